Background: an optimization exercise with open tools, aiming at small area, a short achievable clock period and few clock cycles per item. Do not read the settings as production practice.
RTL that was checked went through simulation tests only; none was proved equivalent to the original.
Runs are listed by start time; runs that overlapped did not see each other's results, and the first one shown may already differ from the original design.
The series may have gaps, and a smaller design here may also do less where the tests do not look.
No functional check of the RTL was part of runs 4, 5 and 13.
Power figures rest on the tool's default switching activity, not on a simulated workload. No driver is modelled on the clock port, so clocking that relies on it looks cheaper here than on a real chip.

**flow/config.mk**
```make
export PLATFORM = sky130hd
export DESIGN_NAME = upscale2x_top
export DESIGN_NICKNAME = upscale2x_top
export VERILOG_FILES = /design/flow/design.v
export SDC_FILE = /design/flow/constraint.sdc
export NUM_CORES = 4
export LEC_CHECK = 0
export CAP_MARGIN = 20
export CORE_MARGIN = 2
export CORE_UTILIZATION = 50
export PLACE_DENSITY = 0.6
export SETUP_SLACK_MARGIN = 0.2
export SLEW_MARGIN = 20
```
**flow/constraint.sdc**
```tcl
create_clock -name core_clock -period 6.0 [get_ports {i_clk}]
set_input_delay 1.2000 -clock core_clock [delete_from_list [all_inputs] [get_ports {i_clk}]]
set_output_delay 1.2000 -clock core_clock [all_outputs]
set_load 0.01 [all_outputs]
```
**flow/design.v**
```verilog
package usc_pkg;
    localparam int CFG_W          = 11;
    localparam int CFG_IDX_W      = 1;
    localparam int COORD_W        = 11;
    localparam int DEF_MAX_WIDTH  = 256;
    localparam int DEF_MAX_HEIGHT = 1024;
    localparam int DEF_PIXEL_BITS = 8;
endpackage
module usc_line_ram #(
    parameter int LEN_W  = 8,
    parameter int DATA_W = usc_pkg::DEF_PIXEL_BITS
) (
    input  logic              i_clk,
    input  logic              i_push,
    input  logic [LEN_W-1:0]  i_len,
    input  logic [DATA_W-1:0] i_wdata,
    output logic [DATA_W-1:0] o_newest,
    output logic [DATA_W-1:0] o_second,
    output logic [DATA_W-1:0] o_tail
);
    logic [DATA_W-1:0]            r_s0;
    logic [DATA_W-1:0]            r_s1;
    logic [LEN_W:0][DATA_W-1:0]   seg_in;
    always_ff @(posedge i_clk) begin
        if (i_push) begin
            r_s0 <= i_wdata;
            r_s1 <= r_s0;
        end
    end
    assign seg_in[0] = r_s0;
    assign seg_in[1] = i_len[0] ? r_s1 : r_s0;
    for (genvar i = 1; i < LEN_W; i++) begin : g_seg
        localparam int N = 1 << i;
        logic [N*DATA_W-1:0] r_seg;
        always_ff @(posedge i_clk) begin
            if (i_push) begin
                r_seg <= {r_seg[(N-1)*DATA_W-1:0], seg_in[i]};
            end
        end
        assign seg_in[i+1] = i_len[i] ? r_seg[N*DATA_W-1 -: DATA_W] : seg_in[i];
    end
    assign o_newest = r_s0;
    assign o_second = r_s1;
    assign o_tail   = seg_in[LEN_W];
endmodule
module usc_emit #(
    parameter int PIXEL_BITS = usc_pkg::DEF_PIXEL_BITS,
    parameter int CW         = 8,
    parameter int RW         = 10
) (
    input  logic                  i_clk,
    input  logic                  i_rst_n,
    input  logic                  i_valid,
    input  logic [PIXEL_BITS-1:0] i_pix,
    input  logic [PIXEL_BITS-1:0] i_left,
    input  logic [PIXEL_BITS-1:0] i_upleft,
    input  logic [PIXEL_BITS-1:0] i_above,
    input  logic                  i_has_up,
    input  logic                  i_has_left,
    input  logic                  i_last_row,
    input  logic                  i_last_col,
    output logic                  o_take,
    output logic                  o_res_valid,
    input  logic                  i_res_ready,
    output logic [usc_pkg::COORD_W-1:0] o_res_row,
    output logic [usc_pkg::COORD_W-1:0] o_res_col,
    output logic [PIXEL_BITS-1:0] o_res_pixel,
    output logic                  o_res_run_last,
    output logic                  o_res_frame_end
);
    logic                  r_g_valid;
    logic [PIXEL_BITS-1:0] r_p;
    logic [PIXEL_BITS-1:0] r_mid;
    logic [PIXEL_BITS-1:0] r_v;
    logic [PIXEL_BITS-1:0] r_midprev;
    logic                  r_last_row;
    logic                  r_last_col;
    logic                  r_has_left;
    logic [RW-1:0]         r_row;
    logic [CW-1:0]         r_col;
    logic                  r_rb;
    logic                  r_ra;
    logic                  r_cb;
    logic                  r_ca;
    logic                  r_o_valid;
    logic [RW:0]           r_o_row;
    logic [CW:0]           r_o_col;
    logic [PIXEL_BITS-1:0] r_o_pix;
    logic                  r_o_last;
    logic                  r_o_fend;
    logic [PIXEL_BITS:0]   sum_mid;
    logic [PIXEL_BITS:0]   sum_v;
    logic [PIXEL_BITS:0]   sum_midprev;
    logic [PIXEL_BITS:0]   sum_diag;
    logic                  adv;
    logic                  row_end;
    logic                  col_end;
    logic                  last;
    logic                  load;
    assign sum_mid     = {1'b0, i_left} + {1'b0, i_pix};
    assign sum_v       = {1'b0, i_above} + {1'b0, i_pix};
    assign sum_midprev = {1'b0, i_upleft} + {1'b0, i_above};
    assign sum_diag    = {1'b0, r_midprev} + {1'b0, r_mid};
    assign adv     = !r_o_valid || i_res_ready;
    assign row_end = r_last_row ? r_ra : !r_rb;
    assign col_end = r_last_col ? r_ca : !r_cb;
    assign last    = row_end && col_end;
    assign load    = i_valid && (!r_g_valid || (adv && last));
    assign o_take  = load;
    always_ff @(posedge i_clk) begin
        if (!i_rst_n) begin
            r_g_valid  <= 1'b0;
            r_o_valid  <= 1'b0;
            r_last_row <= 1'b1;
            r_last_col <= 1'b1;
            r_row      <= '0;
            r_col      <= '0;
        end else begin
            if (adv) begin
                r_o_valid <= r_g_valid;
            end
            if (load) begin
                r_g_valid  <= 1'b1;
                r_last_row <= i_last_row;
                r_last_col <= i_last_col;
                if (r_last_col) begin
                    r_col <= '0;
                    r_row <= r_last_row ? '0 : r_row + 1'b1;
                end else begin
                    r_col <= r_col + 1'b1;
                end
            end else if (adv && last) begin
                r_g_valid  <= 1'b0;
            end
        end
    end
    always_ff @(posedge i_clk) begin
        if (load) begin
            r_rb <= i_has_up;
            r_ra <= 1'b0;
            r_cb <= i_has_left;
            r_ca <= 1'b0;
        end else if (r_g_valid && adv) begin
            if (col_end) begin
                r_cb <= r_has_left;
                r_ca <= 1'b0;
                r_rb <= 1'b0;
                r_ra <= !r_rb;
            end else begin
                r_cb <= 1'b0;
                r_ca <= !r_cb;
            end
        end
    end
    always_ff @(posedge i_clk) begin
        if (load) begin
            r_has_left <= i_has_left;
            r_p       <= i_pix;
            r_mid     <= sum_mid[PIXEL_BITS:1];
            r_v       <= sum_v[PIXEL_BITS:1];
            r_midprev <= sum_midprev[PIXEL_BITS:1];
        end
    end
    always_ff @(posedge i_clk) begin
        if (adv && r_g_valid) begin
            r_o_row  <= r_rb ? {r_row - 1'b1, 1'b1} : {r_row, r_ra};
            r_o_col  <= r_cb ? {r_col - 1'b1, 1'b1} : {r_col, r_ca};
            r_o_pix  <= r_rb ? (r_cb ? sum_diag[PIXEL_BITS:1] : r_v)
                             : (r_cb ? r_mid : r_p);
            r_o_last <= last;
            r_o_fend <= last && r_last_row && r_last_col;
        end
    end
    assign o_res_valid     = r_o_valid;
    assign o_res_row       = usc_pkg::COORD_W'(r_o_row);
    assign o_res_col       = usc_pkg::COORD_W'(r_o_col);
    assign o_res_pixel     = r_o_pix;
    assign o_res_run_last  = r_o_last;
    assign o_res_frame_end = r_o_fend;
endmodule
module image_upscale_2x_averaging #(
    parameter int MAX_WIDTH  = usc_pkg::DEF_MAX_WIDTH,
    parameter int MAX_HEIGHT = usc_pkg::DEF_MAX_HEIGHT,
    parameter int PIXEL_BITS = usc_pkg::DEF_PIXEL_BITS
) (
    input  logic                          i_clk,
    input  logic                          i_rst_n,
    input  logic                          i_cfg_we,
    input  logic [usc_pkg::CFG_IDX_W-1:0] i_cfg_idx,
    input  logic [usc_pkg::CFG_W-1:0]     i_cfg_data,
    input  logic                          i_pix_valid,
    output logic                          o_pix_ready,
    input  logic [PIXEL_BITS-1:0]         i_pix_data,
    output logic                          o_res_valid,
    input  logic                          i_res_ready,
    output logic [usc_pkg::COORD_W-1:0]   o_res_row,
    output logic [usc_pkg::COORD_W-1:0]   o_res_col,
    output logic [PIXEL_BITS-1:0]         o_res_pixel,
    output logic                          o_res_run_last,
    output logic                          o_res_frame_end
);
    localparam int CW = $clog2(MAX_WIDTH);
    localparam int RW = $clog2(MAX_HEIGHT);
    logic                           r_cw_we;
    logic [usc_pkg::CFG_IDX_W-1:0]  r_cw_idx;
    logic [usc_pkg::CFG_W-1:0]      r_cw_data;
    logic [CW-1:0]                  r_last_col;
    logic [RW-1:0]                  r_last_row;
    logic                           r_w_one;
    logic                           r_h_one;
    logic [CW-1:0]                  cw_last_col;
    logic [RW-1:0]                  cw_last_row;
    logic                           cfg_one;
    assign cfg_one = (i_cfg_data[usc_pkg::CFG_W-1:1] == '0);
    always_ff @(posedge i_clk) begin
        r_cw_we   <= i_cfg_we && i_rst_n;
        r_cw_idx  <= i_cfg_idx;
        r_cw_data <= i_cfg_data;
    end
    always_comb begin
        if (r_cw_data == '0) begin
            cw_last_col = '0;
        end else if (32'(r_cw_data) > MAX_WIDTH) begin
            cw_last_col = CW'(MAX_WIDTH - 1);
        end else begin
            cw_last_col = CW'(r_cw_data - 1'b1);
        end
        if (r_cw_data == '0) begin
            cw_last_row = '0;
        end else if (32'(r_cw_data) > MAX_HEIGHT) begin
            cw_last_row = RW'(MAX_HEIGHT - 1);
        end else begin
            cw_last_row = RW'(r_cw_data - 1'b1);
        end
    end
    always_ff @(posedge i_clk) begin
        if (!i_rst_n) begin
            r_last_col <= CW'(MAX_WIDTH - 1);
            r_last_row <= RW'(MAX_HEIGHT - 1);
            r_w_one    <= 1'b0;
            r_h_one    <= 1'b0;
        end else begin
            if (i_cfg_we && i_cfg_idx == 1'b0) r_w_one <= cfg_one;
            if (i_cfg_we && i_cfg_idx == 1'b1) r_h_one <= cfg_one;
            if (r_cw_we && r_cw_idx == 1'b0) r_last_col <= cw_last_col;
            if (r_cw_we && r_cw_idx == 1'b1) r_last_row <= cw_last_row;
        end
    end
    logic                  r_ready;
    logic                  r_a_valid;
    logic [PIXEL_BITS-1:0] r_a_pix;
    logic                  r_a_has_up;
    logic                  r_a_has_left;
    logic                  r_a_last_row;
    logic                  r_a_last_col;
    logic [CW-1:0]         r_col;
    logic [RW-1:0]         r_row;
    logic                  r_first;
    logic                  accept;
    logic                  cur_last_col;
    logic                  cur_last_row;
    logic                  r_b_valid;
    logic                  a_to_b;
    logic                  b_take;
    logic                  a_valid_n;
    logic                  b_valid_n;
    assign accept       = i_pix_valid && r_ready;
    assign o_pix_ready  = r_ready;
    assign cur_last_col = r_first ? r_w_one : (r_col == r_last_col);
    assign cur_last_row = r_first ? r_h_one : (r_row == r_last_row);
    always_ff @(posedge i_clk) begin
        if (!i_rst_n) begin
            r_col   <= '0;
            r_row   <= '0;
            r_first <= 1'b1;
        end else if (accept) begin
            r_first <= cur_last_col && cur_last_row;
            if (cur_last_col) begin
                r_col <= '0;
                r_row <= cur_last_row ? '0 : r_row + 1'b1;
            end else begin
                r_col <= r_col + 1'b1;
            end
        end
    end
    always_ff @(posedge i_clk) begin
        if (accept) begin
            r_a_pix      <= i_pix_data;
            r_a_has_up   <= (r_row != '0);
            r_a_has_left <= (r_col != '0);
            r_a_last_row <= cur_last_row;
            r_a_last_col <= cur_last_col;
        end
    end
    assign a_to_b    = r_a_valid && !r_b_valid;
    assign a_valid_n = accept || (r_a_valid && !a_to_b);
    assign b_valid_n = a_to_b || (r_b_valid && !b_take);
    always_ff @(posedge i_clk) begin
        if (!i_rst_n) begin
            r_a_valid <= 1'b0;
            r_b_valid <= 1'b0;
            r_ready   <= 1'b1;
        end else begin
            r_a_valid <= a_valid_n;
            r_b_valid <= b_valid_n;
            r_ready   <= !a_valid_n || !b_valid_n;
        end
    end
    logic [CW-1:0]         r_len;
    logic [PIXEL_BITS-1:0] b_pix;
    logic [PIXEL_BITS-1:0] b_left;
    logic [PIXEL_BITS-1:0] tail;
    logic [PIXEL_BITS-1:0] r_b_above;
    logic [PIXEL_BITS-1:0] r_b_upleft;
    logic                  r_b_has_up;
    logic                  r_b_has_left;
    logic                  r_b_last_row;
    logic                  r_b_last_col;
    always_ff @(posedge i_clk) begin
        if (a_to_b && !r_a_has_up) begin
            r_len <= r_last_col;
        end
    end
    usc_line_ram #(
        .LEN_W  (CW),
        .DATA_W (PIXEL_BITS)
    ) u_line_ram (
        .i_clk    (i_clk),
        .i_push   (a_to_b),
        .i_len    (r_len),
        .i_wdata  (r_a_pix),
        .o_newest (b_pix),
        .o_second (b_left),
        .o_tail   (tail)
    );
    always_ff @(posedge i_clk) begin
        if (a_to_b) begin
            r_b_above    <= tail;
            r_b_upleft   <= r_b_above;
            r_b_has_up   <= r_a_has_up;
            r_b_has_left <= r_a_has_left;
            r_b_last_row <= r_a_last_row;
            r_b_last_col <= r_a_last_col;
        end
    end
    usc_emit #(
        .PIXEL_BITS (PIXEL_BITS),
        .CW         (CW),
        .RW         (RW)
    ) u_emit (
        .i_clk           (i_clk),
        .i_rst_n         (i_rst_n),
        .i_valid         (r_b_valid),
        .i_pix           (b_pix),
        .i_left          (b_left),
        .i_upleft        (r_b_upleft),
        .i_above         (r_b_above),
        .i_has_up        (r_b_has_up),
        .i_has_left      (r_b_has_left),
        .i_last_row      (r_b_last_row),
        .i_last_col      (r_b_last_col),
        .o_take          (b_take),
        .o_res_valid     (o_res_valid),
        .i_res_ready     (i_res_ready),
        .o_res_row       (o_res_row),
        .o_res_col       (o_res_col),
        .o_res_pixel     (o_res_pixel),
        .o_res_run_last  (o_res_run_last),
        .o_res_frame_end (o_res_frame_end)
    );
endmodule
module upscale2x_top (
    input  logic        i_clk,
    input  logic        i_rst_n,
    input  logic        i_cfg_we,
    input  logic [0:0]  i_cfg_idx,
    input  logic [10:0] i_cfg_data,
    input  logic        i_pix_valid,
    output logic        o_pix_ready,
    input  logic [7:0]  i_pix_data,
    output logic        o_res_valid,
    input  logic        i_res_ready,
    output logic [10:0] o_res_row,
    output logic [10:0] o_res_col,
    output logic [7:0]  o_res_pixel,
    output logic        o_res_run_last,
    output logic        o_res_frame_end
);
    image_upscale_2x_averaging #(
        .MAX_WIDTH  (256),
        .MAX_HEIGHT (1024),
        .PIXEL_BITS (8)
    ) u_core (
        .i_clk           (i_clk),
        .i_rst_n         (i_rst_n),
        .i_cfg_we        (i_cfg_we),
        .i_cfg_idx       (i_cfg_idx),
        .i_cfg_data      (i_cfg_data),
        .i_pix_valid     (i_pix_valid),
        .o_pix_ready     (o_pix_ready),
        .i_pix_data      (i_pix_data),
        .o_res_valid     (o_res_valid),
        .i_res_ready     (i_res_ready),
        .o_res_row       (o_res_row),
        .o_res_col       (o_res_col),
        .o_res_pixel     (o_res_pixel),
        .o_res_run_last  (o_res_run_last),
        .o_res_frame_end (o_res_frame_end)
    );
endmodule
```
**flow/run.sh**
```bash
#!/bin/bash
# synth_recipe.tcl (not shown) runs the flow's synth.tcl, then flattens the netlist and writes it again
# the make line also repeats each setting of config.mk as NAME=value (left out here)
make -C /OpenROAD-flow-scripts/flow DESIGN_CONFIG=/design/flow/config.mk WORK_HOME=/design/flow/orfs CLKGATE_MAP_FILE= SYNTH_SCRIPT=/design/flow/synth_recipe.tcl finish
```
==> results of run 1 <==
## critical path: cells and delay by family (launching register included)
family	cells	cell delay [ns]
buffers and inverters	2	0.57
flip-flops	1	0.66
AND/OR/NAND/NOR	3	0.69
AO/OA/AOI/OAI	3	1.10
## logic make-up (layout without fill, tap and decap cells)
group / after synthesis / in the layout / share of synthesized area [%]
AOI/OAI and AO/OA: 147 / 147 / 1.33
xor gates and xnor gates: 93 / 93 / 1.15
adders and majority gates: 41 / 41 / 0.767
buffers and inverters: 80 / 498 / 0.453
DFF: 2232 / 2232 / 93.6
muxes: 40 / 40 / 0.755
other: 1 / 2 / 0.00530
and+or+nand+nor: 287 / 287 / 1.96
## area by class of cell
type | count | area (sq um)
Clock buffer | 262 | 5380
Clock inverter | 107 | 850
Fill cell | 10139 | 60900
Inverter | 46 | 173
Multi-Input combinational cell | 610 | 4240
Sequential cell | 2232 | 66200
Tap cell | 1890 | 2360
Timing Repair Buffer | 83 | 946
## registers in the layout, indices dropped and copies added, names as in the netlist, 9 cells and up
signal	count
u_core.u_line_ram.g_seg.r_seg	2032
u_core.r_cw_data	11
u_core.u_emit.r_o_row	11
u_core.r_last_row	10
u_core.r_row	10
u_core.u_emit.r_row	10
u_core.u_emit.r_o_col	9
## per-stage QoR
stage | std cells | instance area, sq um | hold slack, ns | util [%]
floorplan | 2922 | 70800 | 0.400 | -
global placement | 4860 | 73900 | 0.401 | 52.4
detailed placement | 4860 | 73900 | 0.405 | 52.4
CTS | 5229 | 80200 | 0.408 | 56.8
global route | 5230 | 80200 | 0.416 | 56.8
finish | 5230 | 80200 | 0.404 | 56.8
## power by group through the flow
stage | clock network, mW | registers [mW] | logic, mW
floorplan | 0 | 19.6 | 0.553
global placement | 0 | 18.7 | 0.780
detailed placement | 0 | 18.7 | 0.824
CTS | 12.4 | 18.4 | 0.816
global route | 13.0 | 18.5 | 0.896
finish | 11.9 | 18.4 | 0.803
## routing by layer
layer	routed length (um)	vias to the layer above
li1	-	12041
met5	0	-
met1	45800	13458
met2	39000	523
met4	2610	0
met3	3830	178
## cell usage after synthesis (18+ instances only)
cell type     n  area [sq um]
edfxtp_1   2153         64700
nand2_1      85           319
dfxtp_1      79          1580
nor2_1       62           233
xnor2_1      49           429
inv_1        44           165
xor2_1       44           385
o21ai_0      43           215
a21oi_1      39           195
ha_1         37           463
nand3_1      36           180
clkbuf_1     24          90.1
mux2_2       23           259
nor3_1       22           110
nor2b_1      18           113
## final timing paths
path | start | end | slack (ns) | cells after the start
worst max register to register | u_core.u_emit.r_rb | u_core.u_emit.r_row[4] | 2.83 | 8
worst max-delay path | u_core.u_emit.r_rb | u_core.u_emit.r_row[4] | 2.83 | 8
worst min register to register | u_core.u_line_ram.g_seg[7].r_seg[197] | u_core.u_line_ram.g_seg[7].r_seg[205] | 0.40 | 0
worst min-delay path | u_core.u_line_ram.g_seg[7].r_seg[197] | u_core.u_line_ram.g_seg[7].r_seg[205] | 0.40 | 0
==> flow_summary.yaml, run 1 <==
synth:
  syn_inst: 2921
  synthDistinctLibCells: 58
  ys_seq_elements: 2232
  synth.avg_cell_area_sq_um: 24.2
  synth-async-reset-ratio_pct: 0
  ys.flop_type: "edfxtp_1"
  yosys_warnings: 3
  synth_area_sq_um: 70800
  synth_edf_count: 2153
  yosysSeqAreaShare_pct: 93.6
clock_network:
  cts_buffers: 203
  root_buffer: "clkbuf_16"
  cts_sinks: 2232
  ctsHtreeMaxLevel: 4
  postCtsHoldBufs: 0
  clk_pin_slew_ns: 0.06
  cts_tree: "done"
  cts_resized: 0
  cts_max_path_buffers: 3
  clk_latency_ns: 0.80
  cts_setup_buffers: 0
drt:
  wl_um: 91300
  drt_iter0_markers: 2330
  wl_per_cell_um: 17.4
  dr_total_vias: 26200
  first_pass_iters: 5
  drc: 0
  routed_via_density: 5.01
  ant_nets: 0
critical_path:
  crit_type: "flip-flop to flip-flop"
  cpPeakStageDelay_ns: 0.66
  critPathMaxFanout: 53
  cp_slowest_cell: "edfxtp_1"
  arrival_ns: 3.82
  required_ns: 6.65
  start_kind: "flip-flop"
  end_kind: "flip-flop"
  crit_chain: "or2_4 -> a2111oi_4 -> o21ai_2 -> clkinv_1 -> buf_4 -> nand2_1 -> o21ai_1 -> nor2_1"
global_route:
  grt_antenna_before_repair: 2
  busiest_layer: "met1"
  grt_pass1_vias: 25998
  gr-usage-all-layers_pct: 12.5
  globalRouteMet2Util_pct: 17.2
  gr-total-overflow: 0
  use_met1_pct: 19.1
  grt_start_max_net_pins: 214
  grt_pass1_wl_um: 143000
  met3_usage_pct: 2.77
power:
  combPwrFrac_pct: 2.6
  seq_power_share_pct: 59.1
  peakVddDrop_mv: 0.301
  switching_share_pct: 19.6
  p_int_mw: 25.0
  p_leak_nw: 25.9
  power_mw: 31.1
  p_switching_mw: 6.10
  p_per_area_nw_per_um2: 388
  power.share.clock_pct: 38.3
sta:
  setup_violations: 0
  rsz0062_at_grt: "no"
  skew_ns: 0.0207
  setup_ws_ns: 2.83
  setup-tns-final_ns: 0
  fmax_mhz: 316
  tightest_slew_ns: 1.01
  slew_headroom_pct: 32.2
  hold_viol_final: 0
  period_minus_slack_ns: 3.17
  fin_crit_sh_pct: 52.8
  slew_viol_final: 0
worst_hold_path:
  hold_class: "flip-flop to flip-flop"
die:
  core_area_sq_um: 141000
  die_area_sq_um: 145000
  fp.dieW_um: 380
  die_y_um: 380
  initial_core_util_pct: 50.2
  row_count: 138
  ios: 59
layout:
  fin_nets: 3242
  area_delta_synth_final_pct: 13.3
  mostFrequentLayoutCells: "edfxtp_1, clkbuf_16, nand2_1"
  post_route_cells_drive_above_1_share_pct: 10.2
  layout_commonest_cell: "edfxtp_1"
  diodes: 0
placed_design:
  gp_congestion: 0.791
  preCtsSetupSlack_ns: 2.10
  port-buffer-count: 56
  dpl.hpwl_um: 44600
outcome:
  status: "complete, no violations"
flow_run:
  drv_cap: 0
Testbench counts, summed over its fixed seeds: cycles 176,696, items 176,616.
==> inputs of run 2 (changes only) <==
--- a/flow/design.v
+++ b/flow/design.v
@@ -8,39 +8,41 @@
 endpackage
 module usc_line_ram #(
-    parameter int LEN_W  = 8,
-    parameter int DATA_W = usc_pkg::DEF_PIXEL_BITS
+    parameter int SPACING = 4,
+    parameter int PORTS   = 64,
+    parameter int POS_W   = 8,
+    parameter int DATA_W  = usc_pkg::DEF_PIXEL_BITS
 ) (
     input  logic              i_clk,
-    input  logic              i_push,
-    input  logic [LEN_W-1:0]  i_len,
+    input  logic              i_we,
+    input  logic [POS_W-1:0]  i_slot_pos,
     input  logic [DATA_W-1:0] i_wdata,
-    output logic [DATA_W-1:0] o_newest,
-    output logic [DATA_W-1:0] o_second,
-    output logic [DATA_W-1:0] o_tail
+    output logic [DATA_W-1:0] o_rdata
 );
-    logic [DATA_W-1:0]            r_s0;
-    logic [DATA_W-1:0]            r_s1;
-    logic [LEN_W:0][DATA_W-1:0]   seg_in;
-    always_ff @(posedge i_clk) begin
-        if (i_push) begin
-            r_s0 <= i_wdata;
-            r_s1 <= r_s0;
-        end
-    end
-    assign seg_in[0] = r_s0;
-    assign seg_in[1] = i_len[0] ? r_s1 : r_s0;
-    for (genvar i = 1; i < LEN_W; i++) begin : g_seg
-        localparam int N = 1 << i;
-        logic [N*DATA_W-1:0] r_seg;
-        always_ff @(posedge i_clk) begin
-            if (i_push) begin
-                r_seg <= {r_seg[(N-1)*DATA_W-1:0], seg_in[i]};
+    localparam int RING = SPACING * PORTS;
+    localparam int PW   = (PORTS > 1) ? $clog2(PORTS) : 1;
+    logic [RING-1:0][DATA_W-1:0]  r_ring;
+    logic [PORTS-1:0][DATA_W-1:0] port_q;
+    logic [PW-1:0]                port;
+    assign port = PW'(i_slot_pos / SPACING);
+    for (genvar k = 0; k < PORTS; k++) begin : g_port
+        assign port_q[k] = r_ring[k * SPACING];
+    end
+    for (genvar j = 0; j < RING; j++) begin : g_stage
+        localparam int NEXT = (j + 1) % RING;
+        if (NEXT % SPACING == 0) begin : g_wr
+            always_ff @(posedge i_clk) begin
+                if (i_we && port == PW'(NEXT / SPACING)) begin
+                    r_ring[j] <= i_wdata;
+                end else begin
+                    r_ring[j] <= r_ring[NEXT];
+                end
+            end
+        end else begin : g_sh
+            always_ff @(posedge i_clk) begin
+                r_ring[j] <= r_ring[NEXT];
             end
         end
-        assign seg_in[i+1] = i_len[i] ? r_seg[N*DATA_W-1 -: DATA_W] : seg_in[i];
     end
-    assign o_newest = r_s0;
-    assign o_second = r_s1;
-    assign o_tail   = seg_in[LEN_W];
+    assign o_rdata = port_q[port];
 endmodule
 module usc_emit #(
@@ -53,6 +55,4 @@
     input  logic                  i_valid,
     input  logic [PIXEL_BITS-1:0] i_pix,
-    input  logic [PIXEL_BITS-1:0] i_left,
-    input  logic [PIXEL_BITS-1:0] i_upleft,
     input  logic [PIXEL_BITS-1:0] i_above,
     input  logic                  i_has_up,
@@ -71,6 +71,6 @@
     logic                  r_g_valid;
     logic [PIXEL_BITS-1:0] r_p;
+    logic [PIXEL_BITS-1:0] r_above;
     logic [PIXEL_BITS-1:0] r_mid;
-    logic [PIXEL_BITS-1:0] r_v;
     logic [PIXEL_BITS-1:0] r_midprev;
     logic                  r_last_row;
@@ -98,7 +98,7 @@
     logic                  last;
     logic                  load;
-    assign sum_mid     = {1'b0, i_left} + {1'b0, i_pix};
-    assign sum_v       = {1'b0, i_above} + {1'b0, i_pix};
-    assign sum_midprev = {1'b0, i_upleft} + {1'b0, i_above};
+    assign sum_mid     = {1'b0, r_p} + {1'b0, i_pix};
+    assign sum_midprev = {1'b0, r_above} + {1'b0, i_above};
+    assign sum_v       = {1'b0, r_above} + {1'b0, r_p};
     assign sum_diag    = {1'b0, r_midprev} + {1'b0, r_mid};
     assign adv     = !r_o_valid || i_res_ready;
@@ -157,6 +157,6 @@
             r_has_left <= i_has_left;
             r_p       <= i_pix;
+            r_above   <= i_above;
             r_mid     <= sum_mid[PIXEL_BITS:1];
-            r_v       <= sum_v[PIXEL_BITS:1];
             r_midprev <= sum_midprev[PIXEL_BITS:1];
         end
@@ -166,5 +166,5 @@
             r_o_row  <= r_rb ? {r_row - 1'b1, 1'b1} : {r_row, r_ra};
             r_o_col  <= r_cb ? {r_col - 1'b1, 1'b1} : {r_col, r_ca};
-            r_o_pix  <= r_rb ? (r_cb ? sum_diag[PIXEL_BITS:1] : r_v)
+            r_o_pix  <= r_rb ? (r_cb ? sum_diag[PIXEL_BITS:1] : sum_v[PIXEL_BITS:1])
                              : (r_cb ? r_mid : r_p);
             r_o_last <= last;
@@ -247,4 +247,10 @@
         end
     end
+    localparam int SPACING = 8;
+    localparam int PORTS   = (MAX_WIDTH + SPACING - 1) / SPACING;
+    localparam int RING    = SPACING * PORTS;
+    localparam int PW      = $clog2(RING);
+    localparam int QDEPTH  = 4;
+    localparam int QW      = $clog2(QDEPTH);
     logic                  r_ready;
     logic                  r_a_valid;
@@ -260,9 +266,4 @@
     logic                  cur_last_col;
     logic                  cur_last_row;
-    logic                  r_b_valid;
-    logic                  a_to_b;
-    logic                  b_take;
-    logic                  a_valid_n;
-    logic                  b_valid_n;
     assign accept       = i_pix_valid && r_ready;
     assign o_pix_ready  = r_ready;
@@ -293,55 +294,87 @@
         end
     end
-    assign a_to_b    = r_a_valid && !r_b_valid;
-    assign a_valid_n = accept || (r_a_valid && !a_to_b);
-    assign b_valid_n = a_to_b || (r_b_valid && !b_take);
+    logic [PW-1:0]         r_zero_pos;
+    logic [PW-1:0]         r_pos;
+    logic [PW-1:0]         zero_pos_n;
+    logic [PW-1:0]         pos_n;
+    logic [QW:0]           r_q_count;
+    logic [QW:0]           q_count_n;
+    logic                  step;
+    logic                  pop;
+    logic                  a_valid_n;
+    logic [PIXEL_BITS-1:0] above;
+    function automatic logic [PW-1:0] ring_dec(input logic [PW-1:0] p);
+        logic [PW-1:0] d;
+        if (p == '0) begin
+            d = PW'(RING - 1);
+        end else begin
+            d = p - 1'b1;
+        end
+        ring_dec = d;
+    endfunction
+    function automatic logic at_port(input logic [PW-1:0] p);
+        at_port = ((p % SPACING) == 0);
+    endfunction
+    assign step       = r_a_valid && at_port(r_pos) && (r_q_count != QDEPTH);
+    assign zero_pos_n = ring_dec(r_zero_pos);
+    assign pos_n      = !step ? ring_dec(r_pos) : (r_a_last_col ? zero_pos_n : r_pos);
+    assign a_valid_n  = accept || (r_a_valid && !step);
+    assign q_count_n  = r_q_count + step - pop;
     always_ff @(posedge i_clk) begin
         if (!i_rst_n) begin
-            r_a_valid <= 1'b0;
-            r_b_valid <= 1'b0;
-            r_ready   <= 1'b1;
+            r_zero_pos <= '0;
+            r_pos      <= '0;
+            r_a_valid  <= 1'b0;
+            r_q_count  <= '0;
+            r_ready    <= 1'b1;
         end else begin
-            r_a_valid <= a_valid_n;
-            r_b_valid <= b_valid_n;
-            r_ready   <= !a_valid_n || !b_valid_n;
-        end
-    end
-    logic [CW-1:0]         r_len;
-    logic [PIXEL_BITS-1:0] b_pix;
-    logic [PIXEL_BITS-1:0] b_left;
-    logic [PIXEL_BITS-1:0] tail;
-    logic [PIXEL_BITS-1:0] r_b_above;
-    logic [PIXEL_BITS-1:0] r_b_upleft;
-    logic                  r_b_has_up;
-    logic                  r_b_has_left;
-    logic                  r_b_last_row;
-    logic                  r_b_last_col;
-    always_ff @(posedge i_clk) begin
-        if (a_to_b && !r_a_has_up) begin
-            r_len <= r_last_col;
+            r_zero_pos <= zero_pos_n;
+            r_pos      <= pos_n;
+            r_a_valid  <= a_valid_n;
+            r_q_count  <= q_count_n;
+            r_ready    <= !a_valid_n || (at_port(pos_n) && (q_count_n != QDEPTH));
         end
     end
     usc_line_ram #(
-        .LEN_W  (CW),
-        .DATA_W (PIXEL_BITS)
+        .SPACING (SPACING),
+        .PORTS   (PORTS),
+        .POS_W   (PW),
+        .DATA_W  (PIXEL_BITS)
     ) u_line_ram (
-        .i_clk    (i_clk),
-        .i_push   (a_to_b),
-        .i_len    (r_len),
-        .i_wdata  (r_a_pix),
-        .o_newest (b_pix),
-        .o_second (b_left),
-        .o_tail   (tail)
+        .i_clk      (i_clk),
+        .i_we       (step),
+        .i_slot_pos (r_pos),
+        .i_wdata    (r_a_pix),
+        .o_rdata    (above)
     );
+    logic [QDEPTH-1:0][PIXEL_BITS-1:0] r_q_pix;
+    logic [QDEPTH-1:0][PIXEL_BITS-1:0] r_q_above;
+    logic [QDEPTH-1:0][3:0]            r_q_edges;
+    logic [QW-1:0]                     r_wptr;
+    logic [QW-1:0]                     r_rptr;
     always_ff @(posedge i_clk) begin
-        if (a_to_b) begin
-            r_b_above    <= tail;
-            r_b_upleft   <= r_b_above;
-            r_b_has_up   <= r_a_has_up;
-            r_b_has_left <= r_a_has_left;
-            r_b_last_row <= r_a_last_row;
-            r_b_last_col <= r_a_last_col;
+        if (!i_rst_n) begin
+            r_wptr <= '0;
+            r_rptr <= '0;
+        end else begin
+            if (step) r_wptr <= r_wptr + 1'b1;
+            if (pop)  r_rptr <= r_rptr + 1'b1;
+        end
+    end
+    always_ff @(posedge i_clk) begin
+        for (int i = 0; i < QDEPTH; i++) begin
+            if (step && r_wptr == QW'(i)) begin
+                r_q_pix[i]   <= r_a_pix;
+                r_q_above[i] <= above;
+                r_q_edges[i] <= {r_a_has_up, r_a_has_left, r_a_last_row, r_a_last_col};
+            end
         end
     end
+    logic [PIXEL_BITS-1:0] q_pix;
+    logic [PIXEL_BITS-1:0] q_above;
+    logic [3:0]            q_edges;
+    assign q_pix   = r_q_pix[r_rptr];
+    assign q_above = r_q_above[r_rptr];
+    assign q_edges = r_q_edges[r_rptr];
     usc_emit #(
         .PIXEL_BITS (PIXEL_BITS),
@@ -351,14 +384,12 @@
         .i_clk           (i_clk),
         .i_rst_n         (i_rst_n),
-        .i_valid         (r_b_valid),
-        .i_pix           (b_pix),
-        .i_left          (b_left),
-        .i_upleft        (r_b_upleft),
-        .i_above         (r_b_above),
-        .i_has_up        (r_b_has_up),
-        .i_has_left      (r_b_has_left),
-        .i_last_row      (r_b_last_row),
-        .i_last_col      (r_b_last_col),
-        .o_take          (b_take),
+        .i_valid         (r_q_count != '0),
+        .i_pix           (q_pix),
+        .i_above         (q_above),
+        .i_has_up        (q_edges[3]),
+        .i_has_left      (q_edges[2]),
+        .i_last_row      (q_edges[1]),
+        .i_last_col      (q_edges[0]),
+        .o_take          (pop),
         .o_res_valid     (o_res_valid),
         .i_res_ready     (i_res_ready),
==> run 2 against run 1 <==
  * Still clean
  * Maximum frequency down 15%
  * Combinational power rose to 4.0 times the previous value
  * Flip-flop and latch count up 74
  * Worst hold slack worse by 0.089 ns
  * Sequential share of layout area down 12 points
  * Total power up 7.5%
  * Die area down 18%
  * Via count down 4.3%
  * Synthesized cell count up 20%
  * Global-route usage up 3.8 points
  * Non-clock buffer count down 6
  * Critical endpoint is now u_core.u_line_ram.r_ring[1979]
==> flow_summary.yaml, run 2 <==
outcome:
  status: "complete, no violations"
critical_path:
  end_kind: "flip-flop"
  r2r_setup_slack_ns: 2.28
  r2r_end: "u_core.u_line_ram.r_ring[1979]"
  timing.rr.start: "u_core.r_pos[0]"
  required_ns: 6.65
  arrival_ns: 4.37
  critPathMaxFanout: 25
  worstRegToRegCells: 7
  crit_type: "flip-flop to flip-flop"
  start_kind: "flip-flop"
power:
  power.share.clock_pct: 39.2
  combPwrFrac_pct: 9.5
  power_mw: 33.5
  p_leak_nw: 26.6
  peakVddDrop_mv: 0.304
  p_int_mw: 25.8
  p_per_area_nw_per_um2: 496
  seq_power_share_pct: 51.3
  switching_share_pct: 23.0
  p_switching_mw: 7.71
clock_network:
  cts_tree: "done"
  cts_max_path_buffers: 3
  cts_sinks: 2306
  cts_resized: 0
  clk_pin_slew_ns: 0.06
  cts_buffers: 206
  clk_latency_ns: 0.78
  root_buffer: "clkbuf_16"
  ctsHtreeMaxLevel: 4
  cts_setup_buffers: 0
  postCtsHoldBufs: 0
synth:
  synth_area_sq_um: 58200
  synth_area_leaders: "dfxtp_1, edfxtp_1, mux2_2"
  yosysSeqAreaShare_pct: 82.1
  synth.avg_cell_area_sq_um: 16.6
  synth-async-reset-ratio_pct: 0
  ys_seq_elements: 2306
  synth_edf_count: 157
  ys.flop_type: "dfxtp_1"
  synthDistinctLibCells: 73
  synth_top_area_share_pct: 74.0
  syn_inst: 3497
  yosys_warnings: 3
  synth.most_common_cell: "dfxtp_1"
  synthTopCellsByCount: "dfxtp_1, mux2_2, edfxtp_1"
  synth_top_cell_by_area: "dfxtp_1"
drt:
  wl_per_cell_um: 17.7
  dr_total_vias: 25086
  routed_via_density: 4.65
  drt_iter0_markers: 1322
  ant_nets: 0
  drc: 0
  wl_um: 95700
  first_pass_iters: 5
layout:
  stdcell_area_sq_um: 67400
  post_route_cells_drive_above_1_share_pct: 19.0
  final_util_pct: 58.2
  area_delta_synth_final_pct: 15.9
  largest_register_ffs: 2048
  fin_nets: 3766
  mostFrequentLayoutCells: "dfxtp_1, mux2_2, clkbuf_16"
  largestRegisters: "u_core.u_line_ram.r_ring: 2048 flops, u_core.r_q_above: 32 flops, u_core.r_q_pix: 32 flops"
  layout_commonest_cell: "dfxtp_1"
  regMostFlops: "u_core.u_line_ram.r_ring"
  n_fill_cell: 8899
die:
  fp.dieW_um: 345
  die_area_sq_um: 119000
  ios: 59
  row_count: 125
  initial_core_util_pct: 50.3
  core_area_sq_um: 116000
  die_y_um: 345
sta:
  tightest_slew_ns: 1.11
  skew_ns: 0.0235
  slew_viol_final: 0
  fin_crit_sh_pct: 62.0
  rsz0062_at_grt: "no"
  hold_viol_final: 0
  setup-tns-final_ns: 0
  period_minus_slack_ns: 3.72
  setup_violations: 0
  slew_headroom_pct: 25.7
  fmax_mhz: 269
placed_design:
  gp_congestion: 0.783
  placed_cell_area_sq_um: 60400
  dpl.hpwl_um: 57200
  port-buffer-count: 56
global_route:
  grt_pass1_vias: 24865
  gr-total-overflow: 0
  gr-usage-all-layers_pct: 16.2
  grt_start_max_net_pins: 76
  grt_pass1_wl_um: 147000
  grt_antenna_before_repair: 13
flow_run:
  drv_cap: 0
worst_hold_path:
  hold_class: "flip-flop to flip-flop"
  hold_depth: 0
  holdCritStartpoint: "u_core.u_line_ram.r_ring[1892]"
  holdPathEnd: "u_core.u_line_ram.r_ring[1884]"
## run 2: cell count changes in the layout (fill, tap and decap cells not counted), sizes merged, moves of 16 or more
cell,change
clkbuf,+48
clkinv,-43
mux4,+95
edfxtp,-1996
and2,+16
dfxtp,+2070
mux2,+243
## run 2: metrics by stage
stage	setup slack [ns]	instances	hold WS, ns
after CTS	2.21	5387	0.309
after global routing	2.06	5387	0.310
after floorplan	1.87	3498	0.310
after detailed placement	2.00	5005	0.312
final	2.28	5390	0.314
after global placement	2.06	5005	0.310
## run 2: layout make-up
cell class | instances | area, sq um | area share, %
clock inverter | 72 | 873 | 1.30
clock buffer | 310 | 6100 | 9.06
multi-input combinational | 1055 | 9880 | 14.7
tap | 1524 | 1910 | 2.83
sequential | 2306 | 47700 | 70.8
timing repair buffer | 77 | 726 | 1.08
inverter | 43 | 161 | 0.239
antenna | 3 | 7.51 | 0.0111
## run 2: how the worst max path moves through the flow
stage | slack (ns) | cells after the start | to | from
4_1_cts | 2.21 | 7 | u_core.u_line_ram.r_ring[1720] | u_core.r_pos[0]
2_1_floorplan | 1.87 | 14 | u_core.r_ready | i_res_ready
3_5_place_dp | 2.00 | 13 | u_core.r_ready | i_res_ready
6_report | 2.28 | 7 | u_core.u_line_ram.r_ring[1979] | u_core.r_pos[0]
5_1_grt | 2.06 | 7 | u_core.u_line_ram.r_ring[1342] | u_core.r_pos[0]
3_3_place_gp | 2.06 | 13 | u_core.r_ready | i_res_ready
## run 2: critical path, stage by stage, from the launching register on
cell and delay (ns):
dfxtp_1 0.33, inv_1 0.10, ha_1 0.20, nand4b_1 0.69
inv_2 0.71, nand4_1 0.26, nor2_1 0.87, mux2_2 0.42
## run 2: logic make-up (layout without fill, tap and decap cells)
logic type / after synthesis / in the layout / synth area share (%)
buffers and inverters: 137 / 502 / 0.979
XOR/XNOR: 88 / 88 / 1.33
other: 1 / 5 / 0.00645
flip-flops: 2306 / 2306 / 82.1
multiplexers: 382 / 382 / 9.37
AND/OR/NAND/NOR: 384 / 384 / 3.44
adder cells (fa/ha/maj): 52 / 52 / 1.18
AO/OA/AOI/OAI: 147 / 147 / 1.62
## run 2: metal layers
layer  vias to the layer above  track usage [%]  share of wire (%)
met5                         -                0              0.019
met1                     12240             23.8                 51
li1                      12253                -                  -
met4                         2             5.46                2.4
met2                       419             23.9                 43
met3                       172             3.40                3.9
## run 2: power by group through the flow
stage	clock [mW]	sequential (mW)	combinational, mW
CTS	13.4	17.2	3.22
global placement	0	17.5	3.17
finish	13.1	17.2	3.19
detailed placement	0	17.5	3.20
floorplan	0	17.2	2.38
global route	14.1	17.3	3.52
Testbench counts for the RTL of run 2, summed over its fixed seeds: cycles 177,538, items 176,616.
==> inputs of run 3 (changes only) <==
--- a/flow/config.mk
+++ b/flow/config.mk
@@ -10,4 +10,4 @@
 export CORE_UTILIZATION = 50
 export PLACE_DENSITY = 0.6
-export SETUP_SLACK_MARGIN = 0.2
+export SETUP_SLACK_MARGIN = 3.4
 export SLEW_MARGIN = 20
==> run 3 against run 2 <==
  * Highest routed layer unchanged
  * Sequential power is essentially flat
  * Total power grew 2.3%
  * Critical path type unchanged
  * Routed wire length grew 2.5%
  * Clock skew grew 0.013 ns
  * Clock power is essentially flat
  * Largest cell class unchanged
  * Non-clock buffer count grew 43
  * Sequential share of layout area shrank 0.96 points
  * Worst hold slack lost 0.018 ns
  * Cell area grew 1.4%
==> flow_summary.yaml, run 3 <==
synth:
  synth_edf_count: 157
  synth.most_common_cell: "dfxtp_1"
  synth-compound-area-share_pct: 1.62
  synthDistinctLibCells: 73
  ys.flop_type: "dfxtp_1"
  synth-async-reset-ratio_pct: 0
  synthTopCellsByCount: "dfxtp_1, mux2_2, edfxtp_1"
  yosys.area_share.simple_pct: 3.44
  synth_top_cell_by_area: "dfxtp_1"
  ys_seq_elements: 2306
  synthXorXnorAreaFrac_pct: 1.33
  synth_comb_area_leader: "multiplexers"
  synthAdderAreaFrac_pct: 1.18
  synth.avg_cell_area_sq_um: 16.6
  yosysSeqAreaShare_pct: 82.1
  synth_top_area_share_pct: 74.0
  syn_inst: 3497
  yosys-mux-area-fraction_pct: 9.37
  synth_area_leaders: "dfxtp_1, edfxtp_1, mux2_2"
  synth_area_sq_um: 58200
  yosys_warnings: 3
critical_path:
  crit_type: "flip-flop to flip-flop"
  arrival_ns: 3.28
  required_ns: 6.62
  start_kind: "flip-flop"
  end_kind: "flip-flop"
  r2r_setup_slack_ns: 3.34
  critPathMaxFanout: 3
  timing.rr.start: "u_core.r_rptr[0]"
  worstRegToRegCells: 8
  r2r_end: "u_core.u_emit.r_mid[6]"
layout:
  layout_commonest_cell: "dfxtp_1"
  mostFrequentLayoutCells: "dfxtp_1, mux2_2, clkbuf_16"
  post_route_cells_drive_above_1_share_pct: 22.5
  regMostFlops: "u_core.u_line_ram.r_ring"
  largest_register_ffs: 2048
  fin_nets: 3809
  seq_area_sq_um: 47800
  multi_input_area_sq_um: 10200
  n_fill_cell: 8829
  largestRegisters: "u_core.u_line_ram.r_ring: 2048 flops, u_core.r_q_above: 32 flops, u_core.r_q_pix: 32 flops"
  diodes: 0
  final_cells: 5432
  area_delta_synth_final_pct: 17.5
clock_network:
  cts_sinks: 2306
  postCtsHoldBufs: 0
  clk_latency_ns: 0.79
  root_buffer: "clkbuf_16"
  ctsHtreeMaxLevel: 4
  cts_tree: "done"
  cts_buffers: 206
  clk_pin_slew_ns: 0.06
  cts_max_path_buffers: 3
drt:
  first_pass_iters: 4
  ant_nets: 0
  wl_um: 98000
  dr_total_vias: 25229
  drt_iter0_markers: 1348
  drc: 0
  wl_per_cell_um: 18.0
  routed_via_density: 4.64
flow_run:
  drv_cap: 0
sta:
  setup-tns-final_ns: 0
  slew_viol_final: 0
  fmax_mhz: 376
  tightest_slew_ns: 1.04
  rsz0062_at_grt: "yes"
  period_minus_slack_ns: 2.66
  slew_headroom_pct: 30.8
  skew_ns: 0.0362
  setup_ws_ns: 3.34
  fin_crit_sh_pct: 44.3
  setup_violations: 0
  hold_viol_final: 0
global_route:
  grt_pass1_vias: 25002
  gr-usage-all-layers_pct: 16.5
  grt_pass1_wl_um: 149000
  grt_antenna_before_repair: 4
  grt_start_max_net_pins: 62
  gr-total-overflow: 0
power:
  peakVddDrop_mv: 0.329
  p_switching_mw: 8.02
  switching_share_pct: 23.4
  seq_power_share_pct: 50.1
  combPwrFrac_pct: 10.7
  p_int_mw: 26.2
  p_per_area_nw_per_um2: 501
  power.share.clock_pct: 39.3
  p_leak_nw: 27.0
die:
  die_area_sq_um: 119000
  initial_core_util_pct: 50.3
  row_count: 125
  die_y_um: 345
  core_area_sq_um: 116000
  ios: 59
  fp.dieW_um: 345
placed_design:
  port-buffer-count: 56
  dp_cells: 5004
  gp_congestion: 0.800
  dpl.hpwl_um: 57400
  preCtsSetupSlack_ns: 2.10
worst_hold_path:
  holdCritStartpoint: "u_core.u_line_ram.r_ring[1745]"
  holdPathEnd: "u_core.u_line_ram.r_ring[1737]"
  hold_depth: 0
  hold_class: "flip-flop to flip-flop"
outcome:
  status: "complete, no violations"
## run 3: power by group through the flow
stage / logic (mW) / registers, mW / clock network [mW]
2_1_floorplan: 2.48 / 17.2 / 0
4_1_cts: 3.56 / 17.2 / 13.8
5_1_grt: 4.03 / 17.2 / 14.4
3_5_place_dp: 3.18 / 17.6 / 0
6_report: 3.66 / 17.1 / 13.4
3_3_place_gp: 3.14 / 17.6 / 0
## run 3: worst max path at each step
| stage | from | end | cells past startpoint |
|---|---|---|---|
| after floorplan | i_res_ready | u_core.r_ready | 14 |
| after global placement | i_res_ready | u_core.r_ready | 13 |
| after detailed placement | i_res_ready | u_core.r_ready | 13 |
| after CTS | u_core.r_rptr[0] | u_core.u_emit.r_mid[6] | 8 |
| after global routing | u_core.u_emit.r_last_row | u_core.u_emit.r_row[8] | 7 |
| final | u_core.r_rptr[0] | u_core.u_emit.r_mid[6] | 8 |
## run 3: what timing repair did
action / CTS / global route
setup buffers: 31 / 9
cloned: 2 / 2
pin swaps: 16 / 13
resized for setup: 199 / 35
endpoints found under the setup margin: 443 / 198
hold endpoints to repair: 0 / 0
## run 3: metrics by stage
| step | area, sq um | hold slack [ns] | utilization [%] | power [mW] |
|---|---|---|---|---|
| after floorplan | 58300 | 0.310 | - | 19.7 |
| after CTS | 68100 | 0.294 | 58.9 | 34.5 |
| after global placement | 60500 | 0.310 | 52.3 | 20.7 |
| after global routing | 68400 | 0.297 | 59.1 | 35.7 |
| after detailed placement | 60500 | 0.312 | 52.3 | 20.8 |
| final | 68400 | 0.296 | 59.1 | 34.2 |
## run 3: worst max-delay path: stages, from the launching register on
cell and delay [ns]:
dfxtp_4 0.38, buf_4 0.13, mux4_2 0.55, ha_4 0.24
and4b_1 0.18, o31ai_2 0.23, a211o_1 0.24, or4b_1 0.44
o211ai_1 0.11
## run 3: area by class of cell
class | instances | share of cell area, %
flip-flops and latches | 2306 | 69.9
well taps | 1524 | 2.79
multi-input cells | 1055 | 15.0
clock inverters | 85 | 1.69
inverters | 43 | 0.240
clock buffers | 299 | 8.85
repair buffers | 120 | 1.58
## run 3: cell families after synthesis
family | Yosys count
AO/OA/AOI/OAI | 147
XOR/XNOR | 88
adder cells (fa/ha/maj) | 52
buffers and inverters | 137
flip-flops | 2306
multiplexers | 382
other | 1
AND/OR/NAND/NOR | 384
## run 3: routing by layer
layer | routed length [um] | global-route usage, % | vias up
met4 | 2360 | 5.84 | 2
met2 | 43100 | 24.8 | 416
met5 | 10 | 0 | -
met1 | 48400 | 23.6 | 12319
met3 | 4150 | 3.57 | 165
li1 | - | - | 12327
==> inputs of run 4 (changes only) <==
--- a/flow/design.v
+++ b/flow/design.v
@@ -77,4 +77,5 @@
     logic                  r_last_col;
     logic                  r_has_left;
+    logic                  r_last;
     logic [RW-1:0]         r_row;
     logic [CW-1:0]         r_col;
@@ -98,4 +99,6 @@
     logic                  last;
     logic                  load;
+    logic                  first_last;
+    logic                  next_last;
     assign sum_mid     = {1'b0, r_p} + {1'b0, i_pix};
     assign sum_midprev = {1'b0, r_above} + {1'b0, i_above};
@@ -105,5 +108,8 @@
     assign row_end = r_last_row ? r_ra : !r_rb;
     assign col_end = r_last_col ? r_ca : !r_cb;
-    assign last    = row_end && col_end;
+    assign last    = r_last;
+    assign first_last = !i_has_up && !i_last_row && !i_has_left && !i_last_col;
+    assign next_last  = col_end ? ((r_rb ? !r_last_row : r_last_row) && !r_has_left && !r_last_col)
+                                : (row_end && (!r_cb || !r_last_col));
     assign load    = i_valid && (!r_g_valid || (adv && last));
     assign o_take  = load;
@@ -137,4 +143,5 @@
     always_ff @(posedge i_clk) begin
         if (load) begin
+            r_last <= first_last;
             r_rb <= i_has_up;
             r_ra <= 1'b0;
@@ -142,4 +149,5 @@
             r_ca <= 1'b0;
         end else if (r_g_valid && adv) begin
+            r_last <= next_last;
             if (col_end) begin
                 r_cb <= r_has_left;
@@ -300,4 +308,9 @@
     logic [QW:0]           r_q_count;
     logic [QW:0]           q_count_n;
+    logic                  r_q_full;
+    logic                  r_q_empty;
+    logic                  q_full_n;
+    logic                  q_empty_n;
+    logic                  r_at_port;
     logic                  step;
     logic                  pop;
@@ -316,9 +329,11 @@
         at_port = ((p % SPACING) == 0);
     endfunction
-    assign step       = r_a_valid && at_port(r_pos) && (r_q_count != QDEPTH);
+    assign step       = r_a_valid && r_at_port && !r_q_full;
     assign zero_pos_n = ring_dec(r_zero_pos);
     assign pos_n      = !step ? ring_dec(r_pos) : (r_a_last_col ? zero_pos_n : r_pos);
     assign a_valid_n  = accept || (r_a_valid && !step);
     assign q_count_n  = r_q_count + step - pop;
+    assign q_full_n   = (r_q_count == QDEPTH) ? !pop : ((r_q_count == QDEPTH - 1) && step && !pop);
+    assign q_empty_n  = (r_q_count == '0) ? !step : ((r_q_count == 1) && pop && !step);
     always_ff @(posedge i_clk) begin
         if (!i_rst_n) begin
@@ -327,4 +342,7 @@
             r_a_valid  <= 1'b0;
             r_q_count  <= '0;
+            r_q_full   <= 1'b0;
+            r_q_empty  <= 1'b1;
+            r_at_port  <= 1'b1;
             r_ready    <= 1'b1;
         end else begin
@@ -333,5 +351,8 @@
             r_a_valid  <= a_valid_n;
             r_q_count  <= q_count_n;
-            r_ready    <= !a_valid_n || (at_port(pos_n) && (q_count_n != QDEPTH));
+            r_q_full   <= q_full_n;
+            r_q_empty  <= q_empty_n;
+            r_at_port  <= at_port(pos_n);
+            r_ready    <= !a_valid_n || (at_port(pos_n) && !q_full_n);
         end
     end
@@ -384,5 +405,5 @@
         .i_clk           (i_clk),
         .i_rst_n         (i_rst_n),
-        .i_valid         (r_q_count != '0),
+        .i_valid         (!r_q_empty),
         .i_pix           (q_pix),
         .i_above         (q_above),
--- a/flow/config.mk
+++ b/flow/config.mk
@@ -9,4 +9,7 @@
 export CORE_MARGIN = 2
 export CORE_UTILIZATION = 50
+export CTS_BUF_LIST = sky130_fd_sc_hd__clkbuf_16
+export CTS_CLUSTER_DIAMETER = 50
+export CTS_CLUSTER_SIZE = 30
 export PLACE_DENSITY = 0.6
 export SETUP_SLACK_MARGIN = 3.4
==> run 4 against run 3 <==
  * Non-clock buffer count increased by 1
  * Worst setup slack got worse by 0.029 ns
  * Cell count fell by 2.7%
  * Cell area down 3.3%
  * Flip-flop and latch count rose by 4
  * Highest routed layer is now met4
  * Combinational power down 5%
  * Clock skew up 0.012 ns
  * Largest cell class unchanged
  * Global-route usage rose by 0.43 points
  * Critical path depth rose by 1
  * Worst hold slack lost 0.0024 ns
  * Total power fell by 8.5%
  * Critical endpoint is now u_core.u_emit.r_midprev[7]
  * Still clean
  * Clock power decreased by 21%
==> flow_summary.yaml, run 4 <==
synth:
  syn_inst: 3467
  synth-async-reset-ratio_pct: 0
  synth_top_area_share_pct: 74.2
  synth_edf_count: 158
  yosysSeqAreaShare_pct: 82.3
  yosys_warnings: 3
  synthTopCellsByCount: "dfxtp_1, mux2_2, edfxtp_1"
  ys.flop_type: "dfxtp_1"
  synth_area_sq_um: 58100
  synth_top_cell_by_area: "dfxtp_1"
  ys_seq_elements: 2310
  synth.most_common_cell: "dfxtp_1"
  synthDistinctLibCells: 70
  synth.avg_cell_area_sq_um: 16.8
  synth_area_leaders: "dfxtp_1, edfxtp_1, mux2_2"
clock_network:
  cts_buffers: 141
  cts_tree: "done"
  cts_max_path_buffers: 3
  cts_sinks: 2310
  ctsHtreeMaxLevel: 4
  root_buffer: "clkbuf_16"
  clk_latency_ns: 0.77
  postCtsHoldBufs: 0
  clk_pin_slew_ns: 0.09
layout:
  post_route_cells_drive_above_1_share_pct: 20.8
  final_util_pct: 57.1
  largestRegisters: "u_core.u_line_ram.r_ring: 2048 flops, u_core.r_q_above: 32 flops, u_core.r_q_pix: 32 flops"
  diodes: 0
  layout_commonest_cell: "dfxtp_1"
  area_delta_synth_final_pct: 13.9
  regMostFlops: "u_core.u_line_ram.r_ring"
  stdcell_area_sq_um: 66100
  largest_register_ffs: 2048
  final_cells: 5284
  mostFrequentLayoutCells: "dfxtp_1, mux2_2, edfxtp_1"
  fin_nets: 3718
outcome:
  status: "complete, no violations"
power:
  seq_power_share_pct: 55.1
  combPwrFrac_pct: 11.1
  power_mw: 31.3
  switching_share_pct: 25.1
  p_int_mw: 23.5
  peakVddDrop_mv: 0.246
  power.share.clock_pct: 33.8
  p_per_area_nw_per_um2: 474
  p_leak_nw: 25.9
  p_switching_mw: 7.88
die:
  initial_core_util_pct: 50.2
  die_y_um: 345
  die_area_sq_um: 119000
  core_area_sq_um: 116000
  row_count: 125
  fp.dieW_um: 345
  ios: 59
critical_path:
  end_kind: "flip-flop"
  crit_type: "flip-flop to flip-flop"
  required_ns: 6.47
  arrival_ns: 3.16
  start_kind: "flip-flop"
  critPathMaxFanout: 4
drt:
  first_pass_iters: 5
  drc: 0
  wl_um: 99400
  ant_nets: 0
  routed_via_density: 4.69
  drt_iter0_markers: 1505
  dr_total_vias: 24777
  wl_per_cell_um: 18.8
sta:
  rsz0062_at_grt: "yes"
  tightest_slew_ns: 0.971
  period_minus_slack_ns: 2.69
  fmax_mhz: 372
  slew_viol_final: 0
  skew_ns: 0.0481
  setup-tns-final_ns: 0
  setup_ws_ns: 3.31
  setup_violations: 0
  hold_viol_final: 0
  slew_headroom_pct: 35.3
  fin_crit_sh_pct: 44.8
  whs_ns: 0.294
placed_design:
  dpl.hpwl_um: 61300
  dp_cells: 4987
  port-buffer-count: 56
  preCtsSetupSlack_ns: 2.49
  placed_cell_area_sq_um: 60500
  gp_congestion: 0.762
worst_hold_path:
  hold_class: "flip-flop to flip-flop"
global_route:
  grt_pass1_wl_um: 148000
  grt_pass1_vias: 24229
  grt_antenna_before_repair: 4
  gr-total-overflow: 0
  gr-usage-all-layers_pct: 16.9
  grt_start_max_net_pins: 63
flow_run:
  drv_cap: 0
==> run 4: cell type report <==
type,instances,area [sq um]
fill,8946,49600
tap,1524,1910
clock inverter,111,1350
inverter,40,168
timing repair buffer,121,1120
multi-input combinational,1028,9980
sequential,2310,47800
clock buffer,150,3750
==> run 4: cells by family after synthesis <==
| logic type | after synthesis | synth area share [%] |
|---|---|---|
| other | 1 | 0.00646 |
| DFF | 2310 | 82.3 |
| buffers and inverters | 130 | 0.935 |
| muxes | 377 | 9.31 |
| and+or+nand+nor | 352 | 3.06 |
| adders and majority gates | 51 | 1.16 |
| AOI/OAI and AO/OA | 148 | 1.70 |
| xor gates and xnor gates | 98 | 1.48 |
==> run 4: worst paths after layout <==
| path | from | end | slack, ns | cells past startpoint |
|---|---|---|---|---|
| hold reg to reg | u_core.u_line_ram.r_ring[442] | u_core.u_line_ram.r_ring[434] | 0.29 | 0 |
| setup / recovery | u_core.r_rptr[0] | u_core.u_emit.r_midprev[7] | 3.31 | 9 |
| setup reg to reg | u_core.r_rptr[0] | u_core.u_emit.r_midprev[7] | 3.31 | 9 |
| hold / removal | u_core.u_line_ram.r_ring[442] | u_core.u_line_ram.r_ring[434] | 0.29 | 0 |
==> run 4: critical path: stages, from the launching register on <==
cell	delay [ns]
dfxtp_4	0.44
buf_12	0.14
mux4_2	0.59
buf_6	0.17
fa_2	0.38
a21o_1	0.18
a21oi_2	0.14
o21bai_1	0.12
a21oi_2	0.18
o21ai_1	0.09
==> run 4: what timing repair did <==
| action | in CTS | in global routing |
|---|---|---|
| setup buffers | 28 | 8 |
| resized for setup | 148 | 31 |
| pin swaps | 16 | 14 |
| setup endpoints to repair | 382 | 48 |
==> run 4: power groups by stage <==
| stage | Clock, mW | Sequential (mW) | Combinational [mW] |
|---|---|---|---|
| floorplan | 0 | 17.3 | 2.24 |
| global placement | 0 | 17.8 | 2.88 |
| detailed placement | 0 | 17.8 | 2.92 |
| CTS | 10.9 | 17.3 | 3.44 |
| global route | 11.5 | 17.4 | 3.78 |
| finish | 10.6 | 17.3 | 3.47 |
==> run 4: metal layers <==
metal  up-vias  routed length, um  GRT usage, %
li1      12064                  -             -
met4         0               1900          4.92
met5         -                  0             0
met1     12218              50600          24.9
met3       135               3590          2.98
met2       360              43400          25.7
==> inputs of run 5 (changes only) <==
--- a/flow/config.mk
+++ b/flow/config.mk
@@ -10,6 +10,6 @@
 export CORE_UTILIZATION = 50
 export CTS_BUF_LIST = sky130_fd_sc_hd__clkbuf_16
-export CTS_CLUSTER_DIAMETER = 50
-export CTS_CLUSTER_SIZE = 30
+export CTS_CLUSTER_DIAMETER = 60
+export CTS_CLUSTER_SIZE = 25
 export PLACE_DENSITY = 0.6
 export SETUP_SLACK_MARGIN = 3.4
==> run 5 against run 4 <==
  * Highest routed layer unchanged
  * Sequential share of layout area grew 1.4 points
  * Cell count is 1.2% lower
  * First-iteration DRC count rose by 0.60%
  * Largest cell class unchanged
  * Critical path type unchanged
  * Area after synthesis stayed put
  * Core utilization shrank 1.1 points
  * Clock power shrank 15%
  * Via count is 0.69% lower
  * Critical endpoint is now u_core.u_emit.r_midprev[6]
==> flow_summary.yaml, run 5 <==
die:
  row_count: 125
  fp.dieW_um: 345
  initial_core_util_pct: 50.2
  die_area_sq_um: 119000
  ios: 59
  core_area_sq_um: 116000
  die_y_um: 345
placed_design:
  dp_cells: 4987
  preCtsSetupSlack_ns: 2.49
  gp_congestion: 0.762
  dpl.hpwl_um: 61300
  port-buffer-count: 56
  placed_cell_area_sq_um: 60500
outcome:
  status: "complete, no violations"
synth:
  synth-compound-area-share_pct: 1.70
  synth.avg_cell_area_sq_um: 16.8
  syn_inst: 3467
  synth_edf_count: 158
  synth_top_area_share_pct: 74.2
  synth_area_sq_um: 58100
  ys.flop_type: "dfxtp_1"
  yosys_warnings: 3
  synth_comb_area_leader: "multiplexers"
  synth_top_cell_by_area: "dfxtp_1"
  synthXorXnorAreaFrac_pct: 1.48
  yosys.area_share.simple_pct: 3.06
  synth-async-reset-ratio_pct: 0
  synthTopCellsByCount: "dfxtp_1, mux2_2, edfxtp_1"
  synthAdderAreaFrac_pct: 1.16
  synthDistinctLibCells: 70
  ys_seq_elements: 2310
  yosys-mux-area-fraction_pct: 9.31
  yosysSeqAreaShare_pct: 82.3
  synth.most_common_cell: "dfxtp_1"
  synth_area_leaders: "dfxtp_1, edfxtp_1, mux2_2"
critical_path:
  crit_start: "u_core.r_rptr[0]"
  cpPeakStageDelay_ns: 0.60
  crit_chain: "buf_12 -> buf_12 -> mux4_2 -> ha_4 -> or3_4 -> o21ai_2 -> a21oi_2 -> a21o_1 -> a21oi_2 -> xnor2_1"
  arrival_ns: 3.16
  start_kind: "flip-flop"
  critPathMaxFanout: 4
  required_ns: 6.48
  timing.rr.start: "u_core.r_rptr[0]"
  end_kind: "flip-flop"
  crit_type: "flip-flop to flip-flop"
  cp_slowest_cell: "mux4_2"
sta:
  whs_ns: 0.311
  hold_viol_final: 0
  slew_viol_final: 0
  rsz0062_at_grt: "yes"
  tightest_slew_ns: 0.981
  period_minus_slack_ns: 2.68
  setup-tns-final_ns: 0
  slew_headroom_pct: 34.6
  setup_violations: 0
  skew_ns: 0.0266
  fin_crit_sh_pct: 44.6
  fmax_mhz: 374
  setup_ws_ns: 3.32
global_route:
  grt_pass1_vias: 24100
  grt_start_max_net_pins: 63
  grt_antenna_before_repair: 3
  gr-total-overflow: 0
  gr-usage-all-layers_pct: 16.8
  grt_pass1_wl_um: 148000
drt:
  drt_iter0_markers: 1514
  wl_um: 99400
  dr_total_vias: 24605
  drc: 0
  ant_nets: 0
  first_pass_iters: 6
  routed_via_density: 4.71
  wl_per_cell_um: 19.0
clock_network:
  clk_pin_slew_ns: 0.09
  clk_latency_ns: 0.73
  cts_max_path_buffers: 3
  ctsHtreeMaxLevel: 3
  root_buffer: "clkbuf_16"
  cts_buffers: 121
  postCtsHoldBufs: 0
  cts_sinks: 2310
  cts_tree: "done"
layout:
  n_fill_cell: 9077
  stdcell_area_sq_um: 64900
  final_util_pct: 56.1
  largestRegisters: "u_core.u_line_ram.r_ring: 2048 flops, u_core.r_q_above: 32 flops, u_core.r_q_pix: 32 flops"
  regMostFlops: "u_core.u_line_ram.r_ring"
  final_cells: 5221
  fin_nets: 3690
  mostFrequentLayoutCells: "dfxtp_1, mux2_2, edfxtp_1"
  area_delta_synth_final_pct: 11.7
  largest_register_ffs: 2048
  layout_commonest_cell: "dfxtp_1"
  post_route_cells_drive_above_1_share_pct: 19.0
worst_hold_path:
  holdCritStartpoint: "u_core.u_line_ram.r_ring[348]"
  hold_class: "flip-flop to flip-flop"
power:
  p_per_area_nw_per_um2: 458
  peakVddDrop_mv: 0.259
  power_mw: 29.7
  p_leak_nw: 25.3
flow_run:
  drv_cap: 0
run 5: cell types whose count changed in the layout (fill, tap and decap cells not counted), moves of 4 or more:
cell and change:
clkinv_2 +4, clkdlybuf4s15_1 +5, clkinvlp_4 -5, buf_6 -5, buf_4 -5, clkinv_8 -13
clkinv_4 -4, inv_6 -13, clkinv_1 +6, clkbuf_16 -26, buf_2 -7
run 5: final cells by class:
cell class                 count  area [sq um]  area share, %
antenna                        1          2.50        0.00386
clock buffer                 124          3100           4.78
clock inverter                81           818           1.26
inverter                      40           165          0.255
multi-input combinational   1028          9980           15.4
sequential                  2310         47800           73.7
tap                         1524          1910           2.94
timing repair buffer         112          1060           1.63
timing repair inverter         1          5.00        0.00771
run 5: repair_timing:
item / in CTS / in global routing
pin swaps: 8 / 7
hold endpoints to repair: 0 / 0
gates resized for setup: 131 / 26
endpoints found under the setup margin: 405 / 68
setup buffers: 20 / 7
gates cloned: 0 / 1
run 5: critical path: cells and delay by family (launching register included):
family                     cells  cell delay, ns
AOI/OAI and AO/OA              4            0.44
muxes                          1            0.60
and+or+nand+nor                1            0.36
xor gates and xnor gates       1            0.09
DFF                            1            0.41
buffers and inverters          2            0.24
adders and majority gates      1            0.28
run 5: power breakdown:
group | internal, mW | total, mW | switching [mW]
logic | 1.56 | 3.39 | 1.83
clock network | 4.08 | 9.06 | 4.97
registers | 16.7 | 17.3 | 0.575
run 5: per-layer routing:
| metal | routed length (um) | global-route usage [%] | share of wire [%] |
|---|---|---|---|
| met5 | 0 | 0 | 0 |
| met4 | 2000 | 4.70 | 2.0 |
| met3 | 3300 | 2.46 | 3.3 |
| met2 | 43200 | 25.6 | 43 |
| met1 | 50900 | 25.0 | 51 |
run 5: worst paths after layout:
path	end	slack, ns	cells after the start
hold / removal	u_core.u_line_ram.r_ring[340]	0.31	0
setup / recovery	u_core.u_emit.r_midprev[6]	3.32	10
setup reg to reg	u_core.u_emit.r_midprev[6]	3.32	10
hold reg to reg	u_core.u_line_ram.r_ring[340]	0.31	0
run 5: kinds of logic after synthesis:
group,after synthesis
multiplexers,377
AO/OA/AOI/OAI,148
adder cells (fa/ha/maj),51
XOR/XNOR,98
buffers and inverters,130
flip-flops,2310
other,1
AND/OR/NAND/NOR,352
==> inputs of run 6 (changes only) <==
--- a/flow/design.v
+++ b/flow/design.v
@@ -56,6 +56,4 @@
     input  logic [PIXEL_BITS-1:0] i_pix,
     input  logic [PIXEL_BITS-1:0] i_above,
-    input  logic                  i_has_up,
-    input  logic                  i_has_left,
     input  logic                  i_last_row,
     input  logic                  i_last_col,
@@ -77,4 +75,7 @@
     logic                  r_last_col;
     logic                  r_has_left;
+    logic                  r_has_up;
+    logic                  has_up;
+    logic                  has_left;
     logic                  r_last;
     logic [RW-1:0]         r_row;
@@ -109,5 +110,7 @@
     assign col_end = r_last_col ? r_ca : !r_cb;
     assign last    = r_last;
-    assign first_last = !i_has_up && !i_last_row && !i_has_left && !i_last_col;
+    assign has_left   = !r_last_col;
+    assign has_up     = r_last_col ? !r_last_row : r_has_up;
+    assign first_last = !has_up && !i_last_row && !has_left && !i_last_col;
     assign next_last  = col_end ? ((r_rb ? !r_last_row : r_last_row) && !r_has_left && !r_last_col)
                                 : (row_end && (!r_cb || !r_last_col));
@@ -144,7 +147,7 @@
         if (load) begin
             r_last <= first_last;
-            r_rb <= i_has_up;
+            r_rb <= has_up;
             r_ra <= 1'b0;
-            r_cb <= i_has_left;
+            r_cb <= has_left;
             r_ca <= 1'b0;
         end else if (r_g_valid && adv) begin
@@ -163,5 +166,6 @@
     always_ff @(posedge i_clk) begin
         if (load) begin
-            r_has_left <= i_has_left;
+            r_has_left <= has_left;
+            r_has_up   <= has_up;
             r_p       <= i_pix;
             r_above   <= i_above;
@@ -210,34 +214,22 @@
     localparam int CW = $clog2(MAX_WIDTH);
     localparam int RW = $clog2(MAX_HEIGHT);
-    logic                           r_cw_we;
-    logic [usc_pkg::CFG_IDX_W-1:0]  r_cw_idx;
-    logic [usc_pkg::CFG_W-1:0]      r_cw_data;
     logic [CW-1:0]                  r_last_col;
     logic [RW-1:0]                  r_last_row;
-    logic                           r_w_one;
-    logic                           r_h_one;
     logic [CW-1:0]                  cw_last_col;
     logic [RW-1:0]                  cw_last_row;
-    logic                           cfg_one;
-    assign cfg_one = (i_cfg_data[usc_pkg::CFG_W-1:1] == '0);
-    always_ff @(posedge i_clk) begin
-        r_cw_we   <= i_cfg_we && i_rst_n;
-        r_cw_idx  <= i_cfg_idx;
-        r_cw_data <= i_cfg_data;
-    end
     always_comb begin
-        if (r_cw_data == '0) begin
+        if (i_cfg_data == '0) begin
             cw_last_col = '0;
-        end else if (32'(r_cw_data) > MAX_WIDTH) begin
+        end else if (32'(i_cfg_data) > MAX_WIDTH) begin
             cw_last_col = CW'(MAX_WIDTH - 1);
         end else begin
-            cw_last_col = CW'(r_cw_data - 1'b1);
+            cw_last_col = CW'(i_cfg_data - 1'b1);
         end
-        if (r_cw_data == '0) begin
+        if (i_cfg_data == '0) begin
             cw_last_row = '0;
-        end else if (32'(r_cw_data) > MAX_HEIGHT) begin
+        end else if (32'(i_cfg_data) > MAX_HEIGHT) begin
             cw_last_row = RW'(MAX_HEIGHT - 1);
         end else begin
-            cw_last_row = RW'(r_cw_data - 1'b1);
+            cw_last_row = RW'(i_cfg_data - 1'b1);
         end
     end
@@ -246,11 +238,7 @@
             r_last_col <= CW'(MAX_WIDTH - 1);
             r_last_row <= RW'(MAX_HEIGHT - 1);
-            r_w_one    <= 1'b0;
-            r_h_one    <= 1'b0;
-        end else begin
-            if (i_cfg_we && i_cfg_idx == 1'b0) r_w_one <= cfg_one;
-            if (i_cfg_we && i_cfg_idx == 1'b1) r_h_one <= cfg_one;
-            if (r_cw_we && r_cw_idx == 1'b0) r_last_col <= cw_last_col;
-            if (r_cw_we && r_cw_idx == 1'b1) r_last_row <= cw_last_row;
+        end else if (i_cfg_we) begin
+            if (i_cfg_idx == 1'b0) r_last_col <= cw_last_col;
+            if (i_cfg_idx == 1'b1) r_last_row <= cw_last_row;
         end
     end
@@ -264,11 +252,8 @@
     logic                  r_a_valid;
     logic [PIXEL_BITS-1:0] r_a_pix;
-    logic                  r_a_has_up;
-    logic                  r_a_has_left;
     logic                  r_a_last_row;
     logic                  r_a_last_col;
     logic [CW-1:0]         r_col;
     logic [RW-1:0]         r_row;
-    logic                  r_first;
     logic                  accept;
     logic                  cur_last_col;
@@ -276,13 +261,11 @@
     assign accept       = i_pix_valid && r_ready;
     assign o_pix_ready  = r_ready;
-    assign cur_last_col = r_first ? r_w_one : (r_col == r_last_col);
-    assign cur_last_row = r_first ? r_h_one : (r_row == r_last_row);
+    assign cur_last_col = (r_col == r_last_col);
+    assign cur_last_row = (r_row == r_last_row);
     always_ff @(posedge i_clk) begin
         if (!i_rst_n) begin
             r_col   <= '0;
             r_row   <= '0;
-            r_first <= 1'b1;
         end else if (accept) begin
-            r_first <= cur_last_col && cur_last_row;
             if (cur_last_col) begin
                 r_col <= '0;
@@ -296,6 +279,4 @@
         if (accept) begin
             r_a_pix      <= i_pix_data;
-            r_a_has_up   <= (r_row != '0);
-            r_a_has_left <= (r_col != '0);
             r_a_last_row <= cur_last_row;
             r_a_last_col <= cur_last_col;
@@ -371,31 +352,30 @@
     logic [QDEPTH-1:0][PIXEL_BITS-1:0] r_q_pix;
     logic [QDEPTH-1:0][PIXEL_BITS-1:0] r_q_above;
-    logic [QDEPTH-1:0][3:0]            r_q_edges;
-    logic [QW-1:0]                     r_wptr;
-    logic [QW-1:0]                     r_rptr;
-    always_ff @(posedge i_clk) begin
-        if (!i_rst_n) begin
-            r_wptr <= '0;
-            r_rptr <= '0;
-        end else begin
-            if (step) r_wptr <= r_wptr + 1'b1;
-            if (pop)  r_rptr <= r_rptr + 1'b1;
+    logic [QDEPTH-1:0][1:0]            r_q_last;
+    for (genvar i = 0; i < QDEPTH; i++) begin : g_q
+        logic [PIXEL_BITS-1:0] next_pix;
+        logic [PIXEL_BITS-1:0] next_above;
+        logic [1:0]            next_last;
+        if (i < QDEPTH - 1) begin : g_mid
+            assign next_pix   = r_q_pix[i + 1];
+            assign next_above = r_q_above[i + 1];
+            assign next_last  = r_q_last[i + 1];
+        end else begin : g_end
+            assign next_pix   = r_q_pix[i];
+            assign next_above = r_q_above[i];
+            assign next_last  = r_q_last[i];
         end
-    end
-    always_ff @(posedge i_clk) begin
-        for (int i = 0; i < QDEPTH; i++) begin
-            if (step && r_wptr == QW'(i)) begin
+        always_ff @(posedge i_clk) begin
+            if (step && r_q_count == (QW+1)'(pop ? i + 1 : i)) begin
                 r_q_pix[i]   <= r_a_pix;
                 r_q_above[i] <= above;
-                r_q_edges[i] <= {r_a_has_up, r_a_has_left, r_a_last_row, r_a_last_col};
+                r_q_last[i]  <= {r_a_last_row, r_a_last_col};
+            end else if (pop) begin
+                r_q_pix[i]   <= next_pix;
+                r_q_above[i] <= next_above;
+                r_q_last[i]  <= next_last;
             end
         end
     end
-    logic [PIXEL_BITS-1:0] q_pix;
-    logic [PIXEL_BITS-1:0] q_above;
-    logic [3:0]            q_edges;
-    assign q_pix   = r_q_pix[r_rptr];
-    assign q_above = r_q_above[r_rptr];
-    assign q_edges = r_q_edges[r_rptr];
     usc_emit #(
         .PIXEL_BITS (PIXEL_BITS),
@@ -406,10 +386,8 @@
         .i_rst_n         (i_rst_n),
         .i_valid         (!r_q_empty),
-        .i_pix           (q_pix),
-        .i_above         (q_above),
-        .i_has_up        (q_edges[3]),
-        .i_has_left      (q_edges[2]),
-        .i_last_row      (q_edges[1]),
-        .i_last_col      (q_edges[0]),
+        .i_pix           (r_q_pix[0]),
+        .i_above         (r_q_above[0]),
+        .i_last_row      (r_q_last[0][1]),
+        .i_last_col      (r_q_last[0][0]),
         .o_take          (pop),
         .o_res_valid     (o_res_valid),
==> run 6 against run 5 <==
  * Clock skew rose by 0.0050 ns
  * Via count increased by 0.22%
  * Total power grew 1.1%
  * Cell count grew 1.3%
  * Still clean on timing, DRC and antenna
  * Non-clock buffer count increased by 7
  * Worst setup slack worse by 0.028 ns
  * Critical path depth decreased by 2
  * Sequential share of layout area decreased by 0.95 points
  * Area after synthesis shrank 1.1%
  * Clock power fell by 0.4%
==> flow_summary.yaml, run 6 <==
drt:
  routed_via_density: 4.66
  dr_total_vias: 24658
  wl_per_cell_um: 18.5
  ant_nets: 0
  drt_iter0_markers: 1327
  drc: 0
  first_pass_iters: 5
  wl_um: 98100
sta:
  setup_violations: 0
  skew_ns: 0.0316
  rsz0062_at_grt: "yes"
  setup-tns-final_ns: 0
  slew_headroom_pct: 25.8
  tightest_slew_ns: 1.10
  period_minus_slack_ns: 2.70
  slew_viol_final: 0
  whs_ns: 0.314
  fmax_mhz: 370
  hold_viol_final: 0
  fin_crit_sh_pct: 45.1
die:
  die_y_um: 343
  fp.dieW_um: 343
  row_count: 124
  die_area_sq_um: 118000
  core_area_sq_um: 114000
  initial_core_util_pct: 50.3
  ios: 59
synth:
  ys.flop_type: "dfxtp_1"
  yosys_warnings: 3
  synth-async-reset-ratio_pct: 0
  ys_seq_elements: 2281
  synthDistinctLibCells: 66
  syn_inst: 3545
  synthTopCellsByCount: "dfxtp_1, mux2_2, edfxtp_1"
  synth_area_sq_um: 57400
  synth.most_common_cell: "dfxtp_1"
  synth.avg_cell_area_sq_um: 16.2
  synth_top_cell_by_area: "dfxtp_1"
  synth_top_area_share_pct: 74.3
  synth_area_leaders: "dfxtp_1, edfxtp_1, mux2_2"
  yosysSeqAreaShare_pct: 82.1
  synth_edf_count: 149
layout:
  regMostFlops: "u_core.u_line_ram.r_ring"
  stdcell_area_sq_um: 64800
  largest_register_ffs: 2048
  post_route_cells_drive_above_1_share_pct: 19.5
  largestRegisters: "u_core.u_line_ram.r_ring: 2048 flops, u_core.r_q_above: 32 flops, u_core.r_q_pix: 32 flops"
  mostFrequentLayoutCells: "dfxtp_1, mux2_2, edfxtp_1"
  n_fill_cell: 8981
  layout_commonest_cell: "dfxtp_1"
  final_cells: 5291
  area_delta_synth_final_pct: 12.8
  fin_nets: 3772
power:
  peakVddDrop_mv: 0.275
  combPwrFrac_pct: 12.3
  p_switching_mw: 7.52
  p_leak_nw: 25.4
  switching_share_pct: 25.0
  seq_power_share_pct: 57.7
  p_int_mw: 22.5
  power_mw: 30.1
  power.share.clock_pct: 30.0
  p_per_area_nw_per_um2: 464
placed_design:
  placed_cell_area_sq_um: 59800
  dpl.hpwl_um: 59300
  dp_cells: 5045
  gp_congestion: 0.774
  port-buffer-count: 56
critical_path:
  end_kind: "flip-flop"
  arrival_ns: 3.17
  critPathMaxFanout: 5
  required_ns: 6.47
  crit_type: "flip-flop to flip-flop"
  start_kind: "flip-flop"
clock_network:
  root_buffer: "clkbuf_16"
  cts_max_path_buffers: 3
  clk_pin_slew_ns: 0.09
  cts_tree: "done"
  clk_latency_ns: 0.73
  postCtsHoldBufs: 0
  cts_buffers: 121
  ctsHtreeMaxLevel: 3
  cts_sinks: 2281
outcome:
  status: "complete, no violations"
global_route:
  grt_pass1_vias: 24581
  gr-usage-all-layers_pct: 16.8
  grt_antenna_before_repair: 3
  gr-total-overflow: 0
  grt_pass1_wl_um: 149000
  grt_start_max_net_pins: 38
worst_hold_path:
  hold_class: "flip-flop to flip-flop"
flow_run:
  drv_cap: 0
-- run 6: cell count changes in the layout (fill, tap and decap cells not counted), moves of 21 or more --
cell | before | now
mux4_2 | 104 | 60
a21oi_1 | 30 | 68
nand2_1 | 101 | 132
o21ai_0 | 24 | 50
mux2_2 | 261 | 282
-- run 6: path summary, 6_finish.rpt --
kind	from	to	slack, ns	depth (start not counted)
max	u_core.r_pos[3]	u_core.r_q_above[1]	3.30	8
min	u_core.u_line_ram.r_ring[810]	u_core.u_line_ram.r_ring[802]	0.31	0
max reg2reg	u_core.r_pos[3]	u_core.r_q_above[1]	3.30	8
min reg2reg	u_core.u_line_ram.r_ring[810]	u_core.u_line_ram.r_ring[802]	0.31	0
-- run 6: kinds of logic (layout without fill, tap and decap cells) --
| family | count (synthesis) | count (layout) | share of synthesized area [%] |
|---|---|---|---|
| AO/OA/AOI/OAI | 201 | 201 | 2.12 |
| XOR/XNOR | 96 | 96 | 1.46 |
| adder cells (fa/ha/maj) | 46 | 46 | 1.07 |
| buffers and inverters | 132 | 363 | 0.996 |
| flip-flops | 2281 | 2281 | 82.1 |
| multiplexers | 402 | 402 | 8.97 |
| other | 1 | 3 | 0.00653 |
| AND/OR/NAND/NOR | 386 | 387 | 3.26 |
-- run 6: what timing repair did --
action	4_1_cts	5_1_grt
gates cloned	6	1
resized for setup	175	32
pin swaps	8	7
setup buffers	29	9
endpoints found under the setup margin	428	81
-- run 6: per-stage QoR --
| stage | util, % | setup WS [ns] |
|---|---|---|
| after floorplan | - | 2.90 |
| after global placement | 52.4 | 1.34 |
| after detailed placement | 52.4 | 1.28 |
| after CTS | 56.7 | 3.30 |
| after global routing | 56.8 | 3.24 |
| final | 56.8 | 3.30 |
-- run 6: layout make-up --
class / count / area [sq um] / share of cell area (%)
well taps: 1512 / 1890 / 2.92
diodes: 1 / 2.50 / 0.00386
clock inverters: 75 / 806 / 1.24
repair buffers: 119 / 1260 / 1.94
clock buffers: 125 / 3130 / 4.83
repair inverters: 2 / 32.5 / 0.0502
multi-input cells: 1134 / 10300 / 15.9
flip-flops and latches: 2281 / 47200 / 72.8
inverters: 42 / 189 / 0.292
-- run 6: critical path, stage by stage, from the launching register on --
cell     delay (ns)
dfxtp_4        0.40
buf_8          0.12
buf_6          0.13
buf_16         0.14
mux4_2         0.55
mux2i_4        0.26
o22ai_4        0.14
a221o_1        0.39
mux2_4         0.30
-- run 6: metal layers --
| metal | part of all wire [%] | vias up | track usage (%) |
|---|---|---|---|
| met5 | 0 | - | 0 |
| met4 | 2.3 | 0 | 4.45 |
| met3 | 4.1 | 147 | 3.20 |
| met2 | 44 | 349 | 26.3 |
| met1 | 49 | 11984 | 24.2 |
| li1 | - | 12178 | - |
-- run 6: power groups by stage --
stage / logic [mW] / clock network [mW] / registers [mW]
after detailed placement: 3.00 / 0 / 17.8
final: 3.69 / 9.02 / 17.4
after CTS: 3.65 / 9.27 / 17.4
after floorplan: 2.43 / 0 / 17.4
after global routing: 4.05 / 9.86 / 17.5
after global placement: 2.95 / 0 / 17.8
Testbench counts for the RTL of run 6, summed over its fixed seeds: cycles 177,538, items 176,616.
==> inputs of run 7 (changes only) <==
--- a/flow/design.v
+++ b/flow/design.v
@@ -8,23 +8,22 @@
 endpackage
 module usc_line_ram #(
-    parameter int SPACING = 4,
-    parameter int PORTS   = 64,
-    parameter int POS_W   = 8,
+    parameter int SPACING = 8,
+    parameter int PORTS   = 32,
     parameter int DATA_W  = usc_pkg::DEF_PIXEL_BITS
 ) (
-    input  logic              i_clk,
-    input  logic              i_we,
-    input  logic [POS_W-1:0]  i_slot_pos,
-    input  logic [DATA_W-1:0] i_wdata,
-    output logic [DATA_W-1:0] o_rdata
+    input  logic                 i_clk,
+    input  logic                 i_we,
+    input  logic [PORTS/4-1:0]   i_sel_hi,
+    input  logic [3:0]           i_sel_lo,
+    input  logic [DATA_W-1:0]    i_wdata,
+    output logic [DATA_W-1:0]    o_rdata
 );
     localparam int RING = SPACING * PORTS;
-    localparam int PW   = (PORTS > 1) ? $clog2(PORTS) : 1;
     logic [RING-1:0][DATA_W-1:0]  r_ring;
     logic [PORTS-1:0][DATA_W-1:0] port_q;
-    logic [PW-1:0]                port;
-    assign port = PW'(i_slot_pos / SPACING);
+    logic [PORTS-1:0]             sel;
     for (genvar k = 0; k < PORTS; k++) begin : g_port
-        assign port_q[k] = r_ring[k * SPACING];
+        assign sel[k]    = i_sel_hi[k / 4] && i_sel_lo[k % 4];
+        assign port_q[k] = sel[k] ? r_ring[k * SPACING] : '0;
     end
     for (genvar j = 0; j < RING; j++) begin : g_stage
@@ -32,5 +31,5 @@
         if (NEXT % SPACING == 0) begin : g_wr
             always_ff @(posedge i_clk) begin
-                if (i_we && port == PW'(NEXT / SPACING)) begin
+                if (i_we && sel[NEXT / SPACING]) begin
                     r_ring[j] <= i_wdata;
                 end else begin
@@ -44,5 +43,10 @@
         end
     end
-    assign o_rdata = port_q[port];
+    always_comb begin
+        o_rdata = '0;
+        for (int k = 0; k < PORTS; k++) begin
+            o_rdata = o_rdata | port_q[k];
+        end
+    end
 endmodule
 module usc_emit #(
@@ -287,4 +291,7 @@
     logic [PW-1:0]         zero_pos_n;
     logic [PW-1:0]         pos_n;
+    logic [PORTS/4-1:0]    r_sel_hi;
+    logic [3:0]            r_sel_lo;
+    logic [PW-1:0]         port_n;
     logic [QW:0]           r_q_count;
     logic [QW:0]           q_count_n;
@@ -312,4 +319,5 @@
     assign step       = r_a_valid && r_at_port && !r_q_full;
     assign zero_pos_n = ring_dec(r_zero_pos);
+    assign port_n     = pos_n / SPACING;
     assign pos_n      = !step ? ring_dec(r_pos) : (r_a_last_col ? zero_pos_n : r_pos);
     assign a_valid_n  = accept || (r_a_valid && !step);
@@ -321,4 +329,6 @@
             r_zero_pos <= '0;
             r_pos      <= '0;
+            r_sel_hi   <= (PORTS/4)'(1);
+            r_sel_lo   <= 4'(1);
             r_a_valid  <= 1'b0;
             r_q_count  <= '0;
@@ -330,4 +340,6 @@
             r_zero_pos <= zero_pos_n;
             r_pos      <= pos_n;
+            r_sel_hi   <= (PORTS/4)'(1) << (port_n / 4);
+            r_sel_lo   <= 4'(1) << (port_n % 4);
             r_a_valid  <= a_valid_n;
             r_q_count  <= q_count_n;
@@ -341,10 +353,10 @@
         .SPACING (SPACING),
         .PORTS   (PORTS),
-        .POS_W   (PW),
         .DATA_W  (PIXEL_BITS)
     ) u_line_ram (
         .i_clk      (i_clk),
         .i_we       (step),
-        .i_slot_pos (r_pos),
+        .i_sel_hi   (r_sel_hi),
+        .i_sel_lo   (r_sel_lo),
         .i_wdata    (r_a_pix),
         .o_rdata    (above)
==> run 7 against run 6 <==
  * Cell area down 1.1%
  * Area after synthesis decreased by 0.37%
  * Highest routed layer unchanged
  * Routed wire length grew 7.7%
  * Core utilization decreased by 0.49 points
  * First-iteration DRC count rose by 27%
  * Largest power group unchanged
  * Critical path type unchanged
  * Still clean
==> flow_summary.yaml, run 7 <==
drt:
  first_pass_iters: 5
  wl_um: 106000
  routed_via_density: 4.78
  wl_per_cell_um: 19.8
  ant_nets: 0
  dr_total_vias: 25456
  drt_iter0_markers: 1688
  drc: 0
sta:
  tightest_slew_ns: 1.07
  setup_violations: 0
  fin_crit_sh_pct: 43.8
  period_minus_slack_ns: 2.63
  fmax_mhz: 381
  rsz0062_at_grt: "yes"
  hold_viol_final: 0
  slew_headroom_pct: 28.8
  slew_viol_final: 0
  setup-tns-final_ns: 0
  setup_ws_ns: 3.37
  skew_ns: 0.0309
  whs_ns: 0.314
clock_network:
  clk_latency_ns: 0.72
  cts_buffers: 121
  root_buffer: "clkbuf_16"
  cts_tree: "done"
  cts_sinks: 2293
  clk_pin_slew_ns: 0.09
  ctsHtreeMaxLevel: 3
  cts_max_path_buffers: 3
  postCtsHoldBufs: 0
synth:
  synth_top_area_share_pct: 75.0
  yosys_warnings: 3
  ys.flop_type: "dfxtp_1"
  synth_area_leaders: "dfxtp_1, edfxtp_1, mux2_2"
  yosysSeqAreaShare_pct: 82.8
  synth.avg_cell_area_sq_um: 16.0
  synthDistinctLibCells: 81
  syn_inst: 3579
  synth_area_sq_um: 57200
  ys_seq_elements: 2293
  synth_edf_count: 149
  synth_top_cell_by_area: "dfxtp_1"
  synthTopCellsByCount: "dfxtp_1, mux2_2, edfxtp_1"
  synth-async-reset-ratio_pct: 0
  synth.most_common_cell: "dfxtp_1"
critical_path:
  end_kind: "flip-flop"
  crit_type: "flip-flop to flip-flop"
  timing.rr.start: "u_core.r_sel_lo[3]"
  start_kind: "flip-flop"
  required_ns: 6.58
  r2r_end: "u_core.u_line_ram.r_ring[1210]"
  worstRegToRegCells: 4
  arrival_ns: 3.21
  critPathMaxFanout: 8
  r2r_setup_slack_ns: 3.37
power:
  p_switching_mw: 7.45
  peakVddDrop_mv: 0.262
  combPwrFrac_pct: 10.9
  p_per_area_nw_per_um2: 461
  seq_power_share_pct: 58.3
  switching_share_pct: 25.2
  p_leak_nw: 25.3
  power_mw: 29.5
  power.share.clock_pct: 30.7
  p_int_mw: 22.1
layout:
  post_route_cells_drive_above_1_share_pct: 16.8
  area_delta_synth_final_pct: 12.0
  layout_commonest_cell: "dfxtp_1"
  fin_nets: 3801
  largest_register_ffs: 2048
  mostFrequentLayoutCells: "dfxtp_1, mux2_2, edfxtp_1"
  largestRegisters: "u_core.u_line_ram.r_ring: 2048 flops, u_core.r_q_above: 32 flops, u_core.r_q_pix: 32 flops"
  regMostFlops: "u_core.u_line_ram.r_ring"
  n_fill_cell: 9031
  final_util_pct: 56.3
global_route:
  grt_antenna_before_repair: 2
  grt_pass1_vias: 24510
  grt_pass1_wl_um: 156000
  use_met1_pct: 26.0
  globalRouteMet2Util_pct: 28.5
  met3_usage_pct: 2.69
  grt_start_max_net_pins: 42
  gr-total-overflow: 0
  busiest_layer: "met2"
  gr-usage-all-layers_pct: 18.0
worst_hold_path:
  hold_depth: 0
  hold_class: "flip-flop to flip-flop"
  holdPathEnd: "u_core.u_line_ram.r_ring[477]"
  holdCritStartpoint: "u_core.u_line_ram.r_ring[485]"
die:
  fp.dieW_um: 342
  die_area_sq_um: 117000
  core_area_sq_um: 114000
  ios: 59
  row_count: 124
  die_y_um: 342
  initial_core_util_pct: 50.2
outcome:
  status: "complete, no violations"
placed_design:
  port-buffer-count: 56
  preCtsSetupSlack_ns: 1.52
  gp_congestion: 0.766
  dpl.hpwl_um: 65200
flow_run:
  drv_cap: 0
-- run 7: changes by cell type after synthesis, sizes merged, moves of 9 or more --
| cell | delta |
|---|---|
| mux2i | -36 |
| mux2 | +9 |
| a22oi | +78 |
| dfxtp | +12 |
| nand2 | -35 |
| mux4 | -56 |
| a22o | +26 |
| o21ai | -18 |
| a222oi | +18 |
| o22ai | -9 |
-- run 7: kinds of logic (layout without fill, tap and decap cells) --
group / count (synthesis) / after routing / synth area share [%]
other: 1 / 5 / 0.00655
adder cells (fa/ha/maj): 46 / 46 / 1.07
multiplexers: 319 / 319 / 6.35
AND/OR/NAND/NOR: 368 / 373 / 3.25
XOR/XNOR: 96 / 96 / 1.48
flip-flops: 2293 / 2293 / 82.8
buffers and inverters: 134 / 362 / 0.947
AO/OA/AOI/OAI: 322 / 322 / 4.06
-- run 7: through the flow --
step / cell area [sq um] / instances
finish: 64100 / 5328
global route: 64100 / 5325
CTS: 64000 / 5323
detailed placement: 59700 / 5096
global placement: 59700 / 5096
floorplan: 57400 / 3580
-- run 7: area by class of cell --
cell class / count / area, sq um / share of cell area [%]
timing repair inverter: 2 / 17.5 / 0.0273
timing repair buffer: 109 / 986 / 1.54
inverter: 45 / 201 / 0.314
tap: 1512 / 1890 / 2.95
sequential: 2293 / 47400 / 74.0
clock buffer: 128 / 3200 / 5.00
antenna: 3 / 7.51 / 0.0117
clock inverter: 78 / 749 / 1.17
multi-input combinational: 1158 / 9600 / 15.0
-- run 7: power groups by stage --
stage	combinational, mW	clock, mW	sequential, mW
6_report	3.23	9.08	17.2
3_3_place_gp	3.08	0	17.5
4_1_cts	3.23	9.32	17.2
5_1_grt	3.54	9.88	17.3
2_1_floorplan	2.16	0	17.3
3_5_place_dp	3.12	0	17.6
-- run 7: how the worst max path moves through the flow --
stage                  startpoint  cells past startpoint                        endpoint
6_report       u_core.r_sel_lo[3]                      4  u_core.u_line_ram.r_ring[1210]
2_1_floorplan         i_res_ready                     10             u_core.r_q_above[0]
4_1_cts        u_core.r_sel_lo[1]                      5   u_core.u_line_ram.r_ring[319]
3_5_place_dp          i_res_ready                      8            u_core.r_q_above[22]
3_3_place_gp          i_res_ready                      8            u_core.r_q_above[22]
5_1_grt        u_core.r_sel_lo[1]                      5   u_core.u_line_ram.r_ring[319]
-- run 7: critical path, cell delays in order, from the launching register on --
cell and delay [ns]:
dfxtp_1 0.40, clkinv_1 0.41, nor2_2 0.47, nand2_1 0.65, mux2_2 0.54
-- run 7: metal layers --
layer	wire, um	share of wire (%)
met1	51000	48
met2	47500	45
met3	4890	4.6
met4	2210	2.1
met5	0	0
-- run 7: what timing repair did --
| action | 4_1_cts | 5_1_grt |
|---|---|---|
| setup endpoints to repair | 304 | 106 |
| setup buffers | 14 | 2 |
| pin swaps | 10 | 9 |
| gates cloned | 7 | 0 |
| gates resized for setup | 109 | 20 |
Testbench counts for the RTL of run 7, summed over its fixed seeds: cycles 177,538, items 176,616.
==> inputs of run 8 (changes only) <==
--- a/flow/config.mk
+++ b/flow/config.mk
@@ -8,9 +8,9 @@
 export CAP_MARGIN = 20
 export CORE_MARGIN = 2
-export CORE_UTILIZATION = 50
+export CORE_UTILIZATION = 65
 export CTS_BUF_LIST = sky130_fd_sc_hd__clkbuf_16
 export CTS_CLUSTER_DIAMETER = 60
 export CTS_CLUSTER_SIZE = 25
-export PLACE_DENSITY = 0.6
+export PLACE_DENSITY = 0.75
 export SETUP_SLACK_MARGIN = 3.4
 export SLEW_MARGIN = 20
==> run 8 against run 7 <==
  * Still clean on timing, DRC and antenna
  * Flip-flop and latch count is the same
  * Routed wire length grew 3.1%
  * Worst hold slack gained 0.0064 ns
  * Total power shrank 2.9%
  * Sequential power is essentially flat
  * Cell area shrank 2.0%
  * Cell count shrank 7.7%
  * Largest power group unchanged
==> flow_summary.yaml, run 8 <==
outcome:
  status: "complete, no violations"
die:
  row_count: 108
  die_y_um: 301
  core_area_sq_um: 87000
  die_area_sq_um: 90400
  initial_core_util_pct: 65.7
  ios: 59
  fp.dieW_um: 301
placed_design:
  placed_cell_area_sq_um: 59200
  dpl.hpwl_um: 65700
  gp_congestion: 0.826
  port-buffer-count: 56
global_route:
  grt_antenna_before_repair: 2
  gr-total-overflow: 0
  grt_pass1_wl_um: 162000
  gr-usage-all-layers_pct: 24.1
  grt_start_max_net_pins: 37
  grt_pass1_vias: 26553
clock_network:
  clk_pin_slew_ns: 0.09
  cts_max_path_buffers: 3
  ctsHtreeMaxLevel: 3
  root_buffer: "clkbuf_16"
  postCtsHoldBufs: 0
  clk_latency_ns: 0.70
  cts_sinks: 2293
  cts_tree: "done"
  cts_buffers: 109
synth:
  synthDistinctLibCells: 81
  yosysSeqAreaShare_pct: 82.8
  yosys-mux-area-fraction_pct: 6.35
  synth_top_cell_by_area: "dfxtp_1"
  synth.most_common_cell: "dfxtp_1"
  ys_seq_elements: 2293
  synthXorXnorAreaFrac_pct: 1.48
  yosys_warnings: 3
  synth_top_area_share_pct: 75.0
  synth-async-reset-ratio_pct: 0
  synthTopCellsByCount: "dfxtp_1, mux2_2, edfxtp_1"
  synth-compound-area-share_pct: 4.06
  ys.flop_type: "dfxtp_1"
  synth_area_leaders: "dfxtp_1, edfxtp_1, mux2_2"
  synthAdderAreaFrac_pct: 1.07
  synth_comb_area_leader: "multiplexers"
  syn_inst: 3579
  yosys.area_share.simple_pct: 3.25
  synth.avg_cell_area_sq_um: 16.0
  synth_edf_count: 149
  synth_area_sq_um: 57200
layout:
  fin_nets: 3781
  final_util_pct: 72.2
  regMostFlops: "u_core.u_line_ram.r_ring"
  stdcell_area_sq_um: 62800
  layout_commonest_cell: "dfxtp_1"
  largestRegisters: "u_core.u_line_ram.r_ring: 2048 flops, u_core.r_q_above: 32 flops, u_core.r_q_pix: 32 flops"
  area_delta_synth_final_pct: 9.80
  n_fill_cell: 5198
  post_route_cells_drive_above_1_share_pct: 15.3
  mostFrequentLayoutCells: "dfxtp_1, mux2_2, edfxtp_1"
  largest_register_ffs: 2048
drt:
  drc: 0
  wl_um: 109000
  top_layer: "met4"
  drt_iter0_markers: 2065
  m1WireLength_um: 48700
  first_pass_iters: 5
  wl_met3_um: 5550
  route.met2.wl_um: 50900
  ant_nets: 0
  dr_total_vias: 26116
  wl_per_cell_um: 22.2
  routed_via_density: 5.31
worst_hold_path:
  hold_class: "flip-flop to flip-flop"
  holdPathEnd: "u_core.u_line_ram.r_ring[1413]"
  hold_depth: 0
  holdCritStartpoint: "u_core.u_line_ram.r_ring[1421]"
sta:
  setup-tns-final_ns: 0
  slew_headroom_pct: 26.3
  rsz0062_at_grt: "yes"
  setup_violations: 0
  tightest_slew_ns: 1.10
  skew_ns: 0.0221
  fmax_mhz: 371
  hold_viol_final: 0
  period_minus_slack_ns: 2.70
  fin_crit_sh_pct: 44.9
  slew_viol_final: 0
critical_path:
  arrival_ns: 3.28
  end_kind: "flip-flop"
  r2r_setup_slack_ns: 3.30
  critPathMaxFanout: 13
  required_ns: 6.58
  r2r_end: "u_core.u_line_ram.r_ring[1663]"
  timing.rr.start: "u_core.r_sel_lo[2]"
  start_kind: "flip-flop"
  worstRegToRegCells: 6
  crit_type: "flip-flop to flip-flop"
power:
  p_leak_nw: 24.9
  p_per_area_nw_per_um2: 457
  power_mw: 28.7
  peakVddDrop_mv: 0.329
flow_run:
  drv_cap: 0
run 8: changes by cell type in the layout (fill, tap and decap cells not counted), moves of 6 or more:
| cell | before | now |
|---|---|---|
| clkdlybuf4s15_1 | 29 | 6 |
| dlygate4sd2_1 | 3 | 26 |
| clkbuf_16 | 128 | 112 |
| inv_12 | 12 | 1 |
| nand2_1 | 91 | 101 |
| nand2_2 | 17 | 8 |
| clkinvlp_4 | 9 | 3 |
run 8: timing repair:
action	4_1_cts	5_1_grt
pin swaps	13	11
gates cloned	4	0
endpoints found under the setup margin	253	147
resized for setup	68	24
setup buffers	15	5
run 8: power by group:
group,switching (mW),internal (mW)
clock network,4.57,3.66
registers,0.586,16.7
logic,1.97,1.25
total,7.12,21.6
run 8: final cells by class:
| class | instances | area, sq um | area share [%] |
|---|---|---|---|
| inverter | 45 | 199 | 0.317 |
| sequential | 2293 | 47400 | 75.5 |
| tap | 1155 | 1450 | 2.30 |
| timing repair inverter | 2 | 17.5 | 0.0279 |
| clock buffer | 112 | 2800 | 4.46 |
| clock inverter | 49 | 483 | 0.769 |
| timing repair buffer | 104 | 930 | 1.48 |
| multi-input combinational | 1155 | 9540 | 15.2 |
| antenna | 1 | 2.50 | 0.00398 |
run 8: critical path, cell delays in order (launching register included):
cell and delay (ns):
dfxtp_1 0.31, buf_4 0.31, inv_1 0.11, buf_4 0.23, nor2_2 0.28, nand2_1 0.73
mux2_2 0.57
run 8: kinds of logic after synthesis:
logic type | after synthesis
xor+xnor | 96
simple gates | 368
mux | 319
flops | 2293
fa+ha+maj | 46
buf+inv | 134
compound gates | 322
other cells | 1
run 8: metrics by stage:
| stage | hold WS [ns] | instances | worst slack [ns] |
|---|---|---|---|
| after floorplan | 0.310 | 3580 | 2.62 |
| after global routing | 0.320 | 4915 | 3.25 |
| after detailed placement | 0.312 | 4730 | 1.52 |
| final | 0.320 | 4916 | 3.30 |
| after global placement | 0.310 | 4730 | 1.66 |
| after CTS | 0.320 | 4910 | 3.33 |
run 8: worst max path at each step:
stage	start	end	cells past startpoint
final	u_core.r_sel_lo[2]	u_core.u_line_ram.r_ring[1663]	6
after global routing	u_core.r_sel_lo[2]	u_core.u_line_ram.r_ring[1656]	6
after CTS	u_core.r_sel_lo[2]	u_core.u_line_ram.r_ring[1656]	6
after detailed placement	i_res_ready	u_core.r_q_pix[20]	8
after global placement	i_res_ready	u_core.r_q_above[20]	8
after floorplan	i_res_ready	u_core.r_q_above[0]	10
run 8: layer usage:
layer | global-route usage (%) | up-vias
met5 | 0 | -
met4 | 9.01 | 0
met3 | 3.46 | 195
met2 | 39.2 | 718
met1 | 33.3 | 12878
li1 | - | 12325
==> inputs of run 9 (changes only) <==
--- a/flow/design.v
+++ b/flow/design.v
@@ -13,7 +13,5 @@
 ) (
     input  logic                 i_clk,
-    input  logic                 i_we,
-    input  logic [PORTS/4-1:0]   i_sel_hi,
-    input  logic [3:0]           i_sel_lo,
+    input  logic [PORTS-1:0]     i_sel,
     input  logic [DATA_W-1:0]    i_wdata,
     output logic [DATA_W-1:0]    o_rdata
@@ -22,8 +20,6 @@
     logic [RING-1:0][DATA_W-1:0]  r_ring;
     logic [PORTS-1:0][DATA_W-1:0] port_q;
-    logic [PORTS-1:0]             sel;
     for (genvar k = 0; k < PORTS; k++) begin : g_port
-        assign sel[k]    = i_sel_hi[k / 4] && i_sel_lo[k % 4];
-        assign port_q[k] = sel[k] ? r_ring[k * SPACING] : '0;
+        assign port_q[k] = i_sel[k] ? r_ring[k * SPACING] : '0;
     end
     for (genvar j = 0; j < RING; j++) begin : g_stage
@@ -31,5 +27,5 @@
         if (NEXT % SPACING == 0) begin : g_wr
             always_ff @(posedge i_clk) begin
-                if (i_we && sel[NEXT / SPACING]) begin
+                if (i_sel[NEXT / SPACING]) begin
                     r_ring[j] <= i_wdata;
                 end else begin
@@ -291,6 +287,7 @@
     logic [PW-1:0]         zero_pos_n;
     logic [PW-1:0]         pos_n;
-    logic [PORTS/4-1:0]    r_sel_hi;
-    logic [3:0]            r_sel_lo;
+    logic [PORTS-1:0]      r_sel;
+    logic                  r_step;
+    logic                  step_n;
     logic [PW-1:0]         port_n;
     logic [QW:0]           r_q_count;
@@ -317,5 +314,6 @@
         at_port = ((p % SPACING) == 0);
     endfunction
-    assign step       = r_a_valid && r_at_port && !r_q_full;
+    assign step       = r_step;
+    assign step_n     = a_valid_n && at_port(pos_n) && !q_full_n;
     assign zero_pos_n = ring_dec(r_zero_pos);
     assign port_n     = pos_n / SPACING;
@@ -329,6 +327,6 @@
             r_zero_pos <= '0;
             r_pos      <= '0;
-            r_sel_hi   <= (PORTS/4)'(1);
-            r_sel_lo   <= 4'(1);
+            r_sel      <= '0;
+            r_step     <= 1'b0;
             r_a_valid  <= 1'b0;
             r_q_count  <= '0;
@@ -340,6 +338,6 @@
             r_zero_pos <= zero_pos_n;
             r_pos      <= pos_n;
-            r_sel_hi   <= (PORTS/4)'(1) << (port_n / 4);
-            r_sel_lo   <= 4'(1) << (port_n % 4);
+            r_sel      <= step_n ? (PORTS'(1) << port_n) : '0;
+            r_step     <= step_n;
             r_a_valid  <= a_valid_n;
             r_q_count  <= q_count_n;
@@ -356,7 +354,5 @@
     ) u_line_ram (
         .i_clk      (i_clk),
-        .i_we       (step),
-        .i_sel_hi   (r_sel_hi),
-        .i_sel_lo   (r_sel_lo),
+        .i_sel      (r_sel),
         .i_wdata    (r_a_pix),
         .o_rdata    (above)
@@ -378,6 +374,10 @@
             assign next_last  = r_q_last[i];
         end
+        logic load_here;
+        logic load_shift;
+        assign load_here  = step && (r_q_count == (QW+1)'(i));
+        assign load_shift = step && (r_q_count == (QW+1)'(i + 1));
         always_ff @(posedge i_clk) begin
-            if (step && r_q_count == (QW+1)'(pop ? i + 1 : i)) begin
+            if (pop ? load_shift : load_here) begin
                 r_q_pix[i]   <= r_a_pix;
                 r_q_above[i] <= above;
==> run 9 against run 8 <==
  * Clock power is 0.6% lower
  * Core utilization is 0.55 points lower
  * Cell area grew 0.31%
  * Global-route usage fell by 2.4 points
  * Total power is 2.9% lower
  * Critical path type unchanged
  * Largest power group unchanged
  * Highest routed layer unchanged
==> flow_summary.yaml, run 9 <==
drt:
  wl_per_cell_um: 20.1
  dr_total_vias: 25358
  ant_nets: 0
  drt_iter0_markers: 1590
  wl_um: 98800
  drc: 0
  routed_via_density: 5.16
  first_pass_iters: 5
global_route:
  grt_pass1_vias: 24926
  grt_antenna_before_repair: 1
  grt_pass1_wl_um: 148000
  gr-usage-all-layers_pct: 21.7
  gr-total-overflow: 0
  grt_start_max_net_pins: 50
synth:
  synth_edf_count: 149
  synth-async-reset-ratio_pct: 0
  yosysSeqAreaShare_pct: 83.2
  synth_top_area_share_pct: 75.4
  synthTopCellsByCount: "dfxtp_1, mux2_2, edfxtp_1"
  syn_inst: 3598
  synth.avg_cell_area_sq_um: 16.0
  synth.most_common_cell: "dfxtp_1"
  ys_seq_elements: 2312
  ys.flop_type: "dfxtp_1"
  synthDistinctLibCells: 75
  yosys_warnings: 3
  synth_top_cell_by_area: "dfxtp_1"
  synth_area_sq_um: 57500
  synth_area_leaders: "dfxtp_1, edfxtp_1, mux2_2"
outcome:
  status: "complete, no violations"
power:
  power_mw: 27.8
  p_per_area_nw_per_um2: 442
  p_leak_nw: 24.8
  peakVddDrop_mv: 0.361
layout:
  area_delta_synth_final_pct: 9.68
  fin_nets: 3773
  largest_register_ffs: 2048
  final_cells: 4916
  n_fill_cell: 5421
  regMostFlops: "u_core.u_line_ram.r_ring"
  mostFrequentLayoutCells: "dfxtp_1, mux2_2, edfxtp_1"
  final_util_pct: 71.6
  post_route_cells_drive_above_1_share_pct: 15.4
  layout_commonest_cell: "dfxtp_1"
placed_design:
  gp_congestion: 0.847
  dp_cells: 4739
  dpl.hpwl_um: 58100
  port-buffer-count: 56
worst_hold_path:
  holdPathEnd: "u_core.u_line_ram.r_ring[1749]"
  hold_depth: 0
  holdCritStartpoint: "u_core.u_line_ram.r_ring[1757]"
  hold_class: "flip-flop to flip-flop"
sta:
  slew_headroom_pct: 37.9
  setup-tns-final_ns: 0
  skew_ns: 0.0312
  rsz0062_at_grt: "no"
  hold_viol_final: 0
  setup_violations: 0
  tightest_slew_ns: 0.931
  period_minus_slack_ns: 2.56
  fin_crit_sh_pct: 42.7
  fmax_mhz: 391
  slew_viol_final: 0
clock_network:
  clk_pin_slew_ns: 0.10
  cts_buffers: 110
  cts_sinks: 2312
  cts_max_path_buffers: 3
  root_buffer: "clkbuf_16"
  postCtsHoldBufs: 0
  clk_latency_ns: 0.71
  cts_tree: "done"
  ctsHtreeMaxLevel: 3
die:
  ios: 59
  fp.dieW_um: 301
  die_y_um: 301
  initial_core_util_pct: 65.3
  core_area_sq_um: 88000
  row_count: 109
  die_area_sq_um: 90800
critical_path:
  r2r_end: "u_core.r_q_above[4]"
  required_ns: 6.45
  critPathMaxFanout: 10
  r2r_setup_slack_ns: 3.44
  crit_type: "flip-flop to flip-flop"
  worstRegToRegCells: 5
  timing.rr.start: "u_core.r_sel[23]"
  end_kind: "flip-flop"
  arrival_ns: 3.01
  start_kind: "flip-flop"
flow_run:
  drv_cap: 0
run 9: worst max-delay path, cell delays in order, from the launching register on:
cell and delay, ns:
dfxtp_1 0.54, buf_4 0.35, a22oi_1 0.19, nand4_1 0.15, or4_1 0.73, mux2_2 0.34
run 9: cell families after synthesis:
kind of cell    Yosys count  synth area share, %
flops                  2312                 83.2
simple gates            375                 3.39
mux                     319                 6.34
compound gates          287                 3.50
buf+inv                 162                 1.08
xor+xnor                 96                 1.46
fa+ha+maj                46                 1.07
other cells               1              0.00653
run 9: stage by stage:
step / hold slack, ns / setup slack (ns) / area [sq um]
after floorplan: 0.310 / 2.83 / 57600
after global placement: 0.310 / 1.70 / 59400
after detailed placement: 0.312 / 1.67 / 59400
after CTS: 0.302 / 3.40 / 62900
after global routing: 0.304 / 3.39 / 63000
final: 0.306 / 3.44 / 63000
run 9: metal layers:
layer | routed length (um) | up-vias | GRT usage [%]
met4 | 2230 | 0 | 5.89
met3 | 3610 | 124 | 3.19
met5 | 0 | - | 0
li1 | - | 12228 | -
met2 | 45900 | 435 | 35.0
met1 | 47100 | 12571 | 31.0
run 9: repair_timing:
item | in CTS | in global routing
setup buffers | 10 | 2
endpoints found under the setup margin | 194 | 82
hold endpoints to repair | 0 | 0
cloned | 4 | 0
pin swaps | 4 | 2
resized for setup | 65 | 26
run 9: where the power goes:
group	internal, mW	switching (mW)	total (mW)
clock	3.55	4.62	8.17
sequential	16.4	0.414	16.8
combinational	1.26	1.59	2.84
run 9: how the worst max path moves through the flow:
stage,from,to,slack [ns],cells after the start
floorplan,i_res_ready,u_core.r_q_count[2],2.83,13
global placement,i_res_ready,u_core.r_q_count[2],1.70,13
detailed placement,i_res_ready,u_core.r_q_count[2],1.67,13
CTS,u_core.u_emit.r_o_pix[1],o_res_pixel[1],3.40,1
global route,i_cfg_data[4],u_core.r_last_col[2],3.39,7
finish,u_core.r_sel[23],u_core.r_q_above[4],3.44,5
run 9: layout make-up:
type | instances | area (sq um) | share of cell area, %
Timing Repair Buffer | 108 | 1060 | 1.68
Inverter | 44 | 179 | 0.284
Antenna cell | 1 | 2.50 | 0.00397
Clock inverter | 48 | 467 | 0.741
Clock buffer | 112 | 2800 | 4.45
Sequential cell | 2312 | 47800 | 75.8
Multi-Input combinational cell | 1126 | 9260 | 14.7
Tap cell | 1165 | 1460 | 2.31
Testbench counts for the RTL of run 9, summed over its fixed seeds: cycles 177,538, items 176,616.
==> inputs of run 10 (changes only) <==
--- a/flow/config.mk
+++ b/flow/config.mk
@@ -13,4 +13,4 @@
 export CTS_CLUSTER_SIZE = 25
 export PLACE_DENSITY = 0.75
-export SETUP_SLACK_MARGIN = 3.4
+export SETUP_SLACK_MARGIN = 4.0
 export SLEW_MARGIN = 20
==> run 10 against run 9 <==
  * Still clean
  * Critical path depth fell by 4
  * Worst setup slack improved by 0.082 ns
  * Sequential share of layout area fell by 3.8 points
  * Worst hold slack got worse by 0.018 ns
  * Cell count is 3.6% higher
  * Maximum frequency is 3.3% higher
  * Critical endpoint is now o_res_row[10]
  * Largest power group unchanged
  * Highest routed layer unchanged
==> flow_summary.yaml, run 10 <==
outcome:
  status: "complete, no violations"
layout:
  multi_input_area_sq_um: 10600
  area_delta_synth_final_pct: 15.6
  regMostFlops: "u_core.u_line_ram.r_ring"
  largest_register_ffs: 2048
  fin_nets: 3951
  final_cells: 5093
  mostFrequentLayoutCells: "dfxtp_1, mux2_2, edfxtp_1"
  stdcell_area_sq_um: 66400
  layout_commonest_cell: "dfxtp_1"
  seq_area_sq_um: 47900
  post_route_cells_drive_above_1_share_pct: 25.3
  n_fill_cell: 4754
placed_design:
  dp_cells: 4734
  port-buffer-count: 56
  gp_congestion: 0.847
  preCtsSetupSlack_ns: 1.56
  placed_cell_area_sq_um: 59500
  dpl.hpwl_um: 58500
synth:
  synth.avg_cell_area_sq_um: 16.0
  synthAdderAreaFrac_pct: 1.07
  synth.most_common_cell: "dfxtp_1"
  synth_area_leaders: "dfxtp_1, edfxtp_1, mux2_2"
  synth_top_cell_by_area: "dfxtp_1"
  ys.flop_type: "dfxtp_1"
  synth-compound-area-share_pct: 3.50
  yosys.area_share.simple_pct: 3.39
  yosys_warnings: 3
  synthDistinctLibCells: 75
  synthXorXnorAreaFrac_pct: 1.46
  syn_inst: 3598
  synth_comb_area_leader: "multiplexers"
  synth_top_area_share_pct: 75.4
  ys_seq_elements: 2312
  yosys-mux-area-fraction_pct: 6.34
  synthTopCellsByCount: "dfxtp_1, mux2_2, edfxtp_1"
  synth-async-reset-ratio_pct: 0
  yosysSeqAreaShare_pct: 83.2
  synth_edf_count: 149
  synth_area_sq_um: 57500
power:
  p_int_mw: 21.8
  p_per_area_nw_per_um2: 439
  p_leak_nw: 26.2
  switching_share_pct: 25.1
  combPwrFrac_pct: 13.5
  p_switching_mw: 7.33
  power.share.clock_pct: 28.7
  peakVddDrop_mv: 0.266
  seq_power_share_pct: 57.7
sta:
  setup_ws_ns: 3.52
  slew_viol_final: 0
  setup-tns-final_ns: 0
  slew_headroom_pct: 59.7
  hold_viol_final: 0
  period_minus_slack_ns: 2.48
  skew_ns: 0.0690
  tightest_slew_ns: 0.601
  fmax_mhz: 403
  setup_violations: 0
  fin_crit_sh_pct: 41.3
  rsz0062_at_grt: "yes"
flow_run:
  drv_cap: 0
die:
  fp.dieW_um: 301
  initial_core_util_pct: 65.3
  ios: 59
  die_area_sq_um: 90800
  row_count: 109
  core_area_sq_um: 88000
  die_y_um: 301
critical_path:
  crit_start: "u_core.u_emit.r_o_row[10]"
  worstRegToRegCells: 7
  required_ns: 4.80
  cpLargestDelayFamily: "flip-flops"
  critPathMaxFanout: 1
  cp_slowest_cell: "edfxtp_1"
  crit_end: "o_res_row[10]"
  r2r_setup_slack_ns: 3.69
  worst-path-buf-inv: 1
  cp.depth: 1
  crit_chain: "buf_2"
  end_kind: "output port"
  cpPeakStageDelay_ns: 0.39
  crit_type: "flip-flop to output port"
  start_kind: "flip-flop"
  arrival_ns: 1.28
  timing.rr.start: "u_core.r_step"
  r2r_end: "u_core.r_sel[18]"
drt:
  ant_nets: 0
  first_pass_iters: 7
  drt_iter0_markers: 2073
  routed_via_density: 5.32
  drc: 0
  wl_per_cell_um: 23.0
  dr_total_vias: 27095
  wl_um: 117000
global_route:
  grt_pass1_vias: 27624
  gr-usage-all-layers_pct: 25.0
  grt_start_max_net_pins: 50
  grt_antenna_before_repair: 2
  gr-total-overflow: 0
  grt_pass1_wl_um: 169000
clock_network:
  cts_sinks: 2312
  cts_tree: "done"
  cts_max_path_buffers: 3
  cts_buffers: 110
  ctsHtreeMaxLevel: 3
  clk_latency_ns: 0.74
  clk_pin_slew_ns: 0.10
  root_buffer: "clkbuf_16"
  postCtsHoldBufs: 0
worst_hold_path:
  hold_class: "flip-flop to flip-flop"
[run 10: worst min path at each step]
stage	startpoint	endpoint	cells past startpoint
floorplan	u_core.u_line_ram.r_ring[8]	u_core.u_line_ram.r_ring[0]	0
global placement	u_core.u_line_ram.r_ring[510]	u_core.u_line_ram.r_ring[502]	0
detailed placement	u_core.u_line_ram.r_ring[1200]	u_core.u_line_ram.r_ring[1192]	0
global route	u_core.u_line_ram.r_ring[1252]	u_core.u_line_ram.r_ring[1244]	0
CTS	u_core.u_line_ram.r_ring[1236]	u_core.u_line_ram.r_ring[1228]	0
finish	u_core.u_line_ram.r_ring[264]	u_core.u_line_ram.r_ring[256]	0
[run 10: per-layer routing]
layer	up-vias	wire length, um	GRT usage, %	share of wire, %
li1	12605	-	-	-
met1	13483	51100	33.9	44
met2	757	56000	41.7	48
met3	250	5640	3.36	4.8
met4	0	4560	8.97	3.9
met5	-	0	0	0
[run 10: power groups by stage]
| stage | sequential [mW] | combinational [mW] | clock, mW |
|---|---|---|---|
| floorplan | 17.0 | 2.11 | 0 |
| global placement | 17.1 | 2.58 | 0 |
| detailed placement | 17.2 | 2.70 | 0 |
| CTS | 16.8 | 3.44 | 8.44 |
| global route | 16.9 | 4.22 | 8.99 |
| finish | 16.8 | 3.95 | 8.38 |
[run 10: cell families (layout without fill, tap and decap cells)]
| logic type | Yosys count | after routing |
|---|---|---|
| buffers and inverters | 162 | 480 |
| adder cells (fa/ha/maj) | 46 | 46 |
| AO/OA/AOI/OAI | 287 | 287 |
| AND/OR/NAND/NOR | 375 | 385 |
| XOR/XNOR | 96 | 96 |
| multiplexers | 319 | 319 |
| other | 1 | 3 |
| flip-flops | 2312 | 2312 |
[run 10: through the flow]
stage / hold WS (ns) / utilization, % / total power [mW]
after global placement: 0.310 / 67.7 / 19.7
after floorplan: 0.310 / - / 19.1
final: 0.288 / 75.5 / 29.2
after global routing: 0.301 / 75.5 / 30.1
after CTS: 0.284 / 74.5 / 28.7
after detailed placement: 0.312 / 67.7 / 19.9
[run 10: what timing repair did]
item                       in CTS  in global routing
resized for setup             437                133
setup buffers                 148                 32
gates cloned                   17                  2
setup endpoints to repair     352                185
pin swaps                      86                 66
[run 10: layout make-up]
cell class                 instances  share of cell area, %
tap                             1165                   2.19
timing repair inverter             1                0.00753
timing repair buffer             276                   4.39
inverter                          44                  0.290
multi-input combinational       1135                   16.0
clock buffer                     112                   4.22
antenna                            1                0.00377
sequential                      2312                   72.1
clock inverter                    47                  0.863
==> inputs of run 11 (changes only) <==
--- a/flow/config.mk
+++ b/flow/config.mk
@@ -13,4 +13,4 @@
 export CTS_CLUSTER_SIZE = 25
 export PLACE_DENSITY = 0.75
-export SETUP_SLACK_MARGIN = 4.0
+export SETUP_SLACK_MARGIN = 3.7
 export SLEW_MARGIN = 20
==> run 11 against run 10 <==
  * Still clean on timing, DRC and antenna
  * Routed wire length decreased by 17%
  * Combinational power down 22%
  * Critical path depth unchanged
  * Clock power up 3.6%
  * Clock-buffer cell count grew 4
  * Worst hold slack improved by 0.035 ns
  * Sequential share of layout area is 3.0 points higher
  * Cell area is 4.1% lower
  * Die area stayed put
  * Synthesized cell count stayed put
==> flow_summary.yaml, run 11 <==
synth:
  synth-async-reset-ratio_pct: 0
  synthTopCellsByCount: "dfxtp_1, mux2_2, edfxtp_1"
  synth_area_sq_um: 57500
  yosysSeqAreaShare_pct: 83.2
  synth_top_cell_by_area: "dfxtp_1"
  synth.avg_cell_area_sq_um: 16.0
  ys_seq_elements: 2312
  synth.most_common_cell: "dfxtp_1"
  yosys_warnings: 3
  synth_edf_count: 149
  ys.flop_type: "dfxtp_1"
  synth_top_area_share_pct: 75.4
  syn_inst: 3598
  synthDistinctLibCells: 75
  synth_area_leaders: "dfxtp_1, edfxtp_1, mux2_2"
placed_design:
  port-buffer-count: 56
  preCtsSetupSlack_ns: 1.58
  dpl.hpwl_um: 56200
  gp_congestion: 0.817
critical_path:
  crit_type: "flip-flop to output port"
  required_ns: 4.80
  cpPeakStageDelay_ns: 0.39
  worstRegToRegCells: 8
  worst-path-buf-inv: 1
  end_kind: "output port"
  arrival_ns: 1.23
  cp.depth: 1
  critPathMaxFanout: 1
  start_kind: "flip-flop"
  crit_chain: "buf_2"
  cpLargestDelayFamily: "flip-flops"
  cp_slowest_cell: "edfxtp_1"
die:
  die_area_sq_um: 90800
  initial_core_util_pct: 65.3
  core_area_sq_um: 88000
  row_count: 109
  die_y_um: 301
  fp.dieW_um: 301
  ios: 59
worst_hold_path:
  hold_depth: 0
  hold_class: "flip-flop to flip-flop"
clock_network:
  cts_sinks: 2312
  clk_latency_ns: 0.70
  cts_buffers: 113
  postCtsHoldBufs: 0
  root_buffer: "clkbuf_16"
  cts_max_path_buffers: 3
  cts_tree: "done"
  clk_pin_slew_ns: 0.09
  ctsHtreeMaxLevel: 3
drt:
  drc: 0
  first_pass_iters: 5
  drt_iter0_markers: 1702
  dr_total_vias: 25239
  wl_um: 97500
  wl_per_cell_um: 19.7
  ant_nets: 0
  routed_via_density: 5.09
sta:
  skew_ns: 0.0220
  slew_viol_final: 0
  rsz0062_at_grt: "yes"
  slew_headroom_pct: 45.8
  period_minus_slack_ns: 2.43
  setup_ws_ns: 3.57
  fmax_mhz: 411
  tightest_slew_ns: 0.814
  fin_crit_sh_pct: 40.5
  setup-tns-final_ns: 0
  setup_violations: 0
  hold_viol_final: 0
global_route:
  grt_pass1_wl_um: 145000
  gr-total-overflow: 0
  grt_antenna_before_repair: 0
  grt_start_max_net_pins: 53
  gr-usage-all-layers_pct: 21.4
  grt_pass1_vias: 24615
layout:
  multi_input_area_sq_um: 9550
  mostFrequentLayoutCells: "dfxtp_1, mux2_2, edfxtp_1"
  n_fill_cell: 5315
  final_util_pct: 72.4
  area_delta_synth_final_pct: 10.9
  layout_commonest_cell: "dfxtp_1"
  fin_nets: 3808
  regMostFlops: "u_core.u_line_ram.r_ring"
  largest_register_ffs: 2048
  seq_area_sq_um: 47800
  post_route_cells_drive_above_1_share_pct: 18.9
power:
  power_mw: 28.6
  p_per_area_nw_per_um2: 448
  peakVddDrop_mv: 0.370
  p_leak_nw: 25.2
outcome:
  status: "complete, no violations"
flow_run:
  drv_cap: 0
run 11: report_power, final:
group / total [mW] / internal (mW) / switching [mW] / leakage (nW)
Clock: 8.68 / 4.02 / 4.66 / 1.79
Sequential: 16.8 / 16.4 / 0.391 / 18.8
Combinational: 3.07 / 1.37 / 1.70 / 4.54
Total: 28.6 / 21.8 / 6.75 / 25.2
run 11: cells by family (layout without fill, tap and decap cells):
kind of cell / after synthesis / count (layout) / synth area share [%]
AND/OR/NAND/NOR: 375 / 376 / 3.39
multiplexers: 319 / 319 / 6.34
adder cells (fa/ha/maj): 46 / 46 / 1.07
XOR/XNOR: 96 / 96 / 1.46
other: 1 / 3 / 0.00653
flip-flops: 2312 / 2312 / 83.2
AO/OA/AOI/OAI: 287 / 287 / 3.50
buffers and inverters: 162 / 358 / 1.08
run 11: path summary, 6_finish.rpt:
path / slack (ns) / startpoint / to
setup / recovery: 3.57 / u_core.u_emit.r_o_row[8] / o_res_row[8]
hold reg to reg: 0.32 / u_core.u_line_ram.r_ring[937] / u_core.u_line_ram.r_ring[929]
hold / removal: 0.32 / u_core.u_line_ram.r_ring[937] / u_core.u_line_ram.r_ring[929]
setup reg to reg: 3.72 / u_core.u_emit.r_p[1] / u_core.u_emit.r_o_pix[5]
run 11: repair_timing:
item,in CTS,in global routing
setup endpoints to repair,270,146
hold endpoints to repair,0,0
gates resized for setup,189,71
gates cloned,1,0
setup buffers,21,25
pin swaps,10,29
run 11: per-stage QoR:
step	hold WS, ns	cells	instance area, sq um
global route	0.321	4961	63700
floorplan	0.310	3599	57700
detailed placement	0.312	4740	59500
global placement	0.309	4740	59500
finish	0.323	4962	63700
CTS	0.323	4936	63300
run 11: metal layers:
metal	part of all wire, %	global-route usage, %	wire length, um	up-vias
li1	-	-	-	12346
met1	48	30.9	46800	12275
met2	45	33.3	43900	465
met3	4.0	3.15	3860	153
met4	3.0	7.30	2880	0
met5	0	0	0	-
run 11: final cells by class:
class                      instances  area share (%)
clock inverter                    58            1.07
multi-input combinational       1126            15.0
antenna                            1         0.00393
sequential                      2312            75.1
timing repair buffer             140            1.76
tap                             1165            2.29
inverter                          44           0.281
clock buffer                     116            4.56
==> inputs of run 12 (changes only) <==
==> flow/flow/run.sh (new file) <==
#!/bin/bash
# The standard layout, with clock tree synthesis told not to add dummy loads
export CTS_ARGS="-sink_clustering_enable -repair_clock_nets -sink_clustering_size 25 -sink_clustering_max_diameter 60 -buf_list sky130_fd_sc_hd__clkbuf_16 -dont_use_dummy_load"
bash standard.sh > standard.log 2>&1
==> flow/standard.sh (new file) <==
#!/bin/bash
# synth_recipe.tcl (not shown) runs the flow's synth.tcl, then flattens the netlist and writes it again
# the make line also repeats each setting of config.mk as NAME=value (left out here)
make -C /OpenROAD-flow-scripts/flow DESIGN_CONFIG=/design/flow/config.mk WORK_HOME=/design/flow/orfs CLKGATE_MAP_FILE= SYNTH_SCRIPT=/design/flow/synth_recipe.tcl "${@:-finish}"
removed: flow/run.sh
==> run 12 against run 11 <==
  * Synthesized cell count unchanged
  * Sequential power barely moved
  * Worst hold slack worse by 0.020 ns
  * Sequential share of layout area rose by 0.90 points
  * First-iteration DRC count increased by 2.6%
  * Total power decreased by 3.6%
  * Flip-flop and latch count is the same
  * Global-route usage fell by 0.23 points
  * Still clean on timing, DRC and antenna
  * Critical endpoint is now o_res_col[8]
  * Critical path depth unchanged
==> flow_summary.yaml, run 12 <==
drt:
  drc: 0
  ant_nets: 0
  routed_via_density: 5.11
  first_pass_iters: 5
  wl_um: 96700
  wl_per_cell_um: 19.7
  dr_total_vias: 25042
  drt_iter0_markers: 1746
worst_hold_path:
  holdPathEnd: "u_core.u_line_ram.r_ring[929]"
  holdCritStartpoint: "u_core.u_line_ram.r_ring[937]"
  hold_depth: 0
  hold_class: "flip-flop to flip-flop"
global_route:
  grt_start_max_net_pins: 53
  grt_pass1_vias: 24372
  grt_antenna_before_repair: 0
  gr-usage-all-layers_pct: 21.1
  busiest_layer: "met2"
  gr-total-overflow: 0
  grt_pass1_wl_um: 144000
  met3_usage_pct: 2.92
  globalRouteMet2Util_pct: 33.6
  use_met1_pct: 30.5
critical_path:
  crit_type: "flip-flop to output port"
  worstRegToRegCells: 8
  arrival_ns: 1.18
  crit_chain: "buf_2"
  required_ns: 4.80
  end_kind: "output port"
  timing.rr.start: "u_core.u_emit.r_p[1]"
  critPathMaxFanout: 1
  cp_slowest_cell: "edfxtp_1"
  r2r_setup_slack_ns: 3.73
  cpPeakStageDelay_ns: 0.37
  cpLargestDelayFamily: "flip-flops"
  start_kind: "flip-flop"
  worst-path-buf-inv: 1
  r2r_end: "u_core.u_emit.r_o_pix[5]"
sta:
  setup-tns-final_ns: 0
  skew_ns: 0.0694
  tightest_slew_ns: 0.777
  slew_viol_final: 0
  slew_headroom_pct: 48.2
  setup_violations: 0
  fmax_mhz: 420
  rsz0062_at_grt: "yes"
  hold_viol_final: 0
  fin_crit_sh_pct: 39.7
  period_minus_slack_ns: 2.38
synth:
  synth_top_cell_by_area: "dfxtp_1"
  yosys_warnings: 3
  yosysSeqAreaShare_pct: 83.2
  syn_inst: 3598
  ys.flop_type: "dfxtp_1"
  ys_seq_elements: 2312
  synthTopCellsByCount: "dfxtp_1, mux2_2, edfxtp_1"
  synth_area_sq_um: 57500
  synth_edf_count: 149
  synth.most_common_cell: "dfxtp_1"
  synth_top_area_share_pct: 75.4
  synth_area_leaders: "dfxtp_1, edfxtp_1, mux2_2"
  synth.avg_cell_area_sq_um: 16.0
  synthDistinctLibCells: 75
  synth-async-reset-ratio_pct: 0
outcome:
  status: "complete, no violations"
clock_network:
  clk_pin_slew_ns: 0.09
  postCtsHoldBufs: 0
  ctsHtreeMaxLevel: 3
  cts_max_path_buffers: 3
  cts_buffers: 113
  cts_tree: "done"
  clk_latency_ns: 0.68
  root_buffer: "clkbuf_16"
  cts_sinks: 2312
power:
  p_int_mw: 21.1
  power.share.clock_pct: 27.8
  peakVddDrop_mv: 0.344
  p_per_area_nw_per_um2: 437
  combPwrFrac_pct: 11.2
  switching_share_pct: 23.3
  seq_power_share_pct: 61.0
  p_leak_nw: 24.8
  p_switching_mw: 6.41
layout:
  area_delta_synth_final_pct: 9.58
  stdcell_area_sq_um: 63000
  mostFrequentLayoutCells: "dfxtp_1, mux2_2, edfxtp_1"
  post_route_cells_drive_above_1_share_pct: 17.8
  layout_commonest_cell: "dfxtp_1"
  n_fill_cell: 5428
  fin_nets: 3803
  largest_register_ffs: 2048
  regMostFlops: "u_core.u_line_ram.r_ring"
die:
  ios: 59
  core_area_sq_um: 88000
  initial_core_util_pct: 65.3
  die_area_sq_um: 90800
  die_y_um: 301
  fp.dieW_um: 301
  row_count: 109
placed_design:
  port-buffer-count: 56
  gp_congestion: 0.817
  dpl.hpwl_um: 56200
  placed_cell_area_sq_um: 59500
flow_run:
  drv_cap: 0
[run 12: changes by cell type in the layout (fill, tap and decap cells not counted), sizes merged, moves of 2 or more]
cell,previous run,this run
inv,71,42
clkinvlp,6,2
clkdlybuf4s50,17,15
bufinv,10,0
buf,117,110
dlymetal6s2s,2,4
clkinv,15,1
[run 12: repair_timing]
item | 4_1_cts | 5_1_grt
resized for setup | 192 | 76
setup buffers | 22 | 17
cloned | 1 | 2
setup endpoints to repair | 280 | 151
pin swaps | 10 | 27
[run 12: how the worst max path moves through the flow]
stage / end / from / slack, ns / depth (start not counted)
6_report: o_res_col[8] / u_core.u_emit.r_o_col[8] / 3.62 / 1
3_3_place_gp: u_core.r_q_above[6] / i_res_ready / 1.71 / 7
4_1_cts: o_res_row[8] / u_core.u_emit.r_o_row[8] / 3.56 / 1
3_5_place_dp: u_core.r_q_pix[2] / i_res_ready / 1.58 / 7
5_1_grt: o_res_row[8] / u_core.u_emit.r_o_row[8] / 3.55 / 1
2_1_floorplan: u_core.r_q_count[2] / i_res_ready / 2.83 / 13
[run 12: layout make-up]
cell class | count | area (sq um) | share of cell area [%]
Sequential cell | 2312 | 47800 | 76.0
Multi-Input combinational cell | 1126 | 9560 | 15.2
Clock buffer | 113 | 2830 | 4.49
Tap cell | 1165 | 1460 | 2.32
Timing Repair Buffer | 134 | 1100 | 1.74
Inverter | 44 | 181 | 0.288
Timing Repair inverter | 1 | 5.00 | 0.00795
Antenna cell | 1 | 2.50 | 0.00397
[run 12: cells by family (layout without fill, tap and decap cells)]
logic type | count (synthesis) | after routing | share of synthesized area [%]
AO/OA/AOI/OAI | 287 | 287 | 3.50
multiplexers | 319 | 319 | 6.34
buffers and inverters | 162 | 292 | 1.08
adder cells (fa/ha/maj) | 46 | 46 | 1.07
other | 1 | 3 | 0.00653
XOR/XNOR | 96 | 96 | 1.46
AND/OR/NAND/NOR | 375 | 376 | 3.39
flip-flops | 2312 | 2312 | 83.2
[run 12: layer usage]
metal | share of wire, % | routed length (um) | vias to the layer above
li1 | - | - | 12256
met1 | 48 | 46500 | 12191
met2 | 46 | 44300 | 452
met3 | 4.0 | 3840 | 143
met4 | 2.2 | 2140 | 0
met5 | 0 | 0 | -
[run 12: power by group through the flow]
stage	logic, mW	clock network, mW	registers (mW)
after CTS	2.81	7.78	16.8
after detailed placement	2.65	0	17.2
after global placement	2.57	0	17.1
after floorplan	2.05	0	17.0
after global routing	3.38	8.31	16.9
final	3.08	7.64	16.8
[run 12: through the flow]
| stage | util (%) | std cells | setup WS [ns] | hold WS [ns] | total power [mW] |
|---|---|---|---|---|---|
| after floorplan | - | 3599 | 2.83 | 0.310 | 19.1 |
| after global placement | 67.6 | 4740 | 1.71 | 0.309 | 19.7 |
| after detailed placement | 67.6 | 4740 | 1.58 | 0.312 | 19.8 |
| after CTS | 71.1 | 4876 | 3.56 | 0.302 | 27.4 |
| after global routing | 71.6 | 4895 | 3.55 | 0.299 | 28.6 |
| final | 71.6 | 4896 | 3.62 | 0.303 | 27.5 |
==> inputs of run 13 (changes only) <==
--- a/flow/design.v
+++ b/flow/design.v
@@ -243,9 +243,9 @@
         end
     end
-    localparam int SPACING = 8;
+    localparam int SPACING = 16;
     localparam int PORTS   = (MAX_WIDTH + SPACING - 1) / SPACING;
     localparam int RING    = SPACING * PORTS;
     localparam int PW      = $clog2(RING);
-    localparam int QDEPTH  = 4;
+    localparam int QDEPTH  = 6;
     localparam int QW      = $clog2(QDEPTH);
     logic                  r_ready;
==> run 13 against run 12 <==
  * Still clean
  * Routed wire length decreased by 10%
  * Clock power fell by 2%
  * Worst hold slack worse by 0.039 ns
  * Combinational power about the same
  * Critical endpoint is now o_res_col[0]
==> flow_summary.yaml, run 13 <==
layout:
  layout_commonest_cell: "dfxtp_1"
  multi_input_area_sq_um: 8060
  n_fill_cell: 5071
  stdcell_area_sq_um: 62300
  regMostFlops: "u_core.u_line_ram.r_ring"
  final_util_pct: 72.1
  area_delta_synth_final_pct: 10.2
  largestRegisters: "u_core.u_line_ram.r_ring: 2048 flops, u_core.r_q_above: 48 flops, u_core.r_q_pix: 48 flops"
  post_route_cells_drive_above_1_share_pct: 16.1
  final_cells: 4728
  fin_nets: 3649
  mostFrequentLayoutCells: "dfxtp_1, mux2_2, edfxtp_1"
  seq_area_sq_um: 48600
  largest_register_ffs: 2048
placed_design:
  placed_cell_area_sq_um: 58600
  port-buffer-count: 56
  dpl.hpwl_um: 49700
  preCtsSetupSlack_ns: 1.41
  gp_congestion: 0.832
  dp_cells: 4548
drt:
  wl_per_cell_um: 18.4
  ant_nets: 0
  route.met2.wl_um: 40600
  m1WireLength_um: 40800
  dr_total_vias: 23989
  routed_via_density: 5.07
  wl_um: 86800
  drc: 0
  drt_iter0_markers: 1478
  first_pass_iters: 5
  wl_met3_um: 3280
  top_layer: "met4"
power:
  peakVddDrop_mv: 0.320
  p_leak_nw: 24.5
  p_per_area_nw_per_um2: 442
  power_mw: 27.5
critical_path:
  crit_chain: "buf_2"
  crit_type: "flip-flop to output port"
  r2r_setup_slack_ns: 3.68
  worst-path-buf-inv: 1
  timing.rr.start: "u_core.r_pos[1]"
  cp.depth: 1
  cpPeakStageDelay_ns: 0.38
  end_kind: "output port"
  r2r_end: "u_core.r_sel[11]"
  required_ns: 4.80
  start_kind: "flip-flop"
  critPathMaxFanout: 1
  crit_start: "u_core.u_emit.r_o_col[0]"
  arrival_ns: 1.19
  cpLargestDelayFamily: "flip-flops"
  crit_end: "o_res_col[0]"
  worstRegToRegCells: 8
  cp_slowest_cell: "edfxtp_1"
global_route:
  grt_pass1_vias: 24349
  gr-usage-all-layers_pct: 19.4
  grt_pass1_wl_um: 136000
  grt_start_max_net_pins: 32
  gr-total-overflow: 0
  grt_antenna_before_repair: 0
clock_network:
  cts_tree: "done"
  cts_buffers: 110
  cts_sinks: 2333
  clk_latency_ns: 0.69
  clk_pin_slew_ns: 0.09
  postCtsHoldBufs: 0
  cts_max_path_buffers: 3
  ctsHtreeMaxLevel: 3
  root_buffer: "clkbuf_16"
sta:
  tightest_slew_ns: 1.15
  slew_viol_final: 0
  fmax_mhz: 418
  whs_ns: 0.264
  setup-tns-final_ns: 0
  setup_violations: 0
  rsz0062_at_grt: "yes"
  slew_headroom_pct: 23.3
  skew_ns: 0.0996
  period_minus_slack_ns: 2.39
  hold_viol_final: 0
  setup_ws_ns: 3.61
  fin_crit_sh_pct: 39.8
synth:
  synth.most_common_cell: "dfxtp_1"
  synth_top_cell_by_area: "dfxtp_1"
  synthTopCellsByCount: "dfxtp_1, mux2_2, edfxtp_1"
  synth.avg_cell_area_sq_um: 16.6
  synth-async-reset-ratio_pct: 0
  synth_edf_count: 185
  synthDistinctLibCells: 74
  yosysSeqAreaShare_pct: 85.9
  synth_top_area_share_pct: 76.0
  ys.flop_type: "dfxtp_1"
  syn_inst: 3402
  ys_seq_elements: 2333
  synth_area_leaders: "dfxtp_1, edfxtp_1, mux2_2"
  synth_area_sq_um: 56600
  yosys_warnings: 3
die:
  initial_core_util_pct: 65.4
  die_area_sq_um: 89400
  fp.dieW_um: 299
  ios: 59
  row_count: 108
  die_y_um: 299
  core_area_sq_um: 86500
outcome:
  status: "complete, no violations"
worst_hold_path:
  holdCritStartpoint: "u_core.u_line_ram.r_ring[688]"
  hold_class: "flip-flop to flip-flop"
flow_run:
  drv_cap: 0
==> run 13: cell types whose count changed after synthesis, moves of 25 or more <==
cell	before	now
a22oi_1	129	2
a221oi_1	1	32
nor2_1	90	64
a22o_1	1	33
edfxtp_1	149	185
clkbuf_1	107	57
nand4_1	49	24
mux2_2	310	220
==> run 13: final cells by class <==
class | count | area share (%)
clock buffer | 110 | 4.42
tap | 1155 | 2.32
antenna | 1 | 0.00402
sequential | 2333 | 78.0
timing repair buffer | 137 | 2.03
multi-input combinational | 946 | 12.9
inverter | 46 | 0.327
==> run 13: worst min-delay path by stage <==
stage	endpoint	cells after the start
2_1_floorplan	u_core.u_line_ram.r_ring[0]	0
3_3_place_gp	u_core.u_line_ram.r_ring[1873]	0
3_5_place_dp	u_core.u_line_ram.r_ring[1123]	0
4_1_cts	u_core.u_line_ram.r_ring[680]	0
5_1_grt	u_core.u_line_ram.r_ring[666]	0
6_report	u_core.u_line_ram.r_ring[680]	0
==> run 13: report_power, final <==
part	switching, mW	internal (mW)	total [mW]
registers	0.413	16.5	16.9
logic	1.66	1.42	3.07
clock network	4.26	3.26	7.52
==> run 13: per-layer routing <==
metal,vias to the layer above,global-route usage (%)
li1,11551,-
met1,11792,27.6
met2,486,31.5
met3,160,2.62
met4,0,5.60
met5,-,0
==> run 13: cells by family (layout without fill, tap and decap cells) <==
logic type	Yosys count	after routing	share of synthesized area, %
compound gates	220	220	2.78
xor+xnor	96	96	1.49
fa+ha+maj	50	50	1.17
buf+inv	131	293	0.947
flops	2333	2333	85.9
mux	229	229	4.63
other cells	1	3	0.00663
simple gates	342	349	3.12
==> run 13: repair_timing <==
item | 4_1_cts | 5_1_grt
setup buffers | 26 | 31
pin swaps | 23 | 20
gates resized for setup | 191 | 63
gates cloned | 8 | 4
setup endpoints to repair | 369 | 218
==> inputs of run 14 (changes only) <==
--- a/flow/design.v
+++ b/flow/design.v
@@ -243,9 +243,9 @@
         end
     end
-    localparam int SPACING = 16;
+    localparam int SPACING = 8;
     localparam int PORTS   = (MAX_WIDTH + SPACING - 1) / SPACING;
     localparam int RING    = SPACING * PORTS;
     localparam int PW      = $clog2(RING);
-    localparam int QDEPTH  = 6;
+    localparam int QDEPTH  = 4;
     localparam int QW      = $clog2(QDEPTH);
     logic                  r_ready;
--- a/flow/config.mk
+++ b/flow/config.mk
@@ -8,9 +8,9 @@
 export CAP_MARGIN = 20
 export CORE_MARGIN = 2
-export CORE_UTILIZATION = 65
+export CORE_UTILIZATION = 75
 export CTS_BUF_LIST = sky130_fd_sc_hd__clkbuf_16
 export CTS_CLUSTER_DIAMETER = 60
 export CTS_CLUSTER_SIZE = 25
-export PLACE_DENSITY = 0.75
+export PLACE_DENSITY = 0.85
 export SETUP_SLACK_MARGIN = 3.7
 export SLEW_MARGIN = 20
==> run 14 against run 13 <==
  * Still clean
  * Largest cell class unchanged
  * Flip-flop and latch count decreased by 21
  * Highest routed layer unchanged
  * Core utilization increased by 11 points
  * Critical path depth unchanged
==> flow_summary.yaml, run 14 <==
drt:
  ant_nets: 0
  drt_iter0_markers: 2396
  first_pass_iters: 6
  routed_via_density: 5.69
  dr_total_vias: 27164
  wl_um: 122000
  wl_per_cell_um: 25.5
  drc: 0
synth:
  synthDistinctLibCells: 75
  synth_top_cell_by_area: "dfxtp_1"
  synth_area_leaders: "dfxtp_1, edfxtp_1, mux2_2"
  synth_edf_count: 149
  synth-async-reset-ratio_pct: 0
  synth_area_sq_um: 57500
  synth.avg_cell_area_sq_um: 16.0
  synthTopCellsByCount: "dfxtp_1, mux2_2, edfxtp_1"
  syn_inst: 3598
  yosysSeqAreaShare_pct: 83.2
  ys.flop_type: "dfxtp_1"
  synth_top_area_share_pct: 75.4
  synth.most_common_cell: "dfxtp_1"
  yosys_warnings: 3
  ys_seq_elements: 2312
die:
  ios: 59
  die_y_um: 281
  core_area_sq_um: 75900
  initial_core_util_pct: 75.6
  die_area_sq_um: 78800
  fp.dieW_um: 281
  row_count: 101
layout:
  fin_nets: 3815
  final_cells: 4773
  post_route_cells_drive_above_1_share_pct: 19.5
  mostFrequentLayoutCells: "dfxtp_1, mux2_2, edfxtp_1"
  n_fill_cell: 3183
  largest_register_ffs: 2048
  regMostFlops: "u_core.u_line_ram.r_ring"
  area_delta_synth_final_pct: 10.0
  layout_commonest_cell: "dfxtp_1"
sta:
  fin_crit_sh_pct: 40.4
  slew_viol_final: 0
  setup-tns-final_ns: 0
  period_minus_slack_ns: 2.42
  tightest_slew_ns: 0.855
  fmax_mhz: 412
  skew_ns: 0.0948
  rsz0062_at_grt: "yes"
  setup_violations: 0
  slew_headroom_pct: 43.0
  hold_viol_final: 0
  whs_ns: 0.276
critical_path:
  arrival_ns: 1.22
  required_ns: 4.80
  r2r_setup_slack_ns: 3.64
  timing.rr.start: "u_core.r_pos[0]"
  r2r_end: "u_core.r_sel[28]"
  cpLargestDelayFamily: "flip-flops"
  critPathMaxFanout: 1
  worst-path-buf-inv: 1
  end_kind: "output port"
  start_kind: "flip-flop"
  worstRegToRegCells: 8
  cpPeakStageDelay_ns: 0.37
  crit_chain: "buf_2"
  cp_slowest_cell: "edfxtp_1"
  crit_type: "flip-flop to output port"
global_route:
  grt_pass1_vias: 28374
  gr-usage-all-layers_pct: 30.2
  gr-total-overflow: 0
  grt_antenna_before_repair: 3
  grt_pass1_wl_um: 176000
  grt_start_max_net_pins: 53
clock_network:
  cts_buffers: 107
  cts_max_path_buffers: 3
  root_buffer: "clkbuf_16"
  ctsHtreeMaxLevel: 3
  clk_latency_ns: 0.71
  cts_sinks: 2312
  clk_pin_slew_ns: 0.10
  cts_tree: "done"
power:
  combPwrFrac_pct: 12.2
  power_mw: 28.0
  p_switching_mw: 6.88
  p_per_area_nw_per_um2: 442
  p_leak_nw: 24.9
  p_int_mw: 21.1
  power.share.clock_pct: 27.3
  switching_share_pct: 24.6
  peakVddDrop_mv: 0.294
  seq_power_share_pct: 60.4
outcome:
  status: "complete, no violations"
worst_hold_path:
  holdCritStartpoint: "u_core.u_line_ram.r_ring[511]"
  holdPathEnd: "u_core.u_line_ram.r_ring[503]"
  hold_class: "flip-flop to flip-flop"
  hold_depth: 0
placed_design:
  gp_congestion: 0.872
  dp_cells: 4601
  port-buffer-count: 56
  dpl.hpwl_um: 64700
flow_run:
  drv_cap: 0
-- run 14: changes by cell type after synthesis, moves of 31 or more --
cell / previous run / this run
a22o_1: 33 / 1
a22oi_1: 2 / 129
edfxtp_1: 185 / 149
mux2_2: 220 / 310
clkbuf_1: 57 / 107
a221oi_1: 32 / 1
-- run 14: power groups by stage --
stage          logic, mW  clock network [mW]  registers (mW)
6_report            3.42                7.64            16.9
5_1_grt             3.65                8.12            16.9
4_1_cts             2.89                7.63            16.9
3_5_place_dp        2.66                   0            17.2
3_3_place_gp        2.49                   0            17.2
2_1_floorplan       2.05                   0            17.0
-- run 14: logic make-up after synthesis --
logic type | after synthesis | synth area share [%]
xor+xnor | 96 | 1.46
mux | 319 | 6.34
other cells | 1 | 0.00653
compound gates | 287 | 3.50
fa+ha+maj | 46 | 1.07
flops | 2312 | 83.2
buf+inv | 162 | 1.08
simple gates | 375 | 3.39
-- run 14: per-stage QoR --
| stage | cell area [sq um] | util, % | setup WS [ns] |
|---|---|---|---|
| finish | 63200 | 83.2 | 3.58 |
| global route | 63200 | 83.2 | 3.52 |
| CTS | 62400 | 82.1 | 3.54 |
| detailed placement | 59300 | 78.1 | 1.51 |
| global placement | 59300 | 78.0 | 1.68 |
| floorplan | 57700 | - | 2.83 |
-- run 14: cell type report --
class / count / area, sq um / area share, %
Clock buffer: 107 / 2680 / 4.24
Tap cell: 1030 / 1290 / 2.04
Antenna cell: 1 / 2.50 / 0.00396
Inverter: 44 / 184 / 0.291
Sequential cell: 2312 / 47900 / 75.7
Timing Repair Buffer: 152 / 1400 / 2.21
Multi-Input combinational cell: 1126 / 9790 / 15.5
Timing Repair inverter: 1 / 5.00 / 0.00792
-- run 14: per-layer routing --
metal | vias to the layer above | global-route usage [%] | routed length (um)
li1 | 12262 | - | -
met1 | 13595 | 38.7 | 49000
met2 | 982 | 51.9 | 60800
met3 | 325 | 4.39 | 6030
met4 | 0 | 12.6 | 5710
met5 | - | 0 | 0
-- run 14: worst max path at each step --
| stage | slack [ns] | startpoint | end | depth (start not counted) |
|---|---|---|---|---|
| final | 3.58 | u_core.u_emit.r_o_pix[5] | o_res_pixel[5] | 1 |
| after global routing | 3.52 | u_core.u_emit.r_o_pix[5] | o_res_pixel[5] | 1 |
| after global placement | 1.68 | i_res_ready | u_core.r_q_pix[6] | 7 |
| after floorplan | 2.83 | i_res_ready | u_core.r_q_count[2] | 13 |
| after CTS | 3.54 | u_core.u_emit.r_o_pix[5] | o_res_pixel[5] | 1 |
| after detailed placement | 1.51 | i_res_ready | u_core.r_q_above[6] | 7 |
-- run 14: timing repair --
item                                    4_1_cts  5_1_grt
pin swaps                                    18       45
setup buffers                                21       34
hold buffers                                  0        0
gates resized for setup                     237      114
gates cloned                                  2        6
endpoints found under the setup margin      313      140
Testbench counts for the RTL of run 14, summed over its fixed seeds: cycles 177,538, items 176,616.
==> inputs of run 15 (changes only) <==
==> flow/flow/run.sh (replaced) <==
#!/bin/bash
# The standard layout, with clock tree synthesis told not to add dummy loads
export CTS_ARGS="-sink_clustering_enable -repair_clock_nets -sink_clustering_size 30 -sink_clustering_max_diameter 70 -buf_list sky130_fd_sc_hd__clkbuf_16 -dont_use_dummy_load"
bash standard.sh > standard.log 2>&1
--- a/flow/config.mk
+++ b/flow/config.mk
@@ -8,9 +8,9 @@
 export CAP_MARGIN = 20
 export CORE_MARGIN = 2
-export CORE_UTILIZATION = 75
+export CORE_UTILIZATION = 65
 export CTS_BUF_LIST = sky130_fd_sc_hd__clkbuf_16
 export CTS_CLUSTER_DIAMETER = 60
 export CTS_CLUSTER_SIZE = 25
-export PLACE_DENSITY = 0.85
+export PLACE_DENSITY = 0.75
 export SETUP_SLACK_MARGIN = 3.7
 export SLEW_MARGIN = 20
==> run 15 against run 14 <==
  * Still clean
  * Synthesized cell count did not move
  * Sequential share of layout area rose by 0.79 points
  * Register-to-register slack improved by 0.11 ns
  * Total power fell by 4.2%
  * Critical path depth did not move
  * Critical endpoint is now o_res_col[8]
  * Largest power group unchanged
==> flow_summary.yaml, run 15 <==
layout:
  stdcell_area_sq_um: 62500
  final_util_pct: 71.1
  mostFrequentLayoutCells: "dfxtp_1, mux2_2, edfxtp_1"
  diodes: 0
  layout_commonest_cell: "dfxtp_1"
  regMostFlops: "u_core.u_line_ram.r_ring"
  largest_register_ffs: 2048
  n_fill_cell: 5503
  area_delta_synth_final_pct: 8.80
  fin_nets: 3786
  post_route_cells_drive_above_1_share_pct: 17.9
sta:
  setup_violations: 0
  slew_headroom_pct: 47.6
  hold_viol_final: 0
  fin_crit_sh_pct: 39.9
  period_minus_slack_ns: 2.39
  tightest_slew_ns: 0.785
  fmax_mhz: 418
  skew_ns: 0.0634
  setup-tns-final_ns: 0
  slew_viol_final: 0
  rsz0062_at_grt: "yes"
drt:
  routed_via_density: 5.08
  dr_total_vias: 24784
  wl_um: 95600
  ant_nets: 0
  first_pass_iters: 5
  wl_per_cell_um: 19.6
  drt_iter0_markers: 1782
  drc: 0
clock_network:
  clk_latency_ns: 0.68
  root_buffer: "clkbuf_16"
  clk_pin_slew_ns: 0.11
  cts_buffers: 89
  postCtsHoldBufs: 0
  cts_sinks: 2312
  cts_max_path_buffers: 3
  cts_tree: "done"
  ctsHtreeMaxLevel: 3
synth:
  synth_top_cell_by_area: "dfxtp_1"
  syn_inst: 3598
  synth_area_sq_um: 57500
  synth-async-reset-ratio_pct: 0
  synthAdderAreaFrac_pct: 1.07
  yosys-mux-area-fraction_pct: 6.34
  ys_seq_elements: 2312
  synth.avg_cell_area_sq_um: 16.0
  synth_top_area_share_pct: 75.4
  yosysSeqAreaShare_pct: 83.2
  synth_edf_count: 149
  synth.most_common_cell: "dfxtp_1"
  synthXorXnorAreaFrac_pct: 1.46
  ys.flop_type: "dfxtp_1"
  yosys.area_share.simple_pct: 3.39
  synthDistinctLibCells: 75
  synthTopCellsByCount: "dfxtp_1, mux2_2, edfxtp_1"
  yosys_warnings: 3
  synth_area_leaders: "dfxtp_1, edfxtp_1, mux2_2"
  synth_comb_area_leader: "multiplexers"
  synth-compound-area-share_pct: 3.50
global_route:
  met3_usage_pct: 2.78
  grt_antenna_before_repair: 0
  gr-usage-all-layers_pct: 20.8
  grt_start_max_net_pins: 53
  busiest_layer: "met2"
  gr-total-overflow: 0
  globalRouteMet2Util_pct: 32.6
  grt_pass1_vias: 23937
  grt_pass1_wl_um: 141000
  use_met1_pct: 30.5
critical_path:
  crit_chain: "buf_2"
  cpLargestDelayFamily: "flip-flops"
  end_kind: "output port"
  start_kind: "flip-flop"
  required_ns: 4.80
  crit_type: "flip-flop to output port"
  arrival_ns: 1.19
  worst-path-buf-inv: 1
  cp_slowest_cell: "edfxtp_1"
  critPathMaxFanout: 1
  cpPeakStageDelay_ns: 0.38
die:
  initial_core_util_pct: 65.3
  die_area_sq_um: 90800
  row_count: 109
  die_y_um: 301
  core_area_sq_um: 88000
  ios: 59
  fp.dieW_um: 301
placed_design:
  port-buffer-count: 56
  dpl.hpwl_um: 56200
  placed_cell_area_sq_um: 59500
  gp_congestion: 0.817
worst_hold_path:
  hold_class: "flip-flop to flip-flop"
power:
  peakVddDrop_mv: 0.325
  p_leak_nw: 24.5
  p_per_area_nw_per_um2: 429
  power_mw: 26.8
flow_run:
  drv_cap: 0
outcome:
  status: "complete, no violations"
-- run 15: timing repair --
| action | 4_1_cts | 5_1_grt |
|---|---|---|
| setup buffers | 21 | 24 |
| gates cloned | 1 | 3 |
| setup endpoints to repair | 297 | 154 |
| pin swaps | 11 | 26 |
| gates resized for setup | 190 | 103 |
-- run 15: layout make-up --
cell class | count | area, sq um | area share, %
well taps | 1165 | 1460 | 2.33
inverters | 44 | 181 | 0.290
flip-flops and latches | 2312 | 47800 | 76.5
clock buffers | 89 | 2230 | 3.56
repair buffers | 141 | 1220 | 1.95
repair inverters | 1 | 5.00 | 0.00801
multi-input cells | 1126 | 9600 | 15.4
-- run 15: logic make-up after synthesis --
| group | count (synthesis) |
|---|---|
| adders and majority gates | 46 |
| xor gates and xnor gates | 96 |
| muxes | 319 |
| other | 1 |
| buffers and inverters | 162 |
| AOI/OAI and AO/OA | 287 |
| DFF | 2312 |
| and+or+nand+nor | 375 |
-- run 15: report_power, final --
group          internal, mW  switching, mW  total [mW]
logic                  1.41           1.73        3.14
clock network          2.68           4.17        6.85
registers              16.4          0.391        16.8
-- run 15: final timing paths --
| check | from | end | slack, ns | cells after the start |
|---|---|---|---|---|
| setup / recovery | u_core.u_emit.r_o_col[8] | o_res_col[8] | 3.61 | 1 |
| hold / removal | u_core.u_line_ram.r_ring[2017] | u_core.u_line_ram.r_ring[2009] | 0.31 | 0 |
| setup reg to reg | u_core.u_emit.r_p[2] | u_core.u_emit.r_o_pix[5] | 3.75 | 7 |
| hold reg to reg | u_core.u_line_ram.r_ring[2017] | u_core.u_line_ram.r_ring[2009] | 0.31 | 0 |
-- run 15: per-layer routing --
layer	routed length (um)	part of all wire, %	vias up
li1	-	-	12197
met1	46800	49	12066
met2	43200	45	405
met3	3670	3.8	116
met4	1920	2.0	0
met5	0	0	-
-- run 15: through the flow --
step	worst slack [ns]	cells	hold WS, ns
2_1_floorplan	2.83	3599	0.310
4_1_cts	3.56	4851	0.311
3_3_place_gp	1.71	4740	0.309
5_1_grt	3.55	4878	0.312
3_5_place_dp	1.58	4740	0.312
6_report	3.61	4878	0.307
==> inputs of run 16 (changes only) <==
--- a/flow/config.mk
+++ b/flow/config.mk
@@ -13,4 +13,4 @@
 export CTS_CLUSTER_SIZE = 25
 export PLACE_DENSITY = 0.75
-export SETUP_SLACK_MARGIN = 3.7
+export SETUP_SLACK_MARGIN = 3.6
 export SLEW_MARGIN = 20
==> run 16 against run 15 <==
  * Sequential power about the same
  * Total power shrank 0.96%
  * Clock power hardly changed
  * Clock skew grew 0.0044 ns
  * Die area is the same
  * Synthesized cell count unchanged
  * Register-to-register slack worse by 0.11 ns
  * Maximum frequency is essentially flat
  * First-iteration DRC count down 11%
  * Critical path depth unchanged
  * Highest routed layer unchanged
  * Critical endpoint is now o_res_row[10]
  * Critical path type unchanged
==> flow_summary.yaml, run 16 <==
synth:
  synth_area_sq_um: 57500
  ys.flop_type: "dfxtp_1"
  syn_inst: 3598
  synth_area_leaders: "dfxtp_1, edfxtp_1, mux2_2"
  synth.avg_cell_area_sq_um: 16.0
  synth-compound-area-share_pct: 3.50
  synthDistinctLibCells: 75
  synth_edf_count: 149
  yosys-mux-area-fraction_pct: 6.34
  yosysSeqAreaShare_pct: 83.2
  synth-async-reset-ratio_pct: 0
  synthXorXnorAreaFrac_pct: 1.46
  synth.most_common_cell: "dfxtp_1"
  synth_top_cell_by_area: "dfxtp_1"
  synthAdderAreaFrac_pct: 1.07
  yosys.area_share.simple_pct: 3.39
  yosys_warnings: 3
  synth_comb_area_leader: "multiplexers"
  synth_top_area_share_pct: 75.4
  ys_seq_elements: 2312
  synthTopCellsByCount: "dfxtp_1, mux2_2, edfxtp_1"
sta:
  slew_headroom_pct: 42.3
  period_minus_slack_ns: 2.39
  fmax_mhz: 418
  setup_ws_ns: 3.61
  rsz0062_at_grt: "yes"
  whs_ns: 0.295
  skew_ns: 0.0678
  fin_crit_sh_pct: 39.9
  slew_viol_final: 0
  setup-tns-final_ns: 0
  setup_violations: 0
  tightest_slew_ns: 0.866
  hold_viol_final: 0
die:
  fp.dieW_um: 301
  initial_core_util_pct: 65.3
  die_y_um: 301
  die_area_sq_um: 90800
  core_area_sq_um: 88000
  row_count: 109
  ios: 59
power:
  peakVddDrop_mv: 0.272
  power_mw: 26.5
  p_per_area_nw_per_um2: 428
  p_leak_nw: 24.3
global_route:
  gr-total-overflow: 0
  gr-usage-all-layers_pct: 21.0
  grt_pass1_vias: 24253
  grt_pass1_wl_um: 143000
  grt_start_max_net_pins: 53
  grt_antenna_before_repair: 0
layout:
  post_route_cells_drive_above_1_share_pct: 16.3
  mostFrequentLayoutCells: "dfxtp_1, mux2_2, edfxtp_1"
  layout_commonest_cell: "dfxtp_1"
  largest_register_ffs: 2048
  diodes: 0
  regMostFlops: "u_core.u_line_ram.r_ring"
  area_delta_synth_final_pct: 7.95
  fin_nets: 3762
  final_util_pct: 70.5
critical_path:
  timing.rr.start: "u_core.r_sel[14]"
  start_kind: "flip-flop"
  arrival_ns: 1.19
  crit_type: "flip-flop to output port"
  cpLargestDelayFamily: "flip-flops"
  worst-path-buf-inv: 1
  critPathMaxFanout: 1
  crit_chain: "buf_2"
  required_ns: 4.80
  crit_start: "u_core.u_emit.r_o_row[10]"
  cpPeakStageDelay_ns: 0.39
  cp_slowest_cell: "edfxtp_1"
  end_kind: "output port"
placed_design:
  dpl.hpwl_um: 58400
  preCtsSetupSlack_ns: 1.63
  gp_congestion: 0.833
  port-buffer-count: 56
clock_network:
  clk_latency_ns: 0.68
  cts_buffers: 89
  clk_pin_slew_ns: 0.10
  cts_sinks: 2312
  cts_max_path_buffers: 3
  ctsHtreeMaxLevel: 3
  postCtsHoldBufs: 0
  root_buffer: "clkbuf_16"
  cts_tree: "done"
drt:
  first_pass_iters: 5
  wl_per_cell_um: 19.8
  routed_via_density: 5.10
  ant_nets: 0
  drt_iter0_markers: 1593
  wl_um: 96000
  drc: 0
  dr_total_vias: 24773
flow_run:
  drv_cap: 0
outcome:
  status: "complete, no violations"
worst_hold_path:
  holdCritStartpoint: "u_core.u_line_ram.r_ring[76]"
  hold_class: "flip-flop to flip-flop"
## run 16: final timing paths
kind	to	slack (ns)	cells after the start
hold / removal	u_core.u_line_ram.r_ring[68]	0.29	0
setup reg to reg	u_core.r_q_above[6]	3.64	5
hold reg to reg	u_core.u_line_ram.r_ring[68]	0.29	0
setup / recovery	o_res_row[10]	3.61	1
## run 16: cells by family (layout without fill, tap and decap cells)
group                      count (synthesis)  count (layout)
adders and majority gates                 46              46
AOI/OAI and AO/OA                        287             287
and+or+nand+nor                          375             376
buffers and inverters                    162             251
xor gates and xnor gates                  96              96
muxes                                    319             319
other                                      1               2
DFF                                     2312            2312
## run 16: timing repair
action / CTS / global route
setup buffers: 9 / 16
endpoints found under the setup margin: 275 / 112
hold endpoints to repair: 0 / 0
resized for setup: 179 / 45
pin swaps: 8 / 18
cloned: 1 / 0
## run 16: metrics by stage
step / instances / instance area [sq um]
floorplan: 3599 / 57700
global placement: 4739 / 59500
CTS: 4838 / 61800
finish: 4854 / 62000
detailed placement: 4739 / 59500
global route: 4854 / 62000
## run 16: layout make-up
type                    instances  area [sq um]
repair buffers                118           928
well taps                    1165          1460
inverters                      44           181
fillers                      5525         25900
multi-input cells            1126          9420
flip-flops and latches       2312         47800
clock buffers                  89          2230
## run 16: per-layer routing
metal  vias to the layer above  track usage, %  wire length (um)  part of all wire [%]
li1                      12137               -                 -                     -
met1                     12107            30.4             46200                    48
met2                       409            33.3             44000                    46
met3                       120            3.06              3830                   4.0
met4                         0            6.04              1900                   2.0
met5                         -               0                 0                     0
## run 16: where the power goes
part,leakage (nW),internal [mW],switching [mW]
Combinational,4.41,1.28,1.62
Clock,1.10,2.68,4.15
Sequential,18.8,16.4,0.393
Total,24.3,20.4,6.16
==> inputs of run 17 (changes only) <==
--- a/flow/config.mk
+++ b/flow/config.mk
@@ -10,7 +10,7 @@
 export CORE_UTILIZATION = 65
 export CTS_BUF_LIST = sky130_fd_sc_hd__clkbuf_16
-export CTS_CLUSTER_DIAMETER = 60
-export CTS_CLUSTER_SIZE = 25
+export CTS_CLUSTER_DIAMETER = 70
+export CTS_CLUSTER_SIZE = 30
 export PLACE_DENSITY = 0.75
-export SETUP_SLACK_MARGIN = 3.6
+export SETUP_SLACK_MARGIN = 3.7
 export SLEW_MARGIN = 20
==> run 17 against run 16 <==
  * Still clean
  * Via count hardly changed
  * Flip-flop and latch count stayed put
  * Register-to-register slack better by 0.11 ns
  * Maximum frequency hardly changed
  * Sequential power hardly changed
  * Core utilization is 0.55 points higher
  * Die area stayed put
  * Global-route usage is 0.26 points lower
  * Worst hold slack better by 0.012 ns
  * Routed wire length is 0.38% lower
  * Critical path type unchanged
  * Critical endpoint is now o_res_col[8]
==> flow_summary.yaml, run 17 <==
synth:
  syn_inst: 3598
  synth_top_cell_by_area: "dfxtp_1"
  synthDistinctLibCells: 75
  yosys_warnings: 3
  ys_seq_elements: 2312
  synthXorXnorAreaFrac_pct: 1.46
  synth.avg_cell_area_sq_um: 16.0
  synth_area_leaders: "dfxtp_1, edfxtp_1, mux2_2"
  synth_area_sq_um: 57500
  synthAdderAreaFrac_pct: 1.07
  synth-async-reset-ratio_pct: 0
  synth-compound-area-share_pct: 3.50
  yosys-mux-area-fraction_pct: 6.34
  synth_edf_count: 149
  yosys.area_share.simple_pct: 3.39
  synthTopCellsByCount: "dfxtp_1, mux2_2, edfxtp_1"
  yosysSeqAreaShare_pct: 83.2
  ys.flop_type: "dfxtp_1"
  synth_top_area_share_pct: 75.4
  synth_comb_area_leader: "multiplexers"
  synth.most_common_cell: "dfxtp_1"
critical_path:
  cp_slowest_cell: "edfxtp_1"
  crit_type: "flip-flop to output port"
  cpLargestDelayFamily: "flip-flops"
  critPathMaxFanout: 1
  end_kind: "output port"
  cpPeakStageDelay_ns: 0.38
  worst-path-buf-inv: 1
  start_kind: "flip-flop"
  required_ns: 4.80
  crit_chain: "buf_2"
  arrival_ns: 1.19
drt:
  wl_um: 95600
  wl_per_cell_um: 19.6
  dr_total_vias: 24784
  routed_via_density: 5.08
  first_pass_iters: 5
  ant_nets: 0
  drc: 0
  drt_iter0_markers: 1782
sta:
  slew_viol_final: 0
  period_minus_slack_ns: 2.39
  fmax_mhz: 418
  rsz0062_at_grt: "yes"
  skew_ns: 0.0634
  slew_headroom_pct: 47.6
  setup_violations: 0
  hold_viol_final: 0
  setup-tns-final_ns: 0
  fin_crit_sh_pct: 39.9
  tightest_slew_ns: 0.785
global_route:
  gr-usage-all-layers_pct: 20.8
  gr-total-overflow: 0
  grt_pass1_vias: 23937
  grt_antenna_before_repair: 0
  grt_pass1_wl_um: 141000
  grt_start_max_net_pins: 53
clock_network:
  ctsHtreeMaxLevel: 3
  cts_sinks: 2312
  cts_buffers: 89
  root_buffer: "clkbuf_16"
  cts_max_path_buffers: 3
  cts_tree: "done"
  postCtsHoldBufs: 0
  clk_latency_ns: 0.68
  clk_pin_slew_ns: 0.11
placed_design:
  port-buffer-count: 56
  gp_congestion: 0.817
  dpl.hpwl_um: 56200
layout:
  diodes: 0
  mostFrequentLayoutCells: "dfxtp_1, mux2_2, edfxtp_1"
  regMostFlops: "u_core.u_line_ram.r_ring"
  n_fill_cell: 5503
  final_util_pct: 71.1
  largest_register_ffs: 2048
  layout_commonest_cell: "dfxtp_1"
  post_route_cells_drive_above_1_share_pct: 17.9
  area_delta_synth_final_pct: 8.80
  fin_nets: 3786
die:
  initial_core_util_pct: 65.3
  fp.dieW_um: 301
  core_area_sq_um: 88000
  ios: 59
  row_count: 109
  die_area_sq_um: 90800
  die_y_um: 301
power:
  p_per_area_nw_per_um2: 429
  p_leak_nw: 24.5
  power_mw: 26.8
  peakVddDrop_mv: 0.325
flow_run:
  drv_cap: 0
worst_hold_path:
  hold_class: "flip-flop to flip-flop"
outcome:
  status: "complete, no violations"
## run 17: path summary, 6_finish.rpt
check / startpoint / to / slack, ns / cells past startpoint
setup / recovery: u_core.u_emit.r_o_col[8] / o_res_col[8] / 3.61 / 1
hold / removal: u_core.u_line_ram.r_ring[2017] / u_core.u_line_ram.r_ring[2009] / 0.31 / 0
setup reg to reg: u_core.u_emit.r_p[2] / u_core.u_emit.r_o_pix[5] / 3.75 / 7
hold reg to reg: u_core.u_line_ram.r_ring[2017] / u_core.u_line_ram.r_ring[2009] / 0.31 / 0
## run 17: power breakdown
part	internal, mW	total (mW)	switching (mW)	leakage (nW)
registers	16.4	16.8	0.391	18.8
logic	1.41	3.14	1.73	4.60
clock network	2.68	6.85	4.17	1.10
## run 17: final cells by class
class | count | area, sq um | share of cell area [%]
clock buffer | 89 | 2230 | 3.56
inverter | 44 | 181 | 0.290
multi-input combinational | 1126 | 9600 | 15.4
sequential | 2312 | 47800 | 76.5
tap | 1165 | 1460 | 2.33
timing repair buffer | 141 | 1220 | 1.95
timing repair inverter | 1 | 5.00 | 0.00801
## run 17: metrics by stage
step	setup WS, ns	cells	hold WS, ns	instance area [sq um]
floorplan	2.83	3599	0.310	57700
global placement	1.71	4740	0.309	59500
detailed placement	1.58	4740	0.312	59500
CTS	3.56	4851	0.311	61900
global route	3.55	4878	0.312	62500
finish	3.61	4878	0.307	62500
## run 17: cells by family after synthesis
family	count (synthesis)
xor+xnor	96
compound gates	287
mux	319
buf+inv	162
other cells	1
flops	2312
simple gates	375
fa+ha+maj	46
## run 17: layer usage
metal | up-vias | wire length [um] | global-route usage [%]
met1 | 12066 | 46800 | 30.5
met4 | 0 | 1920 | 5.85
met3 | 116 | 3670 | 2.78
met2 | 405 | 43200 | 32.6
li1 | 12197 | - | -
met5 | - | 0 | 0
## run 17: timing repair
action | 4_1_cts | 5_1_grt
pin swaps | 11 | 26
setup endpoints to repair | 297 | 154
gates cloned | 1 | 3
setup buffers | 21 | 24
hold endpoints to repair | 0 | 0
gates resized for setup | 190 | 103
==> inputs of run 18 (changes only) <==
==> flow/flow/run.sh (replaced) <==
#!/bin/bash
# The standard layout, with clock tree synthesis told not to add dummy loads
export CTS_ARGS="-sink_clustering_enable -repair_clock_nets -sink_clustering_size 30 -sink_clustering_max_diameter 70 -buf_list sky130_fd_sc_hd__clkbuf_16 -dont_use_dummy_load"
bash standard.sh MATCH_CELL_FOOTPRINT=0 finish > standard.log 2>&1
==> run 18 against run 17 <==
  * Routed wire length fell by 0.79%
  * Core utilization rose by 0.065 points
  * Via count rose by 0.42%
  * Clock skew rose by 0.0022 ns
  * Area after synthesis did not move
  * Combinational power barely moved
  * Worst hold slack improved by 0.0046 ns
  * Cell area barely moved
  * First-iteration DRC count fell by 7.1%
  * Critical path type unchanged
  * Largest cell class unchanged
==> flow_summary.yaml, run 18 <==
drt:
  drc: 0
  wl_um: 94800
  routed_via_density: 5.10
  wl_per_cell_um: 19.4
  drt_iter0_markers: 1655
  first_pass_iters: 7
  dr_total_vias: 24889
  ant_nets: 0
die:
  ios: 59
  row_count: 109
  fp.dieW_um: 301
  initial_core_util_pct: 65.3
  die_y_um: 301
  die_area_sq_um: 90800
  core_area_sq_um: 88000
sta:
  skew_ns: 0.0656
  period_minus_slack_ns: 2.40
  setup_violations: 0
  hold_viol_final: 0
  fin_crit_sh_pct: 40.0
  slew_headroom_pct: 46.8
  slew_viol_final: 0
  rsz0062_at_grt: "yes"
  tightest_slew_ns: 0.798
  fmax_mhz: 417
  setup-tns-final_ns: 0
  setup_ws_ns: 3.60
synth:
  synth_top_area_share_pct: 75.4
  synth_area_sq_um: 57500
  ys.flop_type: "dfxtp_1"
  synthDistinctLibCells: 75
  ys_seq_elements: 2312
  synth.most_common_cell: "dfxtp_1"
  yosysSeqAreaShare_pct: 83.2
  yosys_warnings: 3
  synth.avg_cell_area_sq_um: 16.0
  syn_inst: 3598
  synth_edf_count: 149
  synth-async-reset-ratio_pct: 0
  synth_top_cell_by_area: "dfxtp_1"
  synth_area_leaders: "dfxtp_1, edfxtp_1, mux2_2"
  synthTopCellsByCount: "dfxtp_1, mux2_2, edfxtp_1"
power:
  p_leak_nw: 24.6
  p_per_area_nw_per_um2: 428
  switching_share_pct: 23.4
  p_switching_mw: 6.26
  peakVddDrop_mv: 0.306
  p_int_mw: 20.5
  power.share.clock_pct: 25.4
  seq_power_share_pct: 62.8
  power_mw: 26.8
  combPwrFrac_pct: 11.8
outcome:
  status: "complete, no violations"
layout:
  area_delta_synth_final_pct: 8.90
  mostFrequentLayoutCells: "dfxtp_1, mux2_2, edfxtp_1"
  largest_register_ffs: 2048
  diodes: 0
  post_route_cells_drive_above_1_share_pct: 17.6
  fin_nets: 3787
  regMostFlops: "u_core.u_line_ram.r_ring"
  layout_commonest_cell: "dfxtp_1"
clock_network:
  ctsHtreeMaxLevel: 3
  cts_tree: "done"
  clk_latency_ns: 0.67
  cts_max_path_buffers: 3
  cts_sinks: 2312
  root_buffer: "clkbuf_16"
  cts_buffers: 89
  clk_pin_slew_ns: 0.10
critical_path:
  crit_type: "flip-flop to output port"
  cpLargestDelayFamily: "flip-flops"
  arrival_ns: 1.20
  worst-path-buf-inv: 1
  r2r_setup_slack_ns: 3.70
  cpPeakStageDelay_ns: 0.41
  start_kind: "flip-flop"
  critPathMaxFanout: 1
  crit_chain: "clkbuf_2"
  end_kind: "output port"
  required_ns: 4.80
  cp_slowest_cell: "edfxtp_1"
global_route:
  grt_antenna_before_repair: 1
  gr-total-overflow: 0
  grt_pass1_wl_um: 141000
  grt_start_max_net_pins: 50
  gr-usage-all-layers_pct: 20.7
  grt_pass1_vias: 23953
placed_design:
  preCtsSetupSlack_ns: 1.66
  gp_congestion: 0.857
  port-buffer-count: 56
  dpl.hpwl_um: 57300
worst_hold_path:
  hold_class: "flip-flop to flip-flop"
flow_run:
  drv_cap: 0
run 18: cell types whose count changed in the layout (fill, tap and decap cells not counted), sizes merged:
cell | previous run | this run
buf | 117 | 85
clkbuf | 94 | 124
dlymetal6s2s | 4 | 8
inv | 42 | 41
run 18: cell type report:
class                      count  area, sq um
multi-input combinational   1126         9600
tap                         1165         1460
fill                        5549        25400
inverter                      44          185
clock buffer                  89         2230
sequential                  2312        47800
timing repair buffer         143         1270
run 18: kinds of logic (layout without fill, tap and decap cells):
kind of cell,Yosys count,after routing,synth area share (%)
buffers and inverters,162,276,1.08
DFF,2312,2312,83.2
adders and majority gates,46,46,1.07
xor gates and xnor gates,96,96,1.46
other,1,2,0.00653
and+or+nand+nor,375,376,3.39
AOI/OAI and AO/OA,287,287,3.50
muxes,319,319,6.34
run 18: timing repair:
action	CTS	global route
pin swaps	12	15
gates cloned	4	1
setup buffers	24	19
hold buffers	0	0
resized for setup	145	68
endpoints found under the setup margin	312	148
run 18: worst register-to-register path: stages (launching register included):
cell	delay [ns]
dfxtp_2	0.42
buf_6	0.23
a22oi_2	0.27
nand4_1	0.18
or4_4	0.64
mux2_2	0.29
run 18: power by group through the flow:
stage	logic, mW	clock network [mW]	registers (mW)
global route	3.47	7.46	16.9
global placement	2.59	0	17.1
finish	3.15	6.81	16.8
detailed placement	2.65	0	17.2
floorplan	2.05	0	17.0
CTS	2.91	6.94	16.8
run 18: per-layer routing:
| metal | global-route usage, % | share of wire (%) | wire length [um] |
|---|---|---|---|
| met1 | 30.7 | 48 | 45800 |
| met2 | 32.1 | 45 | 42700 |
| met3 | 2.86 | 4.2 | 4010 |
| met4 | 6.21 | 2.5 | 2350 |
| met5 | 0 | 0 | 0 |
run 18: per-stage QoR:
stage | utilization (%) | cell area (sq um) | hold slack [ns] | instances
2_1_floorplan | - | 57700 | 0.310 | 3599
3_3_place_gp | 67.6 | 59500 | 0.310 | 4742
3_5_place_dp | 67.6 | 59500 | 0.312 | 4742
4_1_cts | 70.6 | 62100 | 0.310 | 4859
5_1_grt | 71.1 | 62600 | 0.314 | 4879
6_report | 71.1 | 62600 | 0.311 | 4879
run 18: final timing paths:
path | startpoint | to | cells after the start
max | u_core.u_emit.r_o_pix[7] | o_res_pixel[7] | 1
min | u_core.u_line_ram.r_ring[735] | u_core.u_line_ram.r_ring[727] | 0
max reg2reg | u_core.r_sel[24] | u_core.r_q_above[3] | 5
min reg2reg | u_core.u_line_ram.r_ring[735] | u_core.u_line_ram.r_ring[727] | 0
==> inputs of run 19 (changes only) <==
==> flow/flow/run.sh (replaced) <==
#!/bin/bash
# The standard layout, with clock tree synthesis told not to add dummy loads
export CTS_ARGS="-sink_clustering_enable -repair_clock_nets -sink_clustering_size 30 -sink_clustering_max_diameter 70 -buf_list sky130_fd_sc_hd__clkbuf_16 -dont_use_dummy_load"
bash standard.sh > standard.log 2>&1
--- a/flow/config.mk
+++ b/flow/config.mk
@@ -8,9 +8,9 @@
 export CAP_MARGIN = 20
 export CORE_MARGIN = 2
-export CORE_UTILIZATION = 65
+export CORE_UTILIZATION = 60
 export CTS_BUF_LIST = sky130_fd_sc_hd__clkbuf_16
 export CTS_CLUSTER_DIAMETER = 70
 export CTS_CLUSTER_SIZE = 30
-export PLACE_DENSITY = 0.75
+export PLACE_DENSITY = 0.7
 export SETUP_SLACK_MARGIN = 3.7
 export SLEW_MARGIN = 20
==> run 19 against run 18 <==
  * Largest cell class unchanged
  * Sequential power about the same
  * Cell area about the same
  * Combinational power is essentially flat
  * Via count shrank 0.20%
  * Clock skew is 0.012 ns lower
==> flow_summary.yaml, run 19 <==
critical_path:
  critPathMaxFanout: 1
  crit_chain: "buf_2"
  worst-path-buf-inv: 1
  worstRegToRegCells: 7
  start_kind: "flip-flop"
  end_kind: "output port"
  required_ns: 4.80
  cp.depth: 1
  cp_slowest_cell: "edfxtp_1"
  arrival_ns: 1.20
  crit_type: "flip-flop to output port"
  cpLargestDelayFamily: "flip-flops"
  cpPeakStageDelay_ns: 0.38
clock_network:
  root_buffer: "clkbuf_16"
  ctsHtreeMaxLevel: 3
  cts_sinks: 2312
  cts_tree: "done"
  clk_pin_slew_ns: 0.11
  postCtsHoldBufs: 0
  cts_max_path_buffers: 3
  clk_latency_ns: 0.67
  cts_buffers: 91
power:
  p_leak_nw: 24.5
  peakVddDrop_mv: 0.267
  p_per_area_nw_per_um2: 428
die:
  fp.dieW_um: 313
  die_area_sq_um: 98300
  initial_core_util_pct: 60.5
  row_count: 113
  core_area_sq_um: 95000
  die_y_um: 313
  ios: 59
synth:
  synth_top_area_share_pct: 75.4
  syn_inst: 3598
  ys.flop_type: "dfxtp_1"
  synth.most_common_cell: "dfxtp_1"
  synthTopCellsByCount: "dfxtp_1, mux2_2, edfxtp_1"
  ys_seq_elements: 2312
  synth_edf_count: 149
  synthDistinctLibCells: 75
  yosys_warnings: 3
  synth_area_sq_um: 57500
  synth_top_cell_by_area: "dfxtp_1"
  synth-async-reset-ratio_pct: 0
  synth.avg_cell_area_sq_um: 16.0
  yosysSeqAreaShare_pct: 83.2
  synth_area_leaders: "dfxtp_1, edfxtp_1, mux2_2"
drt:
  wl_um: 95000
  drt_iter0_markers: 1550
  dr_total_vias: 24840
  wl_per_cell_um: 19.1
  drc: 0
  first_pass_iters: 5
  routed_via_density: 4.99
  ant_nets: 0
layout:
  post_route_cells_drive_above_1_share_pct: 17.7
  n_fill_cell: 6563
  stdcell_area_sq_um: 62600
  multi_input_area_sq_um: 9560
  mostFrequentLayoutCells: "dfxtp_1, mux2_2, edfxtp_1"
  regMostFlops: "u_core.u_line_ram.r_ring"
  area_delta_synth_final_pct: 8.97
  layout_commonest_cell: "dfxtp_1"
  final_cells: 4981
  largest_register_ffs: 2048
  fin_nets: 3789
  diodes: 0
  seq_area_sq_um: 47800
sta:
  fmax_mhz: 417
  setup-tns-final_ns: 0
  hold_viol_final: 0
  rsz0062_at_grt: "yes"
  fin_crit_sh_pct: 40.0
  skew_ns: 0.0537
  setup_violations: 0
  period_minus_slack_ns: 2.40
  slew_viol_final: 0
  slew_headroom_pct: 46.1
  tightest_slew_ns: 0.808
global_route:
  grt_start_max_net_pins: 53
  gr-usage-all-layers_pct: 19.2
  grt_antenna_before_repair: 1
  gr-total-overflow: 0
  grt_pass1_vias: 24180
  grt_pass1_wl_um: 143000
placed_design:
  placed_cell_area_sq_um: 59600
  gp_congestion: 0.816
  dpl.hpwl_um: 57700
  dp_cells: 4840
  port-buffer-count: 56
flow_run:
  drv_cap: 0
outcome:
  status: "complete, no violations"
worst_hold_path:
  hold_class: "flip-flop to flip-flop"
  hold_depth: 0
run 19: cell counts after synthesis:
No cell type changed its count.
run 19: worst paths after layout:
kind,from,to,slack (ns)
max,u_core.u_emit.r_o_row[10],o_res_row[10],3.60
max reg2reg,u_core.u_emit.r_p[2],u_core.u_emit.r_o_pix[5],3.71
min reg2reg,u_core.u_line_ram.r_ring[880],u_core.u_line_ram.r_ring[872],0.29
min,u_core.u_line_ram.r_ring[880],u_core.u_line_ram.r_ring[872],0.29
run 19: power by group:
part           switching, mW  internal, mW
combinational           1.71          1.41
sequential             0.390          16.4
clock                   4.17          2.73
total                   6.27          20.6
run 19: worst reg2reg max path: stages (launching register included):
cell      delay, ns
edfxtp_1       0.45
ha_4           0.29
nor2b_1        0.13
o21ai_1        0.11
nand2b_1       0.10
a311oi_2       0.36
xnor2_1        0.12
mux4_2         0.46
run 19: final cells by class:
cell class              count  area share, %
flip-flops and latches   2312           76.4
inverters                  44          0.290
well taps                1265           2.53
multi-input cells        1126           15.3
clock buffers              91           3.64
repair buffers            143           1.90
run 19: layer usage:
| layer | vias up | global-route usage [%] | part of all wire [%] |
|---|---|---|---|
| li1 | 12228 | - | - |
| met1 | 12138 | 28.4 | 50 |
| met2 | 338 | 30.2 | 45 |
| met3 | 136 | 2.86 | 3.7 |
| met4 | 0 | 4.68 | 1.9 |
| met5 | - | 0 | 0 |
run 19: timing repair:
action | in CTS | in global routing
setup buffers | 35 | 12
gates cloned | 1 | 2
pin swaps | 17 | 25
gates resized for setup | 205 | 65
setup endpoints to repair | 296 | 150
run 19: cells by family (layout without fill, tap and decap cells):
family | Yosys count | count (layout) | share of synthesized area [%]
AOI/OAI and AO/OA | 287 | 287 | 3.50
xor gates and xnor gates | 96 | 96 | 1.46
adders and majority gates | 46 | 46 | 1.07
buffers and inverters | 162 | 278 | 1.08
DFF | 2312 | 2312 | 83.2
muxes | 319 | 319 | 6.34
other | 1 | 2 | 0.00653
and+or+nand+nor | 375 | 376 | 3.39
run 19: metrics by stage:
step	hold slack (ns)	worst slack (ns)	power (mW)	utilization, %
finish	0.286	3.60	26.8	65.9
global route	0.293	3.51	28.0	65.9
CTS	0.292	3.53	26.7	65.5
detailed placement	0.312	1.60	19.8	62.7
global placement	0.310	1.68	19.7	62.7
floorplan	0.310	2.83	19.1	-

re-timing with driven ports:
No port has a modelled driver above. Below, the same layouts with a new extraction and two added sets of constraints. Step 1 (the two cells are an assumption about what drives the block):
set clk [get_ports {i_clk}]
set_driving_cell -lib_cell sky130_fd_sc_hd__clkbuf_16 $clk
set_driving_cell -lib_cell sky130_fd_sc_hd__buf_2 [delete_from_list [all_inputs] $clk]
Step 2 moves the port delays by t, midway between the first and last clock arrival at a register: inputs arrive t later, outputs are due t later. That takes back most of the time a late clock gives input paths. Three values: ideal, step 1, step 2; two values: the first two.
run	t (ns)	setup WS [ns]	pins driven straight from the clock port
run 1	0.861	2.831 / 2.831 / 2.103	1
run 2	0.837	2.280 / 2.280 / 2.015	1
run 3	0.836	3.341 / 3.341 / 2.612	1
run 4	0.818	3.313 / 3.313 / 2.788	1
run 5	0.798	3.325 / 3.325 / 2.611	1
run 6	0.782	3.297 / 3.297 / 2.775	1
run 7	0.771	3.374 / 3.374 / 2.683	1
run 8	0.746	3.304 / 3.304 / 2.708	1
run 9	0.764	3.439 / 3.386 / 2.745	1
run 10	0.774	3.521 / 3.450 / 2.984	1
run 11	0.749	3.568 / 3.504 / 2.983	1
run 12	0.713	3.617 / 3.555 / 2.982	1
run 13	0.715	3.610 / 3.543 / 2.949	1
run 14	0.737	3.575 / 3.504 / 2.878	1
run 15	0.703	3.608 / 3.546 / 2.994	1
run 16	0.705	3.607 / 3.544 / 2.941	1
run 17	0.703	3.608 / 3.546 / 2.994	1
run 18	0.703	3.603 / 3.540 / 2.939	1
run 19	0.717	3.600 / 3.534 / 2.980	1
After both steps setup and hold are still met in every run listed. The setup slack of run 3, which loses most, moves by 0.000 ns with the drivers and by -0.729 ns with both steps.
